This design comes from an exercise in tuning for small area on the open sky130 flow, not from production work.
At most, simulation tests tie the RTL to the original design; equivalence was not proved.
Order is by start time. A run may have started before the one above it ended, and the first run may already hold edits.
Not every run is shown, and edits may drop behaviour that the tests do not exercise.
The RTL of run 2 was laid out without a check of its function.
Power is estimated from default activity; no workload was simulated. The flow treats the clock pin as an ideal source, which a real chip does not have.

[flow/design.v]
package rf_pkg;
  localparam int unsigned DataWidth = 32;
  localparam int unsigned IntgWidth = 7;
  localparam int unsigned WordWidth = DataWidth + IntgWidth;
  localparam int unsigned AddrWidth = 5;
  localparam logic [IntgWidth*DataWidth-1:0] IntgMask = {
    32'h0810_2040,   
    32'h0408_1020,
    32'h0204_0810,
    32'h8102_0408,
    32'h4081_0204,
    32'h2040_8102,
    32'h1020_4081    
  };
endpackage
module rf_top #(
  parameter int unsigned NumRegs = 32
) (
  input  logic                         clk_i,
  input  logic                         rst_ni,
  input  logic                         acc_req_i,
  output logic                         acc_gnt_o,
  input  logic                         acc_we_i,
  input  logic [rf_pkg::AddrWidth-1:0] acc_addr_i,
  input  logic [rf_pkg::DataWidth-1:0] acc_wdata_i,
  input  logic [rf_pkg::IntgWidth-1:0] acc_wintg_i,
  output logic                         acc_rvalid_o,
  output logic [rf_pkg::DataWidth-1:0] acc_rdata_o,
  output logic                         acc_err_o,
  output logic                         core_sleep_o,
  output logic                         alert_major_o
);
  localparam int unsigned AW = rf_pkg::AddrWidth;
  localparam int unsigned DW = rf_pkg::DataWidth;
  localparam int unsigned IW = rf_pkg::IntgWidth;
  localparam int unsigned WW = rf_pkg::WordWidth;
  logic          gnt;
  logic          rvalid_q;
  logic          we_q;
  logic          alert_q;
  logic [AW-1:0] addr_q;
  logic [WW-1:0] wword_q;
  logic          is_read;
  logic          is_write;
  assign gnt          = acc_req_i & ~rvalid_q;
  assign acc_gnt_o    = gnt;
  assign acc_rvalid_o = rvalid_q;
  assign core_sleep_o = ~acc_req_i & ~rvalid_q;
  always_ff @(posedge clk_i or negedge rst_ni) begin
    if (!rst_ni) begin
      rvalid_q <= 1'b0;
    end else begin
      rvalid_q <= gnt;
    end
  end
  always_ff @(posedge clk_i) begin
    we_q    <= acc_we_i;
    addr_q  <= acc_addr_i;
    wword_q <= {acc_wintg_i, acc_wdata_i};
  end
  assign is_read  = rvalid_q & ~we_q;
  assign is_write = rvalid_q & we_q;
  logic [WW-1:0]      regs_q [1:NumRegs-1];
  logic [NumRegs-1:1] valid_q;
  logic [NumRegs-1:1] clr;
  logic [NumRegs-1:1] set;
  logic [NumRegs-1:1] rsel;
  for (genvar i = 1; i < NumRegs; i++) begin : gen_regs
    assign clr[i]  = gnt & acc_we_i & (acc_addr_i == AW'(i));
    assign set[i]  = is_write & (addr_q == AW'(i));
    assign rsel[i] = is_read & valid_q[i] & (addr_q == AW'(i));
    always_ff @(posedge clk_i) begin
      regs_q[i] <= (regs_q[i] & {WW{~clr[i]}}) | (wword_q & {WW{set[i]}});
    end
    always_ff @(posedge clk_i or negedge rst_ni) begin
      if (!rst_ni) begin
        valid_q[i] <= 1'b0;
      end else begin
        valid_q[i] <= valid_q[i] | set[i];
      end
    end
  end
  logic [WW-1:0] rword;
  always_comb begin
    rword = '0;
    for (int i = 1; i < NumRegs; i++) begin
      rword = rword | (regs_q[i] & {WW{rsel[i]}});
    end
  end
  logic [DW-1:0] rdata;
  logic [IW-1:0] rintg;
  logic [IW-1:0] intg_calc;
  assign rdata = rword[DW-1:0];
  assign rintg = rword[WW-1:DW];
  always_comb begin
    for (int k = 0; k < IW; k++) begin
      intg_calc[k] = ^(rdata & rf_pkg::IntgMask[32*k +: 32]);
    end
  end
  assign acc_rdata_o = rdata;
  assign acc_err_o   = (intg_calc != rintg);
  always_ff @(posedge clk_i or negedge rst_ni) begin
    if (!rst_ni) begin
      alert_q <= 1'b0;
    end else begin
      alert_q <= alert_q | acc_err_o;
    end
  end
  assign alert_major_o = alert_q;
endmodule
[flow/run.sh]
#!/bin/bash
# synth_recipe.tcl (not shown) runs the flow's synth.tcl, then flattens the netlist and writes it again
# the make line also repeats each setting of config.mk as NAME=value (left out here)
make -C /OpenROAD-flow-scripts/flow DESIGN_CONFIG=/design/flow/config.mk WORK_HOME=/design/flow/orfs CLKGATE_MAP_FILE= SYNTH_SCRIPT=/design/flow/synth_recipe.tcl finish
[flow/config.mk]
export PLATFORM = sky130hd
export DESIGN_NAME = rf_top
export DESIGN_NICKNAME = rf_top
export VERILOG_FILES = /design/flow/design.v
export SDC_FILE = /design/flow/constraint.sdc
export NUM_CORES = 4
export LEC_CHECK = 0
export CAP_MARGIN = 30
export CORE_MARGIN = 2
export CORE_UTILIZATION = 40
export SLEW_MARGIN = 30
[flow/constraint.sdc]
create_clock -name core_clock -period 15.0 [get_ports {clk_i}]
set_input_delay 3.0000 -clock core_clock [delete_from_list [all_inputs] [get_ports {clk_i}]]
set_output_delay 3.0000 -clock core_clock [all_outputs]
set_load 0.01 [all_outputs]
==> impl_metrics.yaml, run 1 <==
global_route:
  grt_antenna_before_repair: 6
  grt_start_max_net_pins: 65
  gr-total-overflow: 0
  grt_pass1_wl_mm: 311
  grt.total_usage: 0.358
  grt_pass1_vias: 39500
routing:
  vias: 42700
  drtAntennaViolNets: 0
  drt_iter0_markers: 8511
  avgViaCountPerCell: 7.35
  wl_per_cell_um: 38.9
  routed_wirelength_mm: 226
  drc_errors: 0
  first_pass_iters: 9
sta:
  relSlewSlack: 0.190
  finClkSkew_ns: 0.0346
  timing.final.crit_share: 0.686
  tightest_slew_ns: 1.22
  finalSetupViolations: 0
  slew_violations: 0
  hold_viol_final: 0
  fin_crit_ns: 10.29
  clock.fmax_mhz: 97.1
  rsz0062_at_grt: "no"
  fin_tns_setup_ns: 0
yosys:
  synth_flop_cell: "dfxtp_1"
  synth.net_count: 4412
  ys_async_sr_fraction: 0.0256
  synth_cell_type_count: 66
  synth_edf_count: 0
  syn_area_um2: 47600
  synthCells: 4364
  yosysWarnings: 2
  ys_seq_area_frac: 0.545
  synthTopCellsByArea: "dfxtp_1 (53%), a22o_1 (23%), a22oi_1 (6.3%), clkbuf_1 (3.6%), dfrtp_1 (1.7%)"
  synth_seq_cells: 1287
  synth_top_area_share: 0.528
  avgSynthCellArea_um2: 10.9
  synth_area_leader_cell: "dfxtp_1"
power:
  p_total_mw: 8.13
  leakage_nw: 20.6
  power_density_nw_per_um2: 150
  irDropWorstVdd_v: 0.000124
place:
  globalplace.congestion: 0.949
  port_buffers: 84
  dp.cells: 5566
  postPlaceCellArea_um2: 49800
  hpwl_mm: 126
final_layout:
  multi_input_area_um2: 20000
  final-seq-area_um2: 26000
  instances_no_fill: 5813
  fill_cells: 10700
  areaGrowthSynthToFinish_pct: 14.4
  post-route-util: 0.461
  final_nets: 4214
  drive_gt1_frac: 0.120
  final_area_um2: 54400
worst_setup_path:
  criticalPathCategory: "reg -> out"
  r2r_start: "addr_q[3]"
  start_kind: "flip-flop"
  r2r_setup_slack_ns: 9.12
  rr_endpoint: "alert_q"
  critPathMaxFanout: 45
  critPathLaunch: "addr_q[3]"
  worstPathRequired_ns: 12.00
  r2r_cells: 11
  crit_end: "acc_err_o"
  arrival_ns: 7.29
  cp-end-kind: "output pin"
clocking:
  numCtsBuffers: 134
  ctsHoldBuffers: 0
  root_buffer: "clkbuf_16"
  cts_tree: "done"
  cts_setup_buffers: 0
  clkSinkCount: 1287
  htreeDepth: 4
  clk_latency_ns: 0.77
  cts_resized: 0
  clk_path_buf_depth: 3
  path_clk_slew_ns: 0.06
run_status:
  outcome: "no timing/DRC/antenna violations"
die:
  die_w_um: 349
  die_h_um: 349
  initial_core_util: 0.403
  fp.dieArea_um2: 122000
  rows: 126
  core_um2: 118000
  boundaryPins: 85
worst_hold_path:
  hp-class: "reg -> reg"
flow_run:
  cap_violations: 0
[worst min path at each step]
stage | startpoint | endpoint | cells after the start | slack (ns)
floorplan | regs_q[14][0] | regs_q[14][0] | 1 | 0.43
global placement | regs_q[24][11] | regs_q[24][11] | 1 | 0.45
detailed placement | regs_q[24][11] | regs_q[24][11] | 1 | 0.45
CTS | regs_q[22][11] | regs_q[22][11] | 1 | 0.47
global route | regs_q[1][0] | regs_q[1][0] | 1 | 0.48
finish | regs_q[22][11] | regs_q[22][11] | 1 | 0.47
[cell type report]
class	instances	share of cell area
flip-flops and latches	1287	0.477
multi-input cells	2518	0.368
clock buffers	209	0.0740
well taps	1536	0.0353
repair buffers	224	0.0347
clock inverters	35	0.0107
diodes	3	0.000138
inverters	1	0.0000690
[where the power goes]
group	switching, mW	internal (mW)
sequential	0.245	3.80
combinational	0.268	0.306
clock	1.48	2.04
[cell usage in the layout (no fill, tap or decap), drive strengths merged, types with 69 or more instances in the layout]
| master | Yosys | final |
|---|---|---|
| clkbuf | 464 | 209 |
| clkdlybuf4s50 | 0 | 83 |
| a21oi | 132 | 132 |
| a22o | 1258 | 1258 |
| a22oi | 402 | 402 |
| buf | 94 | 141 |
| nand2 | 87 | 87 |
| dfxtp | 1254 | 1254 |
| nand3 | 90 | 90 |
| nor2 | 69 | 69 |
[flip-flops by register name, indices dropped and copies added (netlist names)]
| signal | cells |
|---|---|
| valid_q | 31 |
| rvalid_q | 1 |
| alert_q | 1 |
| regs_q | 1209 |
| wword_q | 39 |
| we_q | 1 |
| addr_q | 5 |
[critical path, stage by stage (launching register included)]
cell and delay [ns]:
dfxtp_2 0.31, buf_4 0.44, nand2b_1 0.81, nand2b_4 0.77
buf_4 0.61, a21oi_1 0.08, or4_1 0.61, or4_4 0.47
xnor2_1 0.41, xnor3_1 0.30, nor4b_2 0.62, nand4b_1 0.39
clkdlybuf4s50_1 0.61
[metal layers]
| layer | part of all wire | GRT usage |
|---|---|---|
| met4 | 0.071 | 0.226 |
| met3 | 0.15 | 0.115 |
| met2 | 0.40 | 0.499 |
| met1 | 0.38 | 0.476 |
| met5 | 0.00015 | 0 |
[cells in the mapped netlist (7+ instances only)]
cell,count
clkbuf_1,462
a222oi_1,22
a22oi_1,401
nor4_1,13
nand3_1,90
buf_2,61
dfrtp_1,33
a32oi_1,29
a221oi_1,23
buf_6,7
or4_1,11
a31oi_1,13
nor4bb_1,12
xnor2_1,17
or2_2,32
a22o_1,1258
nand2_1,87
o22ai_1,46
dfxtp_1,1254
nor2_1,69
and3_1,23
nor2b_1,9
nand4_1,25
buf_1,21
nor3_1,25
a32o_1,21
and4b_1,9
a21oi_1,132
o21ai_0,40
and2_1,19
[kinds of logic (layout without fill, tap and decap cells)]
logic type	after synthesis	in the layout	share of synthesized area
AOI/OAI and AO/OA	2013	2013	0.344
DFF	1287	1287	0.545
buffers and inverters	559	469	0.0473
and+or+nand+nor	478	478	0.0566
xor gates and xnor gates	27	27	0.00658
other	0	3	0
[stage by stage]
step / hold WS [ns] / worst slack (ns)
floorplan: 0.434 / 8.71
global placement: 0.449 / 5.91
detailed placement: 0.449 / 5.95
CTS: 0.469 / 5.10
global route: 0.479 / 4.75
finish: 0.472 / 4.71
==> inputs of run 2 (changes only) <==
--- a/flow/design.v
+++ b/flow/design.v
@@ -13,6 +13,60 @@
     32'h1020_4081    
   };
 endpackage
+module rf_ao22 (
+  input  logic a1_i, a2_i, b1_i, b2_i,
+  output logic y_o
+);
+  assign y_o = (a1_i & a2_i) | (b1_i & b2_i);
+endmodule
+module rf_aoi222 (
+  input  logic a1_i, a2_i, b1_i, b2_i, c1_i, c2_i,
+  output logic y_o
+);
+  assign y_o = ~((a1_i & a2_i) | (b1_i & b2_i) | (c1_i & c2_i));
+endmodule
+module rf_nand4 (
+  input  logic a_i, b_i, c_i, d_i,
+  output logic y_o
+);
+  assign y_o = ~(a_i & b_i & c_i & d_i);
+endmodule
+module rf_nand2 (
+  input  logic a_i, b_i,
+  output logic y_o
+);
+  assign y_o = ~(a_i & b_i);
+endmodule
+module rf_a2111o (
+  input  logic a1_i, a2_i, b_i, c_i, d_i,
+  output logic y_o
+);
+  assign y_o = (a1_i & a2_i) | b_i | c_i | d_i;
+endmodule
+module rf_xor2 (
+  input  logic a_i, b_i,
+  output logic y_o
+);
+  assign y_o = a_i ^ b_i;
+endmodule
+module rf_intg_check (
+  input  logic [rf_pkg::WordWidth-1:0] word_i,
+  output logic                         err_o
+);
+  localparam int unsigned DW = rf_pkg::DataWidth;
+  localparam int unsigned IW = rf_pkg::IntgWidth;
+  logic [IW-1:0] syn;
+  for (genvar k = 0; k < IW; k++) begin : gen_syn
+    localparam int unsigned N = (DW - k + IW - 1) / IW;   
+    logic [N:0] acc;
+    assign acc[0] = word_i[DW + k];
+    for (genvar j = 0; j < N; j++) begin : gen_x
+      rf_xor2 u_x (.a_i(acc[j]), .b_i(word_i[k + IW*j]), .y_o(acc[j+1]));
+    end
+    assign syn[k] = acc[N];
+  end
+  assign err_o = |syn;
+endmodule
 module rf_top #(
   parameter int unsigned NumRegs = 32
 ) (
@@ -32,7 +86,6 @@
 );
   localparam int unsigned AW = rf_pkg::AddrWidth;
   localparam int unsigned DW = rf_pkg::DataWidth;
-  localparam int unsigned IW = rf_pkg::IntgWidth;
   localparam int unsigned WW = rf_pkg::WordWidth;
   logic          gnt;
   logic          rvalid_q;
@@ -60,17 +113,31 @@
   end
   assign is_read  = rvalid_q & ~we_q;
   assign is_write = rvalid_q & we_q;
-  logic [WW-1:0]      regs_q [1:NumRegs-1];
-  logic [NumRegs-1:1] valid_q;
-  logic [NumRegs-1:1] clr;
-  logic [NumRegs-1:1] set;
-  logic [NumRegs-1:1] rsel;
+  logic [WW-1:0]      regs_q [NumRegs];
+  logic [WW-1:0]      regs_d [NumRegs];
+  logic [NumRegs-1:0] valid_q;
+  logic [NumRegs-1:0] keep;
+  logic [NumRegs-1:0] set;
+  logic [NumRegs-1:0] rsel;
+  assign regs_q[0]  = '0;
+  assign regs_d[0]  = '0;
+  assign valid_q[0] = 1'b0;
+  assign keep[0]    = 1'b1;
+  assign set[0]     = 1'b0;
+  assign rsel[0]    = 1'b0;
   for (genvar i = 1; i < NumRegs; i++) begin : gen_regs
-    assign clr[i]  = gnt & acc_we_i & (acc_addr_i == AW'(i));
+    assign keep[i] = ~(gnt & acc_we_i & (acc_addr_i == AW'(i)));
     assign set[i]  = is_write & (addr_q == AW'(i));
     assign rsel[i] = is_read & valid_q[i] & (addr_q == AW'(i));
+    for (genvar b = 0; b < WW; b++) begin : gen_bit
+      rf_ao22 u_nxt (
+        .a1_i(regs_q[i][b]), .a2_i(keep[i]),
+        .b1_i(wword_q[b]),   .b2_i(set[i]),
+        .y_o (regs_d[i][b])
+      );
+    end
     always_ff @(posedge clk_i) begin
-      regs_q[i] <= (regs_q[i] & {WW{~clr[i]}}) | (wword_q & {WW{set[i]}});
+      regs_q[i] <= regs_d[i];
     end
     always_ff @(posedge clk_i or negedge rst_ni) begin
       if (!rst_ni) begin
@@ -81,24 +148,31 @@
     end
   end
   logic [WW-1:0] rword;
-  always_comb begin
-    rword = '0;
-    for (int i = 1; i < NumRegs; i++) begin
-      rword = rword | (regs_q[i] & {WW{rsel[i]}});
+  for (genvar b = 0; b < WW; b++) begin : gen_rd
+    logic [9:0] g;    
+    logic [2:0] n;
+    for (genvar j = 0; j < 10; j++) begin : gen_g
+      rf_aoi222 u_g (
+        .a1_i(rsel[3*j+1]), .a2_i(regs_q[3*j+1][b]),
+        .b1_i(rsel[3*j+2]), .b2_i(regs_q[3*j+2][b]),
+        .c1_i(rsel[3*j+3]), .c2_i(regs_q[3*j+3][b]),
+        .y_o (g[j])
+      );
     end
+    rf_nand4 u_n0 (.a_i(g[0]), .b_i(g[1]), .c_i(g[2]), .d_i(g[3]), .y_o(n[0]));
+    rf_nand4 u_n1 (.a_i(g[4]), .b_i(g[5]), .c_i(g[6]), .d_i(g[7]), .y_o(n[1]));
+    rf_nand2 u_n2 (.a_i(g[8]), .b_i(g[9]), .y_o(n[2]));
+    rf_a2111o u_o (
+      .a1_i(rsel[31]), .a2_i(regs_q[31][b]),
+      .b_i (n[0]), .c_i(n[1]), .d_i(n[2]),
+      .y_o (rword[b])
+    );
   end
-  logic [DW-1:0] rdata;
-  logic [IW-1:0] rintg;
-  logic [IW-1:0] intg_calc;
-  assign rdata = rword[DW-1:0];
-  assign rintg = rword[WW-1:DW];
-  always_comb begin
-    for (int k = 0; k < IW; k++) begin
-      intg_calc[k] = ^(rdata & rf_pkg::IntgMask[32*k +: 32]);
-    end
-  end
-  assign acc_rdata_o = rdata;
-  assign acc_err_o   = (intg_calc != rintg);
+  rf_intg_check u_intg_check (
+    .word_i(rword),
+    .err_o (acc_err_o)
+  );
+  assign acc_rdata_o = rword[DW-1:0];
   always_ff @(posedge clk_i or negedge rst_ni) begin
     if (!rst_ni) begin
       alert_q <= 1'b0;
--- a/flow/config.mk
+++ b/flow/config.mk
@@ -9,3 +9,5 @@
 export CORE_MARGIN = 2
 export CORE_UTILIZATION = 40
 export SLEW_MARGIN = 30
+export SYNTH_HIERARCHICAL = 1
+export SYNTH_MINIMUM_KEEP_SIZE = 0
==> impl_metrics.yaml, run 2 <==
sta:
  fin_tns_setup_ns: 0
  tightest_slew_ns: 0.978
  timing.final.crit_share: 0.595
  finClkSkew_ns: 0.0336
  slew_violations: 0
  hold_viol_final: 0
  fin_crit_ns: 8.93
  clock.fmax_mhz: 112
  finalSetupViolations: 0
  rsz0062_at_grt: "no"
  relSlewSlack: 0.347
power:
  power_density_nw_per_um2: 153
  leakage_nw: 20.0
  irDropWorstVdd_v: 0.000114
final_layout:
  drive_gt1_frac: 0.119
  largest_register_ffs: 1209
  areaGrowthSynthToFinish_pct: 18.7
  final_cell_mix: "dfxtp_1 (1241), a22o_1 (1209), a222oi_1 (390)"
  regMostFlops: "regs_q"
  layout.cells.most_common: "dfxtp_1"
  final_area_um2: 51500
  reg_top3: "regs_q x1209, wword_q x39, valid_q x31"
  multi_input_area_um2: 17500
  final-seq-area_um2: 25900
  final_nets: 3651
  fill_cells: 9517
yosys:
  synth_edf_count: 0
  ys_async_sr_fraction: 0.0256
  ys_seq_area_frac: 0.598
  synth.net_count: 3366
  synth_area_leader_cell: "dfxtp_1"
  avgSynthCellArea_um2: 13.1
  synth_flop_cell: "dfxtp_1"
  synth_seq_cells: 1287
  synthCells: 3318
  synth_cell_type_count: 43
  yosysWarnings: 11
  synthMostInstantiatedCell: "dfxtp_1"
  synthTopCellsByArea: "dfxtp_1 (58%), a22o_1 (24%), a222oi_1 (9.0%), dfrtp_1 (1.9%), nand4_1 (1.2%)"
  synth.cells.most_frequent: "dfxtp_1 (1254), a22o_1 (1209), a222oi_1 (390), nand4_1 (80), nand2_1 (41)"
  syn_area_um2: 43400
  synth_top_area_share: 0.579
clocking:
  ctsHoldBuffers: 0
  clkSinkCount: 1287
  cts_tree: "done"
  path_clk_slew_ns: 0.06
  root_buffer: "clkbuf_16"
  htreeDepth: 4
  cts_resized: 0
  clk_latency_ns: 0.75
  clk_path_buf_depth: 3
  numCtsBuffers: 135
  cts_setup_buffers: 0
routing:
  first_pass_iters: 9
  vias: 35500
  drt_iter0_markers: 5301
  routed_wirelength_mm: 159
  wl_per_cell_um: 31.2
  drc_errors: 0
  drtAntennaViolNets: 0
  avgViaCountPerCell: 6.96
global_route:
  grt.total_usage: 0.277
  grt_pass1_vias: 34800
  grt_antenna_before_repair: 3
  grt_start_max_net_pins: 40
  grt_pass1_wl_mm: 235
  gr-total-overflow: 0
worst_setup_path:
  arrival_ns: 5.93
  critPathMaxFanout: 39
  start_kind: "flip-flop"
  r2r_setup_slack_ns: 9.96
  cp-end-kind: "output pin"
  criticalPathCategory: "reg -> out"
  r2r_start: "addr_q[2]"
  rr_endpoint: "alert_q"
  r2r_cells: 14
  worstPathRequired_ns: 12.00
place:
  globalplace.congestion: 0.831
  postPlaceCellArea_um2: 47100
  hpwl_mm: 84.6
  port_buffers: 84
flow_run:
  cap_violations: 0
die:
  boundaryPins: 85
  die_h_um: 333
  rows: 120
  fp.dieArea_um2: 111000
  core_um2: 107000
  die_w_um: 333
  initial_core_util: 0.404
worst_hold_path:
  hp-class: "reg -> reg"
  holdPathEnd: "valid_q[31]"
  hold_depth: 1
  min_from: "valid_q[31]"
run_status:
  outcome: "no timing/DRC/antenna violations"
run 2: layout make-up:
class / count / area share
Inverter: 1 / 0.0000729
Sequential cell: 1287 / 0.504
Tap cell: 1403 / 0.0341
Timing Repair Buffer: 209 / 0.0357
Antenna cell: 1 / 0.0000486
Clock buffer: 194 / 0.0760
Multi-Input combinational cell: 1969 / 0.340
Clock inverter: 39 / 0.00962
run 2: report_power, final:
group | internal [mW] | switching (mW)
combinational | 0.327 | 0.166
clock | 1.93 | 1.42
sequential | 3.80 | 0.227
total | 6.06 | 1.82
run 2: how the worst max path moves through the flow:
| stage | slack, ns | from | cells after the start | to |
|---|---|---|---|---|
| 6_report | 6.07 | addr_q[2] | 14 | acc_err_o |
| 5_1_grt | 5.87 | addr_q[2] | 14 | acc_err_o |
| 3_5_place_dp | 6.98 | addr_q[2] | 14 | acc_err_o |
| 2_1_floorplan | 6.60 | addr_q[2] | 13 | acc_err_o |
| 4_1_cts | 6.18 | addr_q[2] | 14 | acc_err_o |
| 3_3_place_gp | 7.02 | addr_q[2] | 14 | acc_err_o |
run 2: worst max-delay path, cell delays in order (launching register included):
cell and delay, ns:
dfxtp_1 0.96, nor4bb_1 0.67, and3_2 0.29, buf_4 0.55, a222oi_1 0.22, nand4_1 0.23, a2111o_1 0.18, xor2_1 0.18
xor2_1 0.21, xor2_1 0.19, xor2_1 0.23, xor2_1 0.27, nor4_1 0.07, nand2_1 0.28, clkdlybuf4s50_1 0.62
run 2: metal layers:
layer,vias to the layer above,GRT usage,share of wire
met1,18100,0.376,0.43
met4,4,0.107,0.035
met5,-,0,0.00017
met3,379,0.0648,0.097
met2,1968,0.427,0.44
li1,15100,-,-
run 2: kinds of logic (layout without fill, tap and decap cells):
| kind of cell | count (synthesis) | count (layout) | synth area share |
|---|---|---|---|
| xor gates and xnor gates | 32 | 32 | 0.00646 |
| AOI/OAI and AO/OA | 1669 | 1669 | 0.350 |
| buffers and inverters | 62 | 443 | 0.00926 |
| DFF | 1287 | 1287 | 0.598 |
| and+or+nand+nor | 268 | 268 | 0.0367 |
| other | 0 | 1 | 0 |
run 2: per-module statistics from Yosys (local to each module, per instance):
| module | cell area [µm²] | flip-flops and latches | cells inside | copies in the design |
|---|---|---|---|---|
| rf_ao22 | 8.76 | 0 | 1 | 1209 |
| rf_aoi222 | 10.0 | 0 | 1 | 390 |
| rf_intg_check | 15.0 | 0 | 3 | 1 |
| rf_xor2 | 8.76 | 0 | 1 | 32 |
| rf_nand4 | 6.26 | 0 | 1 | 78 |
| rf_a2111o | 11.3 | 0 | 1 | 39 |
| rf_top | 27500 | 1287 | 1528 | 1 |
| rf_nand2 | 3.75 | 0 | 1 | 39 |
run 2: per-stage QoR:
stage	power, mW	setup WS [ns]	std cells	hold WS, ns	util
2_1_floorplan	4.41	6.60	3318	0.424	-
3_3_place_gp	4.56	7.02	4866	0.449	0.437
3_5_place_dp	4.58	6.98	4869	0.453	0.438
4_1_cts	7.90	6.18	5102	0.468	0.480
5_1_grt	8.13	5.87	5102	0.477	0.480
6_report	7.87	6.07	5103	0.467	0.480
==> inputs of run 3 (changes only) <==
--- a/flow/design.v
+++ b/flow/design.v
@@ -84,26 +84,34 @@
   output logic                         core_sleep_o,
   output logic                         alert_major_o
 );
-  localparam int unsigned AW = rf_pkg::AddrWidth;
-  localparam int unsigned DW = rf_pkg::DataWidth;
-  localparam int unsigned WW = rf_pkg::WordWidth;
+  localparam int unsigned AW    = rf_pkg::AddrWidth;
+  localparam int unsigned DW    = rf_pkg::DataWidth;
+  localparam int unsigned WW    = rf_pkg::WordWidth;
+  localparam int unsigned NP    = 15;           
+  localparam int unsigned NRows = 2 * NP + 1;   
   logic          gnt;
+  logic          gnt_we;
   logic          rvalid_q;
   logic          we_q;
+  logic          ph_q;
   logic          alert_q;
   logic [AW-1:0] addr_q;
   logic [WW-1:0] wword_q;
+  logic [WW-1:0] wword;
   logic          is_read;
   logic          is_write;
   assign gnt          = acc_req_i & ~rvalid_q;
+  assign gnt_we       = gnt & acc_we_i;
   assign acc_gnt_o    = gnt;
   assign acc_rvalid_o = rvalid_q;
   assign core_sleep_o = ~acc_req_i & ~rvalid_q;
   always_ff @(posedge clk_i or negedge rst_ni) begin
     if (!rst_ni) begin
       rvalid_q <= 1'b0;
+      ph_q     <= 1'b0;
     end else begin
       rvalid_q <= gnt;
+      ph_q     <= ~ph_q;
     end
   end
   always_ff @(posedge clk_i) begin
@@ -113,38 +121,70 @@
   end
   assign is_read  = rvalid_q & ~we_q;
   assign is_write = rvalid_q & we_q;
-  logic [WW-1:0]      regs_q [NumRegs];
-  logic [WW-1:0]      regs_d [NumRegs];
+  logic gnt_n;
+  assign gnt_n = ~gnt;
+  for (genvar b = 0; b < WW; b++) begin : gen_wword
+    rf_ao22 u_wsel (
+      .a1_i(gnt),        .a2_i(b < DW ? acc_wdata_i[b] : acc_wintg_i[b-DW]),
+      .b1_i(wword_q[b]), .b2_i(gnt_n),
+      .y_o (wword[b])
+    );
+  end
+  logic [NumRegs-1:0] wr_now;    
+  logic [NumRegs-1:0] hit;       
   logic [NumRegs-1:0] valid_q;
-  logic [NumRegs-1:0] keep;
-  logic [NumRegs-1:0] set;
-  logic [NumRegs-1:0] rsel;
-  assign regs_q[0]  = '0;
-  assign regs_d[0]  = '0;
   assign valid_q[0] = 1'b0;
-  assign keep[0]    = 1'b1;
-  assign set[0]     = 1'b0;
-  assign rsel[0]    = 1'b0;
-  for (genvar i = 1; i < NumRegs; i++) begin : gen_regs
-    assign keep[i] = ~(gnt & acc_we_i & (acc_addr_i == AW'(i)));
-    assign set[i]  = is_write & (addr_q == AW'(i));
-    assign rsel[i] = is_read & valid_q[i] & (addr_q == AW'(i));
-    for (genvar b = 0; b < WW; b++) begin : gen_bit
-      rf_ao22 u_nxt (
-        .a1_i(regs_q[i][b]), .a2_i(keep[i]),
-        .b1_i(wword_q[b]),   .b2_i(set[i]),
-        .y_o (regs_d[i][b])
-      );
-    end
-    always_ff @(posedge clk_i) begin
-      regs_q[i] <= regs_d[i];
-    end
+  assign wr_now[0]  = 1'b0;
+  assign hit[0]     = 1'b0;
+  for (genvar i = 1; i < NumRegs; i++) begin : gen_sel
+    if (i < 2 * NP + 1) begin : gen_pair
+      assign wr_now[i] = (gnt_we & (acc_addr_i == AW'(i)) & (acc_addr_i[0] == ph_q))
+                       | (is_write & (addr_q == AW'(i)) & (addr_q[0] == ph_q));
+    end else begin : gen_single
+      assign wr_now[i] = gnt_we & (acc_addr_i == AW'(i));
+    end
+    assign hit[i] = is_read & valid_q[i] & (addr_q == AW'(i));
     always_ff @(posedge clk_i or negedge rst_ni) begin
       if (!rst_ni) begin
         valid_q[i] <= 1'b0;
       end else begin
-        valid_q[i] <= valid_q[i] | set[i];
+        valid_q[i] <= valid_q[i] | (gnt_we & (acc_addr_i == AW'(i)));
       end
+    end
+  end
+  logic [NRows-1:0] set;    
+  logic [NRows-1:0] keep;
+  logic [NRows-1:0] rsel;   
+  for (genvar p = 0; p < NP; p++) begin : gen_pair_sel
+    assign set[2*p]    = wr_now[2*p+1] | wr_now[2*p+2];
+    assign keep[2*p]   = ~set[2*p];
+    assign set[2*p+1]  = 1'b0;
+    assign keep[2*p+1] = 1'b1;
+    assign rsel[2*p]   = ph_q ? hit[2*p+2] : hit[2*p+1];
+    assign rsel[2*p+1] = ph_q ? hit[2*p+1] : hit[2*p+2];
+  end
+  assign set[2*NP]  = wr_now[2*NP+1];
+  assign keep[2*NP] = ~set[2*NP];
+  assign rsel[2*NP] = hit[2*NP+1];
+  logic [WW-1:0] rows_q [NRows];
+  logic [WW-1:0] rows_d [NRows];
+  for (genvar p = 0; p <= NP; p++) begin : gen_rows
+    localparam int unsigned R0  = 2 * p;
+    localparam int unsigned SRC = (p < NP) ? 2 * p + 1 : 2 * p;
+    for (genvar b = 0; b < WW; b++) begin : gen_bit
+      rf_ao22 u_nxt (
+        .a1_i(rows_q[SRC][b]), .a2_i(keep[R0]),
+        .b1_i(wword[b]),       .b2_i(set[R0]),
+        .y_o (rows_d[R0][b])
+      );
+    end
+    if (p < NP) begin : gen_r1
+      assign rows_d[R0+1] = rows_q[R0];
+    end
+  end
+  always_ff @(posedge clk_i) begin
+    for (int r = 0; r < NRows; r++) begin
+      rows_q[r] <= rows_d[r];
     end
   end
   logic [WW-1:0] rword;
@@ -153,9 +193,9 @@
     logic [2:0] n;
     for (genvar j = 0; j < 10; j++) begin : gen_g
       rf_aoi222 u_g (
-        .a1_i(rsel[3*j+1]), .a2_i(regs_q[3*j+1][b]),
-        .b1_i(rsel[3*j+2]), .b2_i(regs_q[3*j+2][b]),
-        .c1_i(rsel[3*j+3]), .c2_i(regs_q[3*j+3][b]),
+        .a1_i(rsel[3*j]),   .a2_i(rows_q[3*j][b]),
+        .b1_i(rsel[3*j+1]), .b2_i(rows_q[3*j+1][b]),
+        .c1_i(rsel[3*j+2]), .c2_i(rows_q[3*j+2][b]),
         .y_o (g[j])
       );
     end
@@ -163,7 +203,7 @@
     rf_nand4 u_n1 (.a_i(g[4]), .b_i(g[5]), .c_i(g[6]), .d_i(g[7]), .y_o(n[1]));
     rf_nand2 u_n2 (.a_i(g[8]), .b_i(g[9]), .y_o(n[2]));
     rf_a2111o u_o (
-      .a1_i(rsel[31]), .a2_i(regs_q[31][b]),
+      .a1_i(rsel[30]), .a2_i(rows_q[30][b]),
       .b_i (n[0]), .c_i(n[1]), .d_i(n[2]),
       .y_o (rword[b])
     );
--- a/flow/config.mk
+++ b/flow/config.mk
@@ -8,6 +8,8 @@
 export CAP_MARGIN = 30
 export CORE_MARGIN = 2
 export CORE_UTILIZATION = 40
+export CTS_CLUSTER_DIAMETER = 100
+export CTS_CLUSTER_SIZE = 30
 export SLEW_MARGIN = 30
 export SYNTH_HIERARCHICAL = 1
 export SYNTH_MINIMUM_KEEP_SIZE = 0
==> impl_metrics.yaml, run 3 <==
worst_setup_path:
  critPathMaxFanout: 39
  worstPathRequired_ns: 12.00
  crit_slowest_cell: "nor3b_1"
  path_common_cell: "xor2_1"
  path_cells: "nor3b_1 -> nand4_1 -> mux2i_4 -> buf_4 -> a222oi_1 -> nand4_1 -> a2111o_1 -> xor2_1 -> xor2_1 -> xor2_1 -> xor2_1 -> xor2_1 -> nor4_1 -> nand2_1 -> clkdlybuf4s50_1"
  criticalPathCategory: "reg -> out"
  critPathMaxStageDelay_ns: 0.74
  arrival_ns: 6.19
  cp-end-kind: "output pin"
  start_kind: "flip-flop"
routing:
  vias: 29000
  drtAntennaViolNets: 0
  drt_iter0_markers: 4607
  drc_errors: 0
  avgViaCountPerCell: 6.85
  wl_per_cell_um: 31.0
  first_pass_iters: 11
  routed_wirelength_mm: 131
sta:
  fin_hold_ws_ns: 0.342
  finalSetupViolations: 0
  finClkSkew_ns: 0.0219
  rsz0062_at_grt: "no"
  relSlewSlack: 0.300
  fin_tns_setup_ns: 0
  clock.fmax_mhz: 109
  hold_viol_final: 0
  slew_violations: 0
  timing.final.crit_share: 0.613
  tightest_slew_ns: 1.05
  fin_crit_ns: 9.19
place:
  globalplace.congestion: 0.854
  port_buffers: 84
  postPlaceCellArea_um2: 42200
  hpwl_mm: 73.9
yosys:
  synth.cells.most_frequent: "dfxtp_1 (1254), a22o_1 (667), a222oi_1 (390), nand4_1 (124), nand2_1 (44)"
  ys_async_sr_fraction: 0.0264
  synth_seq_cells: 1288
  yosysWarnings: 11
  ys_seq_area_frac: 0.667
  avgSynthCellArea_um2: 13.9
  synth.net_count: 2847
  synth_top_area_share: 0.645
  synth_edf_count: 0
  synth_cell_type_count: 52
  synthMostInstantiatedCell: "dfxtp_1"
  synth_flop_cell: "dfxtp_1"
  synth_area_leader_cell: "dfxtp_1"
  syn_area_um2: 38900
  synthTopCellsByArea: "dfxtp_1 (65%), a22o_1 (15%), a222oi_1 (10%), dfrtp_1 (2.2%), nand4_1 (2.0%)"
  synthCells: 2799
clocking:
  cts_tree: "done"
  cts_setup_buffers: 0
  clkSinkCount: 1288
  path_clk_slew_ns: 0.11
  htreeDepth: 2
  root_buffer: "clkbuf_16"
  clk_latency_ns: 0.66
  clk_path_buf_depth: 3
  numCtsBuffers: 50
  cts_resized: 0
  ctsHoldBuffers: 0
final_layout:
  layout.cells.most_common: "dfxtp_1"
  largest_register_ffs: 1209
  areaGrowthSynthToFinish_pct: 12.1
  reg_top3: "rows_q x1209, wword_q x39, valid_q x31"
  final_area_um2: 43600
  drive_gt1_frac: 0.0775
  final_cell_mix: "dfxtp_1 (1254), a22o_1 (653), a222oi_1 (390)"
  final_nets: 2993
  regMostFlops: "rows_q"
power:
  power_density_nw_per_um2: 140
  leakage_nw: 16.7
  p_total_mw: 6.11
  irDropWorstVdd_v: 0.0000801
global_route:
  grt_pass1_wl_mm: 195
  grt.total_usage: 0.256
  grt_pass1_vias: 29900
  grt_antenna_before_repair: 4
  gr-total-overflow: 0
  grt_start_max_net_pins: 41
run_status:
  outcome: "no timing/DRC/antenna violations"
die:
  core_um2: 96600
  die_h_um: 316
  initial_core_util: 0.403
  boundaryPins: 85
  fp.dieArea_um2: 99800
  die_w_um: 316
  rows: 114
worst_hold_path:
  hp-class: "reg -> reg"
flow_run:
  cap_violations: 0
run 3: path summary, 6_finish.rpt:
kind	startpoint	slack, ns	end	cells past startpoint
setup / recovery	rvalid_q	5.81	acc_err_o	15
hold / removal	rows_q[6][20]	0.34	rows_q[7][20]	0
setup reg to reg	rvalid_q	9.68	alert_q	15
hold reg to reg	rows_q[6][20]	0.34	rows_q[7][20]	0
max in group asynchronous	rst_ni	11.90	alert_q	2
min in group asynchronous	rst_ni	2.76	valid_q[5]	2
run 3: critical path, delay by kind of cell (launching register included):
kind / cells / cell delay (ns)
AND/OR/NAND/NOR: 5 / 1.70
XOR/XNOR: 5 / 1.37
buffers and inverters: 2 / 1.17
flip-flops: 1 / 0.61
AO/OA/AOI/OAI: 2 / 0.41
multiplexers: 1 / 0.22
run 3: final cells by class:
class                   count  area (µm²)
repair buffers            155        1370
well taps                1276        1600
multi-input cells        1446       13300
clock inverters             6        75.1
clock buffers              56        1310
inverters                   4        16.3
fillers                  8441       53000
flip-flops and latches   1288       26000
diodes                      1        2.50
run 3: per-module statistics from Yosys (local to each module, per instance):
| module | area, µm² | cells | flip-flops and latches |
|---|---|---|---|
| rf_intg_check | 15.0 | 3 | 0 |
| rf_nand4 | 6.26 | 1 | 0 |
| rf_a2111o | 11.3 | 1 | 0 |
| rf_xor2 | 8.76 | 1 | 0 |
| rf_top | 27800 | 1555 | 1288 |
| rf_ao22 | 8.76 | 1 | 0 |
| rf_nand2 | 3.75 | 1 | 0 |
| rf_aoi222 | 10.0 | 1 | 0 |
run 3: per-layer routing:
layer  share of wire  global-route usage  vias up  wire length, µm
met4           0.036              0.0940        4             4730
met3            0.10              0.0573      321            13700
met5         0.00021                   0        -               27
met1            0.41               0.338    14700            53300
li1                -                   -    12200                -
met2            0.45               0.413     1735            59500
run 3: cells by family after synthesis:
family | synth area share
xor gates and xnor gates | 0.00743
AOI/OAI and AO/OA | 0.278
and+or+nand+nor | 0.0337
muxes | 0.00389
buffers and inverters | 0.00994
DFF | 0.667
run 3: where the power goes:
group | switching, mW | leakage [nW] | total, mW | internal [mW]
sequential | 0.221 | 10.7 | 4.04 | 3.82
combinational | 0.180 | 5.29 | 0.393 | 0.213
clock | 1.05 | 0.678 | 1.68 | 0.636
total | 1.45 | 16.7 | 6.11 | 4.66
run 3: metrics by stage:
step / utilization / setup WS [ns] / instances
final: 0.452 / 5.81 / 4232
after global routing: 0.452 / 5.53 / 4231
after CTS: 0.451 / 5.68 / 4231
after detailed placement: 0.437 / 6.41 / 4169
after global placement: 0.437 / 6.42 / 4169
after floorplan: - / 7.50 / 2799
==> inputs of run 4 (changes only) <==
--- a/flow/config.mk
+++ b/flow/config.mk
@@ -8,8 +8,8 @@
 export CAP_MARGIN = 30
 export CORE_MARGIN = 2
 export CORE_UTILIZATION = 40
-export CTS_CLUSTER_DIAMETER = 100
-export CTS_CLUSTER_SIZE = 30
+export CTS_CLUSTER_DIAMETER = 80
+export CTS_CLUSTER_SIZE = 25
 export SLEW_MARGIN = 30
 export SYNTH_HIERARCHICAL = 1
 export SYNTH_MINIMUM_KEEP_SIZE = 0
==> impl_metrics.yaml, run 4 <==
worst_setup_path:
  critPathLaunch: "rvalid_q"
  r2r_setup_slack_ns: 9.72
  criticalPathCategory: "reg -> out"
  start_kind: "flip-flop"
  critPathMaxStageDelay_ns: 0.74
  crit_end: "acc_err_o"
  r2r_cells: 15
  path_common_cell: "xor2_1"
  arrival_ns: 6.18
  rr_endpoint: "alert_q"
  cp-end-kind: "output pin"
  critPathMaxFanout: 39
  path_cells: "nor3b_1 -> nand4_1 -> mux2i_4 -> buf_4 -> a222oi_1 -> nand4_1 -> a2111o_1 -> xor2_1 -> xor2_1 -> xor2_1 -> xor2_1 -> xor2_1 -> nor4_1 -> nand2_1 -> clkdlybuf4s50_1"
  crit_slowest_cell: "nor3b_1"
  worstPathRequired_ns: 12.00
  r2r_start: "rvalid_q"
final_layout:
  areaGrowthSynthToFinish_pct: 12.8
  drive_gt1_frac: 0.0799
  final_cell_mix: "dfxtp_1 (1254), a22o_1 (655), a222oi_1 (390)"
  final_nets: 3003
  regMostFlops: "rows_q"
  layout.cells.most_common: "dfxtp_1"
  post-route-util: 0.455
  largest_register_ffs: 1209
  reg_top3: "rows_q x1209, wword_q x39, valid_q x31"
  final_area_um2: 43900
  instances_no_fill: 4244
clocking:
  path_clk_slew_ns: 0.10
  cts_resized: 0
  cts_tree: "done"
  ctsHoldBuffers: 0
  clk_path_buf_depth: 3
  htreeDepth: 2
  numCtsBuffers: 60
  root_buffer: "clkbuf_16"
  clk_latency_ns: 0.68
  clkSinkCount: 1288
  cts_setup_buffers: 0
routing:
  vias: 29100
  wl_met1_mm: 53.4
  routed_wirelength_mm: 132
  drt_iter0_markers: 4347
  first_pass_iters: 9
  wl_met3_mm: 13.3
  wl_per_cell_um: 31.0
  met2_length_mm: 60.0
  drc_errors: 0
  avgViaCountPerCell: 6.87
  highest_layer: "met5"
  drtAntennaViolNets: 0
power:
  power_density_nw_per_um2: 143
  p_total_mw: 6.27
  irDropWorstVdd_v: 0.0000872
  leakage_nw: 16.8
global_route:
  grt_antenna_before_repair: 5
  grt_start_max_net_pins: 41
  gr-total-overflow: 0
  grt_pass1_wl_mm: 195
  grt.total_usage: 0.257
  grt_pass1_vias: 30000
yosys:
  synthTopCellsByArea: "dfxtp_1 (65%), a22o_1 (15%), a222oi_1 (10%), dfrtp_1 (2.2%), nand4_1 (2.0%)"
  synth_flop_cell: "dfxtp_1"
  synthMostInstantiatedCell: "dfxtp_1"
  synth_edf_count: 0
  yosysWarnings: 11
  synthCells: 2799
  synth_area_leader_cell: "dfxtp_1"
  avgSynthCellArea_um2: 13.9
  synth_cell_type_count: 52
  ys_async_sr_fraction: 0.0264
  syn_area_um2: 38900
  synth_top_area_share: 0.645
  synth.net_count: 2847
  ys_seq_area_frac: 0.667
  synth_seq_cells: 1288
  synth.cells.most_frequent: "dfxtp_1 (1254), a22o_1 (667), a222oi_1 (390), nand4_1 (124), nand2_1 (44)"
sta:
  fin_hold_ws_ns: 0.343
  setup_ws_ns: 5.82
  rsz0062_at_grt: "no"
  fin_crit_ns: 9.18
  hold_viol_final: 0
  timing.final.crit_share: 0.612
  fin_tns_setup_ns: 0
  relSlewSlack: 0.307
  slew_violations: 0
  clock.fmax_mhz: 109
  finalSetupViolations: 0
  finClkSkew_ns: 0.0239
  tightest_slew_ns: 1.04
place:
  port_buffers: 84
  postPlaceCellArea_um2: 42200
  dp.cells: 4169
  pre_cts_ws_ns: 6.41
  hpwl_mm: 73.9
  globalplace.congestion: 0.854
die:
  initial_core_util: 0.403
  core_um2: 96600
  die_w_um: 316
  boundaryPins: 85
  die_h_um: 316
  fp.dieArea_um2: 99800
  rows: 114
run_status:
  outcome: "no timing/DRC/antenna violations"
worst_hold_path:
  min_from: "rows_q[18][18]"
  hp-class: "reg -> reg"
flow_run:
  cap_violations: 0
[run 4: per-layer routing]
metal | GRT usage | up-vias
li1 | - | 12200
met5 | 0 | -
met4 | 0.0934 | 2
met1 | 0.336 | 14800
met3 | 0.0570 | 344
met2 | 0.418 | 1755
[run 4: layout make-up]
type                    count  area, µm²
diodes                      3       7.51
flip-flops and latches   1288      26000
repair buffers            155       1370
clock buffers              66       1570
inverters                   4       16.3
fillers                  8450      52700
well taps                1276       1600
clock inverters             6       96.3
multi-input cells        1446      13300
[run 4: critical path: cells and delay by family (launching register included)]
kind | cells | cell delay, ns
AOI/OAI and AO/OA | 2 | 0.36
xor gates and xnor gates | 5 | 1.39
buffers and inverters | 2 | 1.21
DFF | 1 | 0.58
muxes | 1 | 0.24
and+or+nand+nor | 5 | 1.71
[run 4: Yosys stat by module (local to each module, per instance)]
module | copies in the design | flip-flops and latches | area, µm² | cells inside
rf_top | 1 | 1288 | 27800 | 1555
rf_intg_check | 1 | 0 | 15.0 | 3
rf_xor2 | 32 | 0 | 8.76 | 1
rf_a2111o | 39 | 0 | 11.3 | 1
rf_nand2 | 39 | 0 | 3.75 | 1
rf_aoi222 | 390 | 0 | 10.0 | 1
rf_nand4 | 78 | 0 | 6.26 | 1
rf_ao22 | 663 | 0 | 8.76 | 1
[run 4: worst min path at each step]
stage                     endpoint  slack, ns  cells after the start
finish              rows_q[19][18]       0.34                      0
floorplan            rows_q[13][0]       0.33                      0
global placement      rows_q[9][5]       0.33                      0
CTS                 rows_q[25][27]       0.34                      0
detailed placement    rows_q[7][5]       0.34                      0
global route        rows_q[11][29]       0.35                      0
[run 4: cells by family after synthesis]
group / synth area share
flip-flops: 0.667
AND/OR/NAND/NOR: 0.0337
XOR/XNOR: 0.00743
buffers and inverters: 0.00994
multiplexers: 0.00389
AO/OA/AOI/OAI: 0.278
[run 4: report_power, final]
group,switching [mW],total (mW),leakage [nW],internal (mW)
clock network,1.08,1.84,0.816,0.756
registers,0.221,4.04,10.7,3.82
logic,0.180,0.393,5.28,0.213
total,1.48,6.27,16.8,4.78
==> inputs of run 5 (changes only) <==
==> flow/design.v (replaced) <==
package rf_pkg;
  localparam int unsigned DataWidth = 32;
  localparam int unsigned IntgWidth = 7;
  localparam int unsigned WordWidth = DataWidth + IntgWidth;
  localparam int unsigned AddrWidth = 5;
  localparam logic [IntgWidth*DataWidth-1:0] IntgMask = {
    32'h0810_2040,   
    32'h0408_1020,
    32'h0204_0810,
    32'h8102_0408,
    32'h4081_0204,
    32'h2040_8102,
    32'h1020_4081    
  };
endpackage
module rf_ao22 (
  input  logic a1_i, a2_i, b1_i, b2_i,
  output logic y_o
);
  assign y_o = (a1_i & a2_i) | (b1_i & b2_i);
endmodule
module rf_aoi222 (
  input  logic a1_i, a2_i, b1_i, b2_i, c1_i, c2_i,
  output logic y_o
);
  assign y_o = ~((a1_i & a2_i) | (b1_i & b2_i) | (c1_i & c2_i));
endmodule
module rf_nand4 (
  input  logic a_i, b_i, c_i, d_i,
  output logic y_o
);
  assign y_o = ~(a_i & b_i & c_i & d_i);
endmodule
module rf_nand2 (
  input  logic a_i, b_i,
  output logic y_o
);
  assign y_o = ~(a_i & b_i);
endmodule
module rf_or2 (
  input  logic a_i, b_i,
  output logic y_o
);
  assign y_o = a_i | b_i;
endmodule
module rf_and2 (
  input  logic a_i, b_i,
  output logic y_o
);
  assign y_o = a_i & b_i;
endmodule
module rf_xor2 (
  input  logic a_i, b_i,
  output logic y_o
);
  assign y_o = a_i ^ b_i;
endmodule
module rf_intg_check (
  input  logic [rf_pkg::WordWidth-1:0] word_i,
  output logic                         err_o
);
  localparam int unsigned DW = rf_pkg::DataWidth;
  localparam int unsigned IW = rf_pkg::IntgWidth;
  logic [IW-1:0] syn;
  for (genvar k = 0; k < IW; k++) begin : gen_syn
    localparam int unsigned N = (DW - k + IW - 1) / IW;   
    logic [N:0] acc;
    assign acc[0] = word_i[DW + k];
    for (genvar j = 0; j < N; j++) begin : gen_x
      rf_xor2 u_x (.a_i(acc[j]), .b_i(word_i[k + IW*j]), .y_o(acc[j+1]));
    end
    assign syn[k] = acc[N];
  end
  assign err_o = |syn;
endmodule
module rf_top #(
  parameter int unsigned NumRegs = 32
) (
  input  logic                         clk_i,
  input  logic                         rst_ni,
  input  logic                         acc_req_i,
  output logic                         acc_gnt_o,
  input  logic                         acc_we_i,
  input  logic [rf_pkg::AddrWidth-1:0] acc_addr_i,
  input  logic [rf_pkg::DataWidth-1:0] acc_wdata_i,
  input  logic [rf_pkg::IntgWidth-1:0] acc_wintg_i,
  output logic                         acc_rvalid_o,
  output logic [rf_pkg::DataWidth-1:0] acc_rdata_o,
  output logic                         acc_err_o,
  output logic                         core_sleep_o,
  output logic                         alert_major_o
);
  localparam int unsigned AW = rf_pkg::AddrWidth;
  localparam int unsigned DW = rf_pkg::DataWidth;
  localparam int unsigned WW = rf_pkg::WordWidth;
  localparam int unsigned NP = 15;   
  logic          gnt;
  logic          gnt_we;
  logic          gnt_rd;
  logic          rvalid_q;
  logic          we_q;
  logic          ph_q;
  logic          alert_q;
  logic [AW-1:0] addr_q;
  logic [WW-1:0] cap_q;
  logic [WW-1:0] m;
  logic [WW-1:0] req_word;
  logic          is_read;
  logic          is_write;
  logic          cap_sel;
  logic          intg_err;
  assign gnt          = acc_req_i & ~rvalid_q;
  assign gnt_we       = gnt & acc_we_i;
  assign gnt_rd       = gnt & ~acc_we_i;
  assign acc_gnt_o    = gnt;
  assign acc_rvalid_o = rvalid_q;
  assign core_sleep_o = ~acc_req_i & ~rvalid_q;
  always_ff @(posedge clk_i or negedge rst_ni) begin
    if (!rst_ni) begin
      rvalid_q <= 1'b0;
      ph_q     <= 1'b0;
    end else begin
      rvalid_q <= gnt;
      ph_q     <= ~ph_q;
    end
  end
  always_ff @(posedge clk_i) begin
    we_q   <= acc_we_i;
    addr_q <= acc_addr_i;
    cap_q  <= m;
  end
  assign is_read  = rvalid_q & ~we_q;
  assign is_write = rvalid_q & we_q;
  assign req_word = {acc_wintg_i, acc_wdata_i};
  assign cap_sel = is_write |
                   (is_read & (addr_q[0] != ph_q) & (addr_q != AW'(NumRegs - 1)));
  logic [NumRegs-1:0] in_r1;     
  logic [NumRegs-1:0] wr_now;    
  logic [NumRegs-1:0] hit;       
  logic [NumRegs-1:0] valid_q;
  assign in_r1[0]   = 1'b0;
  assign valid_q[0] = 1'b0;
  assign wr_now[0]  = 1'b0;
  assign hit[0]     = 1'b0;
  for (genvar i = 1; i < NumRegs; i++) begin : gen_sel
    if (i < 2 * NP + 1) begin : gen_pair
      assign in_r1[i]  = (AW'(i) & AW'(1)) == AW'(ph_q);
      assign wr_now[i] = in_r1[i] & ((gnt_we & (acc_addr_i == AW'(i))) |
                                     (is_write & (addr_q == AW'(i))));
    end else begin : gen_single
      assign in_r1[i]  = 1'b1;
      assign wr_now[i] = gnt_we & (acc_addr_i == AW'(i));
    end
    assign hit[i] = in_r1[i] & valid_q[i] & ((gnt_rd & (acc_addr_i == AW'(i))) |
                                             (is_read & (addr_q == AW'(i))));
    always_ff @(posedge clk_i or negedge rst_ni) begin
      if (!rst_ni) begin
        valid_q[i] <= 1'b0;
      end else begin
        valid_q[i] <= valid_q[i] | (gnt_we & (acc_addr_i == AW'(i)));
      end
    end
  end
  logic [NP:0] set;
  logic [NP:0] keep;
  logic [NP:0] rsel;   
  for (genvar p = 0; p < NP; p++) begin : gen_pair_sel
    assign set[p]  = wr_now[2*p+1] | wr_now[2*p+2];
    assign rsel[p] = hit[2*p+1] | hit[2*p+2];
  end
  assign set[NP]  = wr_now[NumRegs-1];
  assign rsel[NP] = hit[NumRegs-1];
  assign keep     = ~set;
  logic [WW-1:0] row0_q [NP+1];   
  logic [WW-1:0] row0_d [NP+1];
  logic [WW-1:0] row1_q [NP];
  logic [WW-1:0] rd_word [NP+1];  
  for (genvar p = 0; p <= NP; p++) begin : gen_rows
    if (p < NP) begin : gen_pair_rows
      assign rd_word[p] = row1_q[p];
      always_ff @(posedge clk_i) begin
        row1_q[p] <= row0_q[p];
      end
    end else begin : gen_single_row
      assign rd_word[p] = row0_q[p];
    end
    for (genvar b = 0; b < WW; b++) begin : gen_bit
      rf_ao22 u_nxt (
        .a1_i(rd_word[p][b]), .a2_i(keep[p]),
        .b1_i(m[b]),          .b2_i(set[p]),
        .y_o (row0_d[p][b])
      );
    end
    always_ff @(posedge clk_i) begin
      row0_q[p] <= row0_d[p];
    end
  end
  logic [17:0] src_sel;
  assign src_sel = {cap_sel, gnt_we, rsel};
  for (genvar b = 0; b < WW; b++) begin : gen_m
    logic [17:0] src;
    logic [5:0]  g;   
    logic [1:0]  n;
    for (genvar p = 0; p <= NP; p++) begin : gen_src
      assign src[p] = rd_word[p][b];
    end
    assign src[16] = req_word[b];
    assign src[17] = cap_q[b];
    for (genvar j = 0; j < 6; j++) begin : gen_g
      rf_aoi222 u_g (
        .a1_i(src_sel[3*j]),   .a2_i(src[3*j]),
        .b1_i(src_sel[3*j+1]), .b2_i(src[3*j+1]),
        .c1_i(src_sel[3*j+2]), .c2_i(src[3*j+2]),
        .y_o (g[j])
      );
    end
    rf_nand4 u_n0 (.a_i(g[0]), .b_i(g[1]), .c_i(g[2]), .d_i(g[3]), .y_o(n[0]));
    rf_nand2 u_n1 (.a_i(g[4]), .b_i(g[5]), .y_o(n[1]));
    rf_or2   u_m  (.a_i(n[0]), .b_i(n[1]), .y_o(m[b]));
  end
  for (genvar b = 0; b < DW; b++) begin : gen_out
    rf_and2 u_out (.a_i(m[b]), .b_i(is_read), .y_o(acc_rdata_o[b]));
  end
  rf_intg_check u_intg_check (
    .word_i(m),
    .err_o (intg_err)
  );
  assign acc_err_o = is_read & intg_err;
  always_ff @(posedge clk_i or negedge rst_ni) begin
    if (!rst_ni) begin
      alert_q <= 1'b0;
    end else begin
      alert_q <= alert_q | acc_err_o;
    end
  end
  assign alert_major_o = alert_q;
endmodule
--- a/flow/config.mk
+++ b/flow/config.mk
@@ -8,8 +8,8 @@
 export CAP_MARGIN = 30
 export CORE_MARGIN = 2
 export CORE_UTILIZATION = 40
-export CTS_CLUSTER_DIAMETER = 80
-export CTS_CLUSTER_SIZE = 25
+export CTS_CLUSTER_DIAMETER = 100
+export CTS_CLUSTER_SIZE = 30
 export SLEW_MARGIN = 30
 export SYNTH_HIERARCHICAL = 1
 export SYNTH_MINIMUM_KEEP_SIZE = 0
==> impl_metrics.yaml, run 5 <==
yosys:
  synth.net_count: 2655
  synth_area_leader_cell: "dfxtp_1"
  synthMostInstantiatedCell: "dfxtp_1"
  synth_simple_gate_area_frac: 0.0481
  synth_cell_type_count: 60
  synth_edf_count: 0
  synth_flop_cell: "dfxtp_1"
  synth_compound_area_frac: 0.236
  syn_area_um2: 37000
  synthCells: 2607
  ys_seq_area_frac: 0.702
  ys_async_sr_fraction: 0.0264
  synth_top_area_share: 0.679
  synth_xor_area_frac: 0.00782
  synth_fa_ha_area_frac: 0
  synthTopCellsByArea: "dfxtp_1 (68%), a22o_1 (15%), a222oi_1 (6.3%), dfrtp_1 (2.3%), nand2_1 (0.92%)"
  synth_comb_area_leader: "compound AO/OA/AOI/OAI gates"
  avgSynthCellArea_um2: 14.2
  yosysWarnings: 14
  muxShareOfSynthArea: 0
  synth.cells.most_frequent: "dfxtp_1 (1254), a22o_1 (626), a222oi_1 (234), nand2_1 (91)"
  synth_seq_cells: 1288
sta:
  timing.final.crit_share: 0.797
  finalSetupViolations: 0
  slew_violations: 0
  fin_crit_ns: 11.95
  hold_viol_final: 0
  clock.fmax_mhz: 83.7
  setup_ws_ns: 3.05
  rsz0062_at_grt: "no"
  finClkSkew_ns: 0.0311
  fin_tns_setup_ns: 0
  relSlewSlack: 0.338
  tightest_slew_ns: 0.993
worst_setup_path:
  cp-end-kind: "output pin"
  path_cells: "clkdlybuf4s50_1 -> nor4b_4 -> a22oi_1 -> o22ai_4 -> buf_4 -> a222oi_1 -> nand4_1 -> or2_1 -> xor2_1 -> xor2_1 -> xor2_1 -> xor2_1 -> xor2_1 -> nor4_1 -> nand2_1 -> and2_1 -> clkdlybuf4s50_1"
  rr_endpoint: "alert_q"
  path_common_cell: "xor2_1"
  r2r_start: "rvalid_q"
  critPathLaunch: "acc_addr_i[2]"
  crit_end: "acc_err_o"
  worstPathRequired_ns: 12.00
  arrival_ns: 8.95
  r2r_cells: 16
  start_kind: "primary input"
  critPathMaxStageDelay_ns: 1.05
  r2r_setup_slack_ns: 9.16
  crit_slowest_cell: "clkdlybuf4s50_1"
  critPathMaxFanout: 31
  criticalPathCategory: "in -> out"
final_layout:
  final-seq-area_um2: 26000
  reg_top3: "row0_q x624, row1_q x585, cap_q x39"
  final_cell_mix: "dfxtp_1 (1254), a22o_1 (626), a222oi_1 (234)"
  layout.cells.most_common: "dfxtp_1"
  final_area_um2: 41700
  final_nets: 2846
  areaGrowthSynthToFinish_pct: 12.8
  fill_cells: 8056
  drive_gt1_frac: 0.0833
  regMostFlops: "row0_q"
  multi_input_area_um2: 11200
  largest_register_ffs: 624
clocking:
  htreeDepth: 2
  path_clk_slew_ns: 0.11
  cts_tree: "done"
  clk_latency_ns: 0.66
  numCtsBuffers: 51
  root_buffer: "clkbuf_16"
  ctsHoldBuffers: 0
  clkSinkCount: 1288
  cts_resized: 0
  cts_setup_buffers: 0
  clk_path_buf_depth: 3
power:
  leakage_nw: 16.0
  power_density_nw_per_um2: 133
  irDropWorstVdd_v: 0.0000797
routing:
  drc_errors: 0
  avgViaCountPerCell: 6.27
  first_pass_iters: 9
  drt_iter0_markers: 3505
  wl_per_cell_um: 29.0
  drtAntennaViolNets: 0
  vias: 25100
  routed_wirelength_mm: 116
worst_hold_path:
  hp-class: "reg -> reg"
die:
  rows: 111
  die_h_um: 308
  boundaryPins: 85
  initial_core_util: 0.403
  die_w_um: 308
  core_um2: 91700
  fp.dieArea_um2: 94800
global_route:
  grt_antenna_before_repair: 0
  gr-total-overflow: 0
  grt_pass1_wl_mm: 170
  grt.total_usage: 0.238
  grt_pass1_vias: 25600
  grt_start_max_net_pins: 41
place:
  postPlaceCellArea_um2: 40200
  pre_cts_ws_ns: 3.02
  hpwl_mm: 63.7
  port_buffers: 84
  globalplace.congestion: 0.827
run_status:
  outcome: "no timing/DRC/antenna violations"
flow_run:
  cap_violations: 0
run 5: cell types whose count changed in the layout (fill, tap and decap cells not counted), sizes merged, moves of 13 or more:
cell / change
nand2: +47
or2: +39
nand4: -83
a2111o: -39
buf: +17
mux2i: -14
a222oi: -156
and2: +34
and4bb: +14
a22oi: +23
o22ai: +13
a22o: -41
a21oi: -13
run 5: final cells by class:
cell class	count	share of cell area
Antenna cell	1	0.0000600
Clock buffer	56	0.0316
Clock inverter	9	0.00324
Inverter	8	0.000720
Multi-Input combinational cell	1278	0.270
Sequential cell	1288	0.623
Tap cell	1186	0.0356
Timing Repair Buffer	171	0.0364
run 5: metal layers:
layer / part of all wire / GRT usage / vias up
met5: 0 / 0 / -
met2: 0.47 / 0.396 / 1192
met4: 0.031 / 0.0818 / 0
met3: 0.077 / 0.0388 / 213
li1: - / - / 10800
met1: 0.42 / 0.313 / 12800
run 5: worst max-delay path, delay by kind of cell:
kind | cells | cell delay (ns)
xor+xnor | 5 | 1.08
simple gates | 6 | 1.92
buf+inv | 3 | 2.10
compound gates | 3 | 0.83
run 5: how the worst min path moves through the flow:
stage | start | endpoint | slack, ns | depth (start not counted)
after global routing | row0_q[4][24] | row1_q[4][24] | 0.31 | 0
final | row0_q[4][24] | row1_q[4][24] | 0.31 | 0
after global placement | row0_q[8][36] | row1_q[8][36] | 0.31 | 0
after floorplan | row0_q[0][0] | row1_q[0][0] | 0.31 | 0
after CTS | row0_q[4][24] | row1_q[4][24] | 0.32 | 0
after detailed placement | row0_q[3][30] | row1_q[3][30] | 0.31 | 0
run 5: kinds of logic (layout without fill, tap and decap cells):
kind of cell / count (synthesis) / in the layout
other cells: 0 / 1
flops: 1288 / 1288
compound gates: 972 / 972
buf+inv: 41 / 244
xor+xnor: 33 / 33
simple gates: 273 / 273
run 5: power breakdown:
part	internal, mW	switching [mW]
Clock	0.650	1.04
Combinational	0.109	0.131
Sequential	3.56	0.0668
run 5: metrics by stage:
step,std cells,power [mW],util,hold slack (ns)
after detailed placement,3931,3.94,0.439,0.312
after global routing,3996,5.74,0.455,0.315
final,3997,5.56,0.455,0.314
after global placement,3929,3.93,0.438,0.310
after floorplan,2607,3.83,-,0.310
after CTS,3996,5.59,0.455,0.316
run 5: per-module statistics from Yosys (local to each module, per instance):
module | flip-flops and latches | times used
rf_aoi222 | 0 | 234
rf_nand2 | 0 | 39
rf_intg_check | 0 | 1
rf_top | 1288 | 1
rf_nand4 | 0 | 39
rf_ao22 | 0 | 624
rf_or2 | 0 | 39
rf_and2 | 0 | 32
rf_xor2 | 0 | 32
==> inputs of run 6 (changes only) <==
==> flow/flow/run.sh (new file) <==
#!/bin/bash
set -euo pipefail
export CTS_ARGS="-sink_clustering_enable -repair_clock_nets -sink_clustering_size 30 -sink_clustering_max_diameter 100 -dont_use_dummy_load"
export BUFFER_PORTS_ARGS="-buffer_cell sky130_fd_sc_hd__buf_1"
bash standard.sh > standard.log 2>&1
==> flow/standard.sh (new file) <==
#!/bin/bash
# synth_recipe.tcl (not shown) runs the flow's synth.tcl, then flattens the netlist and writes it again
# the make line also repeats each setting of config.mk as NAME=value (left out here)
make -C /OpenROAD-flow-scripts/flow DESIGN_CONFIG=/design/flow/config.mk WORK_HOME=/design/flow/orfs CLKGATE_MAP_FILE= SYNTH_SCRIPT=/design/flow/synth_recipe.tcl "${@:-finish}"
removed: flow/run.sh
==> impl_metrics.yaml, run 6 <==
yosys:
  synthMostInstantiatedCell: "dfxtp_1"
  synth_cell_type_count: 60
  synthTopCellsByArea: "dfxtp_1 (68%), a22o_1 (15%), a222oi_1 (6.3%), dfrtp_1 (2.3%), nand2_1 (0.92%)"
  synth_top_area_share: 0.679
  yosysWarnings: 14
  synth_seq_cells: 1288
  synth.net_count: 2655
  ys_seq_area_frac: 0.702
  synth_edf_count: 0
  ys_async_sr_fraction: 0.0264
  avgSynthCellArea_um2: 14.2
  synth_area_leader_cell: "dfxtp_1"
  synthCells: 2607
  synth_flop_cell: "dfxtp_1"
  syn_area_um2: 37000
  synth.cells.most_frequent: "dfxtp_1 (1254), a22o_1 (626), a222oi_1 (234), nand2_1 (91)"
die:
  boundaryPins: 85
  initial_core_util: 0.403
  core_um2: 91700
  rows: 111
  die_w_um: 308
  fp.dieArea_um2: 94800
  die_h_um: 308
power:
  power_density_nw_per_um2: 133
  leakage_nw: 15.6
  irDropWorstVdd_v: 0.000103
routing:
  vias: 25400
  wl_per_cell_um: 29.8
  routed_wirelength_mm: 119
  drt_iter0_markers: 3113
  drc_errors: 0
  first_pass_iters: 8
  avgViaCountPerCell: 6.38
  drtAntennaViolNets: 0
global_route:
  grt_pass1_wl_mm: 173
  grt_pass1_vias: 25500
  grt_antenna_before_repair: 0
  grt.total_usage: 0.242
  grt_start_max_net_pins: 42
  gr-total-overflow: 0
sta:
  fin_hold_ws_ns: 0.266
  finClkSkew_ns: 0.0566
  setup_ws_ns: 4.02
  slew_violations: 0
  clock.fmax_mhz: 91.1
  fin_crit_ns: 10.98
  hold_viol_final: 0
  fin_tns_setup_ns: 0
  rsz0062_at_grt: "no"
  timing.final.crit_share: 0.732
  finalSetupViolations: 0
  tightest_slew_ns: 0.943
  relSlewSlack: 0.371
clocking:
  root_buffer: "clkbuf_16"
  cts_tree: "done"
  clk_path_buf_depth: 3
  clk_latency_ns: 0.65
  cts_resized: 0
  numCtsBuffers: 50
  path_clk_slew_ns: 0.10
  htreeDepth: 2
  clkSinkCount: 1288
  cts_setup_buffers: 0
  ctsHoldBuffers: 0
place:
  globalplace.congestion: 0.801
  hpwl_mm: 61.6
  port_buffers: 84
  pre_cts_ws_ns: 4.10
final_layout:
  regMostFlops: "row0_q"
  antenna_cells: 0
  fill_cells: 8180
  final_cell_mix: "dfxtp_1 (1254), a22o_1 (626), a222oi_1 (234)"
  reg_top3: "row0_q x624, row1_q x585, cap_q x39"
  largest_register_ffs: 624
  multi_input_area_um2: 11200
  post-route-util: 0.446
  layout.cells.most_common: "dfxtp_1"
  final_nets: 2842
  areaGrowthSynthToFinish_pct: 10.7
  drive_gt1_frac: 0.0799
  final-seq-area_um2: 26000
worst_setup_path:
  worstPathRequired_ns: 12.00
  start_kind: "primary input"
  r2r_cells: 16
  criticalPathCategory: "in -> out"
  r2r_setup_slack_ns: 9.24
  r2r_start: "rvalid_q"
  cp-end-kind: "output pin"
  arrival_ns: 7.98
  rr_endpoint: "alert_q"
  critPathMaxFanout: 30
worst_hold_path:
  hold_depth: 0
  holdPathEnd: "row1_q[12][8]"
  min_from: "row0_q[12][8]"
  hp-class: "reg -> reg"
run_status:
  outcome: "no timing/DRC/antenna violations"
flow_run:
  cap_violations: 0
==> run 6: through the flow <==
step / instance area, µm² / power [mW] / instances
after CTS: 40900 / 5.48 / 3978
after detailed placement: 39600 / 3.93 / 3928
after global routing: 40900 / 5.63 / 3978
after floorplan: 37000 / 3.83 / 2607
final: 40900 / 5.46 / 3978
after global placement: 39600 / 3.92 / 3928
==> run 6: layout make-up <==
class                   instances  area share
inverters                       8    0.000734
repair buffers                168      0.0232
flip-flops and latches       1288       0.635
clock buffers                  50      0.0306
well taps                    1186      0.0363
multi-input cells            1278       0.274
==> run 6: worst max-delay path by stage <==
stage	slack (ns)	from	end	cells past startpoint
floorplan	3.84	acc_addr_i[0]	acc_err_o	15
global placement	3.68	acc_addr_i[3]	acc_err_o	17
detailed placement	4.10	acc_addr_i[4]	acc_err_o	17
CTS	4.04	acc_addr_i[4]	acc_err_o	17
global route	3.77	acc_req_i	acc_err_o	17
finish	4.02	acc_req_i	acc_err_o	17
==> run 6: modules after synthesis, one instance, submodules excluded, excerpt <==
module | cells inside | flip-flops and latches | times used | area, µm²
rf_top | 1565 | 1288 | 1 | 28000
rf_and2 | 1 | 0 | 32 | 6.26
rf_nand4 | 1 | 0 | 39 | 6.26
rf_or2 | 1 | 0 | 39 | 6.26
rf_xor2 | 1 | 0 | 32 | 8.76
rf_ao22 | 1 | 0 | 624 | 8.76
rf_intg_check | 3 | 0 | 1 | 15.0
rf_nand2 | 1 | 0 | 39 | 3.75
==> run 6: cell families after synthesis <==
group | Yosys count | share of synthesized area
compound gates | 972 | 0.236
simple gates | 273 | 0.0481
flops | 1288 | 0.702
xor+xnor | 33 | 0.00782
buf+inv | 41 | 0.00575
==> run 6: where the power goes <==
group	internal [mW]	switching (mW)
registers	3.56	0.0667
clock network	0.602	0.994
logic	0.0980	0.133
==> run 6: per-layer routing <==
metal  GRT usage  wire, µm  vias to the layer above
li1            -         -                    10800
met1       0.314     48600                    13100
met2       0.401     55900                     1206
met3      0.0449      9410                      275
met4      0.0928      4780                        2
met5     0.00517        67                        -
==> run 6: critical path, cell delays in order <==
cell,delay (ns)
buf_1,0.28
or4b_4,0.55
o22a_1,0.25
o22ai_4,0.52
buf_4,0.59
a222oi_1,0.21
nand4_1,0.14
or2_1,0.48
xor2_1,0.25
xor2_1,0.24
xor2_1,0.19
xor2_1,0.20
xor2_1,0.36
nor4_1,0.10
nand2_1,0.22
and2_1,0.20
buf_1,0.15
==> inputs of run 7 (changes only) <==
--- a/flow/design.v
+++ b/flow/design.v
@@ -49,6 +49,12 @@
 );
   assign y_o = a_i & b_i;
 endmodule
+module rf_inv (
+  input  logic a_i,
+  output logic y_o
+);
+  assign y_o = ~a_i;
+endmodule
 module rf_xor2 (
   input  logic a_i, b_i,
   output logic y_o
@@ -93,7 +99,8 @@
   localparam int unsigned AW = rf_pkg::AddrWidth;
   localparam int unsigned DW = rf_pkg::DataWidth;
   localparam int unsigned WW = rf_pkg::WordWidth;
-  localparam int unsigned NP = 15;   
+  localparam int unsigned NP = NumRegs / 2 - 1;   
+  localparam int unsigned NS = NP + 1;            
   logic          gnt;
   logic          gnt_we;
   logic          gnt_rd;
@@ -133,79 +140,77 @@
   assign is_write = rvalid_q & we_q;
   assign req_word = {acc_wintg_i, acc_wdata_i};
   assign cap_sel = is_write |
-                   (is_read & (addr_q[0] != ph_q) & (addr_q != AW'(NumRegs - 1)));
-  logic [NumRegs-1:0] in_r1;     
-  logic [NumRegs-1:0] wr_now;    
-  logic [NumRegs-1:0] hit;       
-  logic [NumRegs-1:0] valid_q;
-  assign in_r1[0]   = 1'b0;
-  assign valid_q[0] = 1'b0;
-  assign wr_now[0]  = 1'b0;
-  assign hit[0]     = 1'b0;
-  for (genvar i = 1; i < NumRegs; i++) begin : gen_sel
-    if (i < 2 * NP + 1) begin : gen_pair
-      assign in_r1[i]  = (AW'(i) & AW'(1)) == AW'(ph_q);
-      assign wr_now[i] = in_r1[i] & ((gnt_we & (acc_addr_i == AW'(i))) |
-                                     (is_write & (addr_q == AW'(i))));
-    end else begin : gen_single
-      assign in_r1[i]  = 1'b1;
-      assign wr_now[i] = gnt_we & (acc_addr_i == AW'(i));
-    end
-    assign hit[i] = in_r1[i] & valid_q[i] & ((gnt_rd & (acc_addr_i == AW'(i))) |
-                                             (is_read & (addr_q == AW'(i))));
-    always_ff @(posedge clk_i or negedge rst_ni) begin
-      if (!rst_ni) begin
-        valid_q[i] <= 1'b0;
-      end else begin
-        valid_q[i] <= valid_q[i] | (gnt_we & (acc_addr_i == AW'(i)));
-      end
-    end
-  end
-  logic [NP:0] set;
-  logic [NP:0] keep;
-  logic [NP:0] rsel;   
-  for (genvar p = 0; p < NP; p++) begin : gen_pair_sel
-    assign set[p]  = wr_now[2*p+1] | wr_now[2*p+2];
-    assign rsel[p] = hit[2*p+1] | hit[2*p+2];
-  end
-  assign set[NP]  = wr_now[NumRegs-1];
-  assign rsel[NP] = hit[NumRegs-1];
-  assign keep     = ~set;
-  logic [WW-1:0] row0_q [NP+1];   
-  logic [WW-1:0] row0_d [NP+1];
-  logic [WW-1:0] row1_q [NP];
-  logic [WW-1:0] rd_word [NP+1];  
-  for (genvar p = 0; p <= NP; p++) begin : gen_rows
-    if (p < NP) begin : gen_pair_rows
-      assign rd_word[p] = row1_q[p];
+                   (is_read & (addr_q[0] != ph_q) & (addr_q[AW-1:1] != '0));
+  logic w_a, w_q, r_a, r_q;
+  assign w_a = gnt_we   & (acc_addr_i[0] == ph_q);
+  assign w_q = is_write & (addr_q[0] == ph_q);
+  assign r_a = gnt_rd   & (acc_addr_i[0] == ph_q);
+  assign r_q = is_read  & (addr_q[0] == ph_q);
+  logic [NS-1:0] set;     
+  logic [NS-1:0] keep;
+  logic [NS-1:0] rsel;    
+  logic [NS-1:0] v0_q;    
+  logic [NS-1:0] v0_d;
+  logic [NS-2:0] v1_q;    
+  for (genvar p = 1; p <= NP; p++) begin : gen_pair_sel
+    logic dec_a, dec_q, rd;
+    assign dec_a = acc_addr_i[AW-1:1] == (AW-1)'(p);
+    assign dec_q = addr_q[AW-1:1] == (AW-1)'(p);
+    rf_ao22 u_set (.a1_i(w_a), .a2_i(dec_a), .b1_i(w_q), .b2_i(dec_q), .y_o(set[p-1]));
+    rf_ao22 u_rd  (.a1_i(r_a), .a2_i(dec_a), .b1_i(r_q), .b2_i(dec_q), .y_o(rd));
+    rf_and2 u_rsel (.a_i(rd), .b_i(v1_q[p-1]), .y_o(rsel[p-1]));
+    rf_or2  u_v0   (.a_i(v1_q[p-1]), .b_i(set[p-1]), .y_o(v0_d[p-1]));
+  end
+  assign set[NS-1]  = gnt_we & (acc_addr_i == AW'(1));
+  assign rsel[NS-1] = is_read & (addr_q == AW'(1)) & v0_q[NS-1];
+  assign v0_d[NS-1] = v0_q[NS-1] | set[NS-1];
+  for (genvar r = 0; r < NS; r++) begin : gen_keep
+    rf_inv u_keep (.a_i(set[r]), .y_o(keep[r]));
+  end
+  always_ff @(posedge clk_i or negedge rst_ni) begin
+    if (!rst_ni) begin
+      v0_q <= '0;
+      v1_q <= '0;
+    end else begin
+      v0_q <= v0_d;
+      v1_q <= v0_q[NS-2:0];
+    end
+  end
+  logic [WW-1:0] row0_q [NS];     
+  logic [WW-1:0] row0_d [NS];
+  logic [WW-1:0] row1_q [NS-1];
+  logic [WW-1:0] rd_word [NS];    
+  for (genvar r = 0; r < NS; r++) begin : gen_rows
+    if (r < NS - 1) begin : gen_pair_rows
+      assign rd_word[r] = row1_q[r];
       always_ff @(posedge clk_i) begin
-        row1_q[p] <= row0_q[p];
+        row1_q[r] <= row0_q[r];
       end
     end else begin : gen_single_row
-      assign rd_word[p] = row0_q[p];
+      assign rd_word[r] = row0_q[r];
     end
     for (genvar b = 0; b < WW; b++) begin : gen_bit
       rf_ao22 u_nxt (
-        .a1_i(rd_word[p][b]), .a2_i(keep[p]),
-        .b1_i(m[b]),          .b2_i(set[p]),
-        .y_o (row0_d[p][b])
+        .a1_i(rd_word[r][b]), .a2_i(keep[r]),
+        .b1_i(m[b]),          .b2_i(set[r]),
+        .y_o (row0_d[r][b])
       );
     end
     always_ff @(posedge clk_i) begin
-      row0_q[p] <= row0_d[p];
-    end
-  end
-  logic [17:0] src_sel;
+      row0_q[r] <= row0_d[r];
+    end
+  end
+  logic [NS+1:0] src_sel;
   assign src_sel = {cap_sel, gnt_we, rsel};
   for (genvar b = 0; b < WW; b++) begin : gen_m
-    logic [17:0] src;
-    logic [5:0]  g;   
-    logic [1:0]  n;
-    for (genvar p = 0; p <= NP; p++) begin : gen_src
-      assign src[p] = rd_word[p][b];
-    end
-    assign src[16] = req_word[b];
-    assign src[17] = cap_q[b];
+    logic [NS+1:0] src;
+    logic [5:0]    g;   
+    logic [1:0]    n;
+    for (genvar r = 0; r < NS; r++) begin : gen_src
+      assign src[r] = rd_word[r][b];
+    end
+    assign src[NS]   = req_word[b];
+    assign src[NS+1] = cap_q[b];
     for (genvar j = 0; j < 6; j++) begin : gen_g
       rf_aoi222 u_g (
         .a1_i(src_sel[3*j]),   .a2_i(src[3*j]),
==> flow/run.sh (new file) <==
#!/bin/bash
# synth_recipe.tcl (not shown) runs the flow's synth.tcl, then flattens the netlist and writes it again
# the make line also repeats each setting of config.mk as NAME=value (left out here)
make -C /OpenROAD-flow-scripts/flow DESIGN_CONFIG=/design/flow/config.mk WORK_HOME=/design/flow/orfs CLKGATE_MAP_FILE= SYNTH_SCRIPT=/design/flow/synth_recipe.tcl finish
--- a/flow/config.mk
+++ b/flow/config.mk
@@ -7,7 +7,7 @@
 export LEC_CHECK = 0
 export CAP_MARGIN = 30
 export CORE_MARGIN = 2
-export CORE_UTILIZATION = 40
+export CORE_UTILIZATION = 65
 export CTS_CLUSTER_DIAMETER = 100
 export CTS_CLUSTER_SIZE = 30
 export SLEW_MARGIN = 30
removed: flow/flow/run.sh
removed: flow/standard.sh
==> impl_metrics.yaml, run 7 <==
run_status:
  outcome: "no timing/DRC/antenna violations"
yosys:
  synth_flop_cell: "dfxtp_1"
  synth_edf_count: 0
  synth_fa_ha_area_frac: 0
  syn_area_um2: 35700
  avgSynthCellArea_um2: 14.5
  synth_cell_type_count: 22
  synth_compound_area_frac: 0.226
  ys_async_sr_fraction: 0.0264
  synth_comb_area_leader: "compound AO/OA/AOI/OAI gates"
  synth_seq_cells: 1288
  synth_xor_area_frac: 0.00834
  synth_top_area_share: 0.703
  synthMostInstantiatedCell: "dfxtp_1"
  synthCells: 2469
  synth_simple_gate_area_frac: 0.0373
  yosysWarnings: 14
  muxShareOfSynthArea: 0
  synthTopCellsByArea: "dfxtp_1 (70%), a22o_1 (16%), a222oi_1 (6.6%), dfrtp_1 (2.4%), or2_1 (0.96%)"
  synth.cells.most_frequent: "dfxtp_1 (1254), a22o_1 (654), a222oi_1 (234), or2_1 (55), and2_1 (49)"
  synth_area_leader_cell: "dfxtp_1"
  synth.net_count: 2517
  ys_seq_area_frac: 0.726
clocking:
  cts_resized: 0
  root_buffer: "clkbuf_16"
  cts_tree: "done"
  cts_setup_buffers: 0
  clkSinkCount: 1288
  numCtsBuffers: 48
  ctsHoldBuffers: 0
  clk_latency_ns: 0.65
  htreeDepth: 2
  clk_path_buf_depth: 3
  path_clk_slew_ns: 0.10
global_route:
  grt_pass1_vias: 23900
  grt.total_usage: 0.359
  grt_start_max_net_pins: 42
  grt_antenna_before_repair: 0
  grt_pass1_wl_mm: 152
  gr-total-overflow: 0
place:
  dp.cells: 3312
  port_buffers: 84
  globalplace.congestion: 0.838
  hpwl_mm: 53.1
  pre_cts_ws_ns: 3.09
power:
  p_int_mw: 4.24
  combPwrFrac: 0.037
  netSwitchingPower_mw: 1.14
  clock_power_share: 0.292
  power_density_nw_per_um2: 137
  irDropWorstVdd_v: 0.000115
  switching_share: 0.213
  leakage_nw: 15.4
  seqPwrFrac: 0.670
flow_run:
  cap_violations: 0
sta:
  finalSetupViolations: 0
  timing.final.crit_share: 0.782
  hold_viol_final: 0
  fin_hold_ws_ns: 0.319
  tightest_slew_ns: 1.04
  setup_ws_ns: 3.28
  fin_crit_ns: 11.72
  fin_tns_setup_ns: 0
  clock.fmax_mhz: 85.3
  rsz0062_at_grt: "no"
  slew_violations: 0
  relSlewSlack: 0.306
  finClkSkew_ns: 0.0259
die:
  rows: 85
  initial_core_util: 0.660
  fp.dieArea_um2: 56900
  die_w_um: 238
  boundaryPins: 85
  die_h_um: 238
  core_um2: 54100
worst_setup_path:
  crit_slowest_cell: "and2_2"
  critPathMaxStageDelay_ns: 0.60
  arrival_ns: 8.72
  cp-end-kind: "output pin"
  worstPathRequired_ns: 12.00
  critPathMaxFanout: 21
  path_common_cell: "xor2_1"
  criticalPathCategory: "in -> out"
  start_kind: "primary input"
  cp_top_family: "simple AND/OR/NAND/NOR gates"
  crit_buf_inv: 3
  path_cells: "clkdlybuf4s50_1 -> and2b_1 -> nand2_1 -> nor2_2 -> a22o_1 -> and2_2 -> buf_4 -> a222oi_1 -> nand4_1 -> or2_1 -> xor2_1 -> xor2_1 -> xor2_1 -> xor2_1 -> xor2_1 -> nor4_1 -> nand2_1 -> and2_1 -> clkdlybuf4s50_1"
routing:
  wl_per_cell_um: 31.0
  avgViaCountPerCell: 7.07
  vias: 23800
  first_pass_iters: 8
  drtAntennaViolNets: 0
  drc_errors: 0
  drt_iter0_markers: 3597
  routed_wirelength_mm: 104
final_layout:
  final_nets: 2714
  layout.cells.most_common: "dfxtp_1"
  regMostFlops: "row0_q"
  drive_gt1_frac: 0.0626
  areaGrowthSynthToFinish_pct: 9.88
  largest_register_ffs: 624
  instances_no_fill: 3364
  final_cell_mix: "dfxtp_1 (1254), a22o_1 (639), a222oi_1 (234)"
  fill_cells: 3628
  antenna_cells: 0
  reg_top3: "row0_q x624, row1_q x585, cap_q x39"
worst_hold_path:
  hp-class: "reg -> reg"
run 7: cell types whose count changed after synthesis, sizes merged, moves of 10 or more:
cell    previous run  this run
a221oi            10         0
and2              36        49
nor3               1        13
a22oi             27         0
buf               26         0
a22o             626       654
o22ai             13         0
a21o              13         0
nor2               2        21
or2               41        56
and4bb            14         0
nand2             91        45
inv                7        17
run 7: through the flow:
stage	total power, mW	util	instance area [µm²]
floorplan	3.78	-	35700
global placement	3.87	0.701	37900
detailed placement	3.88	0.702	38000
CTS	5.39	0.725	39300
global route	5.53	0.725	39300
finish	5.38	0.725	39300
run 7: worst paths after layout:
kind	from	end	slack (ns)	cells past startpoint
max	acc_req_i	acc_err_o	3.28	19
max reg2reg	rvalid_q	alert_q	8.80	18
max in group asynchronous	rst_ni	alert_q	12.09	1
min in group asynchronous	rst_ni	v1_q[13]	2.42	1
min reg2reg	row0_q[7][4]	row1_q[7][4]	0.32	0
min	row0_q[7][4]	row1_q[7][4]	0.32	0
run 7: power by group through the flow:
stage | logic (mW) | registers (mW) | clock network [mW]
floorplan | 0.119 | 3.66 | 0
global placement | 0.190 | 3.68 | 0
detailed placement | 0.195 | 3.68 | 0
CTS | 0.197 | 3.61 | 1.58
global route | 0.212 | 3.62 | 1.70
finish | 0.201 | 3.61 | 1.57
run 7: modules after synthesis (local to each module, per instance):
module | copies in the design | flops+latches | cells | cell area, µm²
rf_xor2 | 32 | 0 | 1 | 8.76
rf_aoi222 | 234 | 0 | 1 | 10.0
rf_intg_check | 1 | 0 | 3 | 15.0
rf_nand2 | 39 | 0 | 1 | 3.75
rf_inv | 16 | 0 | 1 | 3.75
rf_ao22 | 654 | 0 | 1 | 8.76
rf_or2 | 54 | 0 | 1 | 6.26
rf_and2 | 47 | 0 | 1 | 6.26
rf_nand4 | 39 | 0 | 1 | 6.26
rf_top | 1 | 1288 | 1351 | 26300
run 7: area by class of cell:
cell class	count	area (µm²)	share of cell area
clock buffers	52	1250	0.0318
multi-input cells	1164	9760	0.249
inverters	17	92.6	0.00236
well taps	696	871	0.0222
repair buffers	147	1330	0.0338
flip-flops and latches	1288	26000	0.661
run 7: cell families after synthesis:
group                  Yosys count
AND/OR/NAND/NOR                241
AO/OA/AOI/OAI                  889
flip-flops                    1288
XOR/XNOR                        34
buffers and inverters           17
run 7: layer usage:
layer	up-vias	global-route usage	wire length, µm
met5	-	0	0
met4	0	0.157	4710
met3	293	0.0879	11000
met2	1363	0.552	46000
met1	11900	0.484	42400
li1	10200	-	-
==> inputs of run 8 (changes only) <==
==> flow/flow/run.sh (new file) <==
#!/bin/bash
set -euo pipefail
export CTS_ARGS="-sink_clustering_enable -repair_clock_nets -sink_clustering_size 30 -sink_clustering_max_diameter 100 -dont_use_dummy_load"
export BUFFER_PORTS_ARGS="-buffer_cell sky130_fd_sc_hd__buf_1"
bash standard.sh > standard.log 2>&1
==> flow/standard.sh (new file) <==
#!/bin/bash
# synth_recipe.tcl (not shown) runs the flow's synth.tcl, then flattens the netlist and writes it again
# the make line also repeats each setting of config.mk as NAME=value (left out here)
make -C /OpenROAD-flow-scripts/flow DESIGN_CONFIG=/design/flow/config.mk WORK_HOME=/design/flow/orfs CLKGATE_MAP_FILE= SYNTH_SCRIPT=/design/flow/synth_recipe.tcl "${@:-finish}"
removed: flow/run.sh
==> impl_metrics.yaml, run 8 <==
worst_setup_path:
  worstPathRequired_ns: 12.00
  cp-end-kind: "output pin"
  arrival_ns: 8.07
  criticalPathCategory: "in -> out"
  start_kind: "primary input"
  critPathMaxFanout: 23
clocking:
  clk_latency_ns: 0.64
  clk_path_buf_depth: 3
  clkSinkCount: 1288
  cts_setup_buffers: 0
  root_buffer: "clkbuf_16"
  htreeDepth: 2
  cts_tree: "done"
  cts_resized: 0
  ctsHoldBuffers: 0
  numCtsBuffers: 48
  path_clk_slew_ns: 0.11
global_route:
  grt_pass1_vias: 23500
  grt_pass1_wl_mm: 152
  grt_start_max_net_pins: 42
  grt_antenna_before_repair: 1
  grt.total_usage: 0.357
  gr-total-overflow: 0
sta:
  rsz0062_at_grt: "no"
  clock.fmax_mhz: 90.4
  fin_hold_ws_ns: 0.317
  hold_viol_final: 0
  fin_crit_ns: 11.07
  finalSetupViolations: 0
  slew_violations: 0
  fin_tns_setup_ns: 0
  finClkSkew_ns: 0.0333
  tightest_slew_ns: 0.870
  relSlewSlack: 0.420
  timing.final.crit_share: 0.738
yosys:
  synth_area_leader_cell: "dfxtp_1"
  synth.net_count: 2517
  avgSynthCellArea_um2: 14.5
  yosysWarnings: 14
  synth_top_area_share: 0.703
  syn_area_um2: 35700
  synthMostInstantiatedCell: "dfxtp_1"
  synth_flop_cell: "dfxtp_1"
  synthCells: 2469
  synth_seq_cells: 1288
  synthTopCellsByArea: "dfxtp_1 (70%), a22o_1 (16%), a222oi_1 (6.6%), dfrtp_1 (2.4%), or2_1 (0.96%)"
  synth_edf_count: 0
  ys_seq_area_frac: 0.726
  ys_async_sr_fraction: 0.0264
  synth.cells.most_frequent: "dfxtp_1 (1254), a22o_1 (654), a222oi_1 (234), or2_1 (55), and2_1 (49)"
  synth_cell_type_count: 22
routing:
  drt_iter0_markers: 3610
  wl_per_cell_um: 30.8
  drc_errors: 0
  vias: 24000
  routed_wirelength_mm: 104
  drtAntennaViolNets: 0
  avgViaCountPerCell: 7.12
  first_pass_iters: 7
worst_hold_path:
  hp-class: "reg -> reg"
final_layout:
  drive_gt1_frac: 0.0633
  largest_register_ffs: 624
  final_cell_mix: "dfxtp_1 (1254), a22o_1 (639), a222oi_1 (234)"
  final_area_um2: 38700
  layout.cells.most_common: "dfxtp_1"
  regMostFlops: "row0_q"
  reg_top3: "row0_q x624, row1_q x585, cap_q x39"
  areaGrowthSynthToFinish_pct: 8.44
  final_nets: 2718
place:
  port_buffers: 84
  hpwl_mm: 55.0
  globalplace.congestion: 0.890
  postPlaceCellArea_um2: 37500
run_status:
  outcome: "no timing/DRC/antenna violations"
flow_run:
  cap_violations: 0
power:
  leakage_nw: 15.2
  p_int_mw: 4.21
  switching_share: 0.212
  clock_power_share: 0.289
  power_density_nw_per_um2: 138
  irDropWorstVdd_v: 0.000123
  combPwrFrac: 0.035
  seqPwrFrac: 0.675
  p_total_mw: 5.35
  netSwitchingPower_mw: 1.14
die:
  rows: 85
  fp.dieArea_um2: 56900
  die_w_um: 238
  initial_core_util: 0.660
  core_um2: 54100
  die_h_um: 238
  boundaryPins: 85
run 8: kinds of logic after synthesis:
group           count (synthesis)  share of synthesized area
flops                        1288                      0.726
compound gates                889                      0.226
simple gates                  241                     0.0373
xor+xnor                       34                    0.00834
buf+inv                        17                    0.00179
run 8: final timing paths:
path | start | to | slack (ns) | depth (start not counted)
setup / recovery | acc_addr_i[0] | acc_err_o | 3.93 | 19
hold / removal | row0_q[11][4] | row1_q[11][4] | 0.32 | 0
setup reg to reg | rvalid_q | alert_q | 8.75 | 18
hold reg to reg | row0_q[11][4] | row1_q[11][4] | 0.32 | 0
max in group asynchronous | rst_ni | v1_q[5] | 12.07 | 1
min in group asynchronous | rst_ni | ph_q | 2.44 | 1
run 8: critical path, stage by stage:
cell,delay [ns]
buf_1,0.14
xnor2_1,0.15
nand2_1,0.09
nor2_2,0.50
a22o_1,0.23
and2_2,0.52
buf_4,0.52
a222oi_1,0.20
nand2_1,0.09
or2_1,0.51
xor2_1,0.22
xor2_1,0.23
xor2_1,0.21
xor2_1,0.25
xor2_1,0.10
nor4_1,0.47
nand2_1,0.26
and2_1,0.22
buf_1,0.13
run 8: per-stage QoR:
step | util | setup WS, ns | std cells
2_1_floorplan | - | 5.24 | 2469
3_3_place_gp | 0.692 | 3.92 | 3314
3_5_place_dp | 0.693 | 3.81 | 3316
4_1_cts | 0.716 | 3.78 | 3364
5_1_grt | 0.716 | 3.75 | 3365
6_report | 0.716 | 3.93 | 3366
run 8: modules after synthesis, one instance, submodules excluded:
module	cell area [µm²]	cells	times used	flops+latches
rf_and2	6.26	1	47	0
rf_ao22	8.76	1	654	0
rf_aoi222	10.0	1	234	0
rf_intg_check	15.0	3	1	0
rf_inv	3.75	1	16	0
rf_nand2	3.75	1	39	0
rf_nand4	6.26	1	39	0
rf_or2	6.26	1	54	0
rf_top	26300	1351	1	1288
rf_xor2	8.76	1	32	0
run 8: final cells by class:
cell class | instances | area (µm²)
Tap cell | 696 | 871
Fill cell | 3731 | 15400
Antenna cell | 2 | 5.00
Clock buffer | 48 | 1200
Multi-Input combinational cell | 1164 | 9760
Timing Repair Buffer | 151 | 860
Inverter | 17 | 91.3
Sequential cell | 1288 | 26000
run 8: power by group through the flow:
| stage | registers (mW) | clock network, mW | logic (mW) |
|---|---|---|---|
| after floorplan | 3.66 | 0 | 0.119 |
| after global placement | 3.68 | 0 | 0.178 |
| after detailed placement | 3.68 | 0 | 0.184 |
| after CTS | 3.61 | 1.56 | 0.186 |
| after global routing | 3.62 | 1.68 | 0.200 |
| final | 3.61 | 1.55 | 0.189 |
run 8: routing by layer:
| layer | GRT usage | part of all wire | routed length (µm) | vias up |
|---|---|---|---|---|
| met4 | 0.137 | 0.038 | 3990 | 2 |
| li1 | - | - | - | 10200 |
| met1 | 0.496 | 0.41 | 42300 | 12000 |
| met3 | 0.0733 | 0.11 | 11300 | 264 |
| met2 | 0.553 | 0.44 | 46200 | 1454 |
| met5 | 0.00952 | 0.00069 | 72 | - |
==> inputs of run 9 (changes only) <==
--- a/flow/design.v
+++ b/flow/design.v
@@ -31,6 +31,12 @@
 );
   assign y_o = ~(a_i & b_i & c_i & d_i);
 endmodule
+module rf_and3 (
+  input  logic a_i, b_i, c_i,
+  output logic y_o
+);
+  assign y_o = a_i & b_i & c_i;
+endmodule
 module rf_nand2 (
   input  logic a_i, b_i,
   output logic y_o
@@ -49,11 +55,17 @@
 );
   assign y_o = a_i & b_i;
 endmodule
-module rf_inv (
-  input  logic a_i,
-  output logic y_o
-);
-  assign y_o = ~a_i;
+module rf_nor2 (
+  input  logic a_i, b_i,
+  output logic y_o
+);
+  assign y_o = ~(a_i | b_i);
+endmodule
+module rf_nor2b (
+  input  logic a_i, b_n_i,
+  output logic y_o
+);
+  assign y_o = ~a_i & b_n_i;
 endmodule
 module rf_xor2 (
   input  logic a_i, b_i,
@@ -147,34 +159,28 @@
   assign r_a = gnt_rd   & (acc_addr_i[0] == ph_q);
   assign r_q = is_read  & (addr_q[0] == ph_q);
   logic [NS-1:0] set;     
-  logic [NS-1:0] keep;
+  logic [NS-1:0] keep;    
   logic [NS-1:0] rsel;    
-  logic [NS-1:0] v0_q;    
-  logic [NS-1:0] v0_d;
-  logic [NS-2:0] v1_q;    
+  logic [1:0]    clr_q;   
+  always_ff @(posedge clk_i or negedge rst_ni) begin
+    if (!rst_ni) begin
+      clr_q <= 2'b11;
+    end else begin
+      clr_q <= {clr_q[0], 1'b0};
+    end
+  end
   for (genvar p = 1; p <= NP; p++) begin : gen_pair_sel
     logic dec_a, dec_q, rd;
     assign dec_a = acc_addr_i[AW-1:1] == (AW-1)'(p);
     assign dec_q = addr_q[AW-1:1] == (AW-1)'(p);
     rf_ao22 u_set (.a1_i(w_a), .a2_i(dec_a), .b1_i(w_q), .b2_i(dec_q), .y_o(set[p-1]));
     rf_ao22 u_rd  (.a1_i(r_a), .a2_i(dec_a), .b1_i(r_q), .b2_i(dec_q), .y_o(rd));
-    rf_and2 u_rsel (.a_i(rd), .b_i(v1_q[p-1]), .y_o(rsel[p-1]));
-    rf_or2  u_v0   (.a_i(v1_q[p-1]), .b_i(set[p-1]), .y_o(v0_d[p-1]));
+    rf_nor2b u_rsel (.a_i(clr_q[1]), .b_n_i(rd), .y_o(rsel[p-1]));
   end
   assign set[NS-1]  = gnt_we & (acc_addr_i == AW'(1));
-  assign rsel[NS-1] = is_read & (addr_q == AW'(1)) & v0_q[NS-1];
-  assign v0_d[NS-1] = v0_q[NS-1] | set[NS-1];
+  assign rsel[NS-1] = is_read & (addr_q == AW'(1));
   for (genvar r = 0; r < NS; r++) begin : gen_keep
-    rf_inv u_keep (.a_i(set[r]), .y_o(keep[r]));
-  end
-  always_ff @(posedge clk_i or negedge rst_ni) begin
-    if (!rst_ni) begin
-      v0_q <= '0;
-      v1_q <= '0;
-    end else begin
-      v0_q <= v0_d;
-      v1_q <= v0_q[NS-2:0];
-    end
+    rf_nor2 u_keep (.a_i(set[r]), .b_i(clr_q[r < NS - 1]), .y_o(keep[r]));
   end
   logic [WW-1:0] row0_q [NS];     
   logic [WW-1:0] row0_d [NS];
@@ -205,7 +211,7 @@
   for (genvar b = 0; b < WW; b++) begin : gen_m
     logic [NS+1:0] src;
     logic [5:0]    g;   
-    logic [1:0]    n;
+    logic          a;
     for (genvar r = 0; r < NS; r++) begin : gen_src
       assign src[r] = rd_word[r][b];
     end
@@ -219,9 +225,8 @@
         .y_o (g[j])
       );
     end
-    rf_nand4 u_n0 (.a_i(g[0]), .b_i(g[1]), .c_i(g[2]), .d_i(g[3]), .y_o(n[0]));
-    rf_nand2 u_n1 (.a_i(g[4]), .b_i(g[5]), .y_o(n[1]));
-    rf_or2   u_m  (.a_i(n[0]), .b_i(n[1]), .y_o(m[b]));
+    rf_and3  u_a (.a_i(g[0]), .b_i(g[1]), .c_i(g[2]), .y_o(a));
+    rf_nand4 u_m (.a_i(a), .b_i(g[3]), .c_i(g[4]), .d_i(g[5]), .y_o(m[b]));
   end
   for (genvar b = 0; b < DW; b++) begin : gen_out
     rf_and2 u_out (.a_i(m[b]), .b_i(is_read), .y_o(acc_rdata_o[b]));
==> impl_metrics.yaml, run 9 <==
worst_setup_path:
  cp_top_family: "simple AND/OR/NAND/NOR gates"
  rr_endpoint: "alert_q"
  crit_slowest_cell: "nor2b_4"
  critPathMaxFanout: 22
  start_kind: "primary input"
  cp-end-kind: "output pin"
  path_cells: "buf_1 -> nor2b_2 -> nand2_1 -> nor2_2 -> a22o_1 -> nor2b_4 -> buf_4 -> a222oi_1 -> and3_1 -> nand4_1 -> xor2_1 -> xor2_1 -> xor2_1 -> xor2_1 -> xor2_1 -> nor4_1 -> nand2_1 -> and2_1 -> buf_1"
  crit_end: "acc_err_o"
  crit_buf_inv: 3
  path_common_cell: "xor2_1"
  r2r_cells: 18
  critPathLaunch: "acc_req_i"
  critPathMaxStageDelay_ns: 0.76
  r2r_setup_slack_ns: 9.22
  arrival_ns: 8.22
  criticalPathCategory: "in -> out"
  worstPathRequired_ns: 12.00
  r2r_start: "rvalid_q"
  cp_num_cells: 19
die:
  initial_core_util: 0.661
  die_w_um: 236
  rows: 84
  core_um2: 52800
  die_h_um: 236
  fp.dieArea_um2: 55500
  boundaryPins: 85
routing:
  vias: 23900
  first_pass_iters: 8
  drt_iter0_markers: 3443
  avgViaCountPerCell: 7.26
  drc_errors: 0
  drtAntennaViolNets: 0
  routed_wirelength_mm: 107
  wl_per_cell_um: 32.6
sta:
  hold_viol_final: 0
  clock.fmax_mhz: 89.1
  tightest_slew_ns: 0.996
  relSlewSlack: 0.334
  rsz0062_at_grt: "no"
  finClkSkew_ns: 0.0346
  fin_crit_ns: 11.22
  fin_tns_setup_ns: 0
  finalSetupViolations: 0
  slew_violations: 0
  fin_hold_ws_ns: 0.315
  setup_ws_ns: 3.78
  timing.final.crit_share: 0.748
clocking:
  cts_resized: 0
  htreeDepth: 2
  cts_tree: "done"
  clk_latency_ns: 0.64
  clk_path_buf_depth: 3
  root_buffer: "clkbuf_16"
  path_clk_slew_ns: 0.11
  numCtsBuffers: 47
  ctsHoldBuffers: 0
  cts_setup_buffers: 0
  clkSinkCount: 1259
place:
  hpwl_mm: 59.4
  port_buffers: 84
  postPlaceCellArea_um2: 36900
  pre_cts_ws_ns: 3.90
  globalplace.congestion: 0.865
  dp.cells: 3244
final_layout:
  post-route-util: 0.721
  areaGrowthSynthToFinish_pct: 9.05
  final_area_um2: 38000
  final_nets: 2654
  final_cell_mix: "dfxtp_1 (1254), a22o_1 (639), a222oi_1 (234)"
  reg_top3: "row0_q x624, row1_q x585, cap_q x39"
  antenna_cells: 0
  regMostFlops: "row0_q"
  layout.cells.most_common: "dfxtp_1"
  instances_no_fill: 3292
  multi_input_area_um2: 9790
  fill_cells: 3661
  largest_register_ffs: 624
  drive_gt1_frac: 0.0730
  final-seq-area_um2: 25200
global_route:
  grt_start_max_net_pins: 41
  grt.total_usage: 0.377
  gr-total-overflow: 0
  grt_pass1_vias: 23200
  grt_antenna_before_repair: 0
  grt_pass1_wl_mm: 157
yosys:
  avgSynthCellArea_um2: 14.6
  yosysWarnings: 14
  synth.net_count: 2434
  synthMostInstantiatedCell: "dfxtp_1"
  synth_cell_type_count: 22
  synthCells: 2386
  syn_area_um2: 34900
  synth_seq_cells: 1259
  ys_async_sr_fraction: 0.00397
  synth_flop_cell: "dfxtp_1"
  synth_edf_count: 0
  ys_seq_area_frac: 0.723
  synthTopCellsByArea: "dfxtp_1 (72%), a22o_1 (16%), a222oi_1 (6.7%), xor2_1 (0.80%), and3_1 (0.77%)"
  synth_area_leader_cell: "dfxtp_1"
  synth_top_area_share: 0.720
  synth.cells.most_frequent: "dfxtp_1 (1254), a22o_1 (654), a222oi_1 (234), and3_1 (43), nand4_1 (39)"
power:
  leakage_nw: 14.3
  switching_share: 0.218
  power_density_nw_per_um2: 133
  irDropWorstVdd_v: 0.000124
  netSwitchingPower_mw: 1.11
  p_total_mw: 5.07
  seqPwrFrac: 0.664
  p_int_mw: 3.96
  clock_power_share: 0.300
  combPwrFrac: 0.037
run_status:
  outcome: "no timing/DRC/antenna violations"
flow_run:
  cap_violations: 0
worst_hold_path:
  min_from: "row0_q[12][0]"
  hp-class: "reg -> reg"
## run 9: kinds of logic after synthesis
group,synth area share
AO/OA/AOI/OAI,0.232
XOR/XNOR,0.00854
buffers and inverters,0.000108
flip-flops,0.723
other,0.000108
AND/OR/NAND/NOR,0.0364
## run 9: worst register-to-register path: cells and delay by family, from the launching register on
kind	cells	cell delay, ns
flip-flops	1	0.46
AO/OA/AOI/OAI	2	0.38
buffers and inverters	1	0.45
XOR/XNOR	5	1.00
AND/OR/NAND/NOR	10	3.39
## run 9: cell type report
cell class,count,area share
clock buffers,47,0.0309
well taps,688,0.0226
repair buffers,171,0.0256
multi-input cells,1126,0.257
flip-flops and latches,1259,0.663
inverters,1,0.0000987
## run 9: power by group through the flow
stage | Clock, mW | Combinational (mW) | Sequential [mW]
floorplan | 0 | 0.0799 | 3.44
global placement | 0 | 0.178 | 3.44
detailed placement | 0 | 0.179 | 3.44
CTS | 1.52 | 0.179 | 3.37
global route | 1.63 | 0.190 | 3.37
finish | 1.52 | 0.186 | 3.37
## run 9: per-module statistics from Yosys (local to each module, per instance)
module | flops+latches | area [µm²] | copies in the design | cells inside
rf_nor2 | 0 | 3.75 | 16 | 1
rf_and2 | 0 | 6.26 | 32 | 1
rf_top | 1259 | 25600 | 1 | 1322
rf_aoi222 | 0 | 10.0 | 234 | 1
rf_nor2b | 0 | 13.8 | 15 | 1
rf_and3 | 0 | 6.26 | 39 | 1
rf_intg_check | 0 | 15.0 | 1 | 3
rf_ao22 | 0 | 8.76 | 654 | 1
rf_nand4 | 0 | 6.26 | 39 | 1
rf_xor2 | 0 | 8.76 | 32 | 1
## run 9: worst min path at each step
stage | cells after the start | slack [ns] | to
5_1_grt | 0 | 0.31 | row1_q[4][1]
6_report | 0 | 0.31 | row1_q[12][0]
3_5_place_dp | 0 | 0.31 | row1_q[8][27]
3_3_place_gp | 0 | 0.31 | row1_q[13][15]
2_1_floorplan | 0 | 0.31 | row1_q[0][0]
4_1_cts | 0 | 0.32 | row1_q[4][1]
## run 9: routing by layer
| layer | GRT usage | part of all wire | up-vias |
|---|---|---|---|
| met2 | 0.585 | 0.44 | 1564 |
| met5 | 0 | 0 | - |
| met3 | 0.0816 | 0.11 | 303 |
| li1 | - | - | 10000 |
| met1 | 0.513 | 0.40 | 12000 |
| met4 | 0.163 | 0.045 | 0 |
==> inputs of run 10 (changes only) <==
--- a/flow/design.v
+++ b/flow/design.v
@@ -67,6 +67,30 @@
 );
   assign y_o = ~a_i & b_n_i;
 endmodule
+module rf_oai22 (
+  input  logic a1_i, a2_i, b1_i, b2_i,
+  output logic y_o
+);
+  assign y_o = ~((a1_i | a2_i) & (b1_i | b2_i));
+endmodule
+module rf_nand3 (
+  input  logic a_i, b_i, c_i,
+  output logic y_o
+);
+  assign y_o = ~(a_i & b_i & c_i);
+endmodule
+module rf_xnor2 (
+  input  logic a_i, b_i,
+  output logic y_o
+);
+  assign y_o = ~(a_i ^ b_i);
+endmodule
+module rf_inv (
+  input  logic a_i,
+  output logic y_o
+);
+  assign y_o = ~a_i;
+endmodule
 module rf_xor2 (
   input  logic a_i, b_i,
   output logic y_o
@@ -119,10 +143,12 @@
   logic          rvalid_q;
   logic          we_q;
   logic          ph_q;
+  logic          pi_q;
   logic          alert_q;
   logic [AW-1:0] addr_q;
   logic [WW-1:0] cap_q;
   logic [WW-1:0] m;
+  logic [WW-1:0] wbus;
   logic [WW-1:0] req_word;
   logic          is_read;
   logic          is_write;
@@ -138,9 +164,11 @@
     if (!rst_ni) begin
       rvalid_q <= 1'b0;
       ph_q     <= 1'b0;
+      pi_q     <= 1'b1;
     end else begin
       rvalid_q <= gnt;
       ph_q     <= ~ph_q;
+      pi_q     <= pi_q ^ ph_q;
     end
   end
   always_ff @(posedge clk_i) begin
@@ -158,8 +186,8 @@
   assign w_q = is_write & (addr_q[0] == ph_q);
   assign r_a = gnt_rd   & (acc_addr_i[0] == ph_q);
   assign r_q = is_read  & (addr_q[0] == ph_q);
-  logic [NS-1:0] set;     
-  logic [NS-1:0] keep;    
+  logic [NS-1:0] set;
+  logic [NS-1:0] keep;
   logic [NS-1:0] rsel;    
   logic [1:0]    clr_q;   
   always_ff @(posedge clk_i or negedge rst_ni) begin
@@ -170,18 +198,22 @@
     end
   end
   for (genvar p = 1; p <= NP; p++) begin : gen_pair_sel
-    logic dec_a, dec_q, rd;
+    logic dec_a, dec_q, wr, rd;
     assign dec_a = acc_addr_i[AW-1:1] == (AW-1)'(p);
     assign dec_q = addr_q[AW-1:1] == (AW-1)'(p);
-    rf_ao22 u_set (.a1_i(w_a), .a2_i(dec_a), .b1_i(w_q), .b2_i(dec_q), .y_o(set[p-1]));
+    rf_ao22 u_wr  (.a1_i(w_a), .a2_i(dec_a), .b1_i(w_q), .b2_i(dec_q), .y_o(wr));
     rf_ao22 u_rd  (.a1_i(r_a), .a2_i(dec_a), .b1_i(r_q), .b2_i(dec_q), .y_o(rd));
+    rf_or2  u_set (.a_i(wr), .b_i(clr_q[1]), .y_o(set[p-1]));
+    rf_inv  u_keep (.a_i(wr), .y_o(keep[p-1]));
     rf_nor2b u_rsel (.a_i(clr_q[1]), .b_n_i(rd), .y_o(rsel[p-1]));
   end
   assign set[NS-1]  = gnt_we & (acc_addr_i == AW'(1));
   assign rsel[NS-1] = is_read & (addr_q == AW'(1));
-  for (genvar r = 0; r < NS; r++) begin : gen_keep
-    rf_nor2 u_keep (.a_i(set[r]), .b_i(clr_q[r < NS - 1]), .y_o(keep[r]));
-  end
+  rf_nor2 u_keep1 (.a_i(set[NS-1]), .b_i(clr_q[0]), .y_o(keep[NS-1]));
+  logic ring_rd, pi_rd;
+  assign ring_rd = ~clr_q[1] & ((r_a & (acc_addr_i[AW-1:1] != '0)) |
+                                (r_q & (addr_q[AW-1:1] != '0)));
+  assign pi_rd   = pi_q & ring_rd;
   logic [WW-1:0] row0_q [NS];     
   logic [WW-1:0] row0_d [NS];
   logic [WW-1:0] row1_q [NS-1];
@@ -196,11 +228,19 @@
       assign rd_word[r] = row0_q[r];
     end
     for (genvar b = 0; b < WW; b++) begin : gen_bit
-      rf_ao22 u_nxt (
-        .a1_i(rd_word[r][b]), .a2_i(keep[r]),
-        .b1_i(m[b]),          .b2_i(set[r]),
-        .y_o (row0_d[r][b])
-      );
+      if (r < NS - 1) begin : gen_pair_bit
+        rf_oai22 u_nxt (
+          .a1_i(rd_word[r][b]), .a2_i(set[r]),
+          .b1_i(wbus[b]),       .b2_i(keep[r]),
+          .y_o (row0_d[r][b])
+        );
+      end else begin : gen_single_bit
+        rf_ao22 u_nxt (
+          .a1_i(rd_word[r][b]), .a2_i(keep[r]),
+          .b1_i(m[b]),          .b2_i(set[r]),
+          .y_o (row0_d[r][b])
+        );
+      end
     end
     always_ff @(posedge clk_i) begin
       row0_q[r] <= row0_d[r];
@@ -225,8 +265,12 @@
         .y_o (g[j])
       );
     end
-    rf_and3  u_a (.a_i(g[0]), .b_i(g[1]), .c_i(g[2]), .y_o(a));
-    rf_nand4 u_m (.a_i(a), .b_i(g[3]), .c_i(g[4]), .d_i(g[5]), .y_o(m[b]));
+    logic          ring, ring_n;
+    rf_and3  u_a    (.a_i(g[0]), .b_i(g[1]), .c_i(g[2]), .y_o(a));
+    rf_nand3 u_ring (.a_i(a), .b_i(g[3]), .c_i(g[4]), .y_o(ring));
+    rf_xnor2 u_up   (.a_i(ring), .b_i(pi_rd), .y_o(ring_n));
+    rf_nand2 u_m    (.a_i(ring_n), .b_i(g[5]), .y_o(m[b]));
+    rf_xnor2 u_w    (.a_i(g[5]), .b_i(pi_q), .y_o(wbus[b]));
   end
   for (genvar b = 0; b < DW; b++) begin : gen_out
     rf_and2 u_out (.a_i(m[b]), .b_i(is_read), .y_o(acc_rdata_o[b]));
==> impl_metrics.yaml, run 10 <==
worst_setup_path:
  critPathLaunch: "acc_req_i"
  start_kind: "primary input"
  cp-end-kind: "output pin"
  arrival_ns: 8.13
  r2r_start: "rvalid_q"
  criticalPathCategory: "in -> out"
  worstPathRequired_ns: 12.00
  critPathMaxFanout: 21
sta:
  timing.final.crit_share: 0.742
  slew_violations: 0
  finClkSkew_ns: 0.0253
  fin_crit_ns: 11.13
  rsz0062_at_grt: "no"
  tightest_slew_ns: 0.958
  fin_tns_setup_ns: 0
  hold_viol_final: 0
  clock.fmax_mhz: 89.9
  relSlewSlack: 0.362
  finalSetupViolations: 0
global_route:
  grt_pass1_vias: 23900
  grt.total_usage: 0.375
  gr-total-overflow: 0
  grt_pass1_wl_mm: 152
  grt_antenna_before_repair: 2
  grt_start_max_net_pins: 41
clocking:
  cts_setup_buffers: 0
  cts_tree: "done"
  ctsHoldBuffers: 0
  clk_latency_ns: 0.63
  numCtsBuffers: 47
  clkSinkCount: 1260
  root_buffer: "clkbuf_16"
  cts_resized: 0
  htreeDepth: 2
  path_clk_slew_ns: 0.11
  clk_path_buf_depth: 3
die:
  boundaryPins: 85
  rows: 84
  initial_core_util: 0.655
  fp.dieArea_um2: 54700
  die_w_um: 234
  die_h_um: 234
  core_um2: 52400
place:
  port_buffers: 84
  hpwl_mm: 60.6
  postPlaceCellArea_um2: 36400
  globalplace.congestion: 0.850
final_layout:
  final_cell_mix: "dfxtp_1 (1254), o22ai_1 (585), a222oi_1 (234)"
  largest_register_ffs: 624
  final_nets: 2784
  layout.cells.most_common: "dfxtp_1"
  final_area_um2: 37600
  regMostFlops: "row0_q"
  antenna_cells: 0
  areaGrowthSynthToFinish_pct: 9.31
  reg_top3: "row0_q x624, row1_q x585, cap_q x39"
  fill_cells: 3668
  drive_gt1_frac: 0.0735
yosys:
  synth_compound_area_frac: 0.193
  synth_fa_ha_area_frac: 0
  synth.cells.most_frequent: "dfxtp_1 (1254), o22ai_1 (585), a222oi_1 (234), xnor2_1 (79), a22o_1 (70)"
  synth_seq_cells: 1260
  synthCells: 2524
  yosysWarnings: 14
  synth_area_leader_cell: "dfxtp_1"
  synth.net_count: 2572
  synthMostInstantiatedCell: "dfxtp_1"
  avgSynthCellArea_um2: 13.6
  synth_cell_type_count: 28
  synth_comb_area_leader: "compound AO/OA/AOI/OAI gates"
  synth_xor_area_frac: 0.0288
  ys_seq_area_frac: 0.735
  synthTopCellsByArea: "dfxtp_1 (73%), o22ai_1 (11%), a222oi_1 (6.8%), xnor2_1 (2.0%), a22o_1 (1.8%)"
  muxShareOfSynthArea: 0
  syn_area_um2: 34400
  synth_flop_cell: "dfxtp_1"
  synth_edf_count: 0
  synth_top_area_share: 0.731
  synth_simple_gate_area_frac: 0.0414
  ys_async_sr_fraction: 0.00476
power:
  leakage_nw: 14.6
  power_density_nw_per_um2: 148
  p_total_mw: 5.56
  irDropWorstVdd_v: 0.000114
run_status:
  outcome: "no timing/DRC/antenna violations"
routing:
  avgViaCountPerCell: 7.13
  first_pass_iters: 7
  routed_wirelength_mm: 104
  wl_per_cell_um: 30.5
  drc_errors: 0
  drt_iter0_markers: 3513
  vias: 24400
  drtAntennaViolNets: 0
flow_run:
  cap_violations: 0
worst_hold_path:
  hp-class: "reg -> reg"
  min_from: "row0_q[0][38]"
==> run 10: through the flow <==
stage | hold WS [ns] | utilization | setup slack [ns] | instances
floorplan | 0.310 | - | 5.06 | 2524
global placement | 0.310 | 0.688 | 4.21 | 3369
detailed placement | 0.312 | 0.693 | 4.13 | 3374
CTS | 0.326 | 0.716 | 4.12 | 3421
global route | 0.329 | 0.716 | 3.70 | 3422
finish | 0.327 | 0.716 | 3.87 | 3422
==> run 10: worst paths after layout <==
path                       cells after the start  slack [ns]       endpoint
setup / recovery                              21        3.87      acc_err_o
setup reg to reg                              20        9.10        alert_q
min in group asynchronous                      1        2.28        alert_q
hold reg to reg                                0        0.33  row1_q[0][38]
hold / removal                                 0        0.33  row1_q[0][38]
max in group asynchronous                      1       12.38       clr_q[1]
==> run 10: logic make-up (layout without fill, tap and decap cells) <==
kind of cell,count (synthesis),count (layout)
flip-flops,1260,1260
AND/OR/NAND/NOR,243,243
AO/OA/AOI/OAI,890,890
buffers and inverters,17,227
XOR/XNOR,113,113
other,1,1
==> run 10: where the power goes <==
part,leakage (nW),switching (mW),internal [mW]
combinational,3.49,0.206,0.114
sequential,10.6,0.107,3.61
clock,0.579,0.950,0.568
total,14.6,1.26,4.29
==> run 10: Yosys stat by module, one instance, submodules excluded <==
| module | flops+latches | cells |
|---|---|---|
| rf_and2 | 0 | 1 |
| rf_and3 | 0 | 1 |
| rf_ao22 | 0 | 1 |
| rf_aoi222 | 0 | 1 |
| rf_intg_check | 0 | 3 |
| rf_inv | 0 | 1 |
| rf_nand2 | 0 | 1 |
| rf_nand3 | 0 | 1 |
| rf_nor2 | 0 | 1 |
| rf_nor2b | 0 | 1 |
| rf_oai22 | 0 | 1 |
| rf_or2 | 0 | 1 |
| rf_top | 1260 | 1328 |
| rf_xnor2 | 0 | 1 |
| rf_xor2 | 0 | 1 |
==> run 10: worst max-delay path, stage by stage <==
cell and delay, ns:
buf_1 0.08, nor2b_1 0.24, nor3b_2 0.22, buf_4 0.24, a22o_1 0.17, nor2b_4 0.62
buf_4 0.50, a222oi_1 0.15, and3_1 0.24, nand3_1 0.09, xnor2_1 0.13, nand2_1 0.14
xor2_1 0.28, xor2_1 0.31, xor2_1 0.21, xor2_1 0.20, xor2_1 0.14, nor4_1 0.73
nand2_1 0.08, and2_1 0.18, buf_1 0.13
==> run 10: cell type report <==
type	count	area, µm²	share of cell area
inverters	17	76.3	0.00203
well taps	688	861	0.0229
clock buffers	47	1180	0.0313
repair buffers	163	1010	0.0269
flip-flops and latches	1260	25300	0.672
multi-input cells	1247	9180	0.244
==> run 10: per-layer routing <==
metal	global-route usage	vias up	wire (µm)
met4	0.186	2	5300
li1	-	10400	-
met3	0.0772	316	11800
met2	0.558	1543	45200
met5	0	-	8
met1	0.525	12100	41900
==> inputs of run 11 (changes only) <==
--- a/flow/config.mk
+++ b/flow/config.mk
@@ -7,9 +7,10 @@
 export LEC_CHECK = 0
 export CAP_MARGIN = 30
 export CORE_MARGIN = 2
-export CORE_UTILIZATION = 65
+export CORE_UTILIZATION = 85
 export CTS_CLUSTER_DIAMETER = 100
 export CTS_CLUSTER_SIZE = 30
+export PLACE_DENSITY = 0.9
 export SLEW_MARGIN = 30
 export SYNTH_HIERARCHICAL = 1
 export SYNTH_MINIMUM_KEEP_SIZE = 0
==> impl_metrics.yaml, run 11 <==
yosys:
  synthMostInstantiatedCell: "dfxtp_1"
  synthCells: 2524
  ys_async_sr_fraction: 0.00476
  synth_cell_type_count: 28
  synth_edf_count: 0
  synth.cells.most_frequent: "dfxtp_1 (1254), o22ai_1 (585), a222oi_1 (234), xnor2_1 (79), a22o_1 (70)"
  yosysWarnings: 14
  syn_area_um2: 34400
  synth_seq_cells: 1260
  synth_area_leader_cell: "dfxtp_1"
  synthTopCellsByArea: "dfxtp_1 (73%), o22ai_1 (11%), a222oi_1 (6.8%), xnor2_1 (2.0%), a22o_1 (1.8%)"
  ys_seq_area_frac: 0.735
  avgSynthCellArea_um2: 13.6
  synth.net_count: 2572
  synth_top_area_share: 0.731
  synth_flop_cell: "dfxtp_1"
power:
  p_total_mw: 5.68
  p_int_mw: 4.30
  power_density_nw_per_um2: 153
  switching_share: 0.243
  leakage_nw: 14.5
  clock_power_share: 0.273
  irDropWorstVdd_v: 0.000160
  netSwitchingPower_mw: 1.38
  combPwrFrac: 0.063
  seqPwrFrac: 0.664
worst_setup_path:
  critPathLaunch: "acc_req_i"
  worstPathRequired_ns: 12.00
  cp_top_family: "simple AND/OR/NAND/NOR gates"
  arrival_ns: 8.68
  path_cells: "buf_1 -> nor2b_1 -> nor3b_4 -> a22o_1 -> nor2b_4 -> buf_4 -> a222oi_1 -> nand3_1 -> xnor2_1 -> nand2_1 -> xor2_1 -> xor2_1 -> xor2_1 -> xor2_1 -> xor2_1 -> nor4_1 -> nand2_1 -> and2_1 -> buf_1"
  crit_slowest_cell: "nor2b_4"
  crit_buf_inv: 3
  critPathMaxStageDelay_ns: 0.72
  start_kind: "primary input"
  critPathMaxFanout: 21
  r2r_start: "rvalid_q"
  path_common_cell: "xor2_1"
  criticalPathCategory: "in -> out"
  cp-end-kind: "output pin"
final_layout:
  multi_input_area_um2: 9290
  layout.cells.most_common: "dfxtp_1"
  fill_cells: 1163
  final_cell_mix: "dfxtp_1 (1254), o22ai_1 (585), a222oi_1 (234)"
  largest_register_ffs: 624
  drive_gt1_frac: 0.0645
  final_nets: 2746
  reg_top3: "row0_q x624, row1_q x585, cap_q x39"
  final-seq-area_um2: 25300
  areaGrowthSynthToFinish_pct: 8.12
  regMostFlops: "row0_q"
global_route:
  gr-total-overflow: 0
  grt_pass1_vias: 29100
  grt_start_max_net_pins: 40
  grt.total_usage: 0.615
  grt_antenna_before_repair: 9
  grt_pass1_wl_mm: 186
die:
  die_w_um: 205
  core_um2: 39800
  initial_core_util: 0.863
  fp.dieArea_um2: 42000
  rows: 73
  boundaryPins: 85
  die_h_um: 205
clocking:
  cts_tree: "done"
  clk_latency_ns: 0.67
  cts_resized: 0
  cts_setup_buffers: 0
  clkSinkCount: 1260
  path_clk_slew_ns: 0.11
  ctsHoldBuffers: 0
  clk_path_buf_depth: 3
  htreeDepth: 2
  numCtsBuffers: 47
  root_buffer: "clkbuf_16"
routing:
  first_pass_iters: 15
  vias: 28800
  drc_errors: 0
  avgViaCountPerCell: 8.89
  drt_iter0_markers: 7240
  wl_per_cell_um: 39.9
  drtAntennaViolNets: 0
  routed_wirelength_mm: 129
sta:
  tightest_slew_ns: 0.955
  rsz0062_at_grt: "no"
  fin_crit_ns: 11.68
  slew_violations: 0
  clock.fmax_mhz: 85.6
  hold_viol_final: 0
  finalSetupViolations: 0
  relSlewSlack: 0.364
  fin_tns_setup_ns: 0
  finClkSkew_ns: 0.0587
  timing.final.crit_share: 0.779
worst_hold_path:
  hp-class: "reg -> reg"
  min_from: "row0_q[12][10]"
run_status:
  outcome: "no timing/DRC/antenna violations"
place:
  globalplace.congestion: 0.889
  port_buffers: 84
  hpwl_mm: 62.5
flow_run:
  cap_violations: 0
[run 11: cell counts after synthesis]
Identical to the previous run, type by type.
[run 11: logic make-up (layout without fill, tap and decap cells)]
kind of cell	Yosys count	in the layout	share of synthesized area
flip-flops	1260	1260	0.735
AO/OA/AOI/OAI	890	890	0.193
AND/OR/NAND/NOR	243	243	0.0414
XOR/XNOR	113	113	0.0288
buffers and inverters	17	189	0.00186
other	1	15	0.000109
[run 11: path summary, 6_finish.rpt]
path | cells after the start | slack (ns) | to
worst max-delay path | 19 | 3.32 | acc_err_o
worst min-delay path | 0 | 0.31 | row1_q[12][10]
worst max register to register | 18 | 8.69 | alert_q
worst min register to register | 0 | 0.31 | row1_q[12][10]
max in group asynchronous | 1 | 12.40 | clr_q[1]
min in group asynchronous | 1 | 2.27 | rvalid_q
[run 11: power groups by stage]
stage	clock network (mW)	registers (mW)	logic, mW
after floorplan	0	3.76	0.188
after global placement	0	3.78	0.278
after detailed placement	0	3.81	0.305
after CTS	1.51	3.75	0.323
after global routing	1.61	3.78	0.353
final	1.55	3.77	0.358
[run 11: worst register-to-register path, delay by kind of cell, from the launching register on]
family	cells	cell delay [ns]
DFF	1	0.47
buffers and inverters	1	0.58
AOI/OAI and AO/OA	2	0.48
xor gates and xnor gates	6	1.60
and+or+nand+nor	9	3.06
[run 11: stage by stage]
stage               hold slack (ns)  std cells  instance area [µm²]  utilization  setup slack (ns)
CTS                           0.313       3221                37100        0.932              3.64
global placement              0.310       3174                35700        0.895              4.16
global route                  0.322       3221                37100        0.932              3.46
finish                        0.308       3235                37200        0.933              3.32
detailed placement            0.312       3174                35900        0.902              3.90
floorplan                     0.310       2524                34400            -              5.06
[run 11: per-module statistics from Yosys, one instance, submodules excluded, a selection]
| module | times used | area (µm²) |
|---|---|---|
| rf_top | 1 | 25600 |
| rf_intg_check | 1 | 15.0 |
| rf_nor2b | 15 | 13.8 |
| rf_aoi222 | 234 | 10.0 |
| rf_ao22 | 69 | 8.76 |
| rf_xnor2 | 78 | 8.76 |
| rf_oai22 | 585 | 6.26 |
| rf_or2 | 15 | 6.26 |
| rf_and2 | 32 | 6.26 |
| rf_and3 | 39 | 6.26 |
| rf_nor2 | 1 | 3.75 |
| rf_nand2 | 39 | 3.75 |
| rf_inv | 15 | 3.75 |
[run 11: layout make-up]
cell class                      instances  area share
Antenna cell                           14    0.000943
Sequential cell                      1260       0.680
Tap cell                              525      0.0177
Timing Repair Buffer                  125      0.0168
Multi-Input combinational cell       1247       0.250
Inverter                               17     0.00273
Clock buffer                           47      0.0317
[run 11: routing by layer]
layer / share of wire / global-route usage
met1: 0.30 / 0.698
met2: 0.41 / 0.849
met3: 0.18 / 0.331
met4: 0.11 / 0.509
met5: 0.00022 / 0
==> inputs of run 12 (changes only) <==
--- a/flow/design.v
+++ b/flow/design.v
@@ -90,6 +90,12 @@
   output logic y_o
 );
   assign y_o = ~a_i;
+endmodule
+module rf_a21o (
+  input  logic a1_i, a2_i, b_i,
+  output logic y_o
+);
+  assign y_o = (a1_i & a2_i) | b_i;
 endmodule
 module rf_xor2 (
   input  logic a_i, b_i,
@@ -181,11 +187,11 @@
   assign req_word = {acc_wintg_i, acc_wdata_i};
   assign cap_sel = is_write |
                    (is_read & (addr_q[0] != ph_q) & (addr_q[AW-1:1] != '0));
-  logic w_a, w_q, r_a, r_q;
-  assign w_a = gnt_we   & (acc_addr_i[0] == ph_q);
-  assign w_q = is_write & (addr_q[0] == ph_q);
-  assign r_a = gnt_rd   & (acc_addr_i[0] == ph_q);
-  assign r_q = is_read  & (addr_q[0] == ph_q);
+  logic act_a, act_q, we_eff, rd_en;
+  assign act_a  = gnt      & (acc_addr_i[0] == ph_q);
+  assign act_q  = rvalid_q & (addr_q[0] == ph_q);
+  assign we_eff = rvalid_q ? we_q : acc_we_i;
+  assign rd_en  = ~we_eff & ~clr_q[1];
   logic [NS-1:0] set;
   logic [NS-1:0] keep;
   logic [NS-1:0] rsel;    
@@ -198,21 +204,20 @@
     end
   end
   for (genvar p = 1; p <= NP; p++) begin : gen_pair_sel
-    logic dec_a, dec_q, wr, rd;
+    logic dec_a, dec_q, hit;
     assign dec_a = acc_addr_i[AW-1:1] == (AW-1)'(p);
     assign dec_q = addr_q[AW-1:1] == (AW-1)'(p);
-    rf_ao22 u_wr  (.a1_i(w_a), .a2_i(dec_a), .b1_i(w_q), .b2_i(dec_q), .y_o(wr));
-    rf_ao22 u_rd  (.a1_i(r_a), .a2_i(dec_a), .b1_i(r_q), .b2_i(dec_q), .y_o(rd));
-    rf_or2  u_set (.a_i(wr), .b_i(clr_q[1]), .y_o(set[p-1]));
-    rf_inv  u_keep (.a_i(wr), .y_o(keep[p-1]));
-    rf_nor2b u_rsel (.a_i(clr_q[1]), .b_n_i(rd), .y_o(rsel[p-1]));
+    rf_ao22 u_hit  (.a1_i(act_a), .a2_i(dec_a), .b1_i(act_q), .b2_i(dec_q), .y_o(hit));
+    rf_a21o u_set  (.a1_i(hit), .a2_i(we_eff), .b_i(clr_q[1]), .y_o(set[p-1]));
+    rf_nand2 u_keep (.a_i(hit), .b_i(we_eff), .y_o(keep[p-1]));
+    rf_and2 u_rsel (.a_i(hit), .b_i(rd_en), .y_o(rsel[p-1]));
   end
   assign set[NS-1]  = gnt_we & (acc_addr_i == AW'(1));
   assign rsel[NS-1] = is_read & (addr_q == AW'(1));
   rf_nor2 u_keep1 (.a_i(set[NS-1]), .b_i(clr_q[0]), .y_o(keep[NS-1]));
   logic ring_rd, pi_rd;
-  assign ring_rd = ~clr_q[1] & ((r_a & (acc_addr_i[AW-1:1] != '0)) |
-                                (r_q & (addr_q[AW-1:1] != '0)));
+  assign ring_rd = rd_en & ((act_a & (acc_addr_i[AW-1:1] != '0)) |
+                            (act_q & (addr_q[AW-1:1] != '0)));
   assign pi_rd   = pi_q & ring_rd;
   logic [WW-1:0] row0_q [NS];     
   logic [WW-1:0] row0_d [NS];
--- a/flow/config.mk
+++ b/flow/config.mk
@@ -7,10 +7,9 @@
 export LEC_CHECK = 0
 export CAP_MARGIN = 30
 export CORE_MARGIN = 2
-export CORE_UTILIZATION = 85
+export CORE_UTILIZATION = 65
 export CTS_CLUSTER_DIAMETER = 100
 export CTS_CLUSTER_SIZE = 30
-export PLACE_DENSITY = 0.9
 export SLEW_MARGIN = 30
 export SYNTH_HIERARCHICAL = 1
 export SYNTH_MINIMUM_KEEP_SIZE = 0
==> impl_metrics.yaml, run 12 <==
run_status:
  outcome: "no timing/DRC/antenna violations"
final_layout:
  final-seq-area_um2: 25300
  layout.cells.most_common: "dfxtp_1"
  instances_no_fill: 3383
  regMostFlops: "row0_q"
  post-route-util: 0.722
  multi_input_area_um2: 9180
  final_area_um2: 37300
  fill_cells: 3517
  drive_gt1_frac: 0.0718
  reg_top3: "row0_q x624, row1_q x585, cap_q x39"
  final_nets: 2752
  final_cell_mix: "dfxtp_1 (1254), o22ai_1 (585), a222oi_1 (234)"
  areaGrowthSynthToFinish_pct: 9.24
  largest_register_ffs: 624
yosys:
  synth_simple_gate_area_frac: 0.0370
  synth_area_leader_cell: "dfxtp_1"
  synth_cell_type_count: 29
  synth_fa_ha_area_frac: 0
  synthCells: 2507
  synth_compound_area_frac: 0.194
  avgSynthCellArea_um2: 13.6
  synth.net_count: 2555
  ys_async_sr_fraction: 0.00476
  synth_seq_cells: 1260
  syn_area_um2: 34100
  synthTopCellsByArea: "dfxtp_1 (74%), o22ai_1 (11%), a222oi_1 (6.9%), xnor2_1 (2.0%), a22o_1 (1.4%)"
  ys_seq_area_frac: 0.740
  synth.cells.most_frequent: "dfxtp_1 (1254), o22ai_1 (585), a222oi_1 (234), xnor2_1 (79), nand2_1 (59)"
  yosysWarnings: 14
  synth_top_area_share: 0.735
  muxShareOfSynthArea: 0.000330
  synthMostInstantiatedCell: "dfxtp_1"
  synth_flop_cell: "dfxtp_1"
  synth_comb_area_leader: "compound AO/OA/AOI/OAI gates"
  synth_xor_area_frac: 0.0290
  synth_edf_count: 0
worst_setup_path:
  cp-end-kind: "output pin"
  start_kind: "primary input"
  worstPathRequired_ns: 12.00
  critPathMaxStageDelay_ns: 0.78
  crit_slowest_cell: "nor2_1"
  criticalPathCategory: "in -> out"
  path_common_cell: "xor2_1"
  arrival_ns: 8.42
  critPathMaxFanout: 31
  cp_top_family: "simple AND/OR/NAND/NOR gates"
  crit_buf_inv: 3
  path_cells: "buf_1 -> mux2_2 -> nor2_1 -> and2_2 -> buf_4 -> a222oi_1 -> and3_1 -> nand3_1 -> xnor2_1 -> nand2_1 -> xor2_1 -> xor2_1 -> xor2_1 -> xor2_1 -> xor2_1 -> nor4_1 -> nand2_1 -> and2_1 -> buf_1"
  r2r_setup_slack_ns: 8.88
place:
  globalplace.congestion: 0.914
  postPlaceCellArea_um2: 36100
  pre_cts_ws_ns: 3.75
  dp.cells: 3335
  port_buffers: 84
  hpwl_mm: 61.5
routing:
  wl_met3_mm: 13.7
  drc_errors: 0
  routed_wirelength_mm: 107
  first_pass_iters: 10
  drtAntennaViolNets: 0
  drt_iter0_markers: 3887
  vias: 24600
  highest_layer: "met5"
  wl_per_cell_um: 31.5
  met2_length_mm: 46.0
  avgViaCountPerCell: 7.27
  wl_met1_mm: 41.4
sta:
  fin_crit_ns: 11.42
  finalSetupViolations: 0
  tightest_slew_ns: 1.00
  timing.final.crit_share: 0.761
  setup_ws_ns: 3.58
  clock.fmax_mhz: 87.5
  rsz0062_at_grt: "no"
  fin_tns_setup_ns: 0
  slew_violations: 0
  finClkSkew_ns: 0.0235
  relSlewSlack: 0.332
  fin_hold_ws_ns: 0.325
  hold_viol_final: 0
global_route:
  grt_pass1_vias: 24100
  gr-total-overflow: 0
  grt.total_usage: 0.386
  grt_antenna_before_repair: 1
  grt_start_max_net_pins: 40
  grt_pass1_wl_mm: 155
power:
  p_total_mw: 5.57
  leakage_nw: 14.6
  irDropWorstVdd_v: 0.000137
  power_density_nw_per_um2: 149
clocking:
  path_clk_slew_ns: 0.11
  cts_resized: 0
  clkSinkCount: 1260
  cts_setup_buffers: 0
  clk_path_buf_depth: 3
  htreeDepth: 2
  clk_latency_ns: 0.63
  cts_tree: "done"
  ctsHoldBuffers: 0
  numCtsBuffers: 47
  root_buffer: "clkbuf_16"
flow_run:
  cap_violations: 0
die:
  die_h_um: 233
  core_um2: 51600
  boundaryPins: 85
  rows: 83
  die_w_um: 233
  initial_core_util: 0.661
  fp.dieArea_um2: 54400
worst_hold_path:
  hp-class: "reg -> reg"
==> run 12: cell count changes after synthesis, sizes merged, moves of 2 or more <==
cell	before	now
a22o	70	54
and2	34	50
inv	17	1
a21o	0	15
or2	16	1
nand2	45	59
nor2b	16	3
nor2	24	22
==> run 12: cell type report <==
class / instances / area share
diodes: 1 / 0.0000671
clock buffers: 47 / 0.0315
multi-input cells: 1246 / 0.246
inverters: 1 / 0.000101
flip-flops and latches: 1260 / 0.677
well taps: 680 / 0.0228
repair buffers: 148 / 0.0219
==> run 12: routing by layer <==
metal / vias to the layer above / GRT usage
met1: 12100 / 0.526
li1: 10400 / -
met3: 343 / 0.0940
met5: - / 0
met4: 2 / 0.182
met2: 1810 / 0.583
==> run 12: worst paths after layout <==
check / startpoint / to / depth (start not counted)
max: acc_we_i / acc_err_o / 19
min: row0_q[13][18] / row1_q[13][18] / 0
max reg2reg: rvalid_q / alert_q / 18
min reg2reg: row0_q[13][18] / row1_q[13][18] / 0
max in group asynchronous: rst_ni / pi_q / 1
min in group asynchronous: rst_ni / alert_q / 1
==> run 12: modules after synthesis, one instance, submodules excluded, a selection <==
module / cell area [µm²] / cells
rf_and2: 6.26 / 1
rf_intg_check: 15.0 / 3
rf_a21o: 7.51 / 1
rf_oai22: 6.26 / 1
rf_nand3: 5.00 / 1
rf_xnor2: 8.76 / 1
rf_nor2: 3.75 / 1
==> run 12: cell families (layout without fill, tap and decap cells) <==
group	after synthesis	in the layout
other cells	1	2
simple gates	241	241
flops	1260	1260
compound gates	890	890
buf+inv	1	196
mux	1	1
xor+xnor	113	113
==> run 12: power by group <==
part           internal (mW)  leakage, nW  total, mW  switching (mW)
registers               3.62         10.6       3.74           0.124
clock network          0.567        0.579       1.51           0.942
logic                  0.114         3.46      0.322           0.208
total                   4.30         14.6       5.57            1.27
==> inputs of run 13 (changes only) <==
--- a/flow/config.mk
+++ b/flow/config.mk
@@ -7,9 +7,10 @@
 export LEC_CHECK = 0
 export CAP_MARGIN = 30
 export CORE_MARGIN = 2
-export CORE_UTILIZATION = 65
+export CORE_UTILIZATION = 75
 export CTS_CLUSTER_DIAMETER = 100
 export CTS_CLUSTER_SIZE = 30
+export PLACE_DENSITY = 0.8
 export SLEW_MARGIN = 30
 export SYNTH_HIERARCHICAL = 1
 export SYNTH_MINIMUM_KEEP_SIZE = 0
==> impl_metrics.yaml, run 13 <==
run_status:
  outcome: "no timing/DRC/antenna violations"
clocking:
  clk_latency_ns: 0.63
  cts_tree: "done"
  clk_path_buf_depth: 3
  htreeDepth: 2
  numCtsBuffers: 47
  clkSinkCount: 1260
  cts_setup_buffers: 0
  path_clk_slew_ns: 0.11
  cts_resized: 0
  root_buffer: "clkbuf_16"
  ctsHoldBuffers: 0
global_route:
  grt_use_met1: 0.565
  gr-usage-met3: 0.101
  grt_pass1_vias: 24700
  grt_antenna_before_repair: 0
  grt.total_usage: 0.433
  grt_pass1_wl_mm: 153
  top_usage_layer: "met2"
  use_met2: 0.671
  grt_start_max_net_pins: 42
  gr-total-overflow: 0
sta:
  slew_violations: 0
  rsz0062_at_grt: "no"
  clock.fmax_mhz: 86.2
  fin_crit_ns: 11.60
  timing.final.crit_share: 0.773
  relSlewSlack: 0.308
  finalSetupViolations: 0
  fin_hold_ws_ns: 0.326
  fin_tns_setup_ns: 0
  tightest_slew_ns: 1.04
  hold_viol_final: 0
  finClkSkew_ns: 0.0265
worst_setup_path:
  critPathLaunch: "acc_we_i"
  criticalPathCategory: "in -> out"
  critPathMaxFanout: 31
  r2r_cells: 18
  cp-end-kind: "output pin"
  r2r_start: "rvalid_q"
  crit_end: "acc_err_o"
  crit_slowest_cell: "nor2_1"
  cp_num_cells: 19
  path_cells: "buf_1 -> mux2_2 -> nor2_1 -> and2_2 -> buf_4 -> a222oi_1 -> and3_1 -> nand3_1 -> xnor2_1 -> nand2_1 -> xor2_1 -> xor2_1 -> xor2_1 -> xor2_1 -> xor2_1 -> nor4_1 -> nand2_1 -> and2_1 -> buf_1"
  cp_top_family: "simple AND/OR/NAND/NOR gates"
  worstPathRequired_ns: 12.00
  arrival_ns: 8.60
  path_common_cell: "xor2_1"
  r2r_setup_slack_ns: 8.70
  crit_buf_inv: 3
  start_kind: "primary input"
  critPathMaxStageDelay_ns: 0.78
  rr_endpoint: "alert_q"
final_layout:
  antenna_cells: 0
  largest_register_ffs: 624
  reg_top3: "row0_q x624, row1_q x585, cap_q x39"
  final_cell_mix: "dfxtp_1 (1254), o22ai_1 (585), a222oi_1 (234)"
  final_area_um2: 37200
  drive_gt1_frac: 0.0689
  fill_cells: 2487
  areaGrowthSynthToFinish_pct: 8.91
  layout.cells.most_common: "dfxtp_1"
  final_nets: 2734
  regMostFlops: "row0_q"
  post-route-util: 0.823
die:
  die_h_um: 217
  initial_core_util: 0.755
  fp.dieArea_um2: 47200
  die_w_um: 217
  rows: 78
  boundaryPins: 85
  core_um2: 45200
power:
  irDropWorstVdd_v: 0.000141
  leakage_nw: 14.6
  power_density_nw_per_um2: 150
routing:
  first_pass_iters: 7
  avgViaCountPerCell: 7.57
  drtAntennaViolNets: 0
  drc_errors: 0
  wl_per_cell_um: 31.8
  vias: 24800
  drt_iter0_markers: 4520
  routed_wirelength_mm: 105
yosys:
  synthTopCellsByArea: "dfxtp_1 (74%), o22ai_1 (11%), a222oi_1 (6.9%), xnor2_1 (2.0%), a22o_1 (1.4%)"
  synth_area_leader_cell: "dfxtp_1"
  synthCells: 2507
  synth.cells.most_frequent: "dfxtp_1 (1254), o22ai_1 (585), a222oi_1 (234), xnor2_1 (79), nand2_1 (59)"
  synth_cell_type_count: 29
  yosysWarnings: 14
  syn_area_um2: 34100
  synth_top_area_share: 0.735
  synth_flop_cell: "dfxtp_1"
  synth_seq_cells: 1260
  ys_seq_area_frac: 0.740
  avgSynthCellArea_um2: 13.6
  synthMostInstantiatedCell: "dfxtp_1"
  ys_async_sr_fraction: 0.00476
  synth.net_count: 2555
  synth_edf_count: 0
worst_hold_path:
  hp-class: "reg -> reg"
place:
  hpwl_mm: 58.5
  port_buffers: 84
  postPlaceCellArea_um2: 36000
  globalplace.congestion: 0.919
flow_run:
  cap_violations: 0
run 13: cells by family (layout without fill, tap and decap cells):
family	Yosys count	in the layout	share of synthesized area
DFF	1260	1260	0.740
AOI/OAI and AO/OA	890	890	0.194
and+or+nand+nor	241	241	0.0370
xor gates and xnor gates	113	113	0.0290
other	1	1	0.000110
muxes	1	1	0.000330
buffers and inverters	1	178	0.000110
run 13: report_power, final:
| part | internal, mW | switching [mW] |
|---|---|---|
| registers | 3.62 | 0.121 |
| clock network | 0.568 | 0.946 |
| logic | 0.113 | 0.210 |
| total | 4.30 | 1.28 |
run 13: how the worst min path moves through the flow:
stage / depth (start not counted) / from / to / slack [ns]
2_1_floorplan: 0 / row0_q[0][0] / row1_q[0][0] / 0.31
6_report: 0 / row0_q[11][21] / row1_q[11][21] / 0.33
3_5_place_dp: 0 / row0_q[14][25] / row1_q[14][25] / 0.31
5_1_grt: 0 / row0_q[11][21] / row1_q[11][21] / 0.32
4_1_cts: 0 / row0_q[11][21] / row1_q[11][21] / 0.32
3_3_place_gp: 0 / row0_q[13][6] / row1_q[13][6] / 0.31
run 13: per-stage QoR:
step                total power, mW  instances  worst slack (ns)
floorplan                      3.95       2507              5.03
global placement               4.07       3236              4.01
detailed placement             4.11       3237              3.83
CTS                            5.54       3284              3.64
global route                   5.71       3284              3.27
finish                         5.58       3284              3.40
run 13: Yosys stat by module, one instance, submodules excluded, excerpt:
module / cells / area (µm²) / times used / flip-flops and latches
rf_top: 1326 / 25600 / 1 / 1260
rf_xor2: 1 / 8.76 / 32 / 0
rf_nand3: 1 / 5.00 / 39 / 0
rf_a21o: 1 / 7.51 / 15 / 0
rf_and3: 1 / 6.26 / 39 / 0
rf_nand2: 1 / 3.75 / 54 / 0
rf_aoi222: 1 / 10.0 / 234 / 0
rf_nor2: 1 / 3.75 / 1 / 0
rf_intg_check: 3 / 15.0 / 1 / 0
run 13: cell type report:
cell class                      count  area (µm²)  share of cell area
Inverter                            1        3.75            0.000101
Multi-Input combinational cell   1246        9300               0.250
Clock buffer                       47        1180              0.0316
Timing Repair Buffer              130         684              0.0184
Tap cell                          600         751              0.0202
Sequential cell                  1260       25300               0.679
run 13: worst register-to-register path, stage by stage, from the launching register on:
cell and delay (ns):
dfrtp_1 0.49, mux2_2 0.69, nor2_1 0.80, and2_2 0.68, buf_4 0.51, a222oi_1 0.16, and3_1 0.21, nand3_1 0.09
xnor2_1 0.13, nand2_1 0.19, xor2_1 0.31, xor2_1 0.36, xor2_1 0.25, xor2_1 0.20, xor2_1 0.15, nor4_1 0.36
nand2_1 0.19, and2_1 0.20, or2_1 0.21
run 13: metal layers:
metal / vias to the layer above / routed length (µm)
li1: 10300 / -
met1: 12100 / 37900
met2: 1976 / 46900
met3: 415 / 13400
met4: 0 / 6280
met5: - / 0
==> inputs of run 14 (changes only) <==
==> flow/flow/run.sh (replaced) <==
#!/bin/bash
set -euo pipefail
export CTS_ARGS="-sink_clustering_enable -repair_clock_nets -sink_clustering_size 32 -sink_clustering_max_diameter 100 -dont_use_dummy_load"
export BUFFER_PORTS_ARGS="-buffer_cell sky130_fd_sc_hd__buf_1"
bash standard.sh > standard.log 2>&1
--- a/flow/config.mk
+++ b/flow/config.mk
@@ -7,10 +7,9 @@
 export LEC_CHECK = 0
 export CAP_MARGIN = 30
 export CORE_MARGIN = 2
-export CORE_UTILIZATION = 75
+export CORE_UTILIZATION = 65
 export CTS_CLUSTER_DIAMETER = 100
-export CTS_CLUSTER_SIZE = 30
-export PLACE_DENSITY = 0.8
+export CTS_CLUSTER_SIZE = 32
 export SLEW_MARGIN = 30
 export SYNTH_HIERARCHICAL = 1
 export SYNTH_MINIMUM_KEEP_SIZE = 0
==> impl_metrics.yaml, run 14 <==
sta:
  finalSetupViolations: 0
  timing.final.crit_share: 0.762
  fin_tns_setup_ns: 0
  rsz0062_at_grt: "no"
  slew_violations: 0
  finClkSkew_ns: 0.0547
  fin_crit_ns: 11.43
  setup_ws_ns: 3.57
  hold_viol_final: 0
  clock.fmax_mhz: 87.5
  tightest_slew_ns: 1.00
  relSlewSlack: 0.331
final_layout:
  antenna_cells: 0
  final_cell_mix: "dfxtp_1 (1254), o22ai_1 (585), a222oi_1 (234)"
  layout.cells.most_common: "dfxtp_1"
  reg_top3: "row0_q x624, row1_q x585, cap_q x39"
  post-route-util: 0.721
  multi_input_area_um2: 9180
  fill_cells: 3535
  final-seq-area_um2: 25300
  regMostFlops: "row0_q"
  drive_gt1_frac: 0.0711
  final_nets: 2750
  areaGrowthSynthToFinish_pct: 9.09
  largest_register_ffs: 624
clocking:
  cts_tree: "done"
  cts_resized: 0
  clk_latency_ns: 0.64
  path_clk_slew_ns: 0.11
  clkSinkCount: 1260
  root_buffer: "clkbuf_16"
  ctsHoldBuffers: 0
  cts_setup_buffers: 0
  numCtsBuffers: 45
  clk_path_buf_depth: 3
  htreeDepth: 2
yosys:
  synthCells: 2507
  synthMostInstantiatedCell: "dfxtp_1"
  ys_async_sr_fraction: 0.00476
  synth_flop_cell: "dfxtp_1"
  synth_area_leader_cell: "dfxtp_1"
  ys_seq_area_frac: 0.740
  synth_edf_count: 0
  synth_top_area_share: 0.735
  synth.cells.most_frequent: "dfxtp_1 (1254), o22ai_1 (585), a222oi_1 (234), xnor2_1 (79), nand2_1 (59)"
  synth_seq_cells: 1260
  syn_area_um2: 34100
  synthTopCellsByArea: "dfxtp_1 (74%), o22ai_1 (11%), a222oi_1 (6.9%), xnor2_1 (2.0%), a22o_1 (1.4%)"
  synth.net_count: 2555
  avgSynthCellArea_um2: 13.6
  yosysWarnings: 14
  synth_cell_type_count: 29
routing:
  wl_per_cell_um: 31.6
  met2_length_mm: 46.2
  highest_layer: "met4"
  avgViaCountPerCell: 7.27
  drc_errors: 0
  wl_met1_mm: 41.8
  wl_met3_mm: 13.5
  first_pass_iters: 10
  routed_wirelength_mm: 107
  drt_iter0_markers: 4203
  drtAntennaViolNets: 0
  vias: 24600
worst_hold_path:
  hp-class: "reg -> reg"
place:
  globalplace.congestion: 0.914
  pre_cts_ws_ns: 3.75
  hpwl_mm: 61.5
  port_buffers: 84
worst_setup_path:
  arrival_ns: 8.43
  start_kind: "primary input"
  critPathMaxFanout: 31
  criticalPathCategory: "in -> out"
  worstPathRequired_ns: 12.00
  cp-end-kind: "output pin"
die:
  die_w_um: 233
  rows: 83
  boundaryPins: 85
  die_h_um: 233
  core_um2: 51600
  fp.dieArea_um2: 54400
  initial_core_util: 0.661
global_route:
  grt.total_usage: 0.386
  grt_pass1_vias: 23900
  gr-total-overflow: 0
  grt_pass1_wl_mm: 155
  grt_antenna_before_repair: 0
  grt_start_max_net_pins: 40
flow_run:
  cap_violations: 0
power:
  power_density_nw_per_um2: 149
  leakage_nw: 14.6
  irDropWorstVdd_v: 0.000119
run_status:
  outcome: "no timing/DRC/antenna violations"
## run 14: cell counts after synthesis
Identical to the previous run, type by type.
## run 14: stage by stage
step                      total power, mW  std cells  area [µm²]  hold slack, ns
after global routing                 5.70       3380       37200           0.285
after global placement               4.09       3334       35900           0.310
after CTS                            5.54       3380       37200           0.276
after detailed placement             4.12       3335       36100           0.312
after floorplan                      3.95       2507       34100           0.310
final                                5.56       3380       37200           0.278
## run 14: critical path, cell delays in order
cell,delay [ns]
buf_1,0.10
mux2_2,0.54
nor2_1,0.78
and2_2,0.75
buf_4,0.46
a222oi_1,0.19
and3_1,0.21
nand3_1,0.09
xnor2_1,0.12
nand2_1,0.15
xor2_1,0.31
xor2_1,0.28
xor2_1,0.24
xor2_1,0.21
xor2_1,0.16
nor4_1,0.31
nand2_1,0.18
and2_1,0.19
buf_1,0.13
## run 14: logic make-up (layout without fill, tap and decap cells)
kind of cell / count (synthesis) / in the layout / synth area share
AND/OR/NAND/NOR: 241 / 241 / 0.0370
flip-flops: 1260 / 1260 / 0.740
other: 1 / 1 / 0.000110
XOR/XNOR: 113 / 113 / 0.0290
AO/OA/AOI/OAI: 890 / 890 / 0.194
buffers and inverters: 1 / 194 / 0.000110
multiplexers: 1 / 1 / 0.000330
## run 14: layer usage
| metal | global-route usage | vias up |
|---|---|---|
| li1 | - | 10400 |
| met2 | 0.578 | 1811 |
| met1 | 0.532 | 12100 |
| met5 | 0 | - |
| met4 | 0.181 | 0 |
| met3 | 0.0917 | 323 |
## run 14: Yosys stat by module, one instance, submodules excluded
module | area [µm²] | cells inside | flops+latches
rf_top | 25600 | 1326 | 1260
rf_intg_check | 15.0 | 3 | 0
rf_aoi222 | 10.0 | 1 | 0
rf_ao22 | 8.76 | 1 | 0
rf_xnor2 | 8.76 | 1 | 0
rf_xor2 | 8.76 | 1 | 0
rf_a21o | 7.51 | 1 | 0
rf_and2 | 6.26 | 1 | 0
rf_and3 | 6.26 | 1 | 0
rf_oai22 | 6.26 | 1 | 0
rf_nand3 | 5.00 | 1 | 0
rf_nand2 | 3.75 | 1 | 0
rf_nor2 | 3.75 | 1 | 0
## run 14: area by class of cell
cell class                 count  share of cell area
clock buffer                  45              0.0302
tap                          680              0.0228
inverter                       1            0.000101
timing repair buffer         148              0.0219
multi-input combinational   1246               0.247
sequential                  1260               0.678
## run 14: worst paths after layout
path	start	endpoint	slack, ns	cells past startpoint
setup / recovery	acc_we_i	acc_err_o	3.57	19
min in group asynchronous	rst_ni	rvalid_q	2.28	1
hold reg to reg	row0_q[12][8]	row1_q[12][8]	0.28	0
setup reg to reg	rvalid_q	alert_q	8.87	18
hold / removal	row0_q[12][8]	row1_q[12][8]	0.28	0
max in group asynchronous	rst_ni	clr_q[0]	12.37	1
## run 14: power by group
part | leakage (nW) | switching (mW) | internal [mW] | total [mW]
Sequential | 10.6 | 0.124 | 3.62 | 3.74
Clock | 0.555 | 0.947 | 0.545 | 1.49
Combinational | 3.46 | 0.209 | 0.114 | 0.324
Total | 14.6 | 1.28 | 4.28 | 5.56
==> inputs of run 15 (changes only) <==
==> flow/flow/run.sh (replaced) <==
#!/bin/bash
set -euo pipefail
export CTS_ARGS="-sink_clustering_enable -repair_clock_nets -sink_clustering_size 32 -sink_clustering_max_diameter 100 -dont_use_dummy_load"
export BUFFER_PORTS_ARGS="-buffer_cell sky130_fd_sc_hd__buf_1"
export RECOVER_POWER=100
bash standard.sh > standard.log 2>&1
==> impl_metrics.yaml, run 15 <==
yosys:
  synth_compound_area_frac: 0.194
  synth_flop_cell: "dfxtp_1"
  synth.cells.most_frequent: "dfxtp_1 (1254), o22ai_1 (585), a222oi_1 (234), xnor2_1 (79), nand2_1 (59)"
  synthMostInstantiatedCell: "dfxtp_1"
  muxShareOfSynthArea: 0.000330
  synthTopCellsByArea: "dfxtp_1 (74%), o22ai_1 (11%), a222oi_1 (6.9%), xnor2_1 (2.0%), a22o_1 (1.4%)"
  synth.net_count: 2555
  synth_fa_ha_area_frac: 0
  synth_simple_gate_area_frac: 0.0370
  synth_edf_count: 0
  synth_comb_area_leader: "compound AO/OA/AOI/OAI gates"
  avgSynthCellArea_um2: 13.6
  ys_seq_area_frac: 0.740
  yosysWarnings: 14
  synth_area_leader_cell: "dfxtp_1"
  ys_async_sr_fraction: 0.00476
  syn_area_um2: 34100
  synth_xor_area_frac: 0.0290
  synth_top_area_share: 0.735
  synth_cell_type_count: 29
  synth_seq_cells: 1260
  synthCells: 2507
flow_run:
  cap_violations: 18
die:
  die_h_um: 233
  rows: 83
  die_w_um: 233
  fp.dieArea_um2: 54400
  initial_core_util: 0.661
  core_um2: 51600
  boundaryPins: 85
final_layout:
  instances_no_fill: 3380
  final_nets: 2750
  layout.cells.most_common: "dfxtp_1"
  reg_top3: "row0_q x624, row1_q x585, cap_q x39"
  regMostFlops: "row0_q"
  final_area_um2: 37200
  post-route-util: 0.720
  drive_gt1_frac: 0.0615
  areaGrowthSynthToFinish_pct: 8.85
  antenna_cells: 0
  largest_register_ffs: 624
  final_cell_mix: "dfxtp_1 (1254), o22ai_1 (585), a222oi_1 (234)"
clocking:
  root_buffer: "clkbuf_16"
  cts_tree: "done"
  path_clk_slew_ns: 0.11
  clk_path_buf_depth: 3
  cts_setup_buffers: 0
  clk_latency_ns: 0.64
  cts_resized: 0
  ctsHoldBuffers: 0
  clkSinkCount: 1260
  numCtsBuffers: 45
  htreeDepth: 2
power:
  netSwitchingPower_mw: 1.28
  p_int_mw: 4.28
  leakage_nw: 14.5
  irDropWorstVdd_v: 0.000119
  clock_power_share: 0.269
  seqPwrFrac: 0.673
  power_density_nw_per_um2: 150
  switching_share: 0.231
  combPwrFrac: 0.058
run_status:
  violations: "max-capacitance violations, max-slew violations"
  outcome: "complete, but fails checks"
global_route:
  grt_antenna_before_repair: 0
  grt_start_max_net_pins: 40
  grt_pass1_wl_mm: 155
  grt.total_usage: 0.386
  grt_pass1_vias: 23900
  gr-total-overflow: 0
routing:
  avgViaCountPerCell: 7.24
  drtAntennaViolNets: 0
  drt_iter0_markers: 3951
  vias: 24500
  first_pass_iters: 8
  routed_wirelength_mm: 107
  wl_per_cell_um: 31.6
  drc_errors: 0
sta:
  hold_viol_final: 0
  tightest_slew_ns: 3.21
  timing.final.crit_share: 0.873
  relSlewSlack: -1.14
  finalSetupViolations: 0
  clock.fmax_mhz: 76.3
  slew_violations: 550
  fin_crit_ns: 13.10
  setup_ws_ns: 1.90
  finClkSkew_ns: 0.0548
  rsz0062_at_grt: "no"
  fin_tns_setup_ns: 0
place:
  dp.cells: 3335
  globalplace.congestion: 0.914
  postPlaceCellArea_um2: 36100
  hpwl_mm: 61.5
  port_buffers: 84
  pre_cts_ws_ns: 3.75
worst_setup_path:
  critPathMaxFanout: 21
  worstPathRequired_ns: 12.00
  criticalPathCategory: "in -> out"
  arrival_ns: 10.10
  cp-end-kind: "output pin"
  start_kind: "primary input"
worst_hold_path:
  hp-class: "reg -> reg"
## run 15: cell counts after synthesis
No cell type changed its count.
## run 15: modules after synthesis, one instance, submodules excluded
| module | times used | flip-flops and latches | area, µm² |
|---|---|---|---|
| rf_ao22 | 54 | 0 | 8.76 |
| rf_xnor2 | 78 | 0 | 8.76 |
| rf_nand2 | 54 | 0 | 3.75 |
| rf_aoi222 | 234 | 0 | 10.0 |
| rf_a21o | 15 | 0 | 7.51 |
| rf_nor2 | 1 | 0 | 3.75 |
| rf_and2 | 47 | 0 | 6.26 |
| rf_intg_check | 1 | 0 | 15.0 |
| rf_and3 | 39 | 0 | 6.26 |
| rf_xor2 | 32 | 0 | 8.76 |
| rf_oai22 | 585 | 0 | 6.26 |
| rf_nand3 | 39 | 0 | 5.00 |
| rf_top | 1 | 1260 | 25600 |
## run 15: path summary, 6_finish.rpt
kind / to / slack [ns] / cells after the start / start
max: acc_err_o / 1.90 / 20 / acc_req_i
min: row1_q[12][8] / 0.28 / 0 / row0_q[12][8]
max reg2reg: alert_q / 7.23 / 18 / rvalid_q
min reg2reg: row1_q[12][8] / 0.28 / 0 / row0_q[12][8]
max in group asynchronous: clr_q[1] / 12.37 / 1 / rst_ni
min in group asynchronous: rvalid_q / 2.27 / 1 / rst_ni
## run 15: kinds of logic after synthesis
kind of cell,after synthesis
other,1
and+or+nand+nor,241
buffers and inverters,1
AOI/OAI and AO/OA,890
xor gates and xnor gates,113
DFF,1260
muxes,1
## run 15: per-layer routing
| layer | global-route usage | vias up | part of all wire |
|---|---|---|---|
| met2 | 0.578 | 1797 | 0.43 |
| met3 | 0.0917 | 321 | 0.12 |
| met5 | 0 | - | 0 |
| li1 | - | 10400 | - |
| met1 | 0.532 | 12000 | 0.39 |
| met4 | 0.181 | 0 | 0.049 |
## run 15: cell type report
class	count	area, µm²
Multi-Input combinational cell	1246	9150
Timing Repair Buffer	148	767
Tap cell	680	851
Inverter	1	3.75
Clock buffer	45	1130
Fill cell	3556	14500
Sequential cell	1260	25300
## run 15: power by group through the flow
stage / logic [mW] / clock network (mW) / registers, mW
after CTS: 0.312 / 1.49 / 3.73
after floorplan: 0.191 / 0 / 3.76
after global placement: 0.297 / 0 / 3.80
final: 0.322 / 1.49 / 3.74
after detailed placement: 0.310 / 0 / 3.81
after global routing: 0.336 / 1.60 / 3.76
## run 15: worst max-delay path: stages
cell      delay, ns
buf_1          0.09
nor2b_1        0.25
nor2b_1        0.88
a22o_1         0.33
and2_0         1.42
clkbuf_1       1.15
a222oi_1       0.33
and3_1         0.25
nand3_1        0.09
xnor2_1        0.12
nand2_1        0.14
xor2_1         0.31
xor2_1         0.28
xor2_1         0.24
xor2_1         0.22
xor2_1         0.17
nor4_1         0.30
nand2_1        0.18
and2_0         0.20
buf_1          0.13
## run 15: stage by stage
stage / power, mW / hold slack (ns)
2_1_floorplan: 3.95 / 0.310
5_1_grt: 5.70 / 0.285
6_report: 5.56 / 0.275
3_3_place_gp: 4.09 / 0.310
3_5_place_dp: 4.12 / 0.312
4_1_cts: 5.54 / 0.276
==> inputs of run 16 (changes only) <==
--- a/flow/design.v
+++ b/flow/design.v
@@ -203,11 +203,17 @@
       clr_q <= {clr_q[0], 1'b0};
     end
   end
+  logic [3:0] a_hi, a_lo, q_hi, q_lo;
+  for (genvar i = 0; i < 4; i++) begin : gen_predec
+    assign a_hi[i] = acc_addr_i[4:3] == 2'(i);
+    assign a_lo[i] = act_a & (acc_addr_i[2:1] == 2'(i));
+    assign q_hi[i] = addr_q[4:3] == 2'(i);
+    assign q_lo[i] = act_q & (addr_q[2:1] == 2'(i));
+  end
   for (genvar p = 1; p <= NP; p++) begin : gen_pair_sel
-    logic dec_a, dec_q, hit;
-    assign dec_a = acc_addr_i[AW-1:1] == (AW-1)'(p);
-    assign dec_q = addr_q[AW-1:1] == (AW-1)'(p);
-    rf_ao22 u_hit  (.a1_i(act_a), .a2_i(dec_a), .b1_i(act_q), .b2_i(dec_q), .y_o(hit));
+    logic hit;
+    rf_ao22 u_hit  (.a1_i(a_hi[p/4]), .a2_i(a_lo[p%4]), .b1_i(q_hi[p/4]), .b2_i(q_lo[p%4]),
+                    .y_o(hit));
     rf_a21o u_set  (.a1_i(hit), .a2_i(we_eff), .b_i(clr_q[1]), .y_o(set[p-1]));
     rf_nand2 u_keep (.a_i(hit), .b_i(we_eff), .y_o(keep[p-1]));
     rf_and2 u_rsel (.a_i(hit), .b_i(rd_en), .y_o(rsel[p-1]));
==> flow/flow/run.sh (replaced) <==
#!/bin/bash
set -euo pipefail
export CTS_ARGS="-sink_clustering_enable -repair_clock_nets -sink_clustering_size 32 -sink_clustering_max_diameter 100 -dont_use_dummy_load"
export BUFFER_PORTS_ARGS="-buffer_cell sky130_fd_sc_hd__buf_1"
bash standard.sh > standard.log 2>&1
==> impl_metrics.yaml, run 16 <==
run_status:
  outcome: "no timing/DRC/antenna violations"
place:
  port_buffers: 84
  globalplace.congestion: 0.863
  hpwl_mm: 60.0
  dp.cells: 3318
  pre_cts_ws_ns: 3.84
global_route:
  grt_antenna_before_repair: 2
  grt_pass1_wl_mm: 153
  grt.total_usage: 0.385
  grt_start_max_net_pins: 42
  grt_pass1_vias: 23800
  gr-total-overflow: 0
power:
  p_int_mw: 4.28
  power_density_nw_per_um2: 149
  switching_share: 0.228
  clock_power_share: 0.268
  combPwrFrac: 0.059
  seqPwrFrac: 0.673
  leakage_nw: 14.6
  netSwitchingPower_mw: 1.26
  irDropWorstVdd_v: 0.000118
die:
  boundaryPins: 85
  fp.dieArea_um2: 54200
  rows: 83
  initial_core_util: 0.661
  die_w_um: 233
  core_um2: 51500
  die_h_um: 233
yosys:
  synthCells: 2482
  synthMostInstantiatedCell: "dfxtp_1"
  ys_seq_area_frac: 0.742
  synth_cell_type_count: 29
  synth.cells.most_frequent: "dfxtp_1 (1254), o22ai_1 (585), a222oi_1 (234), xnor2_1 (78), nand2_1 (57)"
  avgSynthCellArea_um2: 13.7
  synth_edf_count: 0
  yosysWarnings: 14
  synthTopCellsByArea: "dfxtp_1 (74%), o22ai_1 (11%), a222oi_1 (6.9%), xnor2_1 (2.0%), a22o_1 (1.4%)"
  synth.net_count: 2530
  synth_flop_cell: "dfxtp_1"
  synth_top_area_share: 0.737
  synth_area_leader_cell: "dfxtp_1"
  syn_area_um2: 34100
  ys_async_sr_fraction: 0.00476
  synth_seq_cells: 1260
worst_setup_path:
  critPathLaunch: "acc_we_i"
  cp_num_cells: 20
  critPathMaxStageDelay_ns: 0.77
  crit_end: "acc_err_o"
  r2r_setup_slack_ns: 8.92
  crit_slowest_cell: "and2_2"
  r2r_start: "rvalid_q"
  arrival_ns: 8.37
  r2r_cells: 19
  cp_top_family: "simple AND/OR/NAND/NOR gates"
  path_cells: "buf_1 -> mux2_1 -> buf_4 -> nor2_1 -> and2_2 -> buf_4 -> a222oi_1 -> and3_1 -> nand3_1 -> xnor2_1 -> nand2_1 -> xor2_1 -> xor2_1 -> xor2_1 -> xor2_1 -> xor2_1 -> nor4_1 -> nand2_1 -> and2_1 -> buf_1"
  crit_buf_inv: 4
  worstPathRequired_ns: 12.00
  rr_endpoint: "alert_q"
  cp-end-kind: "output pin"
  path_common_cell: "xor2_1"
  start_kind: "primary input"
  criticalPathCategory: "in -> out"
  critPathMaxFanout: 32
final_layout:
  reg_top3: "row0_q x624, row1_q x585, cap_q x39"
  drive_gt1_frac: 0.0734
  final_cell_mix: "dfxtp_1 (1254), o22ai_1 (585), a222oi_1 (234)"
  areaGrowthSynthToFinish_pct: 9.16
  regMostFlops: "row0_q"
  instances_no_fill: 3364
  largest_register_ffs: 624
  post-route-util: 0.722
  layout.cells.most_common: "dfxtp_1"
  final_nets: 2733
routing:
  avgViaCountPerCell: 7.22
  drtAntennaViolNets: 0
  wl_per_cell_um: 31.4
  routed_wirelength_mm: 106
  vias: 24300
  drc_errors: 0
  drt_iter0_markers: 3774
  first_pass_iters: 10
clocking:
  cts_setup_buffers: 0
  clkSinkCount: 1260
  clk_latency_ns: 0.63
  clk_path_buf_depth: 3
  htreeDepth: 2
  numCtsBuffers: 45
  root_buffer: "clkbuf_16"
  cts_resized: 0
  cts_tree: "done"
  ctsHoldBuffers: 0
  path_clk_slew_ns: 0.11
sta:
  slew_violations: 0
  relSlewSlack: 0.370
  tightest_slew_ns: 0.945
  hold_viol_final: 0
  fin_tns_setup_ns: 0
  finalSetupViolations: 0
  rsz0062_at_grt: "no"
  finClkSkew_ns: 0.0487
  clock.fmax_mhz: 87.9
  timing.final.crit_share: 0.758
  fin_crit_ns: 11.37
  setup_ws_ns: 3.63
worst_hold_path:
  hp-class: "reg -> reg"
flow_run:
  cap_violations: 0
## run 16: how the worst min path moves through the flow
stage                    from              to  depth (start not counted)
3_3_place_gp     row0_q[9][0]    row1_q[9][0]                          0
5_1_grt          row0_q[7][8]    row1_q[7][8]                          0
3_5_place_dp   row0_q[11][15]  row1_q[11][15]                          0
6_report         row0_q[7][8]    row1_q[7][8]                          0
2_1_floorplan    row0_q[0][0]    row1_q[0][0]                          0
4_1_cts         row0_q[13][3]   row1_q[13][3]                          0
## run 16: cell families after synthesis
group | after synthesis | synth area share
flops | 1260 | 0.742
compound gates | 890 | 0.194
simple gates | 215 | 0.0340
xor+xnor | 113 | 0.0295
buf+inv | 2 | 0.000221
mux | 1 | 0.000331
other cells | 1 | 0.000110
## run 16: cell type report
type,instances,area (µm²)
repair buffers,156,860
well taps,680,851
inverters,2,7.51
fillers,3648,14300
diodes,1,2.50
clock buffers,45,1130
flip-flops and latches,1260,25300
multi-input cells,1220,9060
## run 16: worst reg2reg max path, cell delays in order (launching register included)
cell,delay (ns)
dfrtp_1,0.57
mux2_1,0.37
buf_4,0.28
nor2_1,0.75
and2_2,0.78
buf_4,0.47
a222oi_1,0.16
and3_1,0.20
nand3_1,0.10
xnor2_1,0.13
nand2_1,0.16
xor2_1,0.30
xor2_1,0.33
xor2_1,0.20
xor2_1,0.19
xor2_1,0.16
nor4_1,0.26
nand2_1,0.16
and2_1,0.18
or2_1,0.21
## run 16: per-module statistics from Yosys (local to each module, per instance), a selection
module / copies in the design / area (µm²) / cells inside / flops+latches
rf_aoi222: 234 / 10.0 / 1 / 0
rf_top: 1 / 25500 / 1301 / 1260
rf_nor2: 1 / 3.75 / 1 / 0
rf_and2: 47 / 6.26 / 1 / 0
rf_oai22: 585 / 6.26 / 1 / 0
rf_and3: 39 / 6.26 / 1 / 0
rf_xnor2: 78 / 8.76 / 1 / 0
rf_nand2: 54 / 3.75 / 1 / 0
## run 16: stage by stage
| step | instance area [µm²] | hold slack, ns | total power [mW] |
|---|---|---|---|
| 4_1_cts | 37200 | 0.279 | 5.53 |
| 2_1_floorplan | 34100 | 0.310 | 3.95 |
| 5_1_grt | 37200 | 0.281 | 5.69 |
| 3_5_place_dp | 36000 | 0.312 | 4.11 |
| 3_3_place_gp | 35900 | 0.310 | 4.09 |
| 6_report | 37200 | 0.274 | 5.54 |
## run 16: power by group through the flow
stage          Sequential (mW)  Clock (mW)  Combinational (mW)
2_1_floorplan             3.76           0               0.190
3_3_place_gp              3.79           0               0.298
3_5_place_dp              3.80           0               0.311
4_1_cts                   3.73        1.49               0.313
5_1_grt                   3.75        1.60               0.340
6_report                  3.73        1.49               0.324
## run 16: metal layers
layer,track usage,routed length (µm),up-vias
met2,0.563,44900,1708
li1,-,-,10300
met5,0,8,-
met1,0.534,42300,12000
met3,0.103,13200,323
met4,0.182,5200,2

[port drivers added, routing unchanged]
The results above use ideal ports. As a check the final layouts listed here were re-extracted and re-timed, cells and wires unchanged. Step 1 (the two cells are an assumption about what drives the block):
set clk [get_ports {clk_i}]
set_driving_cell -lib_cell sky130_fd_sc_hd__clkbuf_16 $clk
set_driving_cell -lib_cell sky130_fd_sc_hd__buf_2 [delete_from_list [all_inputs] $clk]
Step 2, shift: input delay + t, output delay - t, t = (earliest + latest rising clock arrival at the registers) / 2. This alone moves slack from input paths to output paths. Three values: ideal ports, drivers, drivers and shift; two values: the first two.
run | t (ns) | slack for setup (ns) | worst data-port slew with drivers (ns)
run 1 | 0.829 | 4.706 / 4.632 / 5.461 | 0.06
run 2 | 0.803 | 6.069 / 6.001 / 6.804 | 0.06
run 3 | 0.718 | 5.808 / 5.740 / 6.458 | 0.06
run 4 | 0.736 | 5.815 / 5.747 / 6.483 | 0.06
run 5 | 0.711 | 3.051 / 3.027 / 3.027 | 0.08
run 6 | 0.688 | 4.017 / 3.995 / 3.995 | 0.05
run 7 | 0.697 | 3.277 / 3.254 / 3.254 | 0.06
run 8 | 0.684 | 3.933 / 3.905 / 3.905 | 0.05
run 9 | 0.685 | 3.775 / 3.753 / 3.753 | 0.08
run 10 | 0.681 | 3.874 / 3.850 / 3.850 | 0.07
run 11 | 0.700 | 3.317 / 3.290 / 3.290 | 0.06
run 12 | 0.680 | 3.578 / 3.558 / 3.558 | 0.08
run 13 | 0.679 | 3.405 / 3.383 / 3.383 | 0.06
run 14 | 0.678 | 3.565 / 3.545 / 3.545 | 0.06
run 15 | 0.679 | 1.899 / 1.874 / 1.874 | 0.06
run 16 | 0.681 | 3.628 / 3.600 / 3.600 | 0.05
